This is an optimization exercise on Yosys and OpenROAD, whose aim is small area, a short achievable clock period and few clock cycles per item, not a production implementation. Where RTL was checked, it was by simulation tests only, not by an equivalence proof against the original. Runs are listed by start time; runs that overlapped did not see each other's results, and the first one shown may already differ from the original design. Not every run is shown, and edits may drop behaviour that the tests do not exercise. The RTL of runs 2, 3, 5, 11, 13, 15 and 19 to 25 was laid out without a check of its function. Power is estimated from default activity; no workload was simulated.

<file path="flow/run.sh">
#!/bin/bash
# synth_recipe.tcl (not shown) runs the flow's synth.tcl, then flattens the netlist and writes it again
# the make line also repeats each setting of config.mk as NAME=value (left out here)
make -C /OpenROAD-flow-scripts/flow DESIGN_CONFIG=/design/flow/config.mk WORK_HOME=/design/flow/orfs CLKGATE_MAP_FILE= SYNTH_SCRIPT=/design/flow/synth_recipe.tcl finish
</file>
<file path="flow/config.mk">
export PLATFORM = sky130hd
export DESIGN_NAME = pitch_core
export DESIGN_NICKNAME = pitch_core
export VERILOG_FILES = /design/flow/design.v
export SDC_FILE = /design/flow/constraint.sdc
export NUM_CORES = 4
export LEC_CHECK = 0
export CAP_MARGIN = 20
export CORE_MARGIN = 2
export CORE_UTILIZATION = 40
export SLEW_MARGIN = 20
</file>
<file path="flow/constraint.sdc">
create_clock -name core_clock -period 10.0 [get_ports {i_clk}]
set_input_delay 2.0000 -clock core_clock [delete_from_list [all_inputs] [get_ports {i_clk}]]
set_output_delay 2.0000 -clock core_clock [all_outputs]
set_load 0.01 [all_outputs]
</file>
<file path="flow/design.v">
package audio_pkg;
    typedef logic signed [15:0] sample_t;    
    typedef struct packed {
        sample_t left;                       
        sample_t right;
    } stereo_t;
    typedef logic [$clog2(16)-1:0] win_idx_t;
    typedef struct packed {
        logic first;                         
        logic last;                          
    } frame_tag_t;
    typedef struct packed {
        logic     slot;
        win_idx_t index;
        stereo_t  data;
    } buf_wr_t;
    localparam logic [16*16-1:0] hann_coef = {
        16'd1247,  16'd4799,  16'd10114, 16'd16384,
        16'd22654, 16'd27969, 16'd31522, 16'd32768,
        16'd31522, 16'd27969, 16'd22654, 16'd16384,
        16'd10114, 16'd4799,  16'd1247,  16'd0
    };
endpackage
package sdram_pkg;
    typedef logic [23-1:0] mem_addr_t;    
    typedef logic [31:0]              mem_data_t;    
    typedef struct packed {
        logic      read;
        logic      write;
        mem_addr_t addr;
        mem_data_t writedata;                        
    } mem_req_t;
endpackage
module frame_reader (
    input  logic       i_clk,
    input  logic       reset,
    input  logic       start,
    input  sdram_pkg::mem_addr_t  src_addr,
    input  logic [3:0] speed,
    output sdram_pkg::mem_req_t   mem_req,
    input  sdram_pkg::mem_data_t  mem_readdata,
    input  logic       finished,
    input  logic [1:0] slot_full,
    output logic       wr_en,
    output audio_pkg::buf_wr_t    buf_wr,
    output logic       fill_done,
    output audio_pkg::frame_tag_t fill_tag,
    output logic       empty_run
);
    typedef audio_pkg::stereo_t stereo_t;
    typedef audio_pkg::win_idx_t win_idx_t;
    typedef audio_pkg::frame_tag_t frame_tag_t;
    typedef audio_pkg::buf_wr_t buf_wr_t;
    typedef sdram_pkg::mem_addr_t mem_addr_t;
    typedef sdram_pkg::mem_data_t mem_data_t;
    typedef sdram_pkg::mem_req_t mem_req_t;
    localparam logic [16*16-1:0] hann_coef = audio_pkg::hann_coef;
    typedef enum logic [2:0] {S_IDLE, S_HDR, S_WAIT, S_READ, S_EMPTY} state_e;
    state_e             state;
    mem_addr_t          src_q;
    mem_addr_t          hop;             
    mem_addr_t          length;
    mem_addr_t          frame_off;       
    mem_addr_t          hdr_len;
    mem_addr_t          hop_next;
    win_idx_t           idx;
    logic               slot;
    logic               first_frame;
    logic               last_frame;
    logic [3:0]         speed_eff;
    logic [23:0]        frame_end;       
    stereo_t            word_in;
    stereo_t            word_win;
    logic signed [32:0] prod_l;
    logic signed [32:0] prod_r;
    always_comb begin
        speed_eff = (speed == 4'd0) ? 4'(1 << 3) : speed;   
        hop_next  = mem_addr_t'((8 * speed_eff) >> 3);
        hdr_len   = mem_readdata[31:9];
        frame_end  = {1'b0, frame_off} + {1'b0, hop} + 24'(16);
        last_frame = frame_end > {1'b0, length};
        word_in  = stereo_t'(mem_readdata);
        prod_l   = $signed(word_in.left) * $signed({1'b0, hann_coef[16*idx +: 16]});
        prod_r   = $signed(word_in.right) * $signed({1'b0, hann_coef[16*idx +: 16]});
        word_win.left  = prod_l[15 +: 16];    
        word_win.right = prod_r[15 +: 16];
    end
    always_ff @(posedge i_clk) begin
        if (reset) begin
            state     <= S_IDLE;
            mem_req   <= '0;
            wr_en     <= 1'b0;
            fill_done <= 1'b0;
            empty_run <= 1'b0;
            slot      <= 1'b0;
        end else begin
            wr_en     <= 1'b0;
            fill_done <= 1'b0;
            empty_run <= 1'b0;
            case (state)
                S_IDLE: begin
                    if (start && slot_full == 2'b00 && !fill_done) begin
                        src_q        <= src_addr;
                        hop          <= hop_next;
                        mem_req.read <= 1'b1;
                        mem_req.addr <= src_addr;    
                        slot         <= 1'b0;
                        first_frame  <= 1'b1;
                        frame_off    <= '0;
                        state        <= S_HDR;
                    end
                end
                S_HDR: begin
                    if (finished) begin
                        length       <= hdr_len;
                        mem_req.read <= 1'b0;
                        if (hdr_len < mem_addr_t'(16)) begin
                            empty_run <= 1'b1;       
                            state     <= S_EMPTY;
                        end else begin
                            state <= S_WAIT;
                        end
                    end
                end
                S_WAIT: begin
                    if (!slot_full[slot]) begin
                        mem_req.read <= 1'b1;
                        mem_req.addr <= src_q + frame_off + 1'b1;
                        idx          <= '0;
                        state        <= S_READ;
                    end
                end
                S_READ: begin
                    if (finished) begin
                        wr_en        <= 1'b1;
                        buf_wr.slot  <= slot;
                        buf_wr.index <= idx;
                        buf_wr.data  <= word_win;
                        mem_req.addr <= mem_req.addr + 1'b1;
                        idx          <= idx + 1'b1;
                        if (idx == win_idx_t'(16 - 1)) begin
                            mem_req.read   <= 1'b0;
                            fill_done      <= 1'b1;  
                            fill_tag.first <= first_frame;
                            fill_tag.last  <= last_frame;
                            first_frame    <= 1'b0;
                            slot           <= ~slot;
                            frame_off      <= frame_off + hop;
                            state          <= last_frame ? S_IDLE : S_WAIT;
                        end
                    end
                end
                S_EMPTY: begin
                    if (!empty_run) state <= S_IDLE;     
                end
                default: state <= S_IDLE;
            endcase
        end
    end
endmodule
module frame_buffer (
    input  logic       i_clk,
    input  logic       reset,
    input  logic       wr_en,
    input  audio_pkg::buf_wr_t    buf_wr,
    input  logic       fill_done,
    input  audio_pkg::frame_tag_t fill_tag,
    input  logic       slot_release,
    input  logic       rd_en,
    input  logic       rd_slot,
    input  audio_pkg::win_idx_t   rd_index,
    output audio_pkg::stereo_t    rd_data,
    output logic [1:0] slot_full,
    output audio_pkg::frame_tag_t slot_tag
);
    typedef audio_pkg::stereo_t stereo_t;
    typedef audio_pkg::win_idx_t win_idx_t;
    typedef audio_pkg::frame_tag_t frame_tag_t;
    typedef audio_pkg::buf_wr_t buf_wr_t;
    localparam int DEPTH = 2 * 16;
    logic [31:0] store [DEPTH];          
    logic [1:0] tags  [2];
    logic [1:0] set_mask;
    logic [1:0] clr_mask;
    always_ff @(posedge i_clk) begin
        if (wr_en) store[{buf_wr.slot, buf_wr.index}] <= buf_wr.data;
        if (rd_en) rd_data <= store[{rd_slot, rd_index}];    
        if (fill_done) tags[buf_wr.slot] <= fill_tag;
    end
    assign set_mask = fill_done ? (2'b01 << buf_wr.slot) : 2'b00;
    assign clr_mask = slot_release ? (2'b01 << rd_slot) : 2'b00;
    always_ff @(posedge i_clk) begin
        if (reset) begin
            slot_full <= 2'b00;
        end else begin
            slot_full <= (slot_full | set_mask) & ~clr_mask;
        end
    end
    assign slot_tag = tags[rd_slot];     
endmodule
module ola_writer (
    input  logic       i_clk,
    input  logic       reset,
    input  logic       start,
    input  sdram_pkg::mem_addr_t  dst_addr,
    input  logic [1:0] slot_full,
    input  audio_pkg::frame_tag_t slot_tag,
    input  audio_pkg::stereo_t    rd_data,
    input  logic       empty_run,
    input  logic       finished,
    output logic       rd_en,
    output logic       rd_slot,
    output audio_pkg::win_idx_t   rd_index,
    output logic       slot_release,
    output sdram_pkg::mem_req_t   mem_req,
    output logic       done
);
    typedef audio_pkg::stereo_t stereo_t;
    typedef audio_pkg::win_idx_t win_idx_t;
    typedef audio_pkg::frame_tag_t frame_tag_t;
    typedef sdram_pkg::mem_addr_t mem_addr_t;
    typedef sdram_pkg::mem_req_t mem_req_t;
    localparam int HOP_W = $clog2(8);
    typedef enum logic [2:0] {W_IDLE, W_WAIT, W_LOAD, W_SUM, W_MEM, W_COPY, W_REL} state_e;
    state_e           state;
    mem_addr_t        dst_q;
    mem_addr_t        out_off;           
    frame_tag_t       cur_tag;
    logic [31:0]      overlap [8];   
    stereo_t          sum;
    stereo_t          ov_word;           
    logic             cp_vld;            
    logic [HOP_W-1:0] cp_idx;
    always_comb begin
        sum     = rd_data;
        ov_word = overlap[rd_index[HOP_W-1:0]];
        if (!cur_tag.first) begin
            sum.left  = rd_data.left + ov_word.left;
            sum.right = rd_data.right + ov_word.right;
        end
    end
    always_ff @(posedge i_clk) begin
        if (cp_vld) overlap[cp_idx] <= rd_data;
    end
    always_ff @(posedge i_clk) begin
        if (reset) begin
            state        <= W_IDLE;
            mem_req      <= '0;
            rd_en        <= 1'b0;
            rd_slot      <= 1'b0;
            slot_release <= 1'b0;
            done         <= 1'b0;
            cp_vld       <= 1'b0;
        end else begin
            rd_en        <= 1'b0;
            slot_release <= 1'b0;
            done         <= 1'b0;
            cp_vld       <= rd_en & rd_index[HOP_W];     
            cp_idx       <= rd_index[HOP_W-1:0];
            case (state)
                W_IDLE: begin
                    if (start && !done) begin    
                        dst_q   <= dst_addr;
                        out_off <= '0;
                        rd_slot <= 1'b0;
                        state   <= W_WAIT;
                    end
                end
                W_WAIT: begin
                    if (empty_run) begin
                        done  <= 1'b1;
                        state <= W_IDLE;
                    end else if (slot_release) begin
                        rd_slot <= ~rd_slot;     
                    end else if (slot_full[rd_slot]) begin
                        cur_tag  <= slot_tag;
                        rd_en    <= 1'b1;
                        rd_index <= '0;
                        state    <= W_LOAD;
                    end
                end
                W_LOAD: state <= W_SUM;          
                W_SUM: begin
                    mem_req.write     <= 1'b1;
                    mem_req.addr      <= dst_q + out_off + mem_addr_t'(rd_index) + 1'b1;
                    mem_req.writedata <= sum;
                    state             <= W_MEM;
                end
                W_MEM: begin
                    if (finished) begin
                        mem_req.write <= 1'b0;
                        if (rd_index == win_idx_t'(8 - 1) && cur_tag.last) begin
                            done         <= 1'b1;
                            slot_release <= 1'b1;
                            state        <= W_IDLE;
                        end else begin
                            rd_en    <= 1'b1;
                            rd_index <= rd_index + 1'b1;
                            state <= (rd_index == win_idx_t'(8 - 1)) ?
                                     W_COPY : W_LOAD;
                        end
                    end
                end
                W_COPY: begin
                    if (rd_index == win_idx_t'(16 - 1)) begin
                        state <= W_REL;
                    end else begin
                        rd_en    <= 1'b1;        
                        rd_index <= rd_index + 1'b1;
                    end
                end
                W_REL: begin
                    slot_release <= 1'b1;        
                    out_off      <= out_off + mem_addr_t'(8);
                    state        <= W_WAIT;
                end
                default: state <= W_IDLE;
            endcase
        end
    end
endmodule
module sdram_arbiter (
    input  logic     i_clk,
    input  logic     reset,
    input  sdram_pkg::mem_req_t rd_req,
    input  sdram_pkg::mem_req_t wr_req,
    output logic     rd_finished,
    output logic     wr_finished,
    output sdram_pkg::mem_req_t mem_req,
    input  logic     finished
);
    typedef sdram_pkg::mem_req_t mem_req_t;
    typedef enum logic [1:0] {G_IDLE, G_RD, G_WR} grant_e;
    grant_e grant;
    logic   rd_want;
    logic   wr_want;
    assign rd_want = rd_req.read | rd_req.write;
    assign wr_want = wr_req.read | wr_req.write;
    always_ff @(posedge i_clk) begin
        if (reset) begin
            grant   <= G_IDLE;
            mem_req <= '0;
        end else begin
            case (grant)
                G_IDLE: begin
                    if (wr_want) begin           
                        grant   <= G_WR;
                        mem_req <= wr_req;
                    end else if (rd_want) begin
                        grant   <= G_RD;
                        mem_req <= rd_req;
                    end
                end
                default: begin
                    if (finished) begin
                        grant   <= G_IDLE;
                        mem_req <= '0;           
                    end
                end
            endcase
        end
    end
    assign rd_finished = finished & (grant == G_RD);
    assign wr_finished = finished & (grant == G_WR);
endmodule
module pitch_core (
    input  logic       i_clk,
    input  logic       reset,
    input  logic       start,
    input  sdram_pkg::mem_addr_t  src_addr,
    input  sdram_pkg::mem_addr_t  dst_addr,
    input  logic [3:0] speed,
    output logic       done,
    output sdram_pkg::mem_req_t   mem_req,
    input  sdram_pkg::mem_data_t  mem_readdata,
    input  logic       finished
);
    typedef audio_pkg::stereo_t stereo_t;
    typedef audio_pkg::win_idx_t win_idx_t;
    typedef audio_pkg::frame_tag_t frame_tag_t;
    typedef audio_pkg::buf_wr_t buf_wr_t;
    typedef sdram_pkg::mem_addr_t mem_addr_t;
    typedef sdram_pkg::mem_data_t mem_data_t;
    typedef sdram_pkg::mem_req_t mem_req_t;
    mem_req_t   rd_req;
    mem_req_t   wr_req;
    logic       rd_finished;
    logic       wr_finished;
    logic       wr_en;
    buf_wr_t    buf_wr;
    logic       fill_done;
    frame_tag_t fill_tag;
    logic       empty_run;
    logic [1:0] slot_full;
    frame_tag_t slot_tag;
    logic       slot_release;
    logic       rd_en;
    logic       rd_slot;
    win_idx_t   rd_index;
    stereo_t    rd_data;
    frame_reader i_frame_reader (
        .mem_req  (rd_req),
        .finished (rd_finished),
        .*
    );
    frame_buffer i_frame_buffer (.*);
    ola_writer i_ola_writer (
        .mem_req  (wr_req),
        .finished (wr_finished),
        .*
    );
    sdram_arbiter i_sdram_arbiter (.*);
endmodule
</file>
==> impl_metrics.csv, run 1 <==
group,metric,value,unit
drt,ant_nets,0,
drt,wl,208000,µm
synth,syn-num-nets,6375,
synth,synth-xor-area-share,0.0158,
sta,drv_slew,0,
setup_path,cpMostUsedCell,"fa_1",
clocking,clk_pin_slew,60,ps
setup_path,reg2reg_slack,1950,ps
placement,hpwl,130000,µm
die,die_h,461,µm
synth,netlist-cell-type-count,90,
status,outcome,"timing/DRC/antenna clean",
synth,muxShareOfSynthArea,0.116,
drt,wl_per_cell,24.0,µm
clocking,cts_resized,0,
die,fp.dieW,461,µm
setup_path,cp_max_fo,32,
sta,max_freq,124,MHz
sta,finalSetupTns,0,ps
clocking,post_cts_buffers,0,
global_routing,overflow,0,
drt,vias,47100,
setup_path,crit_chain,"xor2_4 > mux2_2 > nand2_1 > xor2_1 > ha_1 > a21oi_1 > fa_1 > fa_1 > fa_1 > inv_1 > fa_1 > inv_1 > fa_1 > inv_1 > ha_1 > o21ai_0 > o21ai_0 > a21boi_0 > a311oi_2 > o21ai_2 > o31ai_2 > a21oi_1 > xnor2_1",
placement,io_buffers,143,
clocking,cts_buffer_depth,3,
setup_path,path_delay_family,"adder cells",
synth,ys_ff_latch,1642,
layout,drive_gt1_frac,0.155,
setup_path,crit_path_end_kind,"flop",
sta,skew,50.8,ps
sta,layout_setup_ws,1950,ps
synth,synth_comb_area_leader,"adder cells",
synth,synth_simple_gate_area_frac,0.0649,
drt,drt-pass1-iter-count,9,
global_routing,grt_pass1_wl,313000,µm
layout,final_nets,6544,
sta,slew_headroom,0.271,
sta,rsz0062_at_grt,"false",
die,core-area,207000,µm²
clocking,clock_sinks,1642,
layout,multi_input_area,32800,µm²
clocking,cts_hold_buf,0,
setup_path,path_class,"reg2reg",
layout,fin_area,94400,µm²
synth,synthArstFlopShare,0,
drt,vias_per_cell,5.45,
synth,syn-mean-instance-area,15.0,µm²
synth,ys_top_cells_by_count,"edfxtp_1, inv_1, mux4_2",
flow_run,maxCapViolations,0,
synth,synth_area_leaders,"edfxtp_1, mux4_2, fa_1",
power,vdd_drop_max,0.161,mV
sta,fin_crit,8050,ps
placement,place_ws,1260,ps
synth,yosys_warnings,4,
sta,fin_crit_sh,0.805,
global_routing,grt_start_max_net_pins,98,
synth,synthAdderAreaFrac,0.145,
synth,synth_top_area_cell,"edfxtp_1",
setup_path,critPathMaxStageDelay,860,ps
synth,synth_most_common_cell,"edfxtp_1",
synth,synth_area,83400,µm²
synth,synth_top_area_share,0.535,
clocking,cts_tree,"built",
drt,drt_iter0_markers,4415,
synth,synth_edf_count,1485,
global_routing,antenna_found_initial,8,
clocking,htreeDepth,4,
setup_path,cp_slowest_cell,"edfxtp_1",
layout,nFillCells,18000,
global_routing,grt_pass1_vias,48000,
placement,placed_area,88500,µm²
clocking,root_buffer,"clkbuf_16",
layout,regArea,47700,µm²
setup_path,arrival,8590,ps
hold_path,min_path_type,"reg2reg",
die,ios,144,
setup_path,critPathBufInv,3,
clocking,cts_buffers,169,
die,rows,167,
synth,syn_inst,5550,
die,die-area,212000,µm²
sta,setup_violations,0,
setup_path,critical_path_required,10540,ps
layout,area_growth,13.2,%
synth,yosysSeqAreaShare,0.572,
drt,drc,0,
die,initial_core_util,0.403,
power,power_leakage,34.1,nW
power,pwr_density_cell,191,nW/µm²
setup_path,setup.worst_path.start_class,"flop",
sta,hold_violations,0,
synth,synthFlopType,"edfxtp_1",
clocking,clock_latency,830,ps
synth,synth_compound_area_frac,0.0469,
sta,worst_slew_pin_slew,1090,ps
global_routing,track_usage,0.197,
placement,place_congestion,0.844,
## cells by family after synthesis
logic type               Yosys count
multiplexers                     474
flip-flops                      1642
AO/OA/AOI/OAI                    575
AND/OR/NAND/NOR                 1129
adder cells (fa/ha/maj)          739
buffers and inverters            843
XOR/XNOR                         148
## layer usage
metal	up-vias	GRT usage	wire, µm	share of wire
li1	20800	-	-	-
met1	24600	0.280	91800	0.44
met2	1442	0.321	99200	0.48
met3	259	0.0292	12700	0.061
met4	4	0.0436	4150	0.020
met5	-	0	24	0.00012
## final cells by class
cell class / count / area share
Sequential cell: 1642 / 0.506
Multi-Input combinational cell: 3065 / 0.348
Clock buffer: 213 / 0.0473
Tap cell: 2788 / 0.0370
Timing Repair Buffer: 256 / 0.0254
Inverter: 585 / 0.0233
Clock inverter: 97 / 0.0131
Antenna cell: 5 / 0.000133
## worst reg2reg max path, cell delays in order, from the launching register on
cell and delay, ps:
edfxtp_1 860, xor2_4 450, mux2_2 840, nand2_1 270
xor2_1 220, ha_1 200, a21oi_1 190, fa_1 480
fa_1 500, fa_1 540, inv_1 50, fa_1 480
inv_1 50, fa_1 470, inv_1 40, ha_1 260
o21ai_0 80, o21ai_0 260, a21boi_0 180, a311oi_2 580
o21ai_2 230, o31ai_2 320, a21oi_1 120, xnor2_1 130
## path summary, 6_finish.rpt
check | from | end | cells after the start
worst max register to register | i_frame_reader.idx[2] | i_frame_reader.buf_wr[25] | 23
worst max-delay path | i_frame_reader.idx[2] | i_frame_reader.buf_wr[25] | 23
worst min-delay path | i_frame_reader.first_frame | i_frame_reader.fill_tag[1] | 0
worst min register to register | i_frame_reader.first_frame | i_frame_reader.fill_tag[1] | 0
## layout by cell type (no fill, tap or decap), types with 40 or more instances in the layout
cell type / instances
mux2_2: 68
nor2_1: 242
dfxtp_1: 152
xnor2_1: 89
a21oi_1: 133
edfxtp_1: 1485
mux4_2: 386
xor2_1: 58
inv_1: 584
nor3_1: 52
and2_1: 177
a21o_1: 40
clkdlybuf4s50_1: 142
fa_1: 384
o21ai_0: 114
nor2_4: 40
nand3_1: 58
buf_4: 100
ha_1: 355
clkbuf_16: 171
nand2_1: 349
## sequential cells by signal (all words and copies together), names as in the netlist, 3 cells and up, named ones only
register	flops
i_frame_reader.state	3
i_frame_reader.hop	4
i_frame_reader.src_q	23
i_ola_writer.dst_q	23
i_ola_writer.mem_req	56
i_ola_writer.cp_idx	3
i_ola_writer.state	3
i_frame_reader.frame_off	23
i_frame_reader.mem_req	24
i_frame_reader.length	23
i_frame_buffer.store	1024
i_ola_writer.out_off	20
i_frame_reader.buf_wr	37
i_ola_writer.overlap	256
i_frame_reader.idx	4
i_ola_writer.rd_index	4
i_sdram_arbiter.mem_req	56
i_frame_buffer.rd_data	32
i_frame_buffer.tags	4
## through the flow
| step | hold WS [ps] | power, mW | util | instances |
|---|---|---|---|---|
| 2_1_floorplan | 400 | 10.6 | - | 5550 |
| 3_3_place_gp | 420 | 11.7 | 0.427 | 8324 |
| 3_5_place_dp | 418 | 11.7 | 0.427 | 8325 |
| 4_1_cts | 445 | 18.2 | 0.455 | 8635 |
| 5_1_grt | 448 | 19.0 | 0.456 | 8647 |
| 6_report | 445 | 18.0 | 0.456 | 8651 |
## report_power, final
part | switching, mW | internal, mW | total, mW
Sequential | 0.0705 | 7.59 | 7.66
Clock | 2.74 | 3.70 | 6.44
Combinational | 2.30 | 1.64 | 3.94
Total | 5.11 | 12.9 | 18.0
Testbench counts, summed over its fixed seeds: cycles 232,859, words 16,960.
==> inputs of run 2 (changes only) <==
==> flow/design.v (replaced) <==
package audio_pkg;
    typedef logic signed [15:0] sample_t;    
    typedef struct packed {
        sample_t left;                       
        sample_t right;
    } stereo_t;
    typedef logic [$clog2(16)-1:0] win_idx_t;
    typedef struct packed {
        logic first;                         
        logic last;                          
    } frame_tag_t;
    typedef struct packed {
        logic     slot;
        win_idx_t index;
        stereo_t  data;
    } buf_wr_t;
    localparam logic [16*16-1:0] hann_coef = {
        16'd1247,  16'd4799,  16'd10114, 16'd16384,
        16'd22654, 16'd27969, 16'd31522, 16'd32768,
        16'd31522, 16'd27969, 16'd22654, 16'd16384,
        16'd10114, 16'd4799,  16'd1247,  16'd0
    };
endpackage
package sdram_pkg;
    typedef logic [23-1:0] mem_addr_t;    
    typedef logic [31:0]              mem_data_t;    
    typedef struct packed {
        logic      read;
        logic      write;
        mem_addr_t addr;
        mem_data_t writedata;                        
    } mem_req_t;
endpackage
module pitch_mul_a (
    input  logic [15:0] x,
    input  logic [3:0]  cidx,
    output logic [15:0] s,
    output logic [15:0] c,
    output logic        cin
);
    logic [30:0] xs, nx;
    logic [30:0] r0, r1, r2, r3, r4, r5, k;
    always_comb begin
        xs = {{15{x[15]}}, x};
        nx = ~xs;
        r0 = '0; r1 = '0; r2 = '0; r3 = '0; r4 = '0; r5 = '0; k = '0;
        case (cidx)
            4'd0: begin  end    
            4'd1: begin r0 = xs << 10; r1 = xs << 8; r2 = nx << 5; r3 = nx << 0; k = 31'd33; end    
            4'd2: begin r0 = xs << 12; r1 = xs << 10; r2 = nx << 8; r3 = nx << 6; r4 = nx << 0; k = 31'd321; end    
            4'd3: begin r0 = xs << 13; r1 = xs << 11; r2 = nx << 7; r3 = xs << 1; k = 31'd128; end    
            4'd4: begin r0 = xs << 14; end    
            4'd5: begin r0 = xs << 15; r1 = nx << 13; r2 = nx << 11; r3 = xs << 7; r4 = nx << 1; k = 31'd10242; end    
            4'd6: begin r0 = xs << 15; r1 = nx << 12; r2 = nx << 10; r3 = xs << 8; r4 = xs << 6; r5 = xs << 0; k = 31'd5120; end    
            4'd7: begin r0 = xs << 15; r1 = nx << 10; r2 = nx << 8; r3 = xs << 5; r4 = xs << 1; k = 31'd1280; end    
            4'd8: begin r0 = xs << 15; end    
            4'd9: begin r0 = xs << 15; r1 = nx << 10; r2 = nx << 8; r3 = xs << 5; r4 = xs << 1; k = 31'd1280; end    
            4'd10: begin r0 = xs << 15; r1 = nx << 12; r2 = nx << 10; r3 = xs << 8; r4 = xs << 6; r5 = xs << 0; k = 31'd5120; end    
            4'd11: begin r0 = xs << 15; r1 = nx << 13; r2 = nx << 11; r3 = xs << 7; r4 = nx << 1; k = 31'd10242; end    
            4'd12: begin r0 = xs << 14; end    
            4'd13: begin r0 = xs << 13; r1 = xs << 11; r2 = nx << 7; r3 = xs << 1; k = 31'd128; end    
            4'd14: begin r0 = xs << 12; r1 = xs << 10; r2 = nx << 8; r3 = nx << 6; r4 = nx << 0; k = 31'd321; end    
            4'd15: begin r0 = xs << 10; r1 = xs << 8; r2 = nx << 5; r3 = nx << 0; k = 31'd33; end    
        endcase
    end
    logic [30:0] t0, u0, m0;
    assign t0 = r0 ^ r1 ^ r2;
    assign m0 = (r0 & r1) | (r0 & r2) | (r1 & r2);
    assign u0 = {m0[29:0], 1'b0};
    logic [30:0] t1, u1, m1;
    assign t1 = r3 ^ r4 ^ r5;
    assign m1 = (r3 & r4) | (r3 & r5) | (r4 & r5);
    assign u1 = {m1[29:0], 1'b0};
    logic [30:0] t2, u2, m2;
    assign t2 = t0 ^ u0 ^ t1;
    assign m2 = (t0 & u0) | (t0 & t1) | (u0 & t1);
    assign u2 = {m2[29:0], 1'b0};
    logic [30:0] t3, u3, m3;
    assign t3 = t2 ^ u2 ^ u1;
    assign m3 = (t2 & u2) | (t2 & u1) | (u2 & u1);
    assign u3 = {m3[29:0], 1'b0};
    logic [30:0] t4, u4, m4;
    assign t4 = t3 ^ u3 ^ k;
    assign m4 = (t3 & u3) | (t3 & k) | (u3 & k);
    assign u4 = {m4[29:0], 1'b0};
    logic [15:0] lo_sum;
    assign lo_sum = {1'b0, t4[14:0]} + {1'b0, u4[14:0]};
    assign cin = lo_sum[15];
    assign s = t4[30:15];
    assign c = u4[30:15];
endmodule
module pitch_core (
    input  logic       i_clk,
    input  logic       reset,
    input  logic       start,
    input  sdram_pkg::mem_addr_t  src_addr,
    input  sdram_pkg::mem_addr_t  dst_addr,
    input  logic [3:0] speed,
    output logic       done,
    output sdram_pkg::mem_req_t   mem_req,
    input  sdram_pkg::mem_data_t  mem_readdata,
    input  logic       finished
);
    typedef sdram_pkg::mem_addr_t mem_addr_t;
    typedef enum logic [2:0] {S_IDLE, S_HDR, S_LEN, S_WALK, S_END, S_DONE} state_e;
    state_e      st;
    logic        hdr_first;
    logic [3:0]  h;
    logic        lt8;                
    logic        eq8;                
    logic [2:0]  step;               
    logic [2:0]  r;                  
    mem_addr_t   srcq;               
    mem_addr_t   dstq;               
    mem_addr_t   lm;                 
    logic [23:0] lmh;                
    logic [23:0] remh;               
    mem_addr_t   wa;                 
    mem_addr_t   rp;                 
    logic [3:0]  d;                  
    logic        first;              
    logic [1:0]  nsh;                
    logic [31:0] lo, hi, nxt;
    logic        nxt_v;
    logic [1:0]  cstep;
    logic [15:0] qs, qc;
    logic        qcin;
    logic        q_v, q_last, q_ch, q_init;
    logic [15:0] acc_l, acc_r;
    logic [31:0] res;
    logic        res_v;
    mem_addr_t   res_addr;
    logic [4:0]  dn;
    logic        wrap;
    logic        chain_end, last_chain;
    logic [3:0]  d_n;
    mem_addr_t   wa_n;
    logic [1:0]  nsh_n;
    logic        pf_next;            
    always_comb begin
        if (lt8) begin
            wrap  = (d >= h);
            dn    = wrap ? {1'b0, d - h} : {1'b0, d} + {2'b0, step};
            wa_n  = wa + mem_addr_t'(step);
            nsh_n = wrap ? 2'd0 : 2'd1;
        end else begin
            dn    = {1'b0, d} + {2'b0, step};
            wrap  = (dn >= {1'b0, h});
            if (wrap) dn = dn - {1'b0, h};
            wa_n  = wa + (wrap ? mem_addr_t'(eq8) : mem_addr_t'(step));
            nsh_n = 2'd1;
        end
        d_n        = dn[3:0];
        chain_end  = wrap & remh[23];
        last_chain = ((r + 3'd1) == step);
        if (lt8) pf_next = !wrap || (!remh[23] && remh[22:3] != 20'd0);
        else     pf_next = !chain_end;
    end
    logic        has_out, pos_ok;
    logic [1:0]  c_first, c_last;
    logic        slot_ok, issue, issue_last, advance;
    logic        port_free, rd_fin, avail, fetched;
    logic [1:0]  need, nsh_after;
    logic        shift_now;
    logic        fin_now, wr_avail, rd_possible, want_cur, want_pf, wr_issue, rd_issue;
    mem_addr_t   rd_addr;
    assign has_out = (d[3] == 1'b0);
    assign pos_ok  = (st == S_WALK) && (nsh == 2'd0);
    assign c_first = (d == 4'd0 && !first) ? 2'd2 : 2'd0;
    assign c_last  = first ? 2'd1 : 2'd3;
    assign fin_now    = q_v && q_last;                   
    assign slot_ok    = !fin_now && !res_v;
    assign issue      = pos_ok && has_out && ((cstep != c_last) || slot_ok);
    assign issue_last = issue && (cstep == c_last);
    assign advance    = pos_ok && (!has_out || issue_last);
    assign port_free = !(mem_req.read | mem_req.write) | finished;
    assign rd_fin    = finished & mem_req.read & (st == S_WALK);
    assign avail     = nxt_v | rd_fin;
    assign fetched   = nxt_v | mem_req.read;
    always_comb begin
        if (!advance)       need = nsh;
        else if (chain_end) need = last_chain ? 2'd0 : (lt8 ? 2'd2 : 2'd1);
        else                need = nsh_n;
    end
    assign shift_now = (st == S_WALK) && (need != 2'd0) && avail;
    assign nsh_after = need - {1'b0, shift_now};
    assign wr_avail    = res_v || fin_now;
    assign rd_possible = (st == S_WALK) && !mem_req.read && !nxt_v;
    assign want_cur    = (nsh != 2'd0);
    assign want_pf     = pos_ok && (pf_next || (chain_end && !last_chain));
    assign wr_issue    = port_free && wr_avail && !(rd_possible && want_cur);
    assign rd_issue    = port_free && rd_possible && !wr_issue && (want_cur || want_pf);
    assign rd_addr     = (pos_ok && chain_end) ? srcq : rp;
    logic [15:0] x;
    logic [3:0]  cidx;
    logic [31:0] head, tail;
    logic [15:0] ms, mc;
    logic        mcin;
    always_comb begin
        head = lt8 ? lo : hi;
        tail = (lt8 | eq8) ? hi : lo;
        case (cstep)
            2'd0: x = head[31:16];
            2'd1: x = head[15:0];
            2'd2: x = tail[31:16];
            default: x = tail[15:0];
        endcase
        cidx = {cstep[1], d[2:0]};
    end
    pitch_mul_a i_mul (.x(x), .cidx(cidx), .s(ms), .c(mc), .cin(mcin));
    logic [15:0] sum_l, sum_r;
    logic [31:0] out_word;
    always_comb begin
        sum_l = (q_init ? 16'd0 : acc_l) + qs + qc + {15'd0, qcin};
        sum_r = (q_init ? 16'd0 : acc_r) + qs + qc + {15'd0, qcin};
    end
    assign out_word = q_ch ? {acc_l, sum_r} : {sum_l, acc_r};
    always_ff @(posedge i_clk) begin
        qs     <= ms;
        qc     <= mc;
        qcin   <= mcin;
        q_ch   <= cstep[0];
        q_init <= (cstep[1] == 1'b0) || (d == 4'd0);
        q_last <= (cstep == c_last);
        if (reset) begin
            st      <= S_IDLE;
            done    <= 1'b0;
            mem_req.read  <= 1'b0;
            mem_req.write <= 1'b0;
            nsh     <= 2'd0;
            nxt_v   <= 1'b0;
            q_v     <= 1'b0;
            res_v   <= 1'b0;
            cstep   <= 2'd0;
        end else begin
            done <= 1'b0;
            q_v  <= issue;
            if (port_free) begin
                mem_req.read  <= 1'b0;
                mem_req.write <= 1'b0;
            end
            if (st == S_WALK) nsh <= nsh_after;
            if (shift_now) begin
                lo    <= hi;
                hi    <= nxt_v ? nxt : mem_readdata;
                nxt_v <= 1'b0;
            end else if (rd_fin) begin
                nxt   <= mem_readdata;
                nxt_v <= 1'b1;
            end
            if (q_v) begin
                if (q_ch) acc_r <= sum_r;
                else      acc_l <= sum_l;
            end
            if (fin_now && !wr_issue) begin
                res   <= out_word;
                res_v <= 1'b1;
            end
            if (wr_issue) begin
                mem_req.write     <= 1'b1;
                mem_req.addr      <= res_addr;
                mem_req.writedata <= res_v ? res : out_word;
                res_v             <= 1'b0;
            end
            case (st)
                S_IDLE: begin
                    if (start) begin
                        srcq      <= src_addr;
                        dstq      <= dst_addr;
                        h         <= (speed == 4'd0) ? 4'd8 : speed;
                        hdr_first <= 1'b1;
                        mem_req.read <= 1'b1;
                        mem_req.addr <= src_addr;
                        st        <= S_HDR;
                    end
                end
                S_HDR: begin
                    hdr_first <= 1'b0;
                    if (hdr_first) begin
                        srcq <= srcq + 1'b1;
                        dstq <= dstq + 1'b1;
                        lt8  <= (h < 4'd8);
                        eq8  <= (h == 4'd8);
                        step <= (h < 4'd8) ? 3'(4'd8 - h) : (h == 4'd8) ? 3'd1 : 3'(h - 4'd8);
                    end
                    if (finished) begin
                        lm <= mem_readdata[31:9];
                        st <= S_LEN;
                    end
                end
                S_LEN: begin
                    if (lm < 23'd16) begin
                        st <= S_END;
                    end else begin
                        lmh   <= {1'b0, lm} - 24'd16 - {20'd0, h};
                        remh  <= {1'b0, lm} - 24'd16 - {20'd0, h};
                        r     <= 3'd0;
                        d     <= 4'd0;
                        first <= 1'b1;
                        wa    <= dstq;
                        rp    <= srcq;
                        srcq  <= srcq + 1'b1;
                        dstq  <= dstq + 1'b1;
                        nsh   <= lt8 ? 2'd2 : 2'd1;
                        cstep <= 2'd0;
                        st    <= S_WALK;
                    end
                end
                S_WALK: begin
                    if (issue) cstep <= cstep + 2'd1;
                    if (issue_last) res_addr <= wa;
                    if (advance) begin
                        if (chain_end) begin
                            if (last_chain) begin
                                st <= S_END;
                            end else begin
                                r     <= r + 3'd1;
                                d     <= {1'b0, r + 3'd1};
                                first <= 1'b1;
                                remh  <= lmh;
                                wa    <= dstq;
                                dstq  <= dstq + 1'b1;
                                srcq  <= srcq + 1'b1;
                                cstep <= 2'd0;
                                if (!fetched) rp <= srcq;
                            end
                        end else begin
                            d  <= d_n;
                            wa <= wa_n;
                            if (wrap) begin
                                first <= 1'b0;
                                remh  <= remh - {20'd0, h};
                            end
                            cstep <= (d_n == 4'd0 && !(first && !wrap)) ? 2'd2 : 2'd0;
                        end
                    end
                end
                S_END: begin
                    if (!q_v && !res_v && (!mem_req.write || finished)) begin
                        done <= 1'b1;
                        st   <= S_DONE;
                    end
                end
                S_DONE: st <= S_IDLE;
                default: st <= S_IDLE;
            endcase
            if (rd_issue) begin
                mem_req.read <= 1'b1;
                mem_req.addr <= rd_addr;
                rp           <= rd_addr + mem_addr_t'(step);
            end
        end
    end
endmodule
==> run 2 against run 1 <==
Combinational power shrank about 30%. Clock skew fell by 7.3 ps. Setup slack improved by 1300 ps. Critical endpoint is now qcin. Final cell count shrank 54%. Highest routed layer is now met4. Critical path depth decreased by 5. Fmax up 19%. Non-clock buffer count decreased by 62. Largest power group unchanged.
==> impl_metrics.csv, run 2 <==
group,metric,value,unit
synth,synth_most_common_cell,"edfxtp_1",
clocking,cts_hold_buf,0,
setup_path,cp_max_fo,26,
synth,synth_comb_area_leader,"adder cells",
setup_path,path_class,"reg2reg",
hold_path,min_path_type,"reg2reg",
clocking,cts_buffers,52,
synth,synth_area,30500,µm²
setup_path,crit_chain,"clkinv_1 > ha_1 > a222oi_1 > mux2_2 > nor2_1 > a221oi_1 > nor2b_1 > fa_1 > fa_1 > fa_1 > fa_1 > inv_1 > ha_1 > a21oi_1 > o21ai_0 > a21oi_1 > a21oi_1 > a211o_1",
drt,drc,0,
synth,synth_area_leaders,"edfxtp_1, fa_1, mux2_2",
global_routing,grt_start_max_net_pins,91,
power,vdd_drop_max,0.161,mV
layout,drive_gt1_frac,0.103,
global_routing,antenna_found_initial,2,
die,ios,144,
setup_path,critical_path.startpoint,"cstep[1]",
drt,vias_per_cell,5.68,
sta,drv_slew,0,
drt,vias,22500,
layout,regMostFlops,"mem_req",
layout,mostFrequentLayoutCell,"edfxtp_1",
global_routing,overflow,0,
sta,max_freq,147,MHz
power,power_leakage,12.7,nW
drt,drt_iter0_markers,1777,
synth,netlist-cell-type-count,89,
synth,synth-xor-area-share,0.0467,
layout,regArea,13600,µm²
clocking,clock_sinks,468,
clocking,htreeDepth,2,
sta,finalSetupTns,0,ps
placement,place_ws,3240,ps
synth,synthAdderAreaFrac,0.136,
synth,syn_inst,2840,
power,pwr_density_cell,213,nW/µm²
layout,mostFrequentLayoutCells,"edfxtp_1, nand2_1, nor2_1",
synth,synth_top_area_cell,"edfxtp_1",
synth,synthFlopType,"edfxtp_1",
placement,hpwl,60700,µm
synth,syn-mean-instance-area,10.8,µm²
clocking,root_buffer,"clkbuf_16",
synth,synth_edf_count,419,
drt,wl_per_cell,20.9,µm
synth,muxShareOfSynthArea,0.0769,
synth,synth_simple_gate_area_frac,0.126,
synth,synth_top_area_share,0.412,
clocking,cts_tree,"built",
layout,multi_input_area,15800,µm²
setup_path,critical_path_required,10480,ps
synth,yosys_warnings,2,
global_routing,grt_pass1_vias,22200,
setup_path,setup.worst_path.start_class,"flop",
status,outcome,"timing/DRC/antenna clean",
die,initial_core_util,0.403,
setup_path,arrival,7260,ps
sta,fin_crit,6790,ps
sta,slew_headroom,0.286,
setup_path,critPathMaxStageDelay,880,ps
flow_run,maxCapViolations,0,
layout,largest_reg_flops,57,
sta,skew,43.5,ps
setup_path,path_delay_family,"adder cells",
global_routing,track_usage,0.209,
sta,worst_slew_pin_slew,1070,ps
sta,fin_crit_sh,0.679,
clocking,post_cts_buffers,0,
setup_path,crit_path_end_kind,"flop",
synth,yosysSeqAreaShare,0.444,
synth,ys_top_cells_by_count,"edfxtp_1, nand2_1, nor2_1",
sta,rsz0062_at_grt,"false",
synth,ys_ff_latch,468,
synth,synth_compound_area_frac,0.130,
placement,place_congestion,0.897,
sta,layout_setup_ws,3210,ps
die,die_h,280,µm
clocking,clock_latency,630,ps
die,rows,101,
die,fp.dieW,280,µm
sta,hold_violations,0,
setup_path,cp_slowest_cell,"dfxtp_1",
clocking,clk_pin_slew,60,ps
placement,io_buffers,143,
drt,wl,82700,µm
die,die-area,78600,µm²
setup_path,r2r-start,"cstep[1]",
layout,final_nets,3268,
setup_path,critPathBufInv,2,
synth,syn-num-nets,3176,
die,core-area,75800,µm²
layout,area_growth,13.7,%
layout,nFillCells,7052,
clocking,cts_buffer_depth,3,
drt,ant_nets,0,
global_routing,grt_pass1_wl,129000,µm
hold_path,worstHoldStart,"hi[21]",
drt,drt-pass1-iter-count,8,
synth,synthArstFlopShare,0,
setup_path,cpMostUsedCell,"fa_1",
sta,setup_violations,0,
clocking,cts_resized,0,
## run 2: cell types whose count changed after synthesis, sizes merged, moves of 87 or more
cell,change
edfxtp,-1066
inv,-428
mux4,-386
fa,-248
ha,-241
and2,-166
dfxtp,-108
clkbuf,-95
nor2,-87
## run 2: logic make-up after synthesis
logic type	Yosys count
buffers and inverters	314
AOI/OAI and AO/OA	607
muxes	218
and+or+nand+nor	820
DFF	468
xor gates and xnor gates	163
adders and majority gates	250
## run 2: final timing paths
check                           cells after the start      to  slack (ps)
worst max register to register                     18    qcin        3210
worst min-delay path                                0  lo[21]         480
worst max-delay path                               18    qcin        3210
worst min register to register                      0  lo[21]         480
## run 2: power breakdown
part           switching (mW)  total (mW)  internal, mW
registers               0.223        2.75          2.53
logic                    1.58        2.74          1.15
clock network           0.808        1.92          1.11
total                    2.61        7.40          4.79
## run 2: final cells by class
cell class                      instances  area share
Inverter                              158      0.0171
Timing Repair Buffer                  194      0.0522
Antenna cell                            1   0.0000721
Clock inverter                         35      0.0105
Multi-Input combinational cell       2058       0.456
Sequential cell                       468       0.391
Tap cell                              978      0.0352
Clock buffer                           61      0.0384
## run 2: layer usage
metal / global-route usage / vias to the layer above / wire length [µm]
met1: 0.302 / 11100 / 38200
met2: 0.326 / 752 / 37500
met5: 0 / - / 0
met4: 0.0543 / 0 / 1850
met3: 0.0327 / 116 / 5180
li1: - / 10500 / -
## run 2: per-stage QoR
step	std cells	hold WS [ps]	total power [mW]	utilization	area, µm²
after floorplan	2840	407	4.73	-	30500
after global placement	3856	463	5.46	0.436	33000
after detailed placement	3856	469	5.53	0.436	33000
after CTS	3952	481	7.48	0.458	34700
after global routing	3953	496	7.96	0.458	34700
final	3953	477	7.40	0.458	34700
==> inputs of run 3 (changes only) <==
--- a/flow/config.mk
+++ b/flow/config.mk
@@ -9,3 +9,4 @@
 export CORE_MARGIN = 2
 export CORE_UTILIZATION = 40
+export SETUP_SLACK_MARGIN = 5
 export SLEW_MARGIN = 20
==> run 3 against run 2 <==
Count of clock-buffer cells in the layout grew 7. Worst hold slack lost 30 ps. First-iteration DRC count grew 8.6%. Area after synthesis is the same.
==> impl_metrics.csv, run 3 <==
group,metric,value,unit
status,outcome,"timing/DRC/antenna clean",
flow_run,maxCapViolations,0,
power,netSwitchingPower,2.71,mW
synth,synth_top_area_share,0.412,
synth,ys_ff_latch,468,
setup_path,reg2reg_slack,4460,ps
layout,final_nets,3364,
sta,slew_headroom,0.300,
power,clkPwrFrac,0.270,
die,rows,101,
clocking,cts_buffer_depth,3,
synth,syn-num-nets,3176,
setup_path,setup.worst_path.start_class,"flop",
synth,netlist-cell-type-count,89,
synth,synth_area_leaders,"edfxtp_1, fa_1, mux2_2",
synth,syn-mean-instance-area,10.8,µm²
sta,hold_violations,0,
setup_path,arrival,6010,ps
die,die_h,280,µm
sta,drv_slew,0,
setup_path,timing.rr.end,"qcin",
power,p_total,7.74,mW
die,initial_core_util,0.403,
power,seq_power_share,0.355,
hold_path,min_path_type,"reg2reg",
global_routing,overflow,0,
placement,place_congestion,0.903,
drt,wl_per_cell,21.0,µm
sta,worst_slew_pin_slew,1040,ps
drt,drc,0,
setup_path,cp_max_fo,8,
hold_path,min_to,"q_ch",
drt,vias_per_cell,5.72,
die,ios,144,
global_routing,grt_pass1_vias,22900,
global_routing,antenna_found_initial,1,
layout,area_growth,19.6,%
synth,yosys_warnings,2,
clocking,htreeDepth,2,
clocking,clock_sinks,468,
synth,synthArstFlopShare,0,
sta,skew,54.1,ps
sta,fin_crit_sh,0.554,
power,p_int,5.03,mW
die,core-area,75800,µm²
layout,fin_area,36500,µm²
drt,wl,85100,µm
sta,setup_violations,0,
sta,max_freq,180,MHz
clocking,root_buffer,"clkbuf_16",
layout,largest_reg_flops,57,
synth,ys_top_cells_by_count,"edfxtp_1, nand2_1, nor2_1",
synth,synth_area,30500,µm²
layout,regMostFlops,"mem_req",
global_routing,grt_start_max_net_pins,91,
placement,placed_area,33100,µm²
global_routing,track_usage,0.213,
setup_path,critical_path_required,10470,ps
clocking,clk_pin_slew,60,ps
drt,drt_iter0_markers,1930,
clocking,clock_latency,640,ps
global_routing,grt_pass1_wl,133000,µm
setup_path,reg2regPathDepth,23,
power,vdd_drop_max,0.198,mV
layout,mostFrequentLayoutCells,"edfxtp_1, nand2_1, o21ai_0",
layout,mostFrequentLayoutCell,"edfxtp_1",
sta,fin_crit,5540,ps
synth,synth_edf_count,419,
drt,drt-pass1-iter-count,6,
synth,syn_inst,2840,
sta,finalSetupTns,0,ps
placement,io_buffers,143,
synth,synth_top_area_cell,"edfxtp_1",
power,power_leakage,13.4,nW
drt,vias,23200,
die,fp.dieW,280,µm
hold_path,worstHoldStart,"cstep[0]",
synth,yosysSeqAreaShare,0.444,
sta,rsz0062_at_grt,"true",
synth,synthFlopType,"edfxtp_1",
hold_path,whs_path_depth,0,
setup_path,path_class,"reg2reg",
placement,place_ws,3550,ps
power,pwr_density_cell,212,nW/µm²
drt,ant_nets,0,
placement,hpwl,59400,µm
layout,drive_gt1_frac,0.169,
clocking,cts_tree,"built",
die,die-area,78600,µm²
power,switching_share,0.351,
setup_path,r2r-start,"lt8",
setup_path,crit_path_end_kind,"flop",
clocking,cts_buffers,54,
synth,synth_most_common_cell,"edfxtp_1",
sta,layout_setup_ws,4460,ps
power,comb_power_share,0.374,
[run 3: cell families after synthesis]
| kind of cell | synth area share |
|---|---|
| xor+xnor | 0.0467 |
| fa+ha+maj | 0.136 |
| flops | 0.444 |
| simple gates | 0.126 |
| compound gates | 0.130 |
| mux | 0.0769 |
| buf+inv | 0.0405 |
[run 3: final cells by class]
cell class / instances / area (µm²)
Antenna cell: 1 / 2.50
Clock buffer: 68 / 1450
Clock inverter: 34 / 442
Fill cell: 6810 / 39300
Inverter: 158 / 611
Multi-Input combinational cell: 2062 / 16600
Sequential cell: 468 / 13600
Tap cell: 978 / 1220
Timing Repair Buffer: 282 / 2650
Timing Repair inverter: 2 / 12.5
[run 3: critical path: stages (launching register included)]
cell      delay, ps
edfxtp_1        380
buf_6           150
nor2_4           90
buf_12          140
buf_8           130
mux2_2          330
a222oi_1        350
mux2i_4         200
nor2_2          210
nor2_1          110
a31o_2          270
fa_1            500
inv_1            70
ha_1            310
fa_1            510
fa_1            450
ha_2            190
a21o_1          180
a21o_1          160
a21oi_2         110
o21ai_1          80
a21oi_1         130
a21oi_1          80
a211o_1         230
[run 3: metal layers]
layer	up-vias	part of all wire	wire length [µm]	global-route usage
li1	10700	-	-	-
met1	11400	0.45	38600	0.305
met2	846	0.46	39200	0.339
met3	163	0.061	5200	0.0263
met4	0	0.026	2230	0.0650
met5	-	0	0	0
[run 3: worst max path at each step]
stage | start | endpoint | cells past startpoint
after floorplan | step[0] | d[0] | 10
after global placement | eq8 | qcin | 22
after detailed placement | d[2] | qcin | 18
after CTS | lt8 | qcin | 26
after global routing | lt8 | qcin | 26
final | lt8 | qcin | 23
[run 3: timing repair]
action | 4_1_cts | 5_1_grt
gates resized for setup | 92 | 50
cloned | 9 | 1
hold buffers | 0 | 0
setup endpoints to repair | 143 | 103
pin swaps | 35 | 33
endpoints found under the hold margin | 0 | 0
setup buffers | 66 | 26
[run 3: per-stage QoR]
| stage | utilization | hold WS [ps] | instances |
|---|---|---|---|
| global route | 0.482 | 452 | 4053 |
| detailed placement | 0.437 | 457 | 3847 |
| global placement | 0.437 | 450 | 3847 |
| finish | 0.482 | 447 | 4053 |
| floorplan | - | 407 | 2840 |
| CTS | 0.476 | 448 | 4024 |
[run 3: power groups by stage]
stage / registers (mW) / logic (mW) / clock network (mW)
after floorplan: 2.71 / 2.02 / 0
after global placement: 2.78 / 2.66 / 0
after detailed placement: 2.79 / 2.72 / 0
after CTS: 2.75 / 2.85 / 2.14
after global routing: 2.78 / 3.28 / 2.21
final: 2.75 / 2.90 / 2.09
==> inputs of run 4 (changes only) <==
--- a/flow/design.v
+++ b/flow/design.v
@@ -40,9 +40,10 @@
 );
     logic [30:0] xs, nx;
-    logic [30:0] r0, r1, r2, r3, r4, r5, k;
+    logic [30:0] r0, r1, r2, r3, r4, k, rt;
     always_comb begin
         xs = {{15{x[15]}}, x};
         nx = ~xs;
-        r0 = '0; r1 = '0; r2 = '0; r3 = '0; r4 = '0; r5 = '0; k = '0;
+        r0 = '0; r1 = '0; r2 = '0; r3 = '0; r4 = '0; k = '0;
+        rt = '0;
         case (cidx)
             4'd0: begin  end    
@@ -51,11 +52,11 @@
             4'd3: begin r0 = xs << 13; r1 = xs << 11; r2 = nx << 7; r3 = xs << 1; k = 31'd128; end    
             4'd4: begin r0 = xs << 14; end    
-            4'd5: begin r0 = xs << 15; r1 = nx << 13; r2 = nx << 11; r3 = xs << 7; r4 = nx << 1; k = 31'd10242; end    
-            4'd6: begin r0 = xs << 15; r1 = nx << 12; r2 = nx << 10; r3 = xs << 8; r4 = xs << 6; r5 = xs << 0; k = 31'd5120; end    
-            4'd7: begin r0 = xs << 15; r1 = nx << 10; r2 = nx << 8; r3 = xs << 5; r4 = xs << 1; k = 31'd1280; end    
-            4'd8: begin r0 = xs << 15; end    
-            4'd9: begin r0 = xs << 15; r1 = nx << 10; r2 = nx << 8; r3 = xs << 5; r4 = xs << 1; k = 31'd1280; end    
-            4'd10: begin r0 = xs << 15; r1 = nx << 12; r2 = nx << 10; r3 = xs << 8; r4 = xs << 6; r5 = xs << 0; k = 31'd5120; end    
-            4'd11: begin r0 = xs << 15; r1 = nx << 13; r2 = nx << 11; r3 = xs << 7; r4 = nx << 1; k = 31'd10242; end    
+            4'd5: begin r0 = nx << 13; r1 = nx << 11; r2 = xs << 7; r3 = nx << 1; k = 31'd10242; rt = {xs[15:0], 15'd0}; end    
+            4'd6: begin r0 = nx << 12; r1 = nx << 10; r2 = xs << 8; r3 = xs << 6; r4 = xs << 0; k = 31'd5120; rt = {xs[15:0], 15'd0}; end    
+            4'd7: begin r0 = nx << 10; r1 = nx << 8; r2 = xs << 5; r3 = xs << 1; k = 31'd1280; rt = {xs[15:0], 15'd0}; end    
+            4'd8: begin rt = {xs[15:0], 15'd0}; end    
+            4'd9: begin r0 = nx << 10; r1 = nx << 8; r2 = xs << 5; r3 = xs << 1; k = 31'd1280; rt = {xs[15:0], 15'd0}; end    
+            4'd10: begin r0 = nx << 12; r1 = nx << 10; r2 = xs << 8; r3 = xs << 6; r4 = xs << 0; k = 31'd5120; rt = {xs[15:0], 15'd0}; end    
+            4'd11: begin r0 = nx << 13; r1 = nx << 11; r2 = xs << 7; r3 = nx << 1; k = 31'd10242; rt = {xs[15:0], 15'd0}; end    
             4'd12: begin r0 = xs << 14; end    
             4'd13: begin r0 = xs << 13; r1 = xs << 11; r2 = nx << 7; r3 = xs << 1; k = 31'd128; end    
@@ -69,6 +70,6 @@
     assign u0 = {m0[29:0], 1'b0};
     logic [30:0] t1, u1, m1;
-    assign t1 = r3 ^ r4 ^ r5;
-    assign m1 = (r3 & r4) | (r3 & r5) | (r4 & r5);
+    assign t1 = r3 ^ r4 ^ k;
+    assign m1 = (r3 & r4) | (r3 & k) | (r4 & k);
     assign u1 = {m1[29:0], 1'b0};
     logic [30:0] t2, u2, m2;
@@ -81,6 +82,6 @@
     assign u3 = {m3[29:0], 1'b0};
     logic [30:0] t4, u4, m4;
-    assign t4 = t3 ^ u3 ^ k;
-    assign m4 = (t3 & u3) | (t3 & k) | (u3 & k);
+    assign t4 = t3 ^ u3 ^ rt;
+    assign m4 = (t3 & u3) | (t3 & rt) | (u3 & rt);
     assign u4 = {m4[29:0], 1'b0};
     logic [15:0] lo_sum;
@@ -113,5 +114,4 @@
     mem_addr_t   srcq;               
     mem_addr_t   dstq;               
-    mem_addr_t   lm;                 
     logic [23:0] lmh;                
     logic [23:0] remh;               
@@ -209,11 +209,9 @@
     end
     pitch_mul_a i_mul (.x(x), .cidx(cidx), .s(ms), .c(mc), .cin(mcin));
-    logic [15:0] sum_l, sum_r;
+    logic [15:0] acc_in, sum;
     logic [31:0] out_word;
-    always_comb begin
-        sum_l = (q_init ? 16'd0 : acc_l) + qs + qc + {15'd0, qcin};
-        sum_r = (q_init ? 16'd0 : acc_r) + qs + qc + {15'd0, qcin};
-    end
-    assign out_word = q_ch ? {acc_l, sum_r} : {sum_l, acc_r};
+    assign acc_in   = q_init ? 16'd0 : (q_ch ? acc_r : acc_l);
+    assign sum      = acc_in + qs + qc + {15'd0, qcin};
+    assign out_word = q_ch ? {acc_l, sum} : {sum, acc_r};
     always_ff @(posedge i_clk) begin
         qs     <= ms;
@@ -250,6 +248,6 @@
             end
             if (q_v) begin
-                if (q_ch) acc_r <= sum_r;
-                else      acc_l <= sum_l;
+                if (q_ch) acc_r <= sum;
+                else      acc_l <= sum;
             end
             if (fin_now && !wr_issue) begin
@@ -285,14 +283,14 @@
                     end
                     if (finished) begin
-                        lm <= mem_readdata[31:9];
+                        lmh <= {1'b0, mem_readdata[31:9]};
                         st <= S_LEN;
                     end
                 end
                 S_LEN: begin
-                    if (lm < 23'd16) begin
+                    if (lmh[22:4] == 19'd0) begin
                         st <= S_END;
                     end else begin
-                        lmh   <= {1'b0, lm} - 24'd16 - {20'd0, h};
-                        remh  <= {1'b0, lm} - 24'd16 - {20'd0, h};
+                        lmh   <= lmh - 24'd16 - {20'd0, h};
+                        remh  <= lmh - 24'd16 - {20'd0, h};
                         r     <= 3'd0;
                         d     <= 4'd0;
==> run 4 against run 3 <==
Register-to-register slack gained 480 ps. Final cell count is essentially flat. Count of clock-buffer cells in the layout shrank 12. Worst hold slack lost 15 ps. Wire length shrank 0.32%. First-iteration DRC count grew 1.2%. Clock power shrank 8%. Combinational power grew 26%. Core utilization is essentially flat. Clock skew shrank 24 ps. Die area shrank 1.9%. Design area shrank 2.1%.
==> impl_metrics.csv, run 4 <==
group,metric,value,unit
sta,fin_crit_sh,0.506,
power,power_leakage,13.3,nW
setup_path,path_class,"reg2reg",
synth,syn-mean-instance-area,10.3,µm²
sta,setup_violations,0,
sta,drv_slew,0,
synth,synth_top_area_cell,"edfxtp_1",
drt,drt-pass1-iter-count,5,
placement,place_congestion,0.860,
clocking,htreeDepth,2,
power,comb_power_share,0.435,
synth,syn-num-nets,3196,
drt,drc,0,
setup_path,cp_max_fo,11,
setup_path,crit_path_end_kind,"flop",
power,pwr_density_cell,233,nW/µm²
global_routing,grt_pass1_wl,131000,µm
synth,synth_most_common_cell,"edfxtp_1",
layout,fin_area,35800,µm²
synth,synthArstFlopShare,0,
layout,mostFrequentLayoutCell,"edfxtp_1",
sta,finalSetupTns,0,ps
synth,netlist-cell-type-count,89,
drt,vias,23200,
synth,synth_area,30000,µm²
clocking,cts_buffer_depth,3,
global_routing,track_usage,0.214,
synth,ys_ff_latch,445,
power,netSwitchingPower,3.12,mW
power,p_int,5.24,mW
placement,hpwl,57800,µm
layout,diodes,0,
power,switching_share,0.373,
setup_path,setup.worst_path.start_class,"flop",
sta,hold_slack,433,ps
layout,final_nets,3340,
status,outcome,"timing/DRC/antenna clean",
placement,io_buffers,143,
synth,synthFlopType,"edfxtp_1",
synth,yosys_warnings,2,
die,ios,144,
clocking,clock_latency,620,ps
setup_path,arrival,5550,ps
synth,synth_edf_count,396,
power,vdd_drop_max,0.179,mV
power,clkPwrFrac,0.229,
synth,yosysSeqAreaShare,0.429,
synth,synth_area_leaders,"edfxtp_1, fa_1, mux2i_1",
synth,synth_top_area_share,0.397,
global_routing,overflow,0,
layout,drive_gt1_frac,0.154,
clocking,root_buffer,"clkbuf_16",
drt,wl,84900,µm
clocking,clock_sinks,445,
die,fp.dieW,278,µm
sta,hold_violations,0,
die,die_h,278,µm
global_routing,grt_start_max_net_pins,91,
global_routing,antenna_found_initial,1,
hold_path,min_path_type,"reg2reg",
layout,area_growth,19.4,%
synth,ys_top_cells_by_count,"edfxtp_1, nand2_1, nor2_1",
die,core-area,74300,µm²
sta,fin_crit,5060,ps
setup_path,critical_path_required,10490,ps
sta,worst_slew_pin_slew,1070,ps
drt,wl_per_cell,20.9,µm
placement,placed_area,32300,µm²
drt,drt_iter0_markers,1953,
die,die-area,77100,µm²
global_routing,grt_pass1_vias,23300,
clocking,cts_hold_buf,0,
clocking,cts_tree,"built",
layout,largest_reg_flops,57,
sta,slew_headroom,0.283,
drt,ant_nets,0,
layout,mostFrequentLayoutCells,"edfxtp_1, nand2_1, nor2_1",
drt,vias_per_cell,5.72,
die,initial_core_util,0.403,
synth,syn_inst,2899,
clocking,cts_buffers,50,
clocking,clk_pin_slew,70,ps
sta,max_freq,198,MHz
layout,regMostFlops,"mem_req",
sta,skew,30.2,ps
power,seq_power_share,0.335,
sta,rsz0062_at_grt,"true",
die,rows,100,
power,p_total,8.35,mW
flow_run,maxCapViolations,0,
==> run 4: changes by cell type after synthesis, sizes merged, moves of 19 or more <==
| cell | delta |
|---|---|
| inv | -33 |
| xor2 | +23 |
| mux2i | +44 |
| fa | -24 |
| edfxtp | -23 |
| buf | +19 |
| mux2 | -43 |
| nand2 | +31 |
| a211oi | +30 |
| nor2 | +23 |
| nor2b | -32 |
| clkbuf | +20 |
==> run 4: what timing repair did <==
action | 4_1_cts | 5_1_grt
endpoints found under the hold margin | 0 | 0
pin swaps | 43 | 27
gates cloned | 6 | 3
endpoints found under the setup margin | 104 | 44
setup buffers | 75 | 12
gates resized for setup | 129 | 47
==> run 4: logic make-up (layout without fill, tap and decap cells) <==
family	after synthesis	count (layout)	share of synthesized area
simple gates	863	863	0.134
compound gates	651	652	0.145
flops	445	445	0.429
buf+inv	319	502	0.0426
mux	220	220	0.0776
fa+ha+maj	211	211	0.116
xor+xnor	190	190	0.0555
==> run 4: routing by layer <==
layer	routed length [µm]	up-vias	GRT usage
li1	-	10800	-
met1	36900	11400	0.284
met2	40900	772	0.361
met3	4630	154	0.0277
met4	2440	0	0.0701
met5	0	-	0
==> run 4: worst paths after layout <==
check                start   end  slack, ps  cells after the start
setup / recovery       lt8  qcin       4940                     20
hold / removal    cstep[0]  q_ch        430                      0
setup reg to reg       lt8  qcin       4940                     20
hold reg to reg   cstep[0]  q_ch        430                      0
==> run 4: worst max-delay path: stages (launching register included) <==
cell and delay (ps):
edfxtp_1 430, buf_6 160, buf_12 140, or2_4 300
o211ai_1 300, o31ai_4 130, buf_4 160, buf_12 120
buf_4 140, mux2i_1 150, xnor2_1 110, buf_4 150
o22a_1 210, fa_1 590, fa_1 450, fa_1 490
inv_1 60, ha_4 220, ha_4 160, a2111oi_4 340
a31oi_1 120
==> run 4: area by class of cell <==
class,instances,area [µm²]
clock buffers,56,1290
clock inverters,36,399
fillers,6827,38500
inverters,124,485
multi-input cells,2136,16700
flip-flops and latches,445,12900
well taps,969,1210
repair buffers,285,2810
repair inverters,1,5.00
==> run 4: power by group through the flow <==
stage / combinational, mW / sequential [mW] / clock [mW]
4_1_cts: 3.52 / 2.80 / 1.97
2_1_floorplan: 2.48 / 2.73 / 0
3_5_place_dp: 3.32 / 2.83 / 0
6_report: 3.64 / 2.80 / 1.92
3_3_place_gp: 3.22 / 2.83 / 0
5_1_grt: 4.11 / 2.83 / 2.03
==> run 4: per-stage QoR <==
step,worst slack (ps),instances,utilization
after floorplan,4320,2899,-
after detailed placement,3720,3864,0.435
final,4940,4052,0.481
after global routing,4770,4052,0.481
after CTS,4970,4037,0.475
after global placement,3790,3864,0.435
Testbench counts for the RTL of run 4, summed over its fixed seeds: cycles 106,900, words 16,960.
==> inputs of run 5 (changes only) <==
==> flow/design.v (replaced) <==
package audio_pkg;
    typedef logic signed [15:0] sample_t;    
    typedef struct packed {
        sample_t left;                       
        sample_t right;
    } stereo_t;
    typedef logic [$clog2(16)-1:0] win_idx_t;
    typedef struct packed {
        logic first;                         
        logic last;                          
    } frame_tag_t;
    typedef struct packed {
        logic     slot;
        win_idx_t index;
        stereo_t  data;
    } buf_wr_t;
    localparam logic [16*16-1:0] hann_coef = {
        16'd1247,  16'd4799,  16'd10114, 16'd16384,
        16'd22654, 16'd27969, 16'd31522, 16'd32768,
        16'd31522, 16'd27969, 16'd22654, 16'd16384,
        16'd10114, 16'd4799,  16'd1247,  16'd0
    };
endpackage
package sdram_pkg;
    typedef logic [23-1:0] mem_addr_t;    
    typedef logic [31:0]              mem_data_t;    
    typedef struct packed {
        logic      read;
        logic      write;
        mem_addr_t addr;
        mem_data_t writedata;                        
    } mem_req_t;
endpackage
module pitch_mul_a (
    input  logic [15:0] x,
    input  logic [3:0]  cidx,
    output logic [15:0] s,
    output logic [15:0] c,
    output logic        cin
);
    logic [30:0] xs, nx;
    logic [30:0] r0, r1, r2, r3, r4, k, rt;
    always_comb begin
        xs = {{15{x[15]}}, x};
        nx = ~xs;
        r0 = '0; r1 = '0; r2 = '0; r3 = '0; r4 = '0; k = '0;
        rt = '0;
        case (cidx)
            4'd0: begin  end    
            4'd1: begin r0 = xs << 10; r1 = xs << 8; r2 = nx << 5; r3 = nx << 0; k = 31'd33; end    
            4'd2: begin r0 = xs << 12; r1 = xs << 10; r2 = nx << 8; r3 = nx << 6; r4 = nx << 0; k = 31'd321; end    
            4'd3: begin r0 = xs << 13; r1 = xs << 11; r2 = nx << 7; r3 = xs << 1; k = 31'd128; end    
            4'd4: begin r0 = xs << 14; end    
            4'd5: begin r0 = nx << 13; r1 = nx << 11; r2 = xs << 7; r3 = nx << 1; k = 31'd10242; rt = {xs[15:0], 15'd0}; end    
            4'd6: begin r0 = nx << 12; r1 = nx << 10; r2 = xs << 8; r3 = xs << 6; r4 = xs << 0; k = 31'd5120; rt = {xs[15:0], 15'd0}; end    
            4'd7: begin r0 = nx << 10; r1 = nx << 8; r2 = xs << 5; r3 = xs << 1; k = 31'd1280; rt = {xs[15:0], 15'd0}; end    
            4'd8: begin rt = {xs[15:0], 15'd0}; end    
            4'd9: begin r0 = nx << 10; r1 = nx << 8; r2 = xs << 5; r3 = xs << 1; k = 31'd1280; rt = {xs[15:0], 15'd0}; end    
            4'd10: begin r0 = nx << 12; r1 = nx << 10; r2 = xs << 8; r3 = xs << 6; r4 = xs << 0; k = 31'd5120; rt = {xs[15:0], 15'd0}; end    
            4'd11: begin r0 = nx << 13; r1 = nx << 11; r2 = xs << 7; r3 = nx << 1; k = 31'd10242; rt = {xs[15:0], 15'd0}; end    
            4'd12: begin r0 = xs << 14; end    
            4'd13: begin r0 = xs << 13; r1 = xs << 11; r2 = nx << 7; r3 = xs << 1; k = 31'd128; end    
            4'd14: begin r0 = xs << 12; r1 = xs << 10; r2 = nx << 8; r3 = nx << 6; r4 = nx << 0; k = 31'd321; end    
            4'd15: begin r0 = xs << 10; r1 = xs << 8; r2 = nx << 5; r3 = nx << 0; k = 31'd33; end    
        endcase
    end
    logic [30:0] t0, u0, m0;
    assign t0 = r0 ^ r1 ^ r2;
    assign m0 = (r0 & r1) | (r0 & r2) | (r1 & r2);
    assign u0 = {m0[29:0], 1'b0};
    logic [30:0] t1, u1, m1;
    assign t1 = r3 ^ r4 ^ k;
    assign m1 = (r3 & r4) | (r3 & k) | (r4 & k);
    assign u1 = {m1[29:0], 1'b0};
    logic [30:0] t2, u2, m2;
    assign t2 = t0 ^ u0 ^ t1;
    assign m2 = (t0 & u0) | (t0 & t1) | (u0 & t1);
    assign u2 = {m2[29:0], 1'b0};
    logic [30:0] t3, u3, m3;
    assign t3 = t2 ^ u2 ^ u1;
    assign m3 = (t2 & u2) | (t2 & u1) | (u2 & u1);
    assign u3 = {m3[29:0], 1'b0};
    logic [30:0] t4, u4, m4;
    assign t4 = t3 ^ u3 ^ rt;
    assign m4 = (t3 & u3) | (t3 & rt) | (u3 & rt);
    assign u4 = {m4[29:0], 1'b0};
    logic [15:0] lo_sum;
    assign lo_sum = {1'b0, t4[14:0]} + {1'b0, u4[14:0]};
    assign cin = lo_sum[15];
    assign s = t4[30:15];
    assign c = u4[30:15];
endmodule
module pitch_core (
    input  logic       i_clk,
    input  logic       reset,
    input  logic       start,
    input  sdram_pkg::mem_addr_t  src_addr,
    input  sdram_pkg::mem_addr_t  dst_addr,
    input  logic [3:0] speed,
    output logic       done,
    output sdram_pkg::mem_req_t   mem_req,
    input  sdram_pkg::mem_data_t  mem_readdata,
    input  logic       finished
);
    typedef sdram_pkg::mem_addr_t mem_addr_t;
    typedef enum logic [2:0] {S_IDLE, S_HDR, S_LEN, S_WALK, S_END, S_DONE} state_e;
    state_e      st;
    logic        hdr_first;
    logic [3:0]  h;
    logic        lt8;                
    logic        eq8;                
    logic [2:0]  step;               
    logic [2:0]  r;                  
    mem_addr_t   srcq;               
    mem_addr_t   dstq;               
    logic [23:0] lmh;                
    logic [23:0] remh;               
    mem_addr_t   wa;                 
    mem_addr_t   rp;                 
    logic [3:0]  d;                  
    logic        first;              
    logic [1:0]  nsh;                
    logic [31:0] lo, hi, nxt;
    logic        nxt_v;
    logic        nx_ok;              
    logic        nx_wrap;            
    logic [3:0]  nx_d;
    logic [2:0]  nx_inc;             
    logic        nx_sh;              
    logic [1:0]  cstep;
    logic [15:0] a_x;
    logic [3:0]  a_c;
    logic        a_v, a_last, a_ch, a_init;
    logic [15:0] qs, qc;
    logic        qcin;
    logic        q_v, q_last, q_ch, q_init;
    logic [15:0] acc_l, acc_r;
    logic [31:0] res;
    logic        res_v;
    mem_addr_t   res_addr;
    logic        req_rd, req_wr;
    mem_addr_t   req_addr;
    logic [31:0] req_wdata;
    assign mem_req = {req_rd, req_wr, req_addr, req_wdata};
    logic [4:0]  dsum;
    logic        wrap_d;
    logic [3:0]  dn_d;
    logic [2:0]  inc_d;
    always_comb begin
        if (lt8) begin
            wrap_d = (d >= h);
            dsum   = wrap_d ? {1'b0, d - h} : {1'b0, d} + {2'b0, step};
            inc_d  = step;
        end else begin
            dsum   = {1'b0, d} + {2'b0, step};
            wrap_d = (dsum >= {1'b0, h});
            if (wrap_d) dsum = dsum - {1'b0, h};
            inc_d  = wrap_d ? {2'b0, eq8} : step;
        end
        dn_d = dsum[3:0];
    end
    logic        chain_end, last_chain, pf_next;
    assign chain_end  = nx_wrap & remh[23];
    assign last_chain = ((r + 3'd1) == step);
    assign pf_next    = lt8 ? (nx_sh || (!remh[23] && remh[22:3] != 20'd0)) : !chain_end;
    logic        has_out, pos_ok;
    logic [1:0]  c_last;
    logic        slot_ok, issue, issue_last, advance;
    logic        port_free, rd_fin, avail, fetched;
    logic [1:0]  need, nsh_after;
    logic        shift_now;
    logic        fin_now, wr_avail, rd_possible, want_cur, want_pf, wr_issue, rd_issue;
    mem_addr_t   rd_addr;
    assign has_out = (d[3] == 1'b0);
    assign pos_ok  = (st == S_WALK) && (nsh == 2'd0);
    assign c_last  = first ? 2'd1 : 2'd3;
    assign fin_now    = q_v && q_last;                   
    assign slot_ok    = !(a_v && a_last) && !fin_now && !res_v;
    assign issue      = pos_ok && has_out && ((cstep != c_last) || (slot_ok && nx_ok));
    assign issue_last = issue && (cstep == c_last);
    assign advance    = pos_ok && nx_ok && (!has_out || issue_last);
    assign port_free = !(req_rd | req_wr) | finished;
    assign rd_fin    = finished & req_rd & (st == S_WALK);
    assign avail     = nxt_v | rd_fin;
    assign fetched   = nxt_v | req_rd;
    always_comb begin
        if (!advance)       need = nsh;
        else if (chain_end) need = last_chain ? 2'd0 : (lt8 ? 2'd2 : 2'd1);
        else                need = {1'b0, nx_sh};
    end
    assign shift_now = (st == S_WALK) && (need != 2'd0) && avail;
    assign nsh_after = need - {1'b0, shift_now};
    assign wr_avail    = res_v || fin_now;
    assign rd_possible = (st == S_WALK) && !req_rd && !nxt_v;
    assign want_cur    = (nsh != 2'd0);
    assign want_pf     = pos_ok && nx_ok && (pf_next || (chain_end && !last_chain));
    assign wr_issue    = port_free && wr_avail && !(rd_possible && want_cur);
    assign rd_issue    = port_free && rd_possible && !wr_issue && (want_cur || want_pf);
    assign rd_addr     = (pos_ok && chain_end) ? srcq : rp;
    logic [15:0] x;
    logic [31:0] head, tail;
    logic [15:0] ms, mc;
    logic        mcin;
    always_comb begin
        head = lt8 ? lo : hi;
        tail = (lt8 | eq8) ? hi : lo;
        case (cstep)
            2'd0: x = head[31:16];
            2'd1: x = head[15:0];
            2'd2: x = tail[31:16];
            default: x = tail[15:0];
        endcase
    end
    pitch_mul_a i_mul (.x(a_x), .cidx(a_c), .s(ms), .c(mc), .cin(mcin));
    logic [15:0] acc_in, sum;
    logic [31:0] out_word;
    assign acc_in   = q_init ? 16'd0 : (q_ch ? acc_r : acc_l);
    assign sum      = acc_in + qs + qc + {15'd0, qcin};
    assign out_word = q_ch ? {acc_l, sum} : {sum, acc_r};
    always_ff @(posedge i_clk) begin
        if (reset) begin
            st            <= S_IDLE;
            done          <= 1'b0;
            req_rd  <= 1'b0;
            req_wr <= 1'b0;
            nsh           <= 2'd0;
            nxt_v         <= 1'b0;
            a_v           <= 1'b0;
            q_v           <= 1'b0;
            res_v         <= 1'b0;
        end else begin
            done <= 1'b0;
            a_v  <= issue;
            q_v  <= a_v;
            if (port_free) begin
                req_rd  <= 1'b0;
                req_wr <= 1'b0;
            end
            if (wr_issue) req_wr <= 1'b1;
            if (rd_issue) req_rd  <= 1'b1;
            if (st == S_WALK) nsh <= nsh_after;
            if (shift_now)   nxt_v <= 1'b0;
            else if (rd_fin) nxt_v <= 1'b1;
            if (fin_now && !wr_issue) res_v <= 1'b1;
            else if (wr_issue)        res_v <= 1'b0;
            case (st)
                S_IDLE: if (start) begin
                    req_rd <= 1'b1;
                    st           <= S_HDR;
                end
                S_HDR: if (finished) st <= S_LEN;
                S_LEN: begin
                    if (lmh[22:4] == 19'd0) begin
                        st <= S_END;
                    end else begin
                        nsh <= lt8 ? 2'd2 : 2'd1;
                        st  <= S_WALK;
                    end
                end
                S_WALK: if (advance && chain_end && last_chain) st <= S_END;
                S_END: begin
                    if (!a_v && !q_v && !res_v && (!req_wr || finished)) begin
                        done <= 1'b1;
                        st   <= S_DONE;
                    end
                end
                S_DONE: st <= S_IDLE;
                default: st <= S_IDLE;
            endcase
        end
    end
    always_ff @(posedge i_clk) begin
        a_x     <= x;
        a_c     <= {cstep[1], d[2:0]};
        a_ch    <= cstep[0];
        a_init  <= (cstep[1] == 1'b0) || (d == 4'd0);
        a_last  <= (cstep == c_last);
        qs      <= ms;
        qc      <= mc;
        qcin    <= mcin;
        q_ch    <= a_ch;
        q_init  <= a_init;
        q_last  <= a_last;
        nx_wrap <= wrap_d;
        nx_d    <= dn_d;
        nx_inc  <= inc_d;
        nx_sh   <= lt8 ? !wrap_d : 1'b1;
        nx_ok   <= 1'b1;
        if (shift_now) begin
            lo <= hi;
            hi <= nxt_v ? nxt : mem_readdata;
        end else if (rd_fin) begin
            nxt <= mem_readdata;
        end
        if (q_v) begin
            if (q_ch) acc_r <= sum;
            else      acc_l <= sum;
        end
        if (fin_now) res <= out_word;
        if (wr_issue) begin
            req_addr      <= res_addr;
            req_wdata <= res_v ? res : out_word;
        end
        if (rd_issue) begin
            req_addr <= rd_addr;
            rp           <= rd_addr + mem_addr_t'(step);
        end
        case (st)
            S_IDLE: begin
                srcq      <= src_addr;
                dstq      <= dst_addr;
                h         <= (speed == 4'd0) ? 4'd8 : speed;
                hdr_first <= 1'b1;
                req_addr <= src_addr;
            end
            S_HDR: begin
                hdr_first <= 1'b0;
                if (hdr_first) begin
                    srcq <= srcq + 1'b1;
                    dstq <= dstq + 1'b1;
                    lt8  <= (h < 4'd8);
                    eq8  <= (h == 4'd8);
                    step <= (h < 4'd8) ? 3'(4'd8 - h) : (h == 4'd8) ? 3'd1 : 3'(h - 4'd8);
                end
                lmh <= {1'b0, mem_readdata[31:9]};
            end
            S_LEN: begin
                lmh   <= lmh - 24'd16 - {20'd0, h};
                remh  <= lmh - 24'd16 - {20'd0, h};
                r     <= 3'd0;
                d     <= 4'd0;
                first <= 1'b1;
                wa    <= dstq;
                rp    <= srcq;
                srcq  <= srcq + 1'b1;
                dstq  <= dstq + 1'b1;
                cstep <= 2'd0;
                nx_ok <= 1'b0;
            end
            S_WALK: begin
                if (issue) cstep <= cstep + 2'd1;
                if (issue_last) res_addr <= wa;
                if (advance) begin
                    nx_ok <= 1'b0;
                    if (chain_end) begin
                        r     <= r + 3'd1;
                        d     <= {1'b0, r + 3'd1};
                        first <= 1'b1;
                        remh  <= lmh;
                        wa    <= dstq;
                        dstq  <= dstq + 1'b1;
                        srcq  <= srcq + 1'b1;
                        cstep <= 2'd0;
                        if (!fetched && !rd_issue) rp <= srcq;
                    end else begin
                        d  <= nx_d;
                        wa <= wa + mem_addr_t'(nx_inc);
                        if (nx_wrap) begin
                            first <= 1'b0;
                            remh  <= remh - {20'd0, h};
                        end
                        cstep <= (nx_d == 4'd0 && !(first && !nx_wrap)) ? 2'd2 : 2'd0;
                    end
                end
            end
            default: ;
        endcase
    end
endmodule
==> run 5 against run 4 <==
Critical endpoint unchanged. Global-route usage fell by 0.96 points. Wire length fell by 6.2%. Register-to-register slack improved by 170 ps. Critical path depth rose by 3. Largest power group unchanged. Sequential share of layout area rose by 2.9 points. Non-clock buffer count fell by 89.
==> impl_metrics.csv, run 5 <==
group,metric,value,unit
status,outcome,"timing/DRC/antenna clean",
clocking,htreeDepth,2,
layout,final_util,0.468,
synth,netlist-cell-type-count,96,
sta,fin_crit,4890,ps
global_routing,grt_pass1_wl,126000,µm
clocking,clock_sinks,479,
synth,yosys_warnings,2,
sta,hold_violations,0,
synth,synth_edf_count,375,
synth,synth_most_common_cell,"edfxtp_1",
die,core-area,73200,µm²
layout,final_nets,3206,
sta,fin_crit_sh,0.489,
synth,ys_top_cells_by_count,"edfxtp_1, nand2_1, nor2_1",
drt,wl_per_cell,20.3,µm
synth,yosysSeqAreaShare,0.449,
drt,wl,79600,µm
synth,syn-mean-instance-area,10.5,µm²
setup_path,crit_path_end_kind,"flop",
setup_path,reg2reg_slack,5110,ps
placement,dp.cells,3790,
sta,hold_slack,327,ps
power,power_leakage,12.9,nW
setup_path,r2r-start,"a_c[3]",
sta,finalSetupTns,0,ps
sta,drv_slew,0,
layout,regArea,13300,µm²
layout,multi_input_area,15300,µm²
power,seq_power_share,0.351,
setup_path,reg2regPathDepth,23,
synth,synth_top_area_share,0.379,
synth,synthFlopType,"edfxtp_1",
clocking,clk_pin_slew,60,ps
hold_path,min_path_type,"reg2reg",
setup_path,critical_path.startpoint,"a_c[3]",
die,rows,99,
power,vdd_drop_max,0.145,mV
synth,syn-num-nets,3125,
placement,io_buffers,143,
setup_path,setup.worst_path.start_class,"flop",
synth,synth_area_leaders,"edfxtp_1, fa_1, dfxtp_1",
flow_run,maxCapViolations,0,
power,pwr_density_cell,254,nW/µm²
power,p_int,5.54,mW
setup_path,path_class,"reg2reg",
layout,drive_gt1_frac,0.119,
placement,place_congestion,0.898,
drt,vias_per_cell,5.65,
drt,vias,22100,
clocking,root_buffer,"clkbuf_16",
global_routing,overflow,0,
layout,area_growth,15.4,%
synth,ys_ff_latch,479,
drt,drt_iter0_markers,1843,
hold_path,whs_path_depth,0,
setup_path,arrival,5360,ps
clocking,clock_latency,630,ps
clocking,cts_tree,"built",
global_routing,antenna_found_initial,3,
die,die_h,276,µm
die,die-area,76400,µm²
drt,drc,0,
clocking,cts_buffers,55,
setup_path,critical_path_required,10470,ps
global_routing,grt_start_max_net_pins,91,
power,comb_power_share,0.397,
setup_path,cp_slowest_cell,"fa_1",
power,clkPwrFrac,0.252,
drt,drt-pass1-iter-count,6,
setup_path,crit_chain,"buf_8 > nand2b_1 > mux2i_2 > nand2_4 > inv_6 > nor2_4 > a21oi_1 > o32ai_2 > fa_1 > inv_1 > ha_1 > inv_1 > fa_1 > inv_1 > ha_1 > ha_1 > a21o_1 > a21o_1 > a21o_1 > a21oi_1 > o21ai_0 > a21oi_1 > o21ai_0",
drt,ant_nets,0,
synth,synth_top_area_cell,"edfxtp_1",
layout,mostFrequentLayoutCells,"edfxtp_1, nand2_1, nor2_1",
power,netSwitchingPower,3.17,mW
setup_path,cp_max_fo,30,
sta,slew_headroom,0.293,
hold_path,min_to,"q_ch",
sta,skew,51.0,ps
setup_path,timing.rr.end,"qcin",
sta,rsz0062_at_grt,"true",
placement,hpwl,56600,µm
power,switching_share,0.364,
die,fp.dieW,276,µm
synth,synthArstFlopShare,0,
synth,syn_inst,2829,
synth,synth_area,29700,µm²
sta,worst_slew_pin_slew,1060,ps
global_routing,grt_pass1_vias,22100,
clocking,cts_buffer_depth,3,
layout,nFillCells,6686,
setup_path,critPathMaxStageDelay,570,ps
die,ios,144,
global_routing,track_usage,0.204,
clocking,cts_hold_buf,0,
sta,setup_violations,0,
layout,mostFrequentLayoutCell,"edfxtp_1",
die,initial_core_util,0.406,
sta,max_freq,205,MHz
hold_path,worstHoldStart,"a_ch",
layout,layout.cells.non_filler,3917,
-- run 5: cell types whose count changed in the layout (fill, tap and decap cells not counted), sizes merged, moves of 21 or more --
cell,change
a21oi,+22
nor2,+21
buf,-85
mux2,+50
o21ai,-22
mux2i,-61
dfxtp,+55
xor2,-27
edfxtp,-21
-- run 5: cell type report --
cell class,instances,share of cell area
multi-input combinational,2055,0.448
antenna,1,0.0000730
sequential,479,0.390
clock inverter,39,0.0152
timing repair buffer,196,0.0554
tap,959,0.0350
clock buffer,65,0.0431
inverter,123,0.0138
-- run 5: kinds of logic (layout without fill, tap and decap cells) --
logic type,count (synthesis),after routing,share of synthesized area
multiplexers,208,208,0.0761
AND/OR/NAND/NOR,881,882,0.139
buffers and inverters,296,423,0.0393
adder cells (fa/ha/maj),210,210,0.117
AO/OA/AOI/OAI,589,589,0.130
other,0,1,0
XOR/XNOR,166,166,0.0494
flip-flops,479,479,0.449
-- run 5: per-layer routing --
metal  wire (µm)  global-route usage
met2       39300               0.351
met4        1650              0.0525
met1       34500               0.272
met3        4110              0.0264
met5          16                   0
-- run 5: power by group through the flow --
stage / Sequential, mW / Combinational [mW] / Clock (mW)
detailed placement: 3.08 / 3.43 / 0
floorplan: 2.93 / 2.61 / 0
CTS: 3.04 / 3.47 / 2.25
finish: 3.05 / 3.46 / 2.20
global route: 3.09 / 3.92 / 2.33
global placement: 3.07 / 3.33 / 0
-- run 5: worst max-delay path, delay by kind of cell (launching register included) --
kind                       cells  cell delay (ps)
DFF                            1              340
adders and majority gates      5             1940
buffers and inverters          5              530
and+or+nand+nor                3              370
muxes                          1              240
AOI/OAI and AO/OA              9             1350
-- run 5: how the worst max path moves through the flow --
stage / end / slack, ps
after floorplan: nsh[0] / 5130
after global placement: qcin / 4070
after detailed placement: qcin / 4030
after CTS: qcin / 5000
after global routing: qcin / 4850
final: qcin / 5110
-- run 5: what timing repair did --
| action | 4_1_cts | 5_1_grt |
|---|---|---|
| endpoints found under the setup margin | 16 | 33 |
| setup buffers | 7 | 12 |
| pin swaps | 3 | 0 |
| resized for setup | 18 | 17 |
| endpoints found under the hold margin | 0 | 0 |
| cloned | 1 | 0 |
-- run 5: stage by stage --
stage | setup slack [ps] | instance area [µm²] | power [mW]
floorplan | 5130 | 29700 | 5.54
global placement | 4070 | 31900 | 6.40
detailed placement | 4030 | 31900 | 6.52
CTS | 5000 | 34100 | 8.77
global route | 4850 | 34300 | 9.34
finish | 5110 | 34300 | 8.70
==> inputs of run 6 (changes only) <==
--- a/flow/design.v
+++ b/flow/design.v
@@ -163,5 +163,7 @@
     assign chain_end  = nx_wrap & remh[23];
     assign last_chain = ((r + 3'd1) == step);
-    assign pf_next    = lt8 ? (nx_sh || (!remh[23] && remh[22:3] != 20'd0)) : !chain_end;
+    logic        chain_end_d;
+    assign chain_end_d = wrap_d & remh[23];
+    assign pf_next    = lt8 ? (!wrap_d || (!remh[23] && remh[22:3] != 20'd0)) : !chain_end_d;
     logic        has_out, pos_ok;
     logic [1:0]  c_last;
@@ -194,8 +196,8 @@
     assign rd_possible = (st == S_WALK) && !req_rd && !nxt_v;
     assign want_cur    = (nsh != 2'd0);
-    assign want_pf     = pos_ok && nx_ok && (pf_next || (chain_end && !last_chain));
+    assign want_pf     = pos_ok && (pf_next || (chain_end_d && !last_chain));
     assign wr_issue    = port_free && wr_avail && !(rd_possible && want_cur);
     assign rd_issue    = port_free && rd_possible && !wr_issue && (want_cur || want_pf);
-    assign rd_addr     = (pos_ok && chain_end) ? srcq : rp;
+    assign rd_addr     = (pos_ok && chain_end_d) ? srcq : rp;
     logic [15:0] x;
     logic [31:0] head, tail;
==> run 6 against run 5 <==
Worst hold slack worse by 3.4 ps. Design area is 1.6% higher. Highest routed layer unchanged. Area after synthesis is 1.3% higher. Critical endpoint unchanged. Fmax hardly changed.
==> impl_metrics.csv, run 6 <==
group,metric,value,unit
setup_path,cp_slowest_cell,"fa_1",
clocking,cts_buffers,54,
synth,syn-mean-instance-area,10.4,µm²
clocking,cts_hold_buf,0,
die,rows,100,
setup_path,path_class,"reg2reg",
global_routing,grt_pass1_vias,22800,
synth,muxShareOfSynthArea,0.0808,
global_routing,overflow,0,
die,fp.dieW,278,µm
clocking,clock_latency,620,ps
clocking,root_buffer,"clkbuf_16",
global_routing,met2_usage,0.352,
synth,yosysSeqAreaShare,0.443,
global_routing,grtUsageMet3,0.0301,
layout,mostFrequentLayoutCells,"edfxtp_1, nand2_1, nor2_1",
sta,drv_slew,0,
hold_path,min_to,"q_ch",
global_routing,antenna_found_initial,2,
placement,dp.cells,3856,
power,pwr_density_cell,314,nW/µm²
setup_path,reg2regPathDepth,17,
synth,synth_comb_area_leader,"compound AO/OA/AOI/OAI gates",
placement,place_congestion,0.918,
global_routing,grt_pass1_wl,131000,µm
die,die_h,278,µm
sta,worst_slew_pin_slew,1100,ps
setup_path,critPathMaxStageDelay,570,ps
synth,synthArstFlopShare,0,
setup_path,reg2reg_slack,5110,ps
setup_path,setup.worst_path.start_class,"flop",
drt,ant_nets,0,
power,power_leakage,12.9,nW
drt,drc,0,
synth,ys_ff_latch,479,
setup_path,cp_max_fo,57,
sta,max_freq,205,MHz
synth,synthFlopType,"edfxtp_1",
drt,drt_iter0_markers,2324,
power,vdd_drop_max,0.161,mV
layout,diodes,0,
placement,hpwl,58400,µm
setup_path,crit_path_end_kind,"flop",
clocking,htreeDepth,2,
synth,synthAdderAreaFrac,0.116,
layout,final_nets,3274,
setup_path,crit_chain,"buf_12 > or3_1 > a21bo_2 > clkinvlp_4 > buf_4 > nor2_1 > a21oi_1 > a221oi_2 > a21boi_0 > fa_1 > fa_1 > fa_1 > inv_1 > ha_1 > ha_1 > a21oi_1 > o21ai_0",
hold_path,min_path_type,"reg2reg",
global_routing,grt_util_met1,0.289,
sta,fin_crit,4890,ps
synth,synth-xor-area-share,0.0505,
status,outcome,"timing/DRC/antenna clean",
clocking,cts_tree,"built",
layout,area_growth,15.7,%
synth,yosys_warnings,2,
sta,fin_crit_sh,0.489,
synth,synth_top_area_cell,"edfxtp_1",
synth,synth_area,30100,µm²
hold_path,worstHoldStart,"a_ch",
hold_path,whs_path_depth,0,
sta,skew,36.1,ps
sta,setup_violations,0,
global_routing,busiest_layer,"met2",
synth,ys_top_cells_by_count,"edfxtp_1, nand2_1, nor2_1",
drt,vias,22900,
layout,layout.cells.non_filler,3988,
synth,synth_most_common_cell,"edfxtp_1",
synth,synth_simple_gate_area_frac,0.127,
synth,synth_edf_count,375,
clocking,clk_pin_slew,70,ps
setup_path,r2r-start,"a_c[1]",
drt,drt-pass1-iter-count,8,
drt,wl,84200,µm
synth,netlist-cell-type-count,93,
sta,finalSetupTns,0,ps
setup_path,cpMostUsedCell,"fa_1",
synth,syn_inst,2886,
global_routing,grt_start_max_net_pins,91,
clocking,cts_buffer_depth,3,
die,core-area,74400,µm²
setup_path,timing.rr.end,"qcin",
layout,drive_gt1_frac,0.125,
synth,synth_top_area_share,0.374,
drt,wl_per_cell,21.1,µm
global_routing,track_usage,0.213,
clocking,clock_sinks,479,
flow_run,maxCapViolations,0,
die,initial_core_util,0.404,
setup_path,critical_path_required,10490,ps
drt,vias_per_cell,5.73,
die,ios,144,
synth,synth_compound_area_frac,0.140,
sta,slew_headroom,0.264,
synth,synth_area_leaders,"edfxtp_1, fa_1, dfxtp_1",
sta,hold_violations,0,
sta,rsz0062_at_grt,"true",
synth,syn-num-nets,3183,
setup_path,arrival,5370,ps
layout,nFillCells,6811,
placement,io_buffers,143,
layout,mostFrequentLayoutCell,"edfxtp_1",
die,die-area,77400,µm²
[run 6: cell count changes after synthesis, sizes merged, moves of 13 or more]
cell	change
nor2	-21
o21ai	+41
inv	+30
clkbuf	+13
nand2	-34
a21o	-17
o22ai	+22
[run 6: final cells by class]
type,instances,area [µm²],share of cell area
multi-input combinational,2074,15700,0.450
sequential,479,13300,0.384
timing repair buffer,219,2140,0.0616
clock buffer,65,1410,0.0406
tap,969,1210,0.0348
inverter,149,574,0.0165
clock inverter,33,448,0.0129
[run 6: layer usage]
layer,share of wire,up-vias,wire length (µm)
li1,-,10600,-
met1,0.44,11200,36700
met2,0.47,844,40000
met3,0.062,147,5190
met4,0.027,4,2290
met5,0.00027,-,23
[run 6: what timing repair did]
item / in CTS / in global routing
gates resized for setup: 29 / 20
setup buffers: 17 / 12
cloned: 2 / 3
setup endpoints to repair: 38 / 21
pin swaps: 3 / 3
[run 6: per-stage QoR]
step	power [mW]	instance area, µm²	util	setup slack (ps)	hold WS, ps
after floorplan	7.15	30100	-	5080	310
after global placement	8.54	32400	0.435	4400	312
after detailed placement	8.70	32400	0.435	4290	312
after CTS	10.9	34500	0.464	4990	325
after global routing	11.8	34800	0.468	4850	328
final	10.9	34800	0.468	5110	324
[run 6: how the worst max path moves through the flow]
stage	from	end	slack [ps]
final	a_c[1]	qcin	5110
after detailed placement	a_c[2]	qcin	4290
after floorplan	a_c[2]	qcin	5080
after global placement	a_c[2]	qcin	4400
after CTS	a_c[1]	qcin	4990
after global routing	a_c[1]	qcin	4850
[run 6: worst max-delay path, delay by kind of cell, from the launching register on]
kind,cells,cell delay (ps)
AO/OA/AOI/OAI,6,1250
buffers and inverters,4,690
flip-flops,1,380
adder cells (fa/ha/maj),5,2160
AND/OR/NAND/NOR,2,270
[run 6: cell families (layout without fill, tap and decap cells)]
family | after synthesis | count (layout)
compound gates | 653 | 654
simple gates | 814 | 814
mux | 224 | 224
fa+ha+maj | 211 | 211
flops | 479 | 479
buf+inv | 334 | 466
xor+xnor | 171 | 171
[run 6: report_power, final]
group          internal (mW)  total (mW)  switching, mW  leakage (nW)
Combinational           2.33        5.43           3.10          7.61
Sequential              2.87        3.38          0.509          4.37
Clock                   1.27        2.10          0.838         0.891
Testbench counts for the RTL of run 6, summed over its fixed seeds: cycles 107,727, words 16,960.
==> inputs of run 7 (changes only) <==
==> flow/flow/run.sh (new file) <==
#!/bin/bash
set -e
MARGIN=${MARGIN:-7}
bash standard.sh finish SETUP_SLACK_MARGIN=$MARGIN > standard.log 2>&1
==> flow/standard.sh (new file) <==
#!/bin/bash
# synth_recipe.tcl (not shown) runs the flow's synth.tcl, then flattens the netlist and writes it again
# the make line also repeats each setting of config.mk as NAME=value (left out here)
make -C /OpenROAD-flow-scripts/flow DESIGN_CONFIG=/design/flow/config.mk WORK_HOME=/design/flow/orfs CLKGATE_MAP_FILE= SYNTH_SCRIPT=/design/flow/synth_recipe.tcl "${@:-finish}"
removed: flow/run.sh
==> run 7 against run 6 <==
Count of clock-buffer cells in the layout increased by 24. Critical path depth increased by 3. Global-route usage increased by 2.3 points. Critical path type unchanged. Synthesized cell count unchanged. Still clean. Combinational power increased by 44%.
==> impl_metrics.csv, run 7 <==
group,metric,value,unit
setup_path,critical_path_required,10550,ps
die,die_h,278,µm
global_routing,overflow,0,
synth,synth_top_area_cell,"edfxtp_1",
drt,drc,0,
sta,fin_crit,4450,ps
synth,synthFlopType,"edfxtp_1",
die,ios,144,
setup_path,crit_path_end_kind,"flop",
die,initial_core_util,0.404,
setup_path,arrival,4990,ps
placement,place_congestion,0.937,
synth,netlist-cell-type-count,93,
setup_path,cp_max_fo,5,
layout,mostFrequentLayoutCells,"edfxtp_1, nand2_1, nor2_1",
sta,skew,42.0,ps
global_routing,grt_pass1_vias,24400,
layout,final_nets,3518,
synth,ys_top_cells_by_count,"edfxtp_1, nand2_1, nor2_1",
power,pwr_density_cell,328,nW/µm²
hold_path,worstHoldStart,"a_init",
drt,drt_iter0_markers,2802,
synth,synth_edf_count,375,
clocking,clock_latency,630,ps
synth,synthArstFlopShare,0,
synth,synth_top_area_share,0.374,
global_routing,grt_start_max_net_pins,91,
global_routing,grt_pass1_wl,144000,µm
sta,fin_crit_sh,0.445,
clocking,clk_pin_slew,60,ps
synth,synth_area_leaders,"edfxtp_1, fa_1, dfxtp_1",
setup_path,path_class,"reg2reg",
synth,ys_ff_latch,479,
clocking,cts_buffer_depth,3,
layout,fin_area,40100,µm²
clocking,root_buffer,"clkbuf_16",
sta,hold_violations,0,
layout,area_growth,33.4,%
drt,wl_per_cell,22.7,µm
sta,drv_slew,0,
flow_run,maxCapViolations,0,
clocking,cts_hold_buf,0,
placement,placed_area,33200,µm²
clocking,cts_tree,"built",
setup_path,r2r-start,"d[0]",
sta,finalSetupTns,0,ps
synth,yosys_warnings,2,
synth,syn_inst,2886,
synth,yosysSeqAreaShare,0.443,
drt,wl,96300,µm
drt,vias_per_cell,5.87,
power,vdd_drop_max,0.195,mV
die,rows,100,
sta,slew_headroom,0.269,
placement,io_buffers,143,
global_routing,antenna_found_initial,3,
hold_path,min_path_type,"reg2reg",
drt,vias,24900,
clocking,cts_buffers,53,
sta,hold_slack,326,ps
synth,synth_most_common_cell,"edfxtp_1",
clocking,htreeDepth,2,
synth,synth_area,30100,µm²
sta,setup_violations,0,
synth,syn-num-nets,3183,
sta,rsz0062_at_grt,"true",
drt,ant_nets,0,
status,outcome,"timing/DRC/antenna clean",
placement,hpwl,58400,µm
die,fp.dieW,278,µm
sta,max_freq,225,MHz
layout,mostFrequentLayoutCell,"edfxtp_1",
layout,drive_gt1_frac,0.330,
die,core-area,74400,µm²
setup_path,critical_path.startpoint,"d[0]",
power,power_leakage,15.0,nW
clocking,clock_sinks,479,
synth,syn-mean-instance-area,10.4,µm²
drt,drt-pass1-iter-count,8,
sta,worst_slew_pin_slew,1100,ps
die,die-area,77400,µm²
setup_path,setup.worst_path.start_class,"flop",
global_routing,track_usage,0.236,
==> run 7: cells by family after synthesis <==
| group | after synthesis | share of synthesized area |
|---|---|---|
| simple gates | 814 | 0.127 |
| compound gates | 653 | 0.140 |
| flops | 479 | 0.443 |
| buf+inv | 334 | 0.0433 |
| mux | 224 | 0.0808 |
| fa+ha+maj | 211 | 0.116 |
| xor+xnor | 171 | 0.0505 |
==> run 7: what timing repair did <==
item                       4_1_cts  5_1_grt
setup buffers                  176       77
setup endpoints to repair      509      360
gates resized for setup        641      216
pin swaps                      171      139
cloned                          31        3
==> run 7: layout make-up <==
type | instances | area [µm²]
inverters | 149 | 606
repair buffers | 452 | 4710
clock buffers | 89 | 1610
fillers | 6187 | 34300
repair inverters | 1 | 7.51
flip-flops and latches | 479 | 13400
diodes | 1 | 2.50
well taps | 969 | 1210
multi-input cells | 2085 | 18500
clock inverters | 11 | 124
==> run 7: metal layers <==
layer / global-route usage / vias to the layer above / wire [µm] / share of wire
li1: - / 11200 / - / -
met1: 0.316 / 12300 / 40200 / 0.42
met2: 0.385 / 1122 / 45400 / 0.47
met3: 0.0419 / 282 / 7150 / 0.074
met4: 0.0840 / 6 / 3520 / 0.037
met5: 0 / - / 37 / 0.00038
==> run 7: critical path: stages (launching register included) <==
cell and delay [ps]:
edfxtp_1 490, ha_4 220, fa_2 400, xor2_4 220
ha_4 310, nand2_4 50, o21ai_4 180, a21bo_4 220
nand2_8 90, mux2_4 220, ha_4 130, inv_2 40
fa_2 360, nor2b_4 190, buf_6 140, or2_4 190
nand2_2 120, nor3_4 180, o22ai_1 120, a221o_1 350
a31oi_1 160
==> run 7: stage by stage <==
stage	setup WS, ps	instances	util	power [mW]
floorplan	5770	2886	-	7.59
global placement	4220	3847	0.445	8.99
detailed placement	4040	3847	0.446	9.14
CTS	5520	4154	0.516	12.4
global route	5380	4235	0.539	14.1
finish	5550	4236	0.539	13.2
==> run 7: report_power, final <==
group / switching (mW) / internal (mW) / leakage, nW
clock network: 0.828 / 1.12 / 0.845
registers: 0.535 / 2.88 / 4.38
logic: 3.97 / 3.83 / 9.76
==> run 7: path summary, 6_finish.rpt <==
kind            end  slack [ps]  cells past startpoint
max          rp[14]        5550                     20
min reg2reg  q_init         330                      0
min          q_init         330                      0
max reg2reg  rp[14]        5550                     20
==> inputs of run 8 (changes only) <==
--- a/flow/design.v
+++ b/flow/design.v
@@ -35,34 +35,59 @@
     input  logic [15:0] x,
     input  logic [3:0]  cidx,
-    output logic [15:0] s,
-    output logic [15:0] c,
+    output logic [22:0] s,
+    output logic [22:0] c,
     output logic        cin
 );
-    logic [30:0] xs, nx;
+    logic [30:0] xs;
     logic [30:0] r0, r1, r2, r3, r4, k, rt;
+    logic [3:0] e0;
+    logic n0;
+    logic [2:0] e1;
+    logic n1;
+    logic [2:0] e2;
+    logic n2;
+    logic [2:0] e3;
+    logic n3;
+    logic [0:0] e4;
+    logic n4;
+    logic et;
+    assign xs = {{15{x[15]}}, x};
     always_comb begin
-        xs = {{15{x[15]}}, x};
-        nx = ~xs;
-        r0 = '0; r1 = '0; r2 = '0; r3 = '0; r4 = '0; k = '0;
-        rt = '0;
+        e0 = '0; n0 = 1'b0; e1 = '0; n1 = 1'b0; e2 = '0; n2 = 1'b0; e3 = '0; n3 = 1'b0; e4 = '0; n4 = 1'b0; et = 1'b0; k = '0;
         case (cidx)
             4'd0: begin  end    
-            4'd1: begin r0 = xs << 10; r1 = xs << 8; r2 = nx << 5; r3 = nx << 0; k = 31'd33; end    
-            4'd2: begin r0 = xs << 12; r1 = xs << 10; r2 = nx << 8; r3 = nx << 6; r4 = nx << 0; k = 31'd321; end    
-            4'd3: begin r0 = xs << 13; r1 = xs << 11; r2 = nx << 7; r3 = xs << 1; k = 31'd128; end    
-            4'd4: begin r0 = xs << 14; end    
-            4'd5: begin r0 = nx << 13; r1 = nx << 11; r2 = xs << 7; r3 = nx << 1; k = 31'd10242; rt = {xs[15:0], 15'd0}; end    
-            4'd6: begin r0 = nx << 12; r1 = nx << 10; r2 = xs << 8; r3 = xs << 6; r4 = xs << 0; k = 31'd5120; rt = {xs[15:0], 15'd0}; end    
-            4'd7: begin r0 = nx << 10; r1 = nx << 8; r2 = xs << 5; r3 = xs << 1; k = 31'd1280; rt = {xs[15:0], 15'd0}; end    
-            4'd8: begin rt = {xs[15:0], 15'd0}; end    
-            4'd9: begin r0 = nx << 10; r1 = nx << 8; r2 = xs << 5; r3 = xs << 1; k = 31'd1280; rt = {xs[15:0], 15'd0}; end    
-            4'd10: begin r0 = nx << 12; r1 = nx << 10; r2 = xs << 8; r3 = xs << 6; r4 = xs << 0; k = 31'd5120; rt = {xs[15:0], 15'd0}; end    
-            4'd11: begin r0 = nx << 13; r1 = nx << 11; r2 = xs << 7; r3 = nx << 1; k = 31'd10242; rt = {xs[15:0], 15'd0}; end    
-            4'd12: begin r0 = xs << 14; end    
-            4'd13: begin r0 = xs << 13; r1 = xs << 11; r2 = nx << 7; r3 = xs << 1; k = 31'd128; end    
-            4'd14: begin r0 = xs << 12; r1 = xs << 10; r2 = nx << 8; r3 = nx << 6; r4 = nx << 0; k = 31'd321; end    
-            4'd15: begin r0 = xs << 10; r1 = xs << 8; r2 = nx << 5; r3 = nx << 0; k = 31'd33; end    
+            4'd1: begin e0[3] = 1'b1; e1[2] = 1'b1; e2[2] = 1'b1; n2 = 1'b1; e3[2] = 1'b1; n3 = 1'b1; k = 31'd2; end    
+            4'd2: begin e0[2] = 1'b1; e1[1] = 1'b1; e2[0] = 1'b1; n2 = 1'b1; e3[0] = 1'b1; n3 = 1'b1; e4[0] = 1'b1; n4 = 1'b1; k = 31'd3; end    
+            4'd3: begin e0[1] = 1'b1; e1[0] = 1'b1; e2[1] = 1'b1; n2 = 1'b1; e3[1] = 1'b1; k = 31'd1; end    
+            4'd4: begin e0[0] = 1'b1; end    
+            4'd5: begin e0[1] = 1'b1; n0 = 1'b1; e1[0] = 1'b1; n1 = 1'b1; e2[1] = 1'b1; e3[1] = 1'b1; n3 = 1'b1; et = 1'b1; k = 31'd3; end    
+            4'd6: begin e0[2] = 1'b1; n0 = 1'b1; e1[1] = 1'b1; n1 = 1'b1; e2[0] = 1'b1; e3[0] = 1'b1; e4[0] = 1'b1; et = 1'b1; k = 31'd2; end    
+            4'd7: begin e0[3] = 1'b1; n0 = 1'b1; e1[2] = 1'b1; n1 = 1'b1; e2[2] = 1'b1; e3[1] = 1'b1; et = 1'b1; k = 31'd2; end    
+            4'd8: begin et = 1'b1; end    
+            4'd9: begin e0[3] = 1'b1; n0 = 1'b1; e1[2] = 1'b1; n1 = 1'b1; e2[2] = 1'b1; e3[1] = 1'b1; et = 1'b1; k = 31'd2; end    
+            4'd10: begin e0[2] = 1'b1; n0 = 1'b1; e1[1] = 1'b1; n1 = 1'b1; e2[0] = 1'b1; e3[0] = 1'b1; e4[0] = 1'b1; et = 1'b1; k = 31'd2; end    
+            4'd11: begin e0[1] = 1'b1; n0 = 1'b1; e1[0] = 1'b1; n1 = 1'b1; e2[1] = 1'b1; e3[1] = 1'b1; n3 = 1'b1; et = 1'b1; k = 31'd3; end    
+            4'd12: begin e0[0] = 1'b1; end    
+            4'd13: begin e0[1] = 1'b1; e1[0] = 1'b1; e2[1] = 1'b1; n2 = 1'b1; e3[1] = 1'b1; k = 31'd1; end    
+            4'd14: begin e0[2] = 1'b1; e1[1] = 1'b1; e2[0] = 1'b1; n2 = 1'b1; e3[0] = 1'b1; n3 = 1'b1; e4[0] = 1'b1; n4 = 1'b1; k = 31'd3; end    
+            4'd15: begin e0[3] = 1'b1; e1[2] = 1'b1; e2[2] = 1'b1; n2 = 1'b1; e3[2] = 1'b1; n3 = 1'b1; k = 31'd2; end    
+            default: ;
         endcase
     end
+    assign r0 = (({31{e0[0]}} & (xs << 14))
+        | ({31{e0[1]}} & (xs << 13))
+        | ({31{e0[2]}} & (xs << 12))
+        | ({31{e0[3]}} & (xs << 10))) ^ {31{n0}};
+    assign r1 = (({31{e1[0]}} & (xs << 11))
+        | ({31{e1[1]}} & (xs << 10))
+        | ({31{e1[2]}} & (xs << 8))) ^ {31{n1}};
+    assign r2 = (({31{e2[0]}} & (xs << 8))
+        | ({31{e2[1]}} & (xs << 7))
+        | ({31{e2[2]}} & (xs << 5))) ^ {31{n2}};
+    assign r3 = (({31{e3[0]}} & (xs << 6))
+        | ({31{e3[1]}} & (xs << 1))
+        | ({31{e3[2]}} & (xs << 0))) ^ {31{n3}};
+    assign r4 = (({31{e4[0]}} & (xs << 0))) ^ {31{n4}};
+    assign rt = {31{et}} & {xs[15:0], 15'd0};
     logic [30:0] t0, u0, m0;
     assign t0 = r0 ^ r1 ^ r2;
@@ -85,9 +110,9 @@
     assign m4 = (t3 & u3) | (t3 & rt) | (u3 & rt);
     assign u4 = {m4[29:0], 1'b0};
-    logic [15:0] lo_sum;
-    assign lo_sum = {1'b0, t4[14:0]} + {1'b0, u4[14:0]};
-    assign cin = lo_sum[15];
-    assign s = t4[30:15];
-    assign c = u4[30:15];
+    logic [8:0] lo_sum;
+    assign lo_sum = {1'b0, t4[7:0]} + {1'b0, u4[7:0]};
+    assign cin = lo_sum[8];
+    assign s = t4[30:8];
+    assign c = u4[30:8];
 endmodule
 module pitch_core (
@@ -104,5 +129,5 @@
 );
     typedef sdram_pkg::mem_addr_t mem_addr_t;
-    typedef enum logic [2:0] {S_IDLE, S_HDR, S_LEN, S_WALK, S_END, S_DONE} state_e;
+    typedef enum logic [2:0] {S_IDLE, S_HDR, S_LEN, S_LEN2, S_WALK, S_END, S_DONE} state_e;
     state_e      st;
     logic        hdr_first;
@@ -132,5 +157,5 @@
     logic [3:0]  a_c;
     logic        a_v, a_last, a_ch, a_init;
-    logic [15:0] qs, qc;
+    logic [22:0] qs, qc;             
     logic        qcin;
     logic        q_v, q_last, q_ch, q_init;
@@ -161,9 +186,11 @@
     end
     logic        chain_end, last_chain, pf_next;
-    assign chain_end  = nx_wrap & remh[23];
+    assign chain_end  = remh[23] & (nx_wrap | (!lt8 & nx_d[3]));
     assign last_chain = ((r + 3'd1) == step);
     logic        chain_end_d;
-    assign chain_end_d = wrap_d & remh[23];
+    assign chain_end_d = remh[23] & (wrap_d | (!lt8 & dn_d[3]));
     assign pf_next    = lt8 ? (!wrap_d || (!remh[23] && remh[22:3] != 20'd0)) : !chain_end_d;
+    logic [23:0] rem_sub;
+    assign rem_sub = remh - ((st == S_LEN) ? 24'd16 : {20'd0, h});
     logic        has_out, pos_ok;
     logic [1:0]  c_last;
@@ -202,5 +229,5 @@
     logic [15:0] x;
     logic [31:0] head, tail;
-    logic [15:0] ms, mc;
+    logic [22:0] ms, mc;
     logic        mcin;
     always_comb begin
@@ -215,8 +242,10 @@
     end
     pitch_mul_a i_mul (.x(a_x), .cidx(a_c), .s(ms), .c(mc), .cin(mcin));
+    logic [22:0] tot;
     logic [15:0] acc_in, sum;
     logic [31:0] out_word;
     assign acc_in   = q_init ? 16'd0 : (q_ch ? acc_r : acc_l);
-    assign sum      = acc_in + qs + qc + {15'd0, qcin};
+    assign tot      = {acc_in, 7'd0} + qs + qc + {22'd0, qcin};
+    assign sum      = tot[22:7];
     assign out_word = q_ch ? {acc_l, sum} : {sum, acc_r};
     always_ff @(posedge i_clk) begin
@@ -252,11 +281,8 @@
                 end
                 S_HDR: if (finished) st <= S_LEN;
-                S_LEN: begin
-                    if (lmh[22:4] == 19'd0) begin
-                        st <= S_END;
-                    end else begin
-                        nsh <= lt8 ? 2'd2 : 2'd1;
-                        st  <= S_WALK;
-                    end
+                S_LEN: st <= (lmh[22:4] == 19'd0) ? S_END : S_LEN2;
+                S_LEN2: begin
+                    nsh <= lt8 ? 2'd2 : 2'd1;
+                    st  <= S_WALK;
                 end
                 S_WALK: if (advance && chain_end && last_chain) st <= S_END;
@@ -306,6 +332,7 @@
         if (rd_issue) begin
             req_addr <= rd_addr;
-            rp           <= rd_addr + mem_addr_t'(step);
+            rp       <= rd_addr;
         end
+        if (rd_fin) rp <= rp + mem_addr_t'(step);
         case (st)
             S_IDLE: begin
@@ -325,9 +352,11 @@
                     step <= (h < 4'd8) ? 3'(4'd8 - h) : (h == 4'd8) ? 3'd1 : 3'(h - 4'd8);
                 end
-                lmh <= {1'b0, mem_readdata[31:9]};
+                lmh  <= {1'b0, mem_readdata[31:9]};
+                remh <= {1'b0, mem_readdata[31:9]};
             end
-            S_LEN: begin
-                lmh   <= lmh - 24'd16 - {20'd0, h};
-                remh  <= lmh - 24'd16 - {20'd0, h};
+            S_LEN: remh <= rem_sub;
+            S_LEN2: begin
+                lmh   <= rem_sub;
+                remh  <= rem_sub;
                 r     <= 3'd0;
                 d     <= 4'd0;
@@ -360,5 +389,5 @@
                         if (nx_wrap) begin
                             first <= 1'b0;
-                            remh  <= remh - {20'd0, h};
+                            remh  <= rem_sub;
                         end
                         cstep <= (nx_d == 4'd0 && !(first && !nx_wrap)) ? 2'd2 : 2'd0;
==> flow/run.sh (new file) <==
#!/bin/bash
# synth_recipe.tcl (not shown) runs the flow's synth.tcl, then flattens the netlist and writes it again
# the make line also repeats each setting of config.mk as NAME=value (left out here)
make -C /OpenROAD-flow-scripts/flow DESIGN_CONFIG=/design/flow/config.mk WORK_HOME=/design/flow/orfs CLKGATE_MAP_FILE= SYNTH_SCRIPT=/design/flow/synth_recipe.tcl finish
removed: flow/flow/run.sh
removed: flow/standard.sh
==> run 8 against run 7 <==
Still clean. Setup slack lost 170 ps. Core utilization shrank 7.6 points. Fmax shrank 3.8%. Clock power grew 3%. Clock skew grew 33 ps. Synthesized cell count shrank 10%. Largest cell class unchanged. Highest routed layer unchanged.
==> impl_metrics.csv, run 8 <==
group,metric,value,unit
drt,vias,19800,
die,rows,98,
synth,syn-mean-instance-area,11.2,µm²
synth,yosys_warnings,2,
sta,fin_crit,4620,ps
synth,syn-num-nets,2884,
layout,final_nets,2976,
global_routing,grt_start_max_net_pins,90,
setup_path,path_class,"reg2reg",
sta,hold_violations,0,
global_routing,grtUsageMet3,0.0274,
global_routing,grt_pass1_vias,20000,
die,die-area,74800,µm²
power,vdd_drop_max,0.149,mV
layout,mostFrequentLayoutCell,"edfxtp_1",
synth,synthArstFlopShare,0,
hold_path,whs_path_depth,0,
sta,fin_crit_sh,0.462,
clocking,clk_pin_slew,60,ps
layout,drive_gt1_frac,0.111,
sta,drv_slew,0,
die,fp.dieW,274,µm
synth,synth_area_leaders,"edfxtp_1, dfxtp_1, fa_1",
setup_path,cp_max_fo,35,
sta,rsz0062_at_grt,"false",
global_routing,track_usage,0.185,
drt,drt_iter0_markers,1586,
drt,ant_nets,0,
clocking,cts_tree,"built",
setup_path,reg2regPathDepth,11,
global_routing,overflow,0,
setup_path,setup.worst_path.start_class,"flop",
setup_path,arrival,4860,ps
placement,dp.cells,3565,
die,initial_core_util,0.405,
global_routing,grt_pass1_wl,111000,µm
synth,synth_area,29100,µm²
layout,mostFrequentLayoutCells,"edfxtp_1, nand2_1, nor2_1",
power,p_total,7.08,mW
power,power_leakage,12.6,nW
drt,drc,0,
global_routing,grt_util_met1,0.250,
synth,synth_edf_count,375,
clocking,cts_buffers,56,
placement,io_buffers,143,
layout,diodes,0,
sta,finalSetupTns,0,ps
placement,place_congestion,0.890,
synth,synth_most_common_cell,"edfxtp_1",
drt,wl,69200,µm
synth,synthFlopType,"edfxtp_1",
die,die_h,274,µm
status,outcome,"timing/DRC/antenna clean",
sta,setup_violations,0,
sta,skew,75.1,ps
synth,syn_inst,2584,
sta,slew_headroom,0.292,
synth,netlist-cell-type-count,94,
drt,drt-pass1-iter-count,8,
hold_path,min_path_type,"reg2reg",
die,ios,144,
drt,wl_per_cell,18.8,µm
setup_path,critical_path_required,10240,ps
layout,area_growth,14.3,%
setup_path,crit_path_end_kind,"flop",
sta,worst_slew_pin_slew,1060,ps
synth,yosysSeqAreaShare,0.475,
global_routing,antenna_found_initial,2,
sta,max_freq,216,MHz
clocking,cts_hold_buf,0,
synth,synth_top_area_cell,"edfxtp_1",
global_routing,busiest_layer,"met2",
layout,layout.cells.non_filler,3673,
synth,synth_top_area_share,0.387,
die,core-area,71700,µm²
clocking,clock_sinks,502,
synth,ys_top_cells_by_count,"edfxtp_1, nand2_1, nor2_1",
clocking,root_buffer,"clkbuf_16",
drt,vias_per_cell,5.38,
clocking,cts_buffer_depth,3,
synth,ys_ff_latch,502,
flow_run,maxCapViolations,0,
placement,hpwl,50000,µm
power,pwr_density_cell,213,nW/µm²
clocking,htreeDepth,2,
clocking,clock_latency,650,ps
global_routing,met2_usage,0.306,
run 8: per-stage QoR:
| step | hold slack, ps | worst slack, ps | area [µm²] | utilization |
|---|---|---|---|---|
| 2_1_floorplan | 310 | 5040 | 29100 | - |
| 3_3_place_gp | 339 | 5100 | 31400 | 0.438 |
| 3_5_place_dp | 340 | 5020 | 31400 | 0.438 |
| 4_1_cts | 329 | 5230 | 33200 | 0.463 |
| 5_1_grt | 331 | 5190 | 33200 | 0.463 |
| 6_report | 335 | 5380 | 33200 | 0.463 |
run 8: area by class of cell:
cell class                      count  area, µm²
Clock inverter                     35        315
Fill cell                        6538      38500
Timing Repair Buffer              176       1700
Clock buffer                       70       1450
Sequential cell                   502      13800
Tap cell                          950       1190
Multi-Input combinational cell   1792      14200
Inverter                          148        556
run 8: final timing paths:
kind	startpoint	slack, ps	endpoint
hold reg to reg	a_init	340	q_init
hold / removal	a_init	340	q_init
setup reg to reg	step[0]	5380	req_addr[7]
setup / recovery	step[0]	5380	req_addr[7]
run 8: power by group:
group	switching (mW)	internal, mW
Clock	0.865	1.14
Combinational	1.24	0.953
Sequential	0.216	2.67
run 8: worst max-delay path, cell delays in order (launching register included):
cell and delay (ps):
edfxtp_1 490, ha_1 280, fa_1 510, ha_1 320, nor2b_1 150, o31ai_1 370, o211ai_1 340, a211o_2 440
a21oi_4 260, buf_4 500, or3_1 180, buf_4 350
run 8: cell families (layout without fill, tap and decap cells):
logic type / Yosys count / in the layout / synth area share
muxes: 214 / 214 / 0.0801
DFF: 502 / 502 / 0.475
buffers and inverters: 290 / 429 / 0.0389
adders and majority gates: 215 / 215 / 0.122
and+or+nand+nor: 699 / 699 / 0.114
xor gates and xnor gates: 208 / 208 / 0.0632
AOI/OAI and AO/OA: 456 / 456 / 0.107
run 8: what timing repair did:
| item | CTS | global route |
|---|---|---|
| setup endpoints to repair | 0 | 21 |
| setup buffers | 0 | 1 |
| gates resized for setup | 0 | 0 |
run 8: metal layers:
metal	vias up	wire length, µm
li1	9456	-
met1	9690	31000
met2	512	33000
met3	119	3510
met4	2	1680
met5	-	17
Testbench counts for the RTL of run 8, summed over its fixed seeds: cycles 107,217, words 16,960.
==> inputs of run 9 (changes only) <==
==> flow/flow/run.sh (new file) <==
#!/bin/bash
set -e
MARGIN=${MARGIN:-6.5}
bash standard.sh finish SETUP_SLACK_MARGIN=$MARGIN > standard.log 2>&1
==> flow/standard.sh (new file) <==
#!/bin/bash
# synth_recipe.tcl (not shown) runs the flow's synth.tcl, then flattens the netlist and writes it again
# the make line also repeats each setting of config.mk as NAME=value (left out here)
make -C /OpenROAD-flow-scripts/flow DESIGN_CONFIG=/design/flow/config.mk WORK_HOME=/design/flow/orfs CLKGATE_MAP_FILE= SYNTH_SCRIPT=/design/flow/synth_recipe.tcl "${@:-finish}"
removed: flow/run.sh
==> run 9 against run 8 <==
Die area unchanged. Largest power group unchanged. Critical endpoint is now rp[20]. Critical path type unchanged. Register-to-register slack improved by 980 ps. Largest cell class unchanged. Wire length increased by 7.1%.
==> impl_metrics.csv, run 9 <==
group,metric,value,unit
clocking,cts_buffers,57,
clocking,cts_buffer_depth,3,
global_routing,antenna_found_initial,1,
placement,io_buffers,143,
global_routing,grt_start_max_net_pins,90,
synth,synth_edf_count,375,
synth,synth_top_area_cell,"edfxtp_1",
die,die-area,74800,µm²
setup_path,critical_path_required,10500,ps
status,outcome,"timing/DRC/antenna clean",
placement,placed_area,31500,µm²
global_routing,overflow,0,
drt,wl_per_cell,19.7,µm
synth,syn-num-nets,2884,
clocking,clk_pin_slew,60,ps
power,power_leakage,13.6,nW
setup_path,crit_chain,"buf_6 > fa_2 > xor2_4 > ha_4 > a41o_1 > a211oi_2 > o211ai_1 > a211o_2 > a21oi_4 > buf_12 > buf_12 > buf_6 > o21ai_4 > o32a_1",
sta,layout_setup_ws,6360,ps
sta,hold_violations,0,
hold_path,min_path_type,"reg2reg",
placement,hpwl,49600,µm
drt,wl,74100,µm
layout,diodes,0,
sta,drv_slew,0,
global_routing,grt_pass1_vias,20900,
power,vdd_drop_max,0.158,mV
sta,fin_crit,3640,ps
layout,area_growth,22.5,%
sta,worst_slew_pin_slew,1170,ps
placement,dp.cells,3560,
setup_path,reg2regPathDepth,14,
setup_path,setup.worst_path.start_class,"flop",
layout,nFillCells,6321,
power,p_total,7.85,mW
synth,synth_area,29100,µm²
setup_path,reg2reg_slack,6360,ps
layout,layout.cells.non_filler,3764,
clocking,htreeDepth,2,
sta,setup_violations,0,
synth,syn_inst,2584,
drt,vias_per_cell,5.50,
setup_path,r2r-start,"step[1]",
layout,mostFrequentLayoutCells,"edfxtp_1, nand2_1, nor2_1",
setup_path,critical_path.startpoint,"step[1]",
sta,finalSetupTns,0,ps
drt,vias,20700,
synth,synth_most_common_cell,"edfxtp_1",
flow_run,maxCapViolations,0,
die,ios,144,
power,pwr_density_cell,221,nW/µm²
setup_path,cp_slowest_cell,"edfxtp_1",
setup_path,path_class,"reg2reg",
clocking,root_buffer,"clkbuf_16",
placement,place_ws,4710,ps
synth,yosysSeqAreaShare,0.475,
die,fp.dieW,274,µm
sta,max_freq,274,MHz
drt,drc,0,
setup_path,crit_path_end_kind,"flop",
synth,ys_ff_latch,502,
clocking,clock_latency,620,ps
die,initial_core_util,0.405,
layout,drive_gt1_frac,0.194,
sta,skew,19.8,ps
global_routing,grt_pass1_wl,116000,µm
layout,mostFrequentLayoutCell,"edfxtp_1",
synth,ys_top_cells_by_count,"edfxtp_1, nand2_1, nor2_1",
global_routing,track_usage,0.194,
setup_path,endpoint,"rp[20]",
die,rows,98,
synth,syn-mean-instance-area,11.2,µm²
setup_path,critPathMaxStageDelay,460,ps
drt,ant_nets,0,
sta,slew_headroom,0.217,
placement,place_congestion,0.895,
layout,final_nets,3066,
setup_path,timing.rr.end,"rp[20]",
layout,fin_area,35600,µm²
sta,fin_crit_sh,0.364,
sta,hold_slack,326,ps
synth,yosys_warnings,2,
synth,synth_area_leaders,"edfxtp_1, dfxtp_1, fa_1",
setup_path,arrival,4150,ps
synth,netlist-cell-type-count,94,
synth,synth_top_area_share,0.387,
synth,synthFlopType,"edfxtp_1",
drt,drt_iter0_markers,1772,
layout,final_util,0.496,
clocking,clock_sinks,502,
die,die_h,274,µm
sta,rsz0062_at_grt,"true",
clocking,cts_tree,"built",
die,core-area,71700,µm²
drt,drt-pass1-iter-count,7,
synth,synthArstFlopShare,0,
setup_path,cp_max_fo,6,
run 9: cell types whose count changed in the layout (fill, tap and decap cells not counted), moves of 14 or more:
cell / delta
clkdlybuf4s50_1: -58
dfxtp_2: +16
buf_6: +20
o21ai_0: -22
buf_4: +40
ha_4: +14
ha_1: -16
dlygate4sd2_1: +49
dfxtp_1: -27
o21ai_1: +18
run 9: worst max-delay path: cells and delay by family, from the launching register on:
| kind | cells | cell delay, ps |
|---|---|---|
| AOI/OAI and AO/OA | 7 | 1650 |
| xor gates and xnor gates | 1 | 180 |
| adders and majority gates | 2 | 640 |
| buffers and inverters | 4 | 570 |
| DFF | 1 | 460 |
run 9: final cells by class:
| class | count | area (µm²) | area share |
|---|---|---|---|
| multi-input combinational | 1798 | 15200 | 0.426 |
| sequential | 502 | 13900 | 0.389 |
| timing repair buffer | 258 | 2710 | 0.0760 |
| clock buffer | 71 | 1530 | 0.0430 |
| tap | 950 | 1190 | 0.0334 |
| inverter | 148 | 566 | 0.0159 |
| clock inverter | 36 | 563 | 0.0158 |
| timing repair inverter | 1 | 7.51 | 0.000211 |
run 9: logic make-up (layout without fill, tap and decap cells):
logic type	after synthesis	count (layout)	share of synthesized area
simple gates	699	704	0.114
flops	502	502	0.475
compound gates	456	457	0.107
buf+inv	290	514	0.0389
fa+ha+maj	215	215	0.122
mux	214	214	0.0801
xor+xnor	208	208	0.0632
run 9: layer usage:
metal / routed length [µm] / GRT usage / vias to the layer above
li1: - / - / 9664
met1: 32100 / 0.259 / 10200
met2: 35400 / 0.323 / 674
met3: 4150 / 0.0287 / 165
met4: 2400 / 0.0651 / 0
met5: 0 / 0 / -
run 9: timing repair:
item,in CTS,in global routing
setup endpoints to repair,383,187
resized for setup,199,102
hold endpoints to repair,0,0
hold buffers,0,0
pin swaps,33,41
gates cloned,15,3
setup buffers,52,27
run 9: worst min path at each step:
stage / from / endpoint / slack (ps) / cells past startpoint
6_report: a_ch / q_ch / 330 / 0
5_1_grt: a_ch / q_ch / 330 / 0
4_1_cts: a_ch / q_ch / 320 / 0
3_5_place_dp: a_ch / q_ch / 310 / 0
3_3_place_gp: a_init / q_init / 310 / 0
2_1_floorplan: a_ch / q_ch / 310 / 0
run 9: power by group:
group          leakage [nW]  switching [mW]  internal [mW]
Clock                 0.995           0.886           1.43
Sequential             4.54           0.230           2.67
Combinational          8.06            1.44           1.20
Total                  13.6            2.56           5.29
==> inputs of run 10 (changes only) <==
==> flow/flow/run.sh (replaced) <==
#!/bin/bash
set -e
MARGIN=${MARGIN:-7.2}
bash standard.sh finish SETUP_SLACK_MARGIN=$MARGIN > standard.log 2>&1
==> run 10 against run 9 <==
Design area up 7.3%. Clock power down 8%. Final cell count up 2.9%. Non-clock buffer count up 112. Sequential cell count unchanged. Total power up 9.3%. Global-route usage up 0.75 points. Die area unchanged. Fmax down 1.7%. Combinational power up 34%. Via count up 1.9%. Area after synthesis unchanged.
==> impl_metrics.csv, run 10 <==
group,metric,value,unit
global_routing,met2_usage,0.342,
sta,drv_slew,0,
sta,max_freq,270,MHz
placement,hpwl,50100,µm
setup_path,crit_path_end_kind,"flop",
synth,synthArstFlopShare,0,
synth,synth_most_common_cell,"edfxtp_1",
synth,synthFlopType,"edfxtp_1",
drt,wl_per_cell,19.9,µm
synth,ys_ff_latch,502,
synth,syn-num-nets,2884,
global_routing,grt_util_met1,0.267,
global_routing,overflow,0,
sta,rsz0062_at_grt,"true",
layout,area_growth,31.4,%
drt,drc,0,
power,seq_power_share,0.338,
setup_path,arrival,4220,ps
drt,ant_nets,0,
synth,syn-mean-instance-area,11.2,µm²
power,p_int,5.67,mW
synth,synth_top_area_share,0.387,
sta,skew,43.3,ps
placement,io_buffers,143,
layout,mostFrequentLayoutCell,"edfxtp_1",
global_routing,antenna_found_initial,0,
layout,final_nets,3177,
synth,synth_top_area_cell,"edfxtp_1",
power,netSwitchingPower,2.91,mW
clocking,clk_pin_slew,60,ps
clocking,cts_tree,"built",
placement,place_congestion,0.853,
die,initial_core_util,0.405,
drt,drt-pass1-iter-count,8,
die,ios,144,
clocking,clock_latency,640,ps
synth,synth_area_leaders,"edfxtp_1, dfxtp_1, fa_1",
setup_path,setup.worst_path.start_class,"flop",
power,pwr_density_cell,225,nW/µm²
layout,mostFrequentLayoutCells,"edfxtp_1, nand2_1, nor2_1",
flow_run,maxCapViolations,0,
clocking,htreeDepth,2,
setup_path,cp_max_fo,7,
clocking,clock_sinks,502,
die,die-area,74800,µm²
synth,yosysSeqAreaShare,0.475,
setup_path,path_class,"reg2reg",
sta,slew_headroom,0.210,
setup_path,r2r-start,"step[0]",
die,die_h,274,µm
power,power_leakage,14.7,nW
drt,vias,21100,
drt,wl,77200,µm
status,outcome,"timing/DRC/antenna clean",
power,switching_share,0.339,
synth,synth_area,29100,µm²
power,comb_power_share,0.414,
sta,fin_crit,3710,ps
synth,netlist-cell-type-count,94,
layout,diodes,0,
sta,hold_violations,0,
clocking,root_buffer,"clkbuf_16",
setup_path,critical_path_required,10510,ps
drt,drt_iter0_markers,1488,
sta,finalSetupTns,0,ps
placement,placed_area,32400,µm²
clocking,cts_buffers,57,
setup_path,critical_path.startpoint,"step[0]",
synth,ys_top_cells_by_count,"edfxtp_1, nand2_1, nor2_1",
hold_path,worstHoldStart,"a_ch",
power,clkPwrFrac,0.248,
power,vdd_drop_max,0.149,mV
global_routing,busiest_layer,"met2",
synth,syn_inst,2584,
sta,fin_crit_sh,0.371,
clocking,cts_buffer_depth,3,
die,core-area,71700,µm²
sta,worst_slew_pin_slew,1180,ps
layout,nFillCells,6026,
synth,synth_edf_count,375,
sta,setup_violations,0,
global_routing,grt_pass1_wl,120000,µm
hold_path,min_path_type,"reg2reg",
global_routing,grtUsageMet3,0.0246,
layout,drive_gt1_frac,0.324,
drt,vias_per_cell,5.44,
layout,fin_area,38200,µm²
die,fp.dieW,274,µm
die,rows,98,
global_routing,track_usage,0.202,
global_routing,grt_pass1_vias,21500,
global_routing,grt_start_max_net_pins,90,
synth,yosys_warnings,2,
-- run 10: cell counts after synthesis --
No cell type changed its count.
-- run 10: logic make-up (layout without fill, tap and decap cells) --
kind of cell             count (synthesis)  count (layout)  share of synthesized area
XOR/XNOR                               208             208                     0.0632
buffers and inverters                  290             627                     0.0389
flip-flops                             502             502                      0.475
AND/OR/NAND/NOR                        699             703                      0.114
multiplexers                           214             214                     0.0801
adder cells (fa/ha/maj)                215             215                      0.122
AO/OA/AOI/OAI                          456             456                      0.107
-- run 10: final cells by class --
class	instances	area [µm²]	share of cell area
clock buffers	72	1550	0.0405
clock inverters	35	374	0.00980
inverters	148	591	0.0155
multi-input cells	1796	16900	0.442
flip-flops and latches	502	13900	0.364
well taps	950	1190	0.0311
repair buffers	370	3690	0.0966
repair inverters	2	15.0	0.000393
-- run 10: through the flow --
step,power [mW],utilization,hold slack [ps],worst slack [ps],std cells
finish,8.58,0.532,338,6290,3875
CTS,8.15,0.514,343,6350,3816
floorplan,4.76,-,310,6010,2584
detailed placement,5.40,0.452,322,4960,3559
global route,9.04,0.532,348,6190,3875
global placement,5.32,0.451,314,4860,3558
-- run 10: metal layers --
layer | up-vias | wire length, µm
met5 | - | 0
met4 | 0 | 2200
met3 | 149 | 3480
met2 | 594 | 38100
met1 | 10400 | 33500
li1 | 9884 | -
-- run 10: what timing repair did --
item | 4_1_cts | 5_1_grt
resized for setup | 581 | 172
pin swaps | 133 | 83
gates cloned | 17 | 3
endpoints found under the hold margin | 0 | 0
endpoints found under the setup margin | 555 | 424
setup buffers | 133 | 56
hold buffers | 0 | 0
-- run 10: power groups by stage --
| stage | logic [mW] | clock network, mW | registers [mW] |
|---|---|---|---|
| final | 3.55 | 2.13 | 2.90 |
| after global routing | 3.86 | 2.25 | 2.93 |
| after CTS | 3.09 | 2.18 | 2.89 |
| after detailed placement | 2.47 | 0 | 2.93 |
| after global placement | 2.39 | 0 | 2.93 |
| after floorplan | 1.91 | 0 | 2.86 |
-- run 10: final timing paths --
kind                            endpoint  slack [ps]  cells after the start
worst min register to register      q_ch         340                      0
worst min-delay path                q_ch         340                      0
worst max register to register     rp[2]        6290                     15
worst max-delay path               rp[2]        6290                     15
-- run 10: worst max-delay path, cell delays in order (launching register included) --
cell	delay (ps)
edfxtp_1	470
ha_4	210
fa_2	430
xor2_4	200
ha_4	240
a41o_1	210
a211oi_2	150
o211ai_1	100
buf_4	170
a211o_4	350
buf_6	120
buf_6	110
a211oi_4	240
and2b_4	280
buf_12	150
a2bb2oi_2	120
==> inputs of run 11 (changes only) <==
--- a/flow/design.v
+++ b/flow/design.v
@@ -57,36 +57,46 @@
         case (cidx)
             4'd0: begin  end    
-            4'd1: begin e0[3] = 1'b1; e1[2] = 1'b1; e2[2] = 1'b1; n2 = 1'b1; e3[2] = 1'b1; n3 = 1'b1; k = 31'd2; end    
-            4'd2: begin e0[2] = 1'b1; e1[1] = 1'b1; e2[0] = 1'b1; n2 = 1'b1; e3[0] = 1'b1; n3 = 1'b1; e4[0] = 1'b1; n4 = 1'b1; k = 31'd3; end    
-            4'd3: begin e0[1] = 1'b1; e1[0] = 1'b1; e2[1] = 1'b1; n2 = 1'b1; e3[1] = 1'b1; k = 31'd1; end    
+            4'd1: begin e0[3] = 1'b1; e1[2] = 1'b1; e2[2] = 1'b1; n2 = 1'b1; e3[2] = 1'b1; n3 = 1'b1; k = 31'd33; end    
+            4'd2: begin e0[2] = 1'b1; e1[1] = 1'b1; e2[0] = 1'b1; n2 = 1'b1; e3[0] = 1'b1; n3 = 1'b1; e4[0] = 1'b1; n4 = 1'b1; k = 31'd321; end    
+            4'd3: begin e0[1] = 1'b1; e1[0] = 1'b1; e2[1] = 1'b1; n2 = 1'b1; e3[1] = 1'b1; k = 31'd128; end    
             4'd4: begin e0[0] = 1'b1; end    
-            4'd5: begin e0[1] = 1'b1; n0 = 1'b1; e1[0] = 1'b1; n1 = 1'b1; e2[1] = 1'b1; e3[1] = 1'b1; n3 = 1'b1; et = 1'b1; k = 31'd3; end    
-            4'd6: begin e0[2] = 1'b1; n0 = 1'b1; e1[1] = 1'b1; n1 = 1'b1; e2[0] = 1'b1; e3[0] = 1'b1; e4[0] = 1'b1; et = 1'b1; k = 31'd2; end    
-            4'd7: begin e0[3] = 1'b1; n0 = 1'b1; e1[2] = 1'b1; n1 = 1'b1; e2[2] = 1'b1; e3[1] = 1'b1; et = 1'b1; k = 31'd2; end    
+            4'd5: begin e0[1] = 1'b1; n0 = 1'b1; e1[0] = 1'b1; n1 = 1'b1; e2[1] = 1'b1; e3[1] = 1'b1; n3 = 1'b1; et = 1'b1; k = 31'd10242; end    
+            4'd6: begin e0[2] = 1'b1; n0 = 1'b1; e1[1] = 1'b1; n1 = 1'b1; e2[0] = 1'b1; e3[0] = 1'b1; e4[0] = 1'b1; et = 1'b1; k = 31'd5120; end    
+            4'd7: begin e0[3] = 1'b1; n0 = 1'b1; e1[2] = 1'b1; n1 = 1'b1; e2[2] = 1'b1; e3[1] = 1'b1; et = 1'b1; k = 31'd1280; end    
             4'd8: begin et = 1'b1; end    
-            4'd9: begin e0[3] = 1'b1; n0 = 1'b1; e1[2] = 1'b1; n1 = 1'b1; e2[2] = 1'b1; e3[1] = 1'b1; et = 1'b1; k = 31'd2; end    
-            4'd10: begin e0[2] = 1'b1; n0 = 1'b1; e1[1] = 1'b1; n1 = 1'b1; e2[0] = 1'b1; e3[0] = 1'b1; e4[0] = 1'b1; et = 1'b1; k = 31'd2; end    
-            4'd11: begin e0[1] = 1'b1; n0 = 1'b1; e1[0] = 1'b1; n1 = 1'b1; e2[1] = 1'b1; e3[1] = 1'b1; n3 = 1'b1; et = 1'b1; k = 31'd3; end    
+            4'd9: begin e0[3] = 1'b1; n0 = 1'b1; e1[2] = 1'b1; n1 = 1'b1; e2[2] = 1'b1; e3[1] = 1'b1; et = 1'b1; k = 31'd1280; end    
+            4'd10: begin e0[2] = 1'b1; n0 = 1'b1; e1[1] = 1'b1; n1 = 1'b1; e2[0] = 1'b1; e3[0] = 1'b1; e4[0] = 1'b1; et = 1'b1; k = 31'd5120; end    
+            4'd11: begin e0[1] = 1'b1; n0 = 1'b1; e1[0] = 1'b1; n1 = 1'b1; e2[1] = 1'b1; e3[1] = 1'b1; n3 = 1'b1; et = 1'b1; k = 31'd10242; end    
             4'd12: begin e0[0] = 1'b1; end    
-            4'd13: begin e0[1] = 1'b1; e1[0] = 1'b1; e2[1] = 1'b1; n2 = 1'b1; e3[1] = 1'b1; k = 31'd1; end    
-            4'd14: begin e0[2] = 1'b1; e1[1] = 1'b1; e2[0] = 1'b1; n2 = 1'b1; e3[0] = 1'b1; n3 = 1'b1; e4[0] = 1'b1; n4 = 1'b1; k = 31'd3; end    
-            4'd15: begin e0[3] = 1'b1; e1[2] = 1'b1; e2[2] = 1'b1; n2 = 1'b1; e3[2] = 1'b1; n3 = 1'b1; k = 31'd2; end    
+            4'd13: begin e0[1] = 1'b1; e1[0] = 1'b1; e2[1] = 1'b1; n2 = 1'b1; e3[1] = 1'b1; k = 31'd128; end    
+            4'd14: begin e0[2] = 1'b1; e1[1] = 1'b1; e2[0] = 1'b1; n2 = 1'b1; e3[0] = 1'b1; n3 = 1'b1; e4[0] = 1'b1; n4 = 1'b1; k = 31'd321; end    
+            4'd15: begin e0[3] = 1'b1; e1[2] = 1'b1; e2[2] = 1'b1; n2 = 1'b1; e3[2] = 1'b1; n3 = 1'b1; k = 31'd33; end    
             default: ;
         endcase
     end
-    assign r0 = (({31{e0[0]}} & (xs << 14))
-        | ({31{e0[1]}} & (xs << 13))
-        | ({31{e0[2]}} & (xs << 12))
-        | ({31{e0[3]}} & (xs << 10))) ^ {31{n0}};
-    assign r1 = (({31{e1[0]}} & (xs << 11))
-        | ({31{e1[1]}} & (xs << 10))
-        | ({31{e1[2]}} & (xs << 8))) ^ {31{n1}};
-    assign r2 = (({31{e2[0]}} & (xs << 8))
-        | ({31{e2[1]}} & (xs << 7))
-        | ({31{e2[2]}} & (xs << 5))) ^ {31{n2}};
-    assign r3 = (({31{e3[0]}} & (xs << 6))
-        | ({31{e3[1]}} & (xs << 1))
-        | ({31{e3[2]}} & (xs << 0))) ^ {31{n3}};
-    assign r4 = (({31{e4[0]}} & (xs << 0))) ^ {31{n4}};
+    logic [30:0] xs0;
+    assign xs0 = {{15{x[15] ^ n0}}, x ^ {16{n0}}};
+    assign r0 = ({31{e0[0]}} & (xs0 << 14))
+        | ({31{e0[1]}} & (xs0 << 13))
+        | ({31{e0[2]}} & (xs0 << 12))
+        | ({31{e0[3]}} & (xs0 << 10));
+    logic [30:0] xs1;
+    assign xs1 = {{15{x[15] ^ n1}}, x ^ {16{n1}}};
+    assign r1 = ({31{e1[0]}} & (xs1 << 11))
+        | ({31{e1[1]}} & (xs1 << 10))
+        | ({31{e1[2]}} & (xs1 << 8));
+    logic [30:0] xs2;
+    assign xs2 = {{15{x[15] ^ n2}}, x ^ {16{n2}}};
+    assign r2 = ({31{e2[0]}} & (xs2 << 8))
+        | ({31{e2[1]}} & (xs2 << 7))
+        | ({31{e2[2]}} & (xs2 << 5));
+    logic [30:0] xs3;
+    assign xs3 = {{15{x[15] ^ n3}}, x ^ {16{n3}}};
+    assign r3 = ({31{e3[0]}} & (xs3 << 6))
+        | ({31{e3[1]}} & (xs3 << 1))
+        | ({31{e3[2]}} & (xs3 << 0));
+    logic [30:0] xs4;
+    assign xs4 = {{15{x[15] ^ n4}}, x ^ {16{n4}}};
+    assign r4 = ({31{e4[0]}} & (xs4 << 0));
     assign rt = {31{et}} & {xs[15:0], 15'd0};
     logic [30:0] t0, u0, m0;
@@ -203,5 +213,5 @@
     assign has_out = (d[3] == 1'b0);
     assign pos_ok  = (st == S_WALK) && (nsh == 2'd0);
-    assign c_last  = first ? 2'd1 : 2'd3;
+    assign c_last  = (lt8 ? first : (d == 4'd0 && !first)) ? 2'd1 : 2'd3;
     assign fin_now    = q_v && q_last;                   
     assign slot_ok    = !(a_v && a_last) && !fin_now && !res_v;
@@ -228,16 +238,16 @@
     assign rd_addr     = (pos_ok && chain_end_d) ? srcq : rp;
     logic [15:0] x;
-    logic [31:0] head, tail;
+    logic        selw, is_tail;
     logic [22:0] ms, mc;
     logic        mcin;
     always_comb begin
-        head = lt8 ? lo : hi;
-        tail = (lt8 | eq8) ? hi : lo;
-        case (cstep)
-            2'd0: x = head[31:16];
-            2'd1: x = head[15:0];
-            2'd2: x = tail[31:16];
-            default: x = tail[15:0];
+        selw = cstep[1] | eq8;
+        case ({selw, cstep[0]})
+            2'd0: x = lo[31:16];
+            2'd1: x = lo[15:0];
+            2'd2: x = hi[31:16];
+            default: x = hi[15:0];
         endcase
+        is_tail = lt8 ? cstep[1] : !cstep[1];
     end
     pitch_mul_a i_mul (.x(a_x), .cidx(a_c), .s(ms), .c(mc), .cin(mcin));
@@ -300,7 +310,7 @@
     always_ff @(posedge i_clk) begin
         a_x     <= x;
-        a_c     <= {cstep[1], d[2:0]};
+        a_c     <= {is_tail, d[2:0]};
         a_ch    <= cstep[0];
-        a_init  <= (cstep[1] == 1'b0) || (d == 4'd0);
+        a_init  <= !cstep[1] || (lt8 ? (d == 4'd0) : first);
         a_last  <= (cstep == c_last);
         qs      <= ms;
@@ -366,5 +376,5 @@
                 srcq  <= srcq + 1'b1;
                 dstq  <= dstq + 1'b1;
-                cstep <= 2'd0;
+                cstep <= lt8 ? 2'd0 : 2'd2;
                 nx_ok <= 1'b0;
             end
@@ -382,5 +392,5 @@
                         dstq  <= dstq + 1'b1;
                         srcq  <= srcq + 1'b1;
-                        cstep <= 2'd0;
+                        cstep <= lt8 ? 2'd0 : 2'd2;
                         if (!fetched && !rd_issue) rp <= srcq;
                     end else begin
@@ -391,5 +401,6 @@
                             remh  <= rem_sub;
                         end
-                        cstep <= (nx_d == 4'd0 && !(first && !nx_wrap)) ? 2'd2 : 2'd0;
+                        if (lt8) cstep <= (nx_d == 4'd0 && !(first && !nx_wrap)) ? 2'd2 : 2'd0;
+                        else     cstep <= (first && !nx_wrap) ? 2'd2 : 2'd0;
                     end
                 end
==> flow/flow/run.sh (replaced) <==
#!/bin/bash
set -e
MARGIN=${MARGIN:-6.5}
bash standard.sh finish SETUP_SLACK_MARGIN=$MARGIN > standard.log 2>&1
==> run 11 against run 10 <==
Design area is 6.2% lower. Setup slack worse by 240 ps. Clock skew is 52 ps higher. Largest cell class unchanged. Via count is 3.8% lower. Sequential share of layout area is 2.6 points higher. Wire length is 2.5% lower. Non-clock buffer count is 33 lower. Global-route usage is 0.072 points higher. Critical path type unchanged. Core utilization is 1.3 points lower. Worst hold slack worse by 25 ps. Synthesized cell count is 5.3% lower.
==> impl_metrics.csv, run 11 <==
group,metric,value,unit
setup_path,cp.depth,14,
synth,synth_edf_count,375,
status,outcome,"timing/DRC/antenna clean",
synth,ys_ff_latch,506,
setup_path,critPathMaxStageDelay,470,ps
synth,syn-mean-instance-area,11.4,µm²
layout,mostFrequentLayoutCell,"edfxtp_1",
synth,synth_most_common_cell,"edfxtp_1",
clocking,root_buffer,"clkbuf_16",
sta,hold_violations,0,
sta,drv_slew,0,
synth,synthFlopType,"edfxtp_1",
global_routing,grt_pass1_vias,20400,
global_routing,track_usage,0.202,
setup_path,cp_max_fo,8,
synth,syn-num-nets,2740,
synth,synth_area,28000,µm²
sta,fin_crit,3950,ps
synth,synth_area_leaders,"edfxtp_1, dfxtp_1, fa_1",
setup_path,critPathBufInv,1,
placement,placed_area,30700,µm²
drt,wl_per_cell,20.4,µm
power,power_leakage,13.5,nW
layout,final_util,0.520,
synth,synthArstFlopShare,0,
global_routing,overflow,0,
setup_path,critical_path_required,10560,ps
sta,rsz0062_at_grt,"true",
synth,yosys_warnings,2,
clocking,cts_buffer_depth,3,
power,p_total,8.00,mW
die,fp.dieW,269,µm
synth,synth_top_area_cell,"edfxtp_1",
layout,area_growth,28.0,%
sta,hold_slack,313,ps
synth,yosysSeqAreaShare,0.496,
clocking,clock_sinks,506,
setup_path,path_class,"reg2reg",
sta,slew_headroom,0.325,
power,vdd_drop_max,0.174,mV
layout,final_nets,3002,
setup_path,crit_path_end_kind,"flop",
sta,skew,94.9,ps
die,core-area,68900,µm²
sta,setup_violations,0,
layout,fin_area,35800,µm²
sta,layout_setup_ws,6050,ps
sta,finalSetupTns,0,ps
drt,vias,20300,
setup_path,reg2reg_slack,6050,ps
clocking,clock_latency,660,ps
die,die-area,72100,µm²
clocking,cts_tree,"built",
setup_path,setup.worst_path.start_class,"flop",
synth,netlist-cell-type-count,72,
setup_path,path_delay_family,"compound AO/OA/AOI/OAI gates",
drt,wl,75300,µm
placement,place_ws,4880,ps
global_routing,grt_pass1_wl,115000,µm
layout,mostFrequentLayoutCells,"edfxtp_1, nor2_1, nand2_1",
clocking,cts_buffers,56,
die,ios,144,
sta,worst_slew_pin_slew,1010,ps
placement,dp.cells,3417,
drt,ant_nets,0,
placement,place_congestion,0.860,
die,rows,96,
hold_path,min_path_type,"reg2reg",
clocking,cts_hold_buf,0,
drt,drc,0,
placement,io_buffers,143,
synth,syn_inst,2447,
drt,vias_per_cell,5.49,
global_routing,grt_start_max_net_pins,91,
setup_path,cp_slowest_cell,"a221o_2",
drt,drt-pass1-iter-count,8,
drt,drt_iter0_markers,1680,
flow_run,maxCapViolations,0,
global_routing,antenna_found_initial,0,
sta,max_freq,253,MHz
placement,hpwl,49300,µm
layout,drive_gt1_frac,0.243,
sta,fin_crit_sh,0.395,
clocking,htreeDepth,2,
clocking,clk_pin_slew,60,ps
setup_path,crit_chain,"ha_2 > fa_2 > xor2_2 > ha_4 > nand2_4 > o21ai_4 > nor3_2 > a221o_1 > o21a_2 > a221o_2 > buf_6 > a21oi_4 > o21ai_0 > a31oi_1",
synth,ys_top_cells_by_count,"edfxtp_1, nor2_1, nand2_1",
setup_path,reg2regPathDepth,14,
power,pwr_density_cell,223,nW/µm²
hold_path,whs_path_depth,0,
synth,synth_top_area_share,0.402,
die,die_h,269,µm
layout,layout.cells.non_filler,3690,
die,initial_core_util,0.406,
setup_path,arrival,4510,ps
run 11: cell count changes in the layout (fill, tap and decap cells not counted), sizes merged, moves of 17 or more:
cell and delta:
mux2i -35, o22ai +17, dlygate4sd2 +49, nand2 -49, inv -27, xor2 +32
nor2 +48, xnor2 -60, mux2 -43, buf -96
run 11: final cells by class:
cell class,count,area [µm²]
clock inverters,28,392
inverters,123,492
clock buffers,78,1560
repair buffers,337,3420
multi-input cells,1685,14800
flip-flops and latches,506,14000
well taps,931,1160
fillers,5962,33100
diodes,2,5.00
run 11: power by group:
group	internal (mW)	switching, mW
sequential	2.71	0.253
clock	1.28	0.872
combinational	1.39	1.50
run 11: cells by family (layout without fill, tap and decap cells):
family                     Yosys count  in the layout  synth area share
muxes                              151            151            0.0654
DFF                                506            506             0.496
xor gates and xnor gates           179            179            0.0560
adders and majority gates          207            207             0.122
AOI/OAI and AO/OA                  483            485             0.117
and+or+nand+nor                    658            663             0.108
buffers and inverters              263            566            0.0361
other                                0              2                 0
run 11: what timing repair did:
action,CTS,global route
hold endpoints to repair,0,0
endpoints found under the setup margin,325,244
pin swaps,60,118
setup buffers,75,72
gates resized for setup,222,199
cloned,9,8
run 11: final timing paths:
path	startpoint	to
setup / recovery	step[0]	rp[7]
hold / removal	a_init	q_init
setup reg to reg	step[0]	rp[7]
hold reg to reg	a_init	q_init
run 11: routing by layer:
layer | GRT usage | wire length [µm] | up-vias | share of wire
met5 | 0 | 0 | - | 0
met1 | 0.266 | 31800 | 10100 | 0.42
met3 | 0.0249 | 3680 | 149 | 0.049
met4 | 0.0680 | 2400 | 0 | 0.032
met2 | 0.347 | 37400 | 649 | 0.50
li1 | - | - | 9387 | -
==> inputs of run 12 (changes only) <==
--- a/flow/design.v
+++ b/flow/design.v
@@ -216,5 +216,8 @@
     assign fin_now    = q_v && q_last;                   
     assign slot_ok    = !(a_v && a_last) && !fin_now && !res_v;
-    assign issue      = pos_ok && has_out && ((cstep != c_last) || (slot_ok && nx_ok));
+    logic        early_ok;
+    assign early_ok   = (st == S_WALK) && (nsh == 2'd1) && !eq8 && !cstep[1];
+    assign issue      = (pos_ok || early_ok) && has_out
+                        && ((cstep != c_last) || (pos_ok && slot_ok && nx_ok));
     assign issue_last = issue && (cstep == c_last);
     assign advance    = pos_ok && nx_ok && (!has_out || issue_last);
@@ -242,5 +245,5 @@
     logic        mcin;
     always_comb begin
-        selw = cstep[1] | eq8;
+        selw = cstep[1] | eq8 | nsh[0];
         case ({selw, cstep[0]})
             2'd0: x = lo[31:16];
--- a/flow/config.mk
+++ b/flow/config.mk
@@ -8,5 +8,5 @@
 export CAP_MARGIN = 20
 export CORE_MARGIN = 2
-export CORE_UTILIZATION = 40
+export CORE_UTILIZATION = 60
 export SETUP_SLACK_MARGIN = 5
 export SLEW_MARGIN = 20
==> run 12 against run 11 <==
Clock power is 11% lower. Critical path type unchanged. Highest routed layer unchanged. Via count is 1.4% higher. Non-clock buffer count shrank 1. Largest power group unchanged. Total power shrank 4.6%.
==> impl_metrics.csv, run 12 <==
group,metric,value,unit
setup_path,setup.worst_path.start_class,"flop",
synth,synth_most_common_cell,"edfxtp_1",
layout,drive_gt1_frac,0.221,
layout,fin_area,34700,µm²
global_routing,overflow,0,
clocking,htreeDepth,2,
global_routing,grt_pass1_wl,109000,µm
sta,slew_headroom,0.332,
synth,syn_inst,2431,
synth,ys_top_cells_by_count,"edfxtp_1, nand2_1, nor2_1",
placement,hpwl,45100,µm
sta,worst_slew_pin_slew,1000,ps
power,pwr_density_cell,220,nW/µm²
flow_run,maxCapViolations,0,
synth,syn-mean-instance-area,11.4,µm²
layout,final_util,0.761,
placement,io_buffers,143,
clocking,cts_buffers,53,
sta,finalSetupTns,0,ps
global_routing,grt_start_max_net_pins,91,
drt,wl_per_cell,21.9,µm
hold_path,min_path_type,"reg2reg",
clocking,clk_pin_slew,60,ps
die,die_h,219,µm
sta,hold_slack,326,ps
die,fp.dieW,219,µm
power,vdd_drop_max,0.213,mV
sta,max_freq,256,MHz
synth,netlist-cell-type-count,77,
layout,final_nets,2989,
synth,yosys_warnings,2,
global_routing,grt_pass1_vias,20200,
synth,synth_top_area_share,0.405,
synth,synth_area_leaders,"edfxtp_1, dfxtp_1, fa_1",
drt,drc,0,
power,power_leakage,13.4,nW
drt,drt_iter0_markers,1944,
synth,synth_area,27800,µm²
clocking,clock_latency,610,ps
die,rows,78,
placement,place_congestion,0.912,
sta,rsz0062_at_grt,"true",
layout,nFillCells,2992,
layout,multi_input_area,14300,µm²
setup_path,cp_max_fo,6,
synth,syn-num-nets,2724,
clocking,root_buffer,"clkbuf_16",
drt,drt-pass1-iter-count,8,
setup_path,critical_path_required,10350,ps
sta,fin_crit_sh,0.390,
placement,dp.cells,3064,
global_routing,track_usage,0.291,
synth,yosysSeqAreaShare,0.500,
setup_path,critPathMaxStageDelay,530,ps
clocking,cts_tree,"built",
synth,synthArstFlopShare,0,
drt,vias,20500,
layout,area_growth,24.7,%
layout,regArea,14000,µm²
die,core-area,45600,µm²
drt,vias_per_cell,6.15,
clocking,clock_sinks,506,
die,die-area,48100,µm²
setup_path,crit_path_end_kind,"flop",
sta,hold_violations,0,
setup_path,crit_chain,"buf_12 > mux2i_1 > nor2_1 > fa_1 > ha_4 > and2_4 > a221o_1 > a21o_1 > a21oi_2 > buf_4 > nand2_2 > buf_6 > buf_6 > xor2_4 > mux2_4 > mux2_4",
sta,fin_crit,3900,ps
sta,drv_slew,0,
die,ios,144,
synth,ys_ff_latch,506,
layout,mostFrequentLayoutCells,"edfxtp_1, nand2_1, nor2_1",
layout,mostFrequentLayoutCell,"edfxtp_1",
die,initial_core_util,0.610,
synth,synthFlopType,"edfxtp_1",
global_routing,antenna_found_initial,0,
status,outcome,"timing/DRC/antenna clean",
sta,setup_violations,0,
synth,synth_edf_count,375,
setup_path,arrival,4250,ps
clocking,cts_hold_buf,0,
layout,layout.cells.non_filler,3339,
drt,wl,73200,µm
synth,synth_top_area_cell,"edfxtp_1",
sta,skew,18.7,ps
placement,placed_area,29800,µm²
layout,diodes,0,
setup_path,path_class,"reg2reg",
setup_path,cp_slowest_cell,"fa_1",
drt,ant_nets,0,
clocking,cts_buffer_depth,3,
==> run 12: cell types whose count changed in the layout (fill, tap and decap cells not counted), moves of 8 or more <==
cell	delta
fa_2	-10
inv_1	-8
dlygate4sd2_1	-26
nand3_2	-8
fa_1	+10
o21ai_1	+34
buf_6	+8
mux2_2	-20
a31oi_1	-17
o211ai_1	+8
clkdlybuf4s50_1	+21
nand2_1	+19
==> run 12: where the power goes <==
part	internal, mW	switching [mW]
registers	2.68	0.239
logic	1.37	1.43
clock network	1.07	0.844
==> run 12: timing repair <==
item                                    in CTS  in global routing
gates resized for setup                    191                224
endpoints found under the setup margin     332                175
pin swaps                                   52                 97
setup buffers                               77                 75
gates cloned                                12                 12
endpoints found under the hold margin        0                  0
==> run 12: cells by family after synthesis <==
group / after synthesis / share of synthesized area
simple gates: 649 / 0.105
flops: 506 / 0.500
compound gates: 496 / 0.119
buf+inv: 254 / 0.0354
fa+ha+maj: 207 / 0.123
xor+xnor: 181 / 0.0570
mux: 138 / 0.0606
==> run 12: path summary, 6_finish.rpt <==
path                            slack (ps)      endpoint  start  depth (start not counted)
worst max-delay path                  6100  req_wdata[9]   q_ch                         16
worst min-delay path                   330          q_ch   a_ch                          0
worst max register to register        6100  req_wdata[9]   q_ch                         16
worst min register to register         330          q_ch   a_ch                          0
==> run 12: critical path: cells and delay by family, from the launching register on <==
kind | cells | cell delay (ps)
flip-flops | 1 | 350
adder cells (fa/ha/maj) | 2 | 800
multiplexers | 3 | 680
buffers and inverters | 4 | 540
AO/OA/AOI/OAI | 3 | 680
AND/OR/NAND/NOR | 3 | 420
XOR/XNOR | 1 | 160
==> run 12: routing by layer <==
metal,vias to the layer above,GRT usage,share of wire
met5,-,0,0
met1,10100,0.388,0.40
li1,9318,-,-
met3,172,0.0317,0.069
met2,935,0.499,0.50
met4,0,0.0950,0.033
==> run 12: metrics by stage <==
| step | power, mW | setup slack [ps] |
|---|---|---|
| after floorplan | 4.32 | 5760 |
| after global placement | 4.80 | 5260 |
| after detailed placement | 4.89 | 5210 |
| after CTS | 7.22 | 6300 |
| after global routing | 7.99 | 5990 |
| final | 7.63 | 6100 |
==> run 12: layout make-up <==
type | instances | share of cell area
multi-input combinational | 1681 | 0.413
inverter | 117 | 0.0135
clock inverter | 26 | 0.00552
sequential | 506 | 0.403
timing repair buffer | 336 | 0.100
timing repair inverter | 1 | 0.000217
clock buffer | 72 | 0.0429
tap | 600 | 0.0217
Testbench counts for the RTL of run 12, summed over its fixed seeds: cycles 105,755, words 16,960.
==> inputs of run 13 (changes only) <==
--- a/flow/design.v
+++ b/flow/design.v
@@ -158,5 +158,4 @@
     logic [31:0] lo, hi, nxt;
     logic        nxt_v;
-    logic        nx_ok;              
     logic        nx_wrap;            
     logic [3:0]  nx_d;
@@ -178,27 +177,33 @@
     logic [31:0] req_wdata;
     assign mem_req = {req_rd, req_wr, req_addr, req_wdata};
-    logic [4:0]  dsum;
-    logic        wrap_d;
-    logic [3:0]  dn_d;
-    logic [2:0]  inc_d;
-    always_comb begin
-        if (lt8) begin
-            wrap_d = (d >= h);
-            dsum   = wrap_d ? {1'b0, d - h} : {1'b0, d} + {2'b0, step};
-            inc_d  = step;
+    function automatic logic [8:0] nx_of(input logic [3:0] dv, input logic lt8_i,
+                                         input logic eq8_i, input logic [3:0] h_i,
+                                         input logic [2:0] step_i);
+        logic [4:0] ds;
+        logic       w;
+        logic [2:0] inc;
+        if (lt8_i) begin
+            w   = (dv >= h_i);
+            ds  = w ? {1'b0, dv - h_i} : {1'b0, dv} + {2'b0, step_i};
+            inc = step_i;
         end else begin
-            dsum   = {1'b0, d} + {2'b0, step};
-            wrap_d = (dsum >= {1'b0, h});
-            if (wrap_d) dsum = dsum - {1'b0, h};
-            inc_d  = wrap_d ? {2'b0, eq8} : step;
-        end
-        dn_d = dsum[3:0];
-    end
+            ds  = {1'b0, dv} + {2'b0, step_i};
+            w   = (ds >= {1'b0, h_i});
+            if (w) ds = ds - {1'b0, h_i};
+            inc = w ? {2'b0, eq8_i} : step_i;
+        end
+        nx_of = {w, ds[3:0], inc, lt8_i ? !w : 1'b1};
+    endfunction
+    logic [8:0]  nx_a, nx_b;
+    logic [3:0]  d_b;
+    assign d_b  = (st == S_WALK) ? {1'b0, r + 3'd1} : 4'd0;
+    assign nx_a = nx_of(nx_d, lt8, eq8, h, step);
+    assign nx_b = nx_of(d_b, lt8, eq8, h, step);
+    logic [8:0]  nx_sel;
+    assign nx_sel = (advance && !chain_end) ? nx_a : nx_b;
     logic        chain_end, last_chain, pf_next;
     assign chain_end  = remh[23] & (nx_wrap | (!lt8 & nx_d[3]));
     assign last_chain = ((r + 3'd1) == step);
-    logic        chain_end_d;
-    assign chain_end_d = remh[23] & (wrap_d | (!lt8 & dn_d[3]));
-    assign pf_next    = lt8 ? (!wrap_d || (!remh[23] && remh[22:3] != 20'd0)) : !chain_end_d;
+    assign pf_next    = lt8 ? (nx_sh || (!remh[23] && remh[22:3] != 20'd0)) : !chain_end;
     logic [23:0] rem_sub;
     assign rem_sub = remh - ((st == S_LEN) ? 24'd16 : {20'd0, h});
@@ -219,7 +224,7 @@
     assign early_ok   = (st == S_WALK) && (nsh == 2'd1) && !eq8 && !cstep[1];
     assign issue      = (pos_ok || early_ok) && has_out
-                        && ((cstep != c_last) || (pos_ok && slot_ok && nx_ok));
+                        && ((cstep != c_last) || (pos_ok && slot_ok));
     assign issue_last = issue && (cstep == c_last);
-    assign advance    = pos_ok && nx_ok && (!has_out || issue_last);
+    assign advance    = pos_ok && (!has_out || issue_last);
     assign port_free = !(req_rd | req_wr) | finished;
     assign rd_fin    = finished & req_rd & (st == S_WALK);
@@ -236,8 +241,8 @@
     assign rd_possible = (st == S_WALK) && !req_rd && !nxt_v;
     assign want_cur    = (nsh != 2'd0);
-    assign want_pf     = pos_ok && (pf_next || (chain_end_d && !last_chain));
+    assign want_pf     = pos_ok && (pf_next || (chain_end && !last_chain));
     assign wr_issue    = port_free && wr_avail && !(rd_possible && want_cur);
     assign rd_issue    = port_free && rd_possible && !wr_issue && (want_cur || want_pf);
-    assign rd_addr     = (pos_ok && chain_end_d) ? srcq : rp;
+    assign rd_addr     = (pos_ok && chain_end) ? srcq : rp;
     logic [15:0] x;
     logic        selw, is_tail;
@@ -323,9 +328,10 @@
         q_init  <= a_init;
         q_last  <= a_last;
-        nx_wrap <= wrap_d;
-        nx_d    <= dn_d;
-        nx_inc  <= inc_d;
-        nx_sh   <= lt8 ? !wrap_d : 1'b1;
-        nx_ok   <= 1'b1;
+        if (advance || st == S_LEN2) begin
+            nx_wrap <= nx_sel[8];
+            nx_d    <= nx_sel[7:4];
+            nx_inc  <= nx_sel[3:1];
+            nx_sh   <= nx_sel[0];
+        end
         if (shift_now) begin
             lo <= hi;
@@ -380,5 +386,4 @@
                 dstq  <= dstq + 1'b1;
                 cstep <= lt8 ? 2'd0 : 2'd2;
-                nx_ok <= 1'b0;
             end
             S_WALK: begin
@@ -386,5 +391,4 @@
                 if (issue_last) res_addr <= wa;
                 if (advance) begin
-                    nx_ok <= 1'b0;
                     if (chain_end) begin
                         r     <= r + 3'd1;
--- a/flow/config.mk
+++ b/flow/config.mk
@@ -8,5 +8,5 @@
 export CAP_MARGIN = 20
 export CORE_MARGIN = 2
-export CORE_UTILIZATION = 60
+export CORE_UTILIZATION = 40
 export SETUP_SLACK_MARGIN = 5
 export SLEW_MARGIN = 20
==> run 13 against run 12 <==
Core utilization fell by 26 points. Register-to-register slack better by 190 ps. Worst hold slack worse by 4.2 ps. Highest routed layer is now met5. Clock power rose by 7%. Setup slack gained 190 ps. Sequential cell count decreased by 1. Still clean. Fmax up 5.2%. Synthesized cell count up 4.7%. Wire length is 2.4% higher. Sequential power grew 14%.
==> impl_metrics.csv, run 13 <==
group,metric,value,unit
status,outcome,"timing/DRC/antenna clean",
layout,area_growth,22.9,%
power,vdd_drop_max,0.158,mV
synth,synth_simple_gate_area_frac,0.112,
layout,fin_area,35500,µm²
placement,io_buffers,143,
synth,synth_area_leaders,"edfxtp_1, dfxtp_1, fa_1",
synth,synth_top_area_cell,"edfxtp_1",
clocking,cts_tree,"built",
synth,yosysSeqAreaShare,0.484,
sta,hold_violations,0,
clocking,root_buffer,"clkbuf_16",
clocking,cts_buffer_depth,3,
sta,finalSetupTns,0,ps
power,pwr_density_cell,281,nW/µm²
synth,synthFlopType,"edfxtp_1",
clocking,htreeDepth,2,
synth,synth_most_common_cell,"edfxtp_1",
synth,synth_area,28900,µm²
die,ios,144,
synth,synth_edf_count,384,
setup_path,crit_path_end_kind,"flop",
setup_path,path_class,"reg2reg",
synth,synthArstFlopShare,0,
drt,drt-pass1-iter-count,8,
synth,synthAdderAreaFrac,0.125,
synth,synth_comb_area_leader,"adder cells",
power,power_leakage,13.5,nW
synth,synth_compound_area_frac,0.124,
global_routing,overflow,0,
global_routing,grt_pass1_vias,20900,
layout,final_nets,3057,
global_routing,track_usage,0.197,
sta,fin_crit,3710,ps
synth,syn-num-nets,2852,
synth,synth_top_area_share,0.400,
die,die-area,74300,µm²
clocking,clock_sinks,505,
hold_path,min_path_type,"reg2reg",
global_routing,grt_start_max_net_pins,91,
layout,nFillCells,6263,
synth,ys_ff_latch,505,
sta,skew,67.1,ps
drt,vias,20800,
drt,vias_per_cell,5.54,
die,rows,98,
global_routing,antenna_found_initial,2,
sta,rsz0062_at_grt,"true",
global_routing,grt_pass1_wl,116000,µm
sta,slew_headroom,0.349,
synth,muxShareOfSynthArea,0.0618,
setup_path,critical_path_required,10380,ps
drt,wl_per_cell,20.0,µm
drt,ant_nets,0,
drt,drt_iter0_markers,1572,
flow_run,maxCapViolations,0,
clocking,cts_hold_buf,0,
setup_path,cp_max_fo,8,
die,core-area,71500,µm²
synth,yosys_warnings,2,
layout,drive_gt1_frac,0.198,
placement,hpwl,49900,µm
layout,mostFrequentLayoutCell,"edfxtp_1",
clocking,clock_latency,650,ps
layout,final_util,0.496,
synth,syn-mean-instance-area,11.3,µm²
synth,syn_inst,2546,
setup_path,arrival,4090,ps
layout,regArea,14000,µm²
synth,netlist-cell-type-count,90,
sta,drv_slew,0,
drt,wl,75000,µm
setup_path,setup.worst_path.start_class,"flop",
die,initial_core_util,0.404,
placement,placed_area,31400,µm²
sta,max_freq,270,MHz
die,fp.dieW,273,µm
synth,synth-xor-area-share,0.0566,
placement,place_congestion,0.886,
synth,ys_top_cells_by_count,"edfxtp_1, nand2_1, nor2_1",
clocking,clk_pin_slew,60,ps
drt,drc,0,
sta,setup_violations,0,
layout,mostFrequentLayoutCells,"edfxtp_1, nand2_1, nor2_1",
clocking,cts_buffers,55,
sta,fin_crit_sh,0.371,
die,die_h,273,µm
layout,multi_input_area,15000,µm²
sta,worst_slew_pin_slew,976,ps
## run 13: changes by cell type in the layout (fill, tap and decap cells not counted), moves of 16 or more
cell             change
o21ai_0             +52
nand2_1             +47
o21ai_1             -41
nor2_1              -32
a21oi_1             -31
dlygate4sd2_1       +30
clkdlybuf4s50_1     -24
buf_6               -22
mux2_2              +22
a211oi_1            +16
## run 13: cell type report
class,instances,share of cell area
clock buffer,69,0.0409
timing repair buffer,297,0.0825
clock inverter,33,0.0106
tap,950,0.0335
inverter,117,0.0132
antenna,1,0.0000706
multi-input combinational,1774,0.424
sequential,505,0.395
timing repair inverter,1,0.000141
## run 13: logic make-up after synthesis
logic type | count (synthesis)
xor+xnor | 184
flops | 505
simple gates | 705
buf+inv | 270
mux | 146
fa+ha+maj | 220
compound gates | 516
## run 13: final timing paths
path	startpoint	to	slack (ps)	cells past startpoint
max	q_ch	req_wdata[25]	6290	10
min	a_ch	q_ch	320	0
max reg2reg	q_ch	req_wdata[25]	6290	10
min reg2reg	a_ch	q_ch	320	0
## run 13: per-stage QoR
step,hold WS (ps),std cells,setup slack (ps),power (mW)
global placement,313,3521,4880,7.16
CTS,319,3686,6300,9.72
floorplan,310,2546,5740,6.21
finish,321,3747,6290,9.96
global route,321,3746,6200,10.7
detailed placement,312,3523,4780,7.30
## run 13: per-layer routing
| metal | wire length (µm) | vias up | GRT usage |
|---|---|---|---|
| li1 | - | 9655 | - |
| met1 | 31600 | 10300 | 0.254 |
| met2 | 36900 | 646 | 0.333 |
| met3 | 3840 | 179 | 0.0281 |
| met4 | 2740 | 4 | 0.0785 |
| met5 | 27 | - | 0 |
## run 13: timing repair
item	in CTS	in global routing
pin swaps	48	74
setup endpoints to repair	357	165
setup buffers	50	57
gates resized for setup	188	107
cloned	11	3
## run 13: critical path: stages (launching register included)
cell	delay [ps]
dfxtp_4	370
buf_12	150
mux2i_2	240
nor2_1	100
fa_1	470
ha_1	430
a21o_1	220
a2111oi_1	690
a211oi_4	190
mux2_2	320
mux2_2	260
## run 13: where the power goes
part | switching, mW | internal (mW)
clock network | 0.875 | 1.19
registers | 0.398 | 2.94
logic | 2.43 | 2.13
total | 3.70 | 6.26
==> inputs of run 14 (changes only) <==
==> flow/design.v: back to that of run 12 <==
==> run 14 against run 13 <==
Area after synthesis shrank 3.7%. Count of clock-buffer cells in the layout grew 7. Setup slack gained 76 ps. Total power shrank 24%. Clock power grew 9%. Critical path type unchanged. Largest cell class unchanged.
==> impl_metrics.csv, run 14 <==
group,metric,value,unit
synth,synth_area_leaders,"edfxtp_1, dfxtp_1, fa_1",
flow_run,maxCapViolations,0,
die,die-area,71600,µm²
synth,synthFlopType,"edfxtp_1",
clocking,htreeDepth,2,
die,core-area,68700,µm²
synth,yosys_warnings,2,
clocking,root_buffer,"clkbuf_16",
drt,vias_per_cell,5.41,
clocking,clk_pin_slew,60,ps
layout,mostFrequentLayoutCell,"edfxtp_1",
sta,fin_crit,3630,ps
setup_path,reg2regPathDepth,13,
hold_path,min_to,"q_init",
synth,syn-num-nets,2724,
drt,ant_nets,0,
clocking,clock_latency,650,ps
die,initial_core_util,0.404,
drt,drt_iter0_markers,1504,
synth,syn_inst,2431,
layout,final_util,0.502,
global_routing,antenna_found_initial,0,
power,switching_share,0.312,
placement,io_buffers,143,
synth,synth_edf_count,375,
synth,synth_area,27800,µm²
clocking,clock_sinks,506,
drt,drt-pass1-iter-count,7,
layout,area_growth,24.2,%
sta,fin_crit_sh,0.363,
clocking,cts_tree,"built",
layout,nFillCells,6057,
sta,skew,58.1,ps
clocking,cts_buffer_depth,3,
clocking,cts_buffers,58,
sta,finalSetupTns,0,ps
setup_path,crit_path_end_kind,"flop",
power,netSwitchingPower,2.35,mW
global_routing,grt_start_max_net_pins,91,
sta,drv_slew,0,
global_routing,overflow,0,
die,rows,96,
die,ios,144,
layout,diodes,0,
global_routing,grt_pass1_wl,107000,µm
setup_path,critical_path_required,10370,ps
drt,vias,19700,
drt,drc,0,
setup_path,path_class,"reg2reg",
sta,worst_slew_pin_slew,1040,ps
sta,hold_violations,0,
power,p_int,5.18,mW
hold_path,min_path_type,"reg2reg",
synth,synth_top_area_cell,"edfxtp_1",
layout,mostFrequentLayoutCells,"edfxtp_1, nand2_1, nor2_1",
status,outcome,"timing/DRC/antenna clean",
synth,synth_most_common_cell,"edfxtp_1",
sta,rsz0062_at_grt,"true",
synth,ys_top_cells_by_count,"edfxtp_1, nand2_1, nor2_1",
placement,hpwl,45900,µm
placement,place_congestion,0.877,
sta,slew_headroom,0.307,
sta,setup_violations,0,
global_routing,grt_pass1_vias,19700,
power,power_leakage,13.0,nW
sta,max_freq,275,MHz
die,fp.dieW,268,µm
setup_path,cp_max_fo,7,
setup_path,arrival,4000,ps
layout,final_nets,2946,
setup_path,setup.worst_path.start_class,"flop",
drt,wl_per_cell,19.2,µm
synth,yosysSeqAreaShare,0.500,
drt,wl,69700,µm
power,seq_power_share,0.386,
hold_path,whs_path_depth,0,
setup_path,r2r-start,"q_ch",
synth,syn-mean-instance-area,11.4,µm²
setup_path,critical_path.startpoint,"q_ch",
die,die_h,268,µm
synth,synthArstFlopShare,0,
hold_path,worstHoldStart,"a_init",
layout,drive_gt1_frac,0.210,
clocking,cts_hold_buf,0,
setup_path,reg2reg_slack,6370,ps
global_routing,track_usage,0.188,
synth,netlist-cell-type-count,77,
setup_path,timing.rr.end,"req_wdata[12]",
power,pwr_density_cell,218,nW/µm²
synth,synth_top_area_share,0.405,
power,comb_power_share,0.315,
power,vdd_drop_max,0.155,mV
synth,ys_ff_latch,506,
power,clkPwrFrac,0.298,
## run 14: metrics by stage
stage	std cells	setup WS, ps	hold WS [ps]	cell area [µm²]	power, mW
final	3633	6370	327	34500	7.53
after global routing	3633	6280	341	34500	7.96
after detailed placement	3395	5250	312	30300	4.85
after CTS	3573	6390	327	33200	7.28
after global placement	3395	5290	313	30300	4.78
after floorplan	2431	5760	310	28000	4.32
## run 14: how the worst max path moves through the flow
stage / to / slack, ps / cells past startpoint
floorplan: nsh[0] / 5760 / 8
global placement: nsh[0] / 5290 / 9
detailed placement: req_addr[16] / 5250 / 5
CTS: req_wdata[28] / 6390 / 14
global route: req_wdata[12] / 6280 / 13
finish: req_wdata[12] / 6370 / 13
## run 14: cell families (layout without fill, tap and decap cells)
| logic type | after synthesis | in the layout | share of synthesized area |
|---|---|---|---|
| AO/OA/AOI/OAI | 496 | 498 | 0.119 |
| XOR/XNOR | 181 | 181 | 0.0570 |
| adder cells (fa/ha/maj) | 207 | 207 | 0.123 |
| buffers and inverters | 254 | 515 | 0.0354 |
| flip-flops | 506 | 506 | 0.500 |
| multiplexers | 138 | 138 | 0.0606 |
| AND/OR/NAND/NOR | 649 | 657 | 0.105 |
## run 14: per-layer routing
layer / track usage / wire (µm) / vias to the layer above
li1: - / - / 9233
met1: 0.245 / 29800 / 9659
met2: 0.320 / 34100 / 631
met3: 0.0272 / 3640 / 141
met4: 0.0664 / 2100 / 0
met5: 0 / 0 / -
## run 14: critical path, cell delays in order (launching register included)
cell and delay [ps]:
dfxtp_4 440, mux2i_2 260, nor2_1 70, fa_1 520, ha_4 220, and2_4 160, a221o_1 300, a21o_1 190
a21oi_2 160, a21o_1 170, nand3b_1 160, xor2_2 210, mux2_4 280, mux2_2 260
## run 14: power groups by stage
stage | Sequential, mW | Combinational [mW] | Clock (mW)
2_1_floorplan | 2.87 | 1.45 | 0
3_3_place_gp | 2.93 | 1.85 | 0
3_5_place_dp | 2.94 | 1.91 | 0
4_1_cts | 2.90 | 2.09 | 2.29
5_1_grt | 2.94 | 2.65 | 2.37
6_report | 2.91 | 2.38 | 2.25
## run 14: cell type report
cell class / count / area [µm²] / area share
sequential: 506 / 14000 / 0.404
clock inverter: 33 / 479 / 0.0139
tap: 931 / 1160 / 0.0338
timing repair buffer: 287 / 2770 / 0.0803
clock buffer: 76 / 1560 / 0.0452
timing repair inverter: 2 / 15.0 / 0.000435
inverter: 117 / 469 / 0.0136
multi-input combinational: 1681 / 14100 / 0.408
## run 14: repair_timing
| action | in CTS | in global routing |
|---|---|---|
| gates resized for setup | 168 | 183 |
| pin swaps | 32 | 101 |
| gates cloned | 9 | 10 |
| endpoints found under the setup margin | 367 | 155 |
| setup buffers | 60 | 50 |
Testbench counts for the RTL of run 14, summed over its fixed seeds: cycles 105,755, words 16,960.
==> inputs of run 15 (changes only) <==
==> flow/design.v: back to that of run 13 <==
--- a/flow/config.mk
+++ b/flow/config.mk
@@ -9,4 +9,6 @@
 export CORE_MARGIN = 2
 export CORE_UTILIZATION = 40
+export CTS_BUF_LIST = sky130_fd_sc_hd__clkbuf_8
+export CTS_CLUSTER_SIZE = 30
 export SETUP_SLACK_MARGIN = 5
 export SLEW_MARGIN = 20
==> run 15 against run 14 <==
Fmax fell by 1.1%. Wire length up 7.2%. Sequential power grew 15%. Highest routed layer is now met5. Still clean.
==> impl_metrics.csv, run 15 <==
group,metric,value,unit
status,outcome,"timing/DRC/antenna clean",
drt,drt-pass1-iter-count,7,
synth,synth-xor-area-share,0.0566,
synth,syn-num-nets,2852,
setup_path,cp_max_fo,6,
power,vdd_drop_max,0.127,mV
power,power_leakage,13.6,nW
layout,fin_area,35300,µm²
synth,ys_ff_latch,505,
synth,synth_area,28900,µm²
synth,muxShareOfSynthArea,0.0618,
die,die-area,74300,µm²
drt,vias_per_cell,5.51,
synth,synthArstFlopShare,0,
hold_path,worstHoldStart,"a_ch",
sta,worst_slew_pin_slew,996,ps
global_routing,grt_start_max_net_pins,91,
global_routing,grt_pass1_vias,21200,
setup_path,reg2regPathDepth,13,
placement,hpwl,49900,µm
setup_path,r2r-start,"q_ch",
synth,synth_most_common_cell,"edfxtp_1",
clocking,clk_pin_slew,60,ps
die,rows,98,
global_routing,grt_pass1_wl,117000,µm
sta,fin_crit_sh,0.367,
die,die_h,273,µm
placement,place_congestion,0.886,
setup_path,reg2reg_slack,6330,ps
hold_path,min_to,"q_ch",
clocking,cts_tree,"built",
global_routing,overflow,0,
synth,synthFlopType,"edfxtp_1",
drt,wl_per_cell,19.6,µm
power,p_total,9.85,mW
sta,rsz0062_at_grt,"true",
synth,synth_area_leaders,"edfxtp_1, dfxtp_1, fa_1",
power,pwr_density_cell,279,nW/µm²
sta,hold_violations,0,
synth,yosys_warnings,2,
layout,area_growth,22.2,%
hold_path,whs_path_depth,0,
layout,final_nets,3088,
drt,wl,74700,µm
die,fp.dieW,273,µm
clocking,cts_hold_buf,0,
die,ios,144,
synth,syn_inst,2546,
setup_path,arrival,4110,ps
clocking,clock_sinks,505,
setup_path,crit_path_end_kind,"flop",
setup_path,path_class,"reg2reg",
synth,synth_simple_gate_area_frac,0.112,
setup_path,setup.worst_path.start_class,"flop",
synth,synthAdderAreaFrac,0.125,
drt,vias,21000,
flow_run,maxCapViolations,0,
setup_path,timing.rr.end,"req_wdata[14]",
placement,placed_area,31400,µm²
sta,fin_crit,3670,ps
synth,synth_comb_area_leader,"adder cells",
sta,skew,56.7,ps
layout,mostFrequentLayoutCell,"edfxtp_1",
layout,nFillCells,6350,
die,core-area,71500,µm²
synth,netlist-cell-type-count,90,
clocking,cts_buffer_depth,3,
global_routing,antenna_found_initial,3,
layout,drive_gt1_frac,0.208,
sta,drv_slew,0,
sta,setup_violations,0,
hold_path,min_path_type,"reg2reg",
synth,synth_top_area_share,0.400,
synth,synth_compound_area_frac,0.124,
drt,drc,0,
setup_path,critical_path.startpoint,"q_ch",
synth,synth_edf_count,384,
sta,slew_headroom,0.335,
drt,ant_nets,0,
die,initial_core_util,0.404,
synth,ys_top_cells_by_count,"edfxtp_1, nand2_1, nor2_1",
setup_path,critical_path_required,10440,ps
synth,yosysSeqAreaShare,0.484,
sta,finalSetupTns,0,ps
synth,synth_top_area_cell,"edfxtp_1",
clocking,htreeDepth,3,
drt,drt_iter0_markers,1682,
global_routing,track_usage,0.198,
clocking,clock_latency,690,ps
layout,mostFrequentLayoutCells,"edfxtp_1, nand2_1, nor2_1",
clocking,cts_buffers,89,
placement,io_buffers,143,
clocking,root_buffer,"clkbuf_8",
synth,syn-mean-instance-area,11.3,µm²
sta,max_freq,273,MHz
-- run 15: kinds of logic after synthesis --
family / after synthesis
DFF: 505
xor gates and xnor gates: 184
muxes: 146
buffers and inverters: 270
AOI/OAI and AO/OA: 516
adders and majority gates: 220
and+or+nand+nor: 705
-- run 15: critical path, cell delays in order, from the launching register on --
cell	delay [ps]
dfxtp_4	410
buf_12	160
mux2i_2	250
nor2_1	90
fa_1	540
ha_4	240
o21a_1	140
o211a_4	270
o31ai_4	210
a31oi_4	80
a211oi_4	360
xnor2_2	120
mux2_4	280
mux2_4	260
-- run 15: final cells by class --
type,instances,area (µm²),share of cell area
Timing Repair inverter,1,5.00,0.000142
Multi-Input combinational cell,1774,14800,0.420
Tap cell,950,1190,0.0337
Inverter,117,469,0.0133
Clock buffer,98,1350,0.0383
Clock inverter,69,554,0.0157
Timing Repair Buffer,294,2860,0.0811
Sequential cell,505,14000,0.398
Antenna cell,1,2.50,0.0000710
-- run 15: how the worst max path moves through the flow --
stage | endpoint | slack (ps) | depth (start not counted)
floorplan | nsh[1] | 5740 | 9
global placement | req_addr[0] | 4880 | 7
detailed placement | req_addr[0] | 4780 | 7
CTS | req_wdata[14] | 6310 | 13
global route | req_wdata[30] | 6220 | 13
finish | req_wdata[14] | 6330 | 13
-- run 15: timing repair --
action	4_1_cts	5_1_grt
endpoints found under the setup margin	381	189
setup buffers	62	42
gates resized for setup	205	75
cloned	10	4
pin swaps	40	49
-- run 15: per-stage QoR --
step	cells	setup slack [ps]	utilization	hold slack (ps)
global placement	3521	4880	0.439	313
floorplan	2546	5740	-	310
finish	3809	6330	0.493	317
global route	3809	6220	0.493	330
CTS	3762	6310	0.483	325
detailed placement	3523	4780	0.440	312
-- run 15: power by group --
group | leakage, nW | switching [mW] | internal, mW | total (mW)
combinational | 8.02 | 2.39 | 2.09 | 4.48
sequential | 4.58 | 0.399 | 2.94 | 3.34
clock | 1.04 | 0.905 | 1.13 | 2.03
-- run 15: routing by layer --
| metal | wire length (µm) | track usage |
|---|---|---|
| met4 | 2380 | 0.0761 |
| met5 | 26 | 0 |
| met1 | 31500 | 0.255 |
| met2 | 36700 | 0.334 |
| met3 | 4100 | 0.0318 |
==> inputs of run 16 (changes only) <==
--- a/flow/design.v
+++ b/flow/design.v
@@ -100,4 +100,6 @@
     assign r4 = ({31{e4[0]}} & (xs4 << 0));
     assign rt = {31{et}} & {xs[15:0], 15'd0};
+    logic [30:0] rtk;
+    assign rtk = rt | k;
     logic [30:0] t0, u0, m0;
     assign t0 = r0 ^ r1 ^ r2;
@@ -105,6 +107,6 @@
     assign u0 = {m0[29:0], 1'b0};
     logic [30:0] t1, u1, m1;
-    assign t1 = r3 ^ r4 ^ k;
-    assign m1 = (r3 & r4) | (r3 & k) | (r4 & k);
+    assign t1 = r3 ^ r4 ^ rtk;
+    assign m1 = (r3 & r4) | (r3 & rtk) | (r4 & rtk);
     assign u1 = {m1[29:0], 1'b0};
     logic [30:0] t2, u2, m2;
@@ -116,13 +118,9 @@
     assign m3 = (t2 & u2) | (t2 & u1) | (u2 & u1);
     assign u3 = {m3[29:0], 1'b0};
-    logic [30:0] t4, u4, m4;
-    assign t4 = t3 ^ u3 ^ rt;
-    assign m4 = (t3 & u3) | (t3 & rt) | (u3 & rt);
-    assign u4 = {m4[29:0], 1'b0};
     logic [8:0] lo_sum;
-    assign lo_sum = {1'b0, t4[7:0]} + {1'b0, u4[7:0]};
+    assign lo_sum = {1'b0, t3[7:0]} + {1'b0, u3[7:0]};
     assign cin = lo_sum[8];
-    assign s = t4[30:8];
-    assign c = u4[30:8];
+    assign s = t3[30:8];
+    assign c = u3[30:8];
 endmodule
 module pitch_core (
@@ -165,9 +163,9 @@
     logic [15:0] a_x;
     logic [3:0]  a_c;
-    logic        a_v, a_last, a_ch, a_init;
+    logic        a_v, a_last, a_init;
     logic [22:0] qs, qc;             
     logic        qcin;
-    logic        q_v, q_last, q_ch, q_init;
-    logic [15:0] acc_l, acc_r;
+    logic        q_v, q_last, q_init;
+    logic [15:0] acc0, acc1;         
     logic [31:0] res;
     logic        res_v;
@@ -263,8 +261,8 @@
     logic [15:0] acc_in, sum;
     logic [31:0] out_word;
-    assign acc_in   = q_init ? 16'd0 : (q_ch ? acc_r : acc_l);
+    assign acc_in   = q_init ? 16'd0 : acc1;
     assign tot      = {acc_in, 7'd0} + qs + qc + {22'd0, qcin};
     assign sum      = tot[22:7];
-    assign out_word = q_ch ? {acc_l, sum} : {sum, acc_r};
+    assign out_word = {acc0, sum};      
     always_ff @(posedge i_clk) begin
         if (reset) begin
@@ -319,5 +317,4 @@
         a_x     <= x;
         a_c     <= {is_tail, d[2:0]};
-        a_ch    <= cstep[0];
         a_init  <= !cstep[1] || (lt8 ? (d == 4'd0) : first);
         a_last  <= (cstep == c_last);
@@ -325,5 +322,4 @@
         qc      <= mc;
         qcin    <= mcin;
-        q_ch    <= a_ch;
         q_init  <= a_init;
         q_last  <= a_last;
@@ -341,6 +337,6 @@
         end
         if (q_v) begin
-            if (q_ch) acc_r <= sum;
-            else      acc_l <= sum;
+            acc1 <= acc0;
+            acc0 <= sum;
         end
         if (fin_now) res <= out_word;
--- a/flow/config.mk
+++ b/flow/config.mk
@@ -9,6 +9,4 @@
 export CORE_MARGIN = 2
 export CORE_UTILIZATION = 40
-export CTS_BUF_LIST = sky130_fd_sc_hd__clkbuf_8
-export CTS_CLUSTER_SIZE = 30
 export SETUP_SLACK_MARGIN = 5
 export SLEW_MARGIN = 20
==> run 16 against run 15 <==
Still clean. Sequential share of layout area rose by 3.2 points. Core utilization down 2.0 points. Combinational power decreased by about 60%. First-iteration DRC count down 1.7%. Critical path depth decreased by 1. Non-clock buffer count fell by 92. Global-route usage shrank 0.53 points. Design area is 7.8% lower. Clock power is essentially flat. Critical path type unchanged.
==> impl_metrics.csv, run 16 <==
group,metric,value,unit
drt,wl,68900,µm
sta,finalSetupTns,0,ps
power,seq_power_share,0.431,
sta,drv_slew,0,
placement,hpwl,47600,µm
setup_path,critical_path.startpoint,"st[2]",
die,initial_core_util,0.404,
setup_path,reg2regPathDepth,12,
drt,drc,0,
sta,hold_slack,335,ps
clocking,htreeDepth,2,
power,netSwitchingPower,2.10,mW
setup_path,arrival,3870,ps
synth,netlist-cell-type-count,80,
die,die-area,71500,µm²
layout,final_util,0.473,
sta,setup_violations,0,
synth,synth_most_common_cell,"edfxtp_1",
clocking,cts_buffers,56,
setup_path,timing.rr.end,"nx_inc[0]",
synth,synthArstFlopShare,0,
layout,drive_gt1_frac,0.130,
clocking,cts_tree,"built",
layout,layout.cells.non_filler,3540,
synth,syn-num-nets,2726,
power,p_total,6.71,mW
synth,syn-mean-instance-area,11.4,µm²
synth,synth_area_leaders,"edfxtp_1, dfxtp_1, fa_1",
die,rows,96,
placement,place_ws,4910,ps
synth,ys_ff_latch,503,
placement,place_congestion,0.875,
drt,wl_per_cell,19.5,µm
drt,vias_per_cell,5.43,
setup_path,r2r-start,"st[2]",
synth,synthFlopType,"edfxtp_1",
setup_path,crit_path_end_kind,"flop",
power,comb_power_share,0.267,
synth,yosysSeqAreaShare,0.501,
power,pwr_density_cell,206,nW/µm²
setup_path,reg2reg_slack,6530,ps
drt,ant_nets,0,
die,die_h,267,µm
power,p_int,4.61,mW
synth,syn_inst,2437,
layout,regArea,13900,µm²
die,fp.dieW,267,µm
power,power_leakage,12.4,nW
sta,fin_crit,3470,ps
synth,synth_top_area_share,0.415,
global_routing,track_usage,0.192,
layout,diodes,0,
status,outcome,"timing/DRC/antenna clean",
synth,synth_area,27800,µm²
hold_path,min_path_type,"reg2reg",
setup_path,setup.worst_path.start_class,"flop",
clocking,root_buffer,"clkbuf_16",
power,vdd_drop_max,0.162,mV
layout,nFillCells,6256,
sta,rsz0062_at_grt,"true",
sta,worst_slew_pin_slew,991,ps
placement,io_buffers,143,
layout,mostFrequentLayoutCells,"edfxtp_1, nand2_1, o21ai_0",
drt,vias,19200,
setup_path,critical_path_required,10400,ps
global_routing,antenna_found_initial,2,
synth,synth_edf_count,384,
sta,skew,45.7,ps
layout,fin_area,32500,µm²
global_routing,grt_pass1_vias,19400,
placement,placed_area,30100,µm²
sta,slew_headroom,0.337,
layout,mostFrequentLayoutCell,"edfxtp_1",
synth,synth_top_area_cell,"edfxtp_1",
sta,max_freq,288,MHz
flow_run,maxCapViolations,0,
setup_path,path_class,"reg2reg",
clocking,cts_buffer_depth,3,
setup_path,endpoint,"nx_inc[0]",
power,switching_share,0.313,
sta,fin_crit_sh,0.347,
placement,dp.cells,3402,
global_routing,overflow,0,
setup_path,cp_max_fo,8,
sta,hold_violations,0,
synth,yosys_warnings,2,
die,ios,144,
power,clkPwrFrac,0.302,
sta,layout_setup_ws,6530,ps
global_routing,grt_pass1_wl,109000,µm
die,core-area,68700,µm²
clocking,clock_sinks,503,
layout,area_growth,17.1,%
global_routing,grt_start_max_net_pins,91,
clocking,clk_pin_slew,60,ps
synth,ys_top_cells_by_count,"edfxtp_1, nand2_1, o21ai_0",
layout,multi_input_area,13100,µm²
layout,final_nets,2851,
drt,drt_iter0_markers,1653,
clocking,clock_latency,650,ps
drt,drt-pass1-iter-count,5,
## run 16: repair_timing
action,CTS,global route
pin swaps,7,11
setup endpoints to repair,434,174
hold endpoints to repair,0,0
resized for setup,101,45
hold buffers,0,0
gates cloned,5,1
setup buffers,11,15
## run 16: power by group through the flow
stage	clock network, mW	registers [mW]	logic, mW
after detailed placement	0	2.92	1.77
after CTS	2.07	2.88	1.80
after floorplan	0	2.85	1.31
after global placement	0	2.92	1.73
after global routing	2.15	2.92	2.04
final	2.03	2.89	1.79
## run 16: logic make-up after synthesis
group,after synthesis,synth area share
XOR/XNOR,183,0.0583
multiplexers,109,0.0502
buffers and inverters,281,0.0395
adder cells (fa/ha/maj),203,0.122
AO/OA/AOI/OAI,501,0.121
flip-flops,503,0.501
AND/OR/NAND/NOR,657,0.108
## run 16: worst min-delay path by stage
| stage | from | endpoint | cells past startpoint |
|---|---|---|---|
| 2_1_floorplan | a_init | q_init | 0 |
| 3_3_place_gp | a_init | q_init | 0 |
| 3_5_place_dp | a_init | q_init | 0 |
| 4_1_cts | a_init | q_init | 0 |
| 5_1_grt | a_init | q_init | 0 |
| 6_report | a_init | q_init | 0 |
## run 16: metal layers
metal / GRT usage / vias to the layer above / wire [µm]
li1: - / 9031 / -
met1: 0.264 / 9487 / 30300
met2: 0.322 / 584 / 33300
met3: 0.0254 / 99 / 3720
met4: 0.0486 / 4 / 1500
met5: 0 / - / 28
## run 16: worst max-delay path: stages, from the launching register on
cell and delay, ps:
dfxtp_4 390, nor3b_4 250, nand2b_1 120, inv_1 100
ha_2 200, fa_2 480, fa_2 380, a21o_1 160
a21o_1 200, o22a_2 240, nor3b_1 160, nor2_2 200
mux2_2 350
## run 16: area by class of cell
class | count | share of cell area
flip-flops and latches | 503 | 0.429
multi-input cells | 1655 | 0.402
repair buffers | 202 | 0.0603
clock buffers | 77 | 0.0476
well taps | 931 | 0.0358
inverters | 144 | 0.0169
clock inverters | 28 | 0.00812
Testbench counts for the RTL of run 16, summed over its fixed seeds: cycles 105,755, words 16,960.
==> inputs of run 17 (changes only) <==
==> flow/flow/run.sh (replaced) <==
#!/bin/bash
set -e
MARGIN=${MARGIN:-6.9}
bash standard.sh finish SETUP_SLACK_MARGIN=$MARGIN > standard.log 2>&1
==> run 17 against run 16 <==
Via count rose by 4.7%. Total power rose by 5.7%. Synthesized cell count stayed put. Sequential cell count stayed put. Global-route usage increased by 0.94 points. Fmax up 3.6%. Clock power shrank 2%. Final cell count rose by 3.3%. Worst hold slack got worse by 2.6 ps. Critical endpoint is now mem_req[37]. Largest cell class is now multi-input gates. Highest routed layer is now met4.
==> impl_metrics.csv, run 17 <==
group,metric,value,unit
status,outcome,"timing/DRC/antenna clean",
die,fp.dieW,267,µm
sta,layout_setup_ws,6650,ps
clocking,cts_buffers,56,
power,p_int,4.82,mW
sta,skew,66.0,ps
layout,diodes,0,
drt,drt-pass1-iter-count,10,
setup_path,critical_path.startpoint,"req_addr[5]",
global_routing,grt_pass1_wl,114000,µm
layout,mostFrequentLayoutCell,"edfxtp_1",
die,die_h,267,µm
sta,setup_violations,0,
synth,yosysSeqAreaShare,0.501,
clocking,root_buffer,"clkbuf_16",
layout,multi_input_area,14000,µm²
setup_path,path_delay_family,"flip-flops",
layout,area_growth,24.3,%
setup_path,critical_path_required,8000,ps
power,power_leakage,13.3,nW
die,rows,96,
placement,io_buffers,143,
synth,synth_top_area_cell,"edfxtp_1",
layout,final_util,0.502,
setup_path,critPathMaxStageDelay,490,ps
drt,wl,74800,µm
placement,place_congestion,0.884,
global_routing,grt_pass1_vias,20200,
hold_path,min_path_type,"reg2reg",
drt,drc,0,
drt,drt_iter0_markers,1925,
synth,synth_edf_count,384,
power,switching_share,0.321,
setup_path,cp_slowest_cell,"edfxtp_1",
setup_path,setup.worst_path.start_class,"flop",
drt,vias,20100,
synth,synth_area_leaders,"edfxtp_1, dfxtp_1, fa_1",
setup_path,crit_chain,"buf_2",
sta,hold_slack,333,ps
global_routing,grt_start_max_net_pins,91,
clocking,clock_latency,660,ps
sta,slew_headroom,0.338,
placement,hpwl,48100,µm
sta,finalSetupTns,0,ps
layout,final_nets,2966,
synth,ys_ff_latch,503,
sta,drv_slew,0,
drt,vias_per_cell,5.50,
layout,nFillCells,6017,
die,ios,144,
layout,mostFrequentLayoutCells,"edfxtp_1, nand2_1, o21ai_0",
die,die-area,71500,µm²
die,core-area,68700,µm²
setup_path,path_class,"reg2out",
drt,wl_per_cell,20.5,µm
synth,synth_most_common_cell,"edfxtp_1",
synth,syn-num-nets,2726,
sta,max_freq,299,MHz
global_routing,track_usage,0.202,
setup_path,critPathBufInv,1,
clocking,htreeDepth,2,
synth,synth_top_area_share,0.415,
setup_path,cp_max_fo,1,
sta,hold_violations,0,
power,vdd_drop_max,0.140,mV
setup_path,arrival,1350,ps
clocking,clock_sinks,503,
synth,synthFlopType,"edfxtp_1",
power,p_total,7.09,mW
synth,synth_area,27800,µm²
power,netSwitchingPower,2.27,mW
power,seq_power_share,0.408,
placement,place_ws,4860,ps
synth,syn-mean-instance-area,11.4,µm²
sta,rsz0062_at_grt,"true",
synth,netlist-cell-type-count,80,
clocking,cts_buffer_depth,3,
sta,worst_slew_pin_slew,993,ps
setup_path,crit_path_end_kind,"output pin",
global_routing,overflow,0,
flow_run,maxCapViolations,0,
hold_path,worstHoldStart,"a_init",
clocking,cts_tree,"built",
sta,fin_crit_sh,0.335,
synth,syn_inst,2437,
setup_path,r2r-start,"q_init",
power,clkPwrFrac,0.281,
power,comb_power_share,0.311,
layout,regArea,14000,µm²
power,pwr_density_cell,205,nW/µm²
synth,yosys_warnings,2,
sta,fin_crit,3350,ps
die,initial_core_util,0.404,
synth,synthArstFlopShare,0,
layout,drive_gt1_frac,0.243,
global_routing,antenna_found_initial,0,
synth,ys_top_cells_by_count,"edfxtp_1, nand2_1, o21ai_0",
drt,ant_nets,0,
clocking,clk_pin_slew,60,ps
-- run 17: worst paths after layout --
kind / endpoint / slack [ps] / cells past startpoint
setup / recovery: mem_req[37] / 6650 / 1
hold / removal: q_init / 330 / 0
setup reg to reg: req_wdata[15] / 6730 / 12
hold reg to reg: q_init / 330 / 0
-- run 17: cell type report --
class	count	share of cell area
clock buffer	66	0.0426
clock inverter	40	0.00884
inverter	144	0.0167
multi-input combinational	1656	0.406
sequential	503	0.405
tap	931	0.0337
timing repair buffer	315	0.0862
timing repair inverter	1	0.000217
-- run 17: kinds of logic after synthesis --
family                   count (synthesis)  synth area share
AND/OR/NAND/NOR                        657             0.108
AO/OA/AOI/OAI                          501             0.121
buffers and inverters                  281            0.0395
adder cells (fa/ha/maj)                203             0.122
multiplexers                           109            0.0502
flip-flops                             503             0.501
XOR/XNOR                               183            0.0583
-- run 17: power groups by stage --
stage	Sequential, mW	Clock, mW	Combinational [mW]
2_1_floorplan	2.85	0	1.32
4_1_cts	2.88	2.03	2.03
5_1_grt	2.92	2.10	2.46
3_3_place_gp	2.92	0	1.74
3_5_place_dp	2.93	0	1.79
6_report	2.89	1.99	2.21
-- run 17: timing repair --
item | CTS | global route
endpoints found under the setup margin | 515 | 372
setup buffers | 92 | 42
hold buffers | 0 | 0
gates cloned | 9 | 8
pin swaps | 60 | 92
resized for setup | 419 | 177
-- run 17: metal layers --
metal  track usage  part of all wire
met4        0.0737             0.035
met2         0.338              0.48
met5             0                 0
met3        0.0257             0.059
met1         0.269              0.43
-- run 17: stage by stage --
step | std cells | cell area [µm²]
after CTS | 3605 | 33300
after detailed placement | 3398 | 30200
after global placement | 3398 | 30200
after floorplan | 2437 | 28000
after global routing | 3656 | 34500
final | 3656 | 34500
==> inputs of run 18 (changes only) <==
==> flow/flow/run.sh (replaced) <==
#!/bin/bash
set -e
MARGIN=${MARGIN:-6.5}
bash standard.sh finish SETUP_SLACK_MARGIN=$MARGIN > standard.log 2>&1
--- a/flow/config.mk
+++ b/flow/config.mk
@@ -11,2 +11,3 @@
 export SETUP_SLACK_MARGIN = 5
 export SLEW_MARGIN = 20
+export TNS_END_PERCENT = 10
==> run 18 against run 17 <==
Still clean on timing, DRC and antenna. Via count is 5.5% lower. Design area is 5.3% lower. Count of clock-buffer cells in the layout is 8 higher. Setup slack worse by 300 ps. Total power is 2.6% lower. Combinational power is 18% lower. Register-to-register slack worse by 210 ps. Sequential cell count stayed put. First-iteration DRC count is 27% lower. Critical path depth stayed put. Synthesized cell count stayed put. Clock skew is 25 ps lower. Critical path type unchanged. Critical endpoint is now mem_req[54]. Highest routed layer is now met5.
==> impl_metrics.csv, run 18 <==
group,metric,value,unit
clocking,clock_sinks,503,
synth,synth_edf_count,384,
drt,vias,19000,
status,outcome,"timing/DRC/antenna clean",
sta,drv_slew,0,
sta,setup_violations,0,
synth,netlist-cell-type-count,80,
synth,synth_top_area_share,0.415,
layout,mostFrequentLayoutCell,"edfxtp_1",
global_routing,overflow,0,
die,ios,144,
placement,placed_area,30200,µm²
power,pwr_density_cell,211,nW/µm²
die,core-area,68700,µm²
drt,drt_iter0_markers,1407,
layout,final_nets,2853,
sta,skew,41.2,ps
global_routing,grt_pass1_vias,19400,
layout,drive_gt1_frac,0.131,
layout,fin_area,32700,µm²
synth,synthFlopType,"edfxtp_1",
global_routing,grt_start_max_net_pins,91,
setup_path,path_delay_family,"buffers and inverters",
power,power_leakage,12.4,nW
hold_path,min_path_type,"reg2reg",
die,die-area,71500,µm²
drt,wl_per_cell,19.1,µm
synth,synth_top_area_cell,"edfxtp_1",
drt,drc,0,
global_routing,track_usage,0.190,
clocking,clock_latency,640,ps
clocking,cts_tree,"built",
power,comb_power_share,0.264,
synth,yosys_warnings,2,
die,rows,96,
global_routing,antenna_found_initial,3,
power,p_total,6.90,mW
synth,ys_ff_latch,503,
setup_path,arrival,1650,ps
sta,worst_slew_pin_slew,990,ps
sta,fin_crit_sh,0.365,
die,initial_core_util,0.404,
die,die_h,267,µm
layout,diodes,0,
placement,io_buffers,143,
power,clkPwrFrac,0.319,
sta,hold_violations,0,
synth,ys_top_cells_by_count,"edfxtp_1, nand2_1, o21ai_0",
setup_path,critPathBufInv,1,
clocking,cts_hold_buf,0,
clocking,clk_pin_slew,60,ps
clocking,htreeDepth,2,
synth,syn_inst,2437,
layout,area_growth,17.8,%
setup_path,critical_path_required,8000,ps
drt,drt-pass1-iter-count,8,
synth,synthArstFlopShare,0,
setup_path,critPathMaxStageDelay,590,ps
sta,finalSetupTns,0,ps
setup_path,cp_max_fo,1,
synth,synth_area_leaders,"edfxtp_1, dfxtp_1, fa_1",
drt,vias_per_cell,5.36,
placement,place_ws,4620,ps
power,seq_power_share,0.417,
placement,hpwl,46700,µm
sta,layout_setup_ws,6350,ps
setup_path,crit_chain,"clkdlybuf4s50_1",
sta,rsz0062_at_grt,"true",
clocking,cts_buffer_depth,3,
drt,ant_nets,0,
power,switching_share,0.306,
sta,max_freq,274,MHz
layout,multi_input_area,13000,µm²
power,netSwitchingPower,2.11,mW
layout,regArea,13900,µm²
synth,synth_most_common_cell,"edfxtp_1",
power,p_int,4.79,mW
placement,place_congestion,0.890,
synth,yosysSeqAreaShare,0.501,
setup_path,cp_slowest_cell,"clkdlybuf4s50_1",
global_routing,grt_pass1_wl,108000,µm
flow_run,maxCapViolations,0,
layout,mostFrequentLayoutCells,"edfxtp_1, nand2_1, o21ai_0",
clocking,cts_buffers,56,
sta,hold_slack,324,ps
setup_path,setup.worst_path.start_class,"flop",
setup_path,path_class,"reg2out",
sta,fin_crit,3650,ps
synth,syn-mean-instance-area,11.4,µm²
setup_path,crit_path_end_kind,"output pin",
sta,slew_headroom,0.340,
die,fp.dieW,267,µm
layout,nFillCells,6251,
drt,wl,67500,µm
power,vdd_drop_max,0.140,mV
synth,synth_area,27800,µm²
synth,syn-num-nets,2726,
clocking,root_buffer,"clkbuf_16",
[run 18: stage by stage]
stage | std cells | utilization
after floorplan | 2437 | -
after global placement | 3411 | 0.439
after detailed placement | 3411 | 0.439
after CTS | 3526 | 0.472
after global routing | 3543 | 0.476
final | 3543 | 0.476
[run 18: power by group through the flow]
stage | combinational (mW) | clock, mW | sequential, mW
finish | 1.82 | 2.20 | 2.88
CTS | 1.82 | 2.25 | 2.88
detailed placement | 1.78 | 0 | 2.92
floorplan | 1.31 | 0 | 2.85
global route | 2.08 | 2.33 | 2.91
global placement | 1.74 | 0 | 2.91
[run 18: cell type report]
| class | count | area share |
|---|---|---|
| Inverter | 144 | 0.0165 |
| Multi-Input combinational cell | 1654 | 0.398 |
| Clock buffer | 74 | 0.0478 |
| Tap cell | 931 | 0.0356 |
| Clock inverter | 32 | 0.0138 |
| Timing Repair Buffer | 205 | 0.0621 |
| Sequential cell | 503 | 0.426 |
[run 18: what timing repair did]
action / in CTS / in global routing
setup buffers: 5 / 16
gates cloned: 4 / 1
pin swaps: 5 / 11
endpoints found under the setup margin: 415 / 201
resized for setup: 48 / 29
[run 18: path summary, 6_finish.rpt]
| path | from | endpoint | slack (ps) | cells after the start |
|---|---|---|---|---|
| max | req_addr[22] | mem_req[54] | 6350 | 1 |
| min | a_init | q_init | 320 | 0 |
| max reg2reg | a_x[5] | qs[9] | 6520 | 7 |
| min reg2reg | a_init | q_init | 320 | 0 |
[run 18: cell families (layout without fill, tap and decap cells)]
family          after synthesis  count (layout)  share of synthesized area
fa+ha+maj                   203             203                      0.122
mux                         109             109                     0.0502
flops                       503             503                      0.501
simple gates                657             658                      0.108
xor+xnor                    183             183                     0.0583
buf+inv                     281             455                     0.0395
compound gates              501             501                      0.121
[run 18: routing by layer]
metal / global-route usage / wire length, µm
met5: 0 / 22
met4: 0.0672 / 2140
met3: 0.0238 / 3300
met2: 0.310 / 31900
met1: 0.260 / 30100
==> inputs of run 19 (changes only) <==
--- a/flow/design.v
+++ b/flow/design.v
@@ -237,10 +237,11 @@
     assign nsh_after = need - {1'b0, shift_now};
     assign wr_avail    = res_v || fin_now;
-    assign rd_possible = (st == S_WALK) && !req_rd && !nxt_v;
-    assign want_cur    = (nsh != 2'd0);
-    assign want_pf     = pos_ok && (pf_next || (chain_end && !last_chain));
+    assign rd_possible = (st == S_WALK) && !nxt_v && (!req_rd || (need != 2'd0));
+    assign want_cur    = req_rd ? (need == 2'd2) : (nsh != 2'd0);
+    assign want_pf     = req_rd ? (!advance && nsh == 2'd1 && pf_next)
+                                : (pos_ok && (pf_next || (chain_end && !last_chain)));
     assign wr_issue    = port_free && wr_avail && !(rd_possible && want_cur);
     assign rd_issue    = port_free && rd_possible && !wr_issue && (want_cur || want_pf);
-    assign rd_addr     = (pos_ok && chain_end) ? srcq : rp;
+    assign rd_addr     = req_rd ? rp + mem_addr_t'(step) : ((pos_ok && chain_end) ? srcq : rp);
     logic [15:0] x;
     logic        selw, is_tail;
--- a/flow/config.mk
+++ b/flow/config.mk
@@ -11,3 +11,2 @@
 export SETUP_SLACK_MARGIN = 5
 export SLEW_MARGIN = 20
-export TNS_END_PERCENT = 10
==> run 19 against run 18 <==
Still clean. Count of clock-buffer cells in the layout decreased by 3. Global-route usage grew 0.71 points. Via count grew 8.2%. Clock power is 6% lower. Critical path type unchanged. Critical endpoint is now mem_req[24].
==> impl_metrics.csv, run 19 <==
group,metric,value,unit
synth,syn-mean-instance-area,11.1,µm²
setup_path,critPathBufInv,1,
die,fp.dieW,272,µm
sta,hold_violations,0,
die,core-area,71200,µm²
clocking,cts_tree,"built",
sta,fin_crit_sh,0.345,
sta,finalSetupTns,0,ps
placement,dp.cells,3574,
layout,layout.cells.non_filler,3728,
layout,fin_area,33800,µm²
placement,place_ws,4850,ps
setup_path,setup.worst_path.start_class,"flop",
layout,mostFrequentLayoutCell,"edfxtp_1",
die,rows,98,
synth,synth_area_leaders,"edfxtp_1, dfxtp_1, fa_1",
status,outcome,"timing/DRC/antenna clean",
sta,skew,27.6,ps
drt,wl,72800,µm
setup_path,critPathMaxStageDelay,530,ps
die,die_h,272,µm
clocking,cts_buffer_depth,3,
sta,setup_violations,0,
synth,syn_inst,2597,
clocking,root_buffer,"clkbuf_16",
drt,ant_nets,0,
setup_path,path_delay_family,"buffers and inverters",
die,ios,144,
synth,syn-num-nets,2886,
drt,vias,20600,
placement,place_congestion,0.904,
placement,hpwl,49200,µm
synth,synth_edf_count,384,
layout,nFillCells,6383,
setup_path,crit_path_end_kind,"output pin",
synth,ys_top_cells_by_count,"edfxtp_1, nand2_1, nor2_1",
sta,rsz0062_at_grt,"true",
synth,ys_ff_latch,503,
synth,synth_area,28700,µm²
sta,worst_slew_pin_slew,934,ps
synth,synth_most_common_cell,"edfxtp_1",
die,initial_core_util,0.403,
sta,max_freq,290,MHz
placement,io_buffers,143,
synth,yosys_warnings,2,
layout,drive_gt1_frac,0.139,
synth,synth_top_area_share,0.402,
layout,mostFrequentLayoutCells,"edfxtp_1, nand2_1, nor2_1",
global_routing,grt_pass1_vias,21100,
setup_path,arrival,1450,ps
clocking,cts_hold_buf,0,
drt,drt_iter0_markers,1580,
drt,wl_per_cell,19.5,µm
synth,synth_top_area_cell,"edfxtp_1",
sta,fin_crit,3450,ps
clocking,htreeDepth,2,
synth,yosysSeqAreaShare,0.485,
power,vdd_drop_max,0.123,mV
setup_path,critical_path_required,8000,ps
layout,area_growth,17.9,%
setup_path,cp_slowest_cell,"clkdlybuf4s50_1",
clocking,clock_latency,630,ps
global_routing,antenna_found_initial,2,
drt,vias_per_cell,5.52,
clocking,clk_pin_slew,60,ps
sta,layout_setup_ws,6550,ps
power,power_leakage,12.8,nW
placement,placed_area,31100,µm²
layout,diodes,0,
sta,slew_headroom,0.375,
layout,final_nets,3022,
hold_path,min_path_type,"reg2reg",
synth,synthFlopType,"edfxtp_1",
layout,regArea,13900,µm²
die,die-area,73900,µm²
global_routing,grt_start_max_net_pins,89,
synth,netlist-cell-type-count,88,
setup_path,crit_chain,"clkdlybuf4s50_1",
drt,drc,0,
setup_path,cp_max_fo,1,
global_routing,overflow,0,
clocking,clock_sinks,503,
power,pwr_density_cell,203,nW/µm²
synth,synthArstFlopShare,0,
sta,drv_slew,0,
global_routing,track_usage,0.197,
flow_run,maxCapViolations,0,
drt,drt-pass1-iter-count,7,
layout,multi_input_area,14200,µm²
setup_path,path_class,"reg2out",
clocking,cts_buffers,55,
global_routing,grt_pass1_wl,116000,µm
[run 19: power by group]
part	internal, mW	switching (mW)	total [mW]
logic	0.869	1.08	1.95
clock network	1.21	0.855	2.06
registers	2.64	0.222	2.86
total	4.72	2.15	6.87
[run 19: metal layers]
metal | up-vias | track usage | wire length [µm]
met1 | 10100 | 0.253 | 30500
met2 | 683 | 0.341 | 36000
met3 | 128 | 0.0285 | 4260
li1 | 9637 | - | -
met4 | 4 | 0.0629 | 1990
met5 | - | 0 | 31
[run 19: worst register-to-register path, stage by stage, from the launching register on]
cell and delay [ps]:
dfxtp_4 370, or3b_4 530, nor2_2 260, ha_1 320, xor2_2 210, ha_1 330, a21o_1 160, o22a_2 210
nor2_2 60, a211oi_4 310, mux2_2 380
[run 19: metrics by stage]
stage          hold slack (ps)  power [mW]   util
2_1_floorplan              310        4.17      -
6_report                   329        6.87  0.475
4_1_cts                    332        6.88  0.470
3_5_place_dp               314        4.72  0.437
3_3_place_gp               316        4.66  0.437
5_1_grt                    347        7.30  0.475
[run 19: timing repair]
action / CTS / global route
pin swaps: 17 / 19
resized for setup: 110 / 58
cloned: 6 / 1
setup buffers: 26 / 19
endpoints found under the setup margin: 332 / 139
[run 19: layout make-up]
class / count / area share
clock buffer: 71 / 0.0437
clock inverter: 31 / 0.0104
inverter: 155 / 0.0175
multi-input combinational: 1792 / 0.418
sequential: 503 / 0.412
tap: 950 / 0.0351
timing repair buffer: 226 / 0.0629
[run 19: cells by family (layout without fill, tap and decap cells)]
group	count (synthesis)	count (layout)	share of synthesized area
AO/OA/AOI/OAI	544	545	0.127
XOR/XNOR	188	188	0.0578
adder cells (fa/ha/maj)	203	203	0.118
buffers and inverters	307	483	0.0415
flip-flops	503	503	0.485
multiplexers	125	125	0.0542
AND/OR/NAND/NOR	727	731	0.117
[run 19: final timing paths]
kind / from / endpoint / slack (ps) / cells past startpoint
max: req_wdata[24] / mem_req[24] / 6550 / 1
min: a_init / q_init / 330 / 0
min reg2reg: a_init / q_init / 330 / 0
max reg2reg: st[0] / nx_inc[0] / 6610 / 10
==> inputs of run 20 (changes only) <==
--- a/flow/config.mk
+++ b/flow/config.mk
@@ -9,4 +9,7 @@
 export CORE_MARGIN = 2
 export CORE_UTILIZATION = 40
+export CTS_BUF_LIST = sky130_fd_sc_hd__clkbuf_16
+export CTS_CLUSTER_DIAMETER = 80
+export CTS_CLUSTER_SIZE = 20
 export SETUP_SLACK_MARGIN = 5
 export SLEW_MARGIN = 20
==> run 20 against run 19 <==
Sequential power about the same. Fmax decreased by 0.19%. Global-route usage decreased by 0.20 points. Still clean.
==> impl_metrics.csv, run 20 <==
group,metric,value,unit
placement,place_congestion,0.904,
sta,layout_setup_ws,6540,ps
synth,synth_top_area_share,0.402,
synth,syn-num-nets,2886,
sta,fin_crit_sh,0.346,
clocking,cts_hold_buf,0,
drt,wl_per_cell,19.4,µm
setup_path,cp.depth,9,
drt,dr_wl_met2,35200,µm
die,initial_core_util,0.403,
power,power_leakage,12.5,nW
setup_path,crit_path_end_kind,"flop",
sta,slew_headroom,0.342,
setup_path,reg2regPathDepth,7,
setup_path,critical_path_required,10350,ps
synth,synth_area_leaders,"edfxtp_1, dfxtp_1, fa_1",
layout,final_util,0.466,
sta,fin_crit,3460,ps
global_routing,grt_pass1_vias,20900,
clocking,clock_latency,590,ps
global_routing,track_usage,0.195,
setup_path,setup.worst_path.start_class,"primary input",
setup_path,cp_max_fo,7,
hold_path,whs_path_depth,0,
clocking,cts_buffer_depth,3,
placement,hpwl,49200,µm
layout,area_growth,15.7,%
die,core-area,71200,µm²
drt,ant_nets,0,
setup_path,path_class,"in2reg",
die,fp.dieW,272,µm
setup_path,path_delay_family,"compound AO/OA/AOI/OAI gates",
synth,ys_top_cells_by_count,"edfxtp_1, nand2_1, nor2_1",
clocking,cts_tree,"built",
power,p_int,4.25,mW
placement,place_ws,4850,ps
clocking,root_buffer,"clkbuf_16",
setup_path,arrival,3810,ps
setup_path,critPathBufInv,2,
power,seq_power_share,0.452,
drt,routed.top_layer,"met5",
clocking,cts_buffers,36,
synth,ys_ff_latch,503,
drt,wl_met1,30000,µm
power,vdd_drop_max,0.134,mV
drt,wl_met3,4300,µm
die,rows,98,
sta,drv_slew,0,
drt,drc,0,
setup_path,cp_slowest_cell,"a211oi_4",
sta,rsz0062_at_grt,"true",
sta,worst_slew_pin_slew,983,ps
synth,yosys_warnings,2,
synth,synthFlopType,"edfxtp_1",
clocking,clk_pin_slew,80,ps
sta,hold_slack,327,ps
die,ios,144,
synth,synth_top_area_cell,"edfxtp_1",
placement,io_buffers,143,
hold_path,min_path_type,"reg2reg",
synth,synthArstFlopShare,0,
sta,hold_violations,0,
synth,yosysSeqAreaShare,0.485,
sta,max_freq,289,MHz
layout,diodes,0,
die,die_h,272,µm
synth,synth_area,28700,µm²
drt,wl,71800,µm
setup_path,cpMostUsedCell,"mux2_4",
synth,netlist-cell-type-count,88,
setup_path,crit_chain,"buf_2 > o21bai_2 > nand2_2 > a211oi_4 > o22ai_4 > nor2_4 > buf_12 > mux2_4 > mux2_4",
power,comb_power_share,0.307,
layout,mostFrequentLayoutCells,"edfxtp_1, nand2_1, nor2_1",
power,clkPwrFrac,0.241,
synth,syn-mean-instance-area,11.1,µm²
layout,drive_gt1_frac,0.132,
clocking,htreeDepth,2,
status,outcome,"timing/DRC/antenna clean",
power,pwr_density_cell,190,nW/µm²
drt,drt_iter0_markers,1626,
power,netSwitchingPower,2.08,mW
setup_path,critPathMaxStageDelay,330,ps
sta,finalSetupTns,0,ps
drt,vias_per_cell,5.54,
layout,mostFrequentLayoutCell,"edfxtp_1",
global_routing,antenna_found_initial,2,
synth,synth_edf_count,384,
synth,synth_most_common_cell,"edfxtp_1",
power,switching_share,0.329,
flow_run,maxCapViolations,0,
synth,syn_inst,2597,
sta,setup_violations,0,
sta,skew,39.5,ps
clocking,clock_sinks,503,
global_routing,grt_start_max_net_pins,89,
global_routing,overflow,0,
die,die-area,73900,µm²
drt,vias,20500,
drt,drt-pass1-iter-count,6,
global_routing,grt_pass1_wl,115000,µm
layout,final_nets,3005,
==> run 20: cell counts after synthesis <==
No cell type changed its count.
==> run 20: power by group through the flow <==
stage                     Combinational, mW  Sequential (mW)  Clock (mW)
final                                  1.95             2.86        1.52
after CTS                              1.91             2.86        1.57
after global routing                   2.22             2.89        1.64
after detailed placement               1.81             2.91           0
after global placement                 1.75             2.90           0
after floorplan                        1.35             2.82           0
==> run 20: area by class of cell <==
cell class / count / area (µm²)
clock buffer: 38 / 951
clock inverter: 27 / 228
fill: 6449 / 38000
inverter: 155 / 591
multi-input combinational: 1791 / 14200
sequential: 503 / 13900
tap: 950 / 1190
timing repair buffer: 229 / 2160
==> run 20: logic make-up after synthesis <==
group,count (synthesis),share of synthesized area
AOI/OAI and AO/OA,544,0.127
and+or+nand+nor,727,0.117
xor gates and xnor gates,188,0.0578
buffers and inverters,307,0.0415
adders and majority gates,203,0.118
DFF,503,0.485
muxes,125,0.0542
==> run 20: repair_timing <==
| action | CTS | global route |
|---|---|---|
| setup buffers | 27 | 22 |
| setup endpoints to repair | 277 | 126 |
| cloned | 5 | 0 |
| resized for setup | 99 | 58 |
| pin swaps | 15 | 23 |
| endpoints found under the hold margin | 0 | 0 |
==> run 20: worst paths after layout <==
path	from	endpoint	slack, ps
setup / recovery	finished	req_addr[21]	6540
hold / removal	a_init	q_init	330
setup reg to reg	remh[17]	req_addr[21]	6600
hold reg to reg	a_init	q_init	330
==> run 20: metrics by stage <==
stage	instances	power [mW]	cell area, µm²
global route	3693	6.76	33200
global placement	3574	4.66	31100
CTS	3671	6.34	32900
floorplan	2597	4.17	28800
finish	3693	6.33	33200
detailed placement	3574	4.72	31100
==> run 20: routing by layer <==
layer	GRT usage	up-vias
met4	0.0674	4
met3	0.0256	132
li1	-	9575
met1	0.250	10000
met5	0	-
met2	0.338	719
==> inputs of run 21 (changes only) <==
==> flow/flow/run.sh (replaced) <==
#!/bin/bash
set -e
MARGIN=${MARGIN:-6.3}
bash standard.sh finish SETUP_SLACK_MARGIN=$MARGIN > standard.log 2>&1
--- a/flow/config.mk
+++ b/flow/config.mk
@@ -9,7 +9,4 @@
 export CORE_MARGIN = 2
 export CORE_UTILIZATION = 40
-export CTS_BUF_LIST = sky130_fd_sc_hd__clkbuf_16
-export CTS_CLUSTER_DIAMETER = 80
-export CTS_CLUSTER_SIZE = 20
 export SETUP_SLACK_MARGIN = 5
 export SLEW_MARGIN = 20
==> run 21 against run 20 <==
Still clean. First-iteration DRC count down 6.5%. Largest cell class is now registers. Register-to-register slack lost 150 ps. Setup slack worse by 170 ps. Critical path depth stayed put. Non-clock buffer count is 20 lower. Die area is the same. Sequential cell count stayed put.
==> impl_metrics.csv, run 21 <==
group,metric,value,unit
status,outcome,"timing/DRC/antenna clean",
global_routing,grt_pass1_vias,20900,
placement,io_buffers,143,
layout,drive_gt1_frac,0.120,
layout,final_nets,3002,
power,vdd_drop_max,0.125,mV
placement,dp.cells,3579,
clocking,cts_buffer_depth,3,
synth,syn_inst,2597,
synth,ys_top_cells_by_count,"edfxtp_1, nand2_1, nor2_1",
synth,synth_top_area_share,0.402,
layout,diodes,0,
die,fp.dieW,272,µm
global_routing,overflow,0,
clocking,cts_buffers,56,
sta,hold_violations,0,
placement,placed_area,31100,µm²
global_routing,antenna_found_initial,2,
synth,synth_top_area_cell,"edfxtp_1",
setup_path,arrival,4000,ps
synth,yosysSeqAreaShare,0.485,
clocking,cts_hold_buf,0,
die,initial_core_util,0.403,
layout,area_growth,16.6,%
clocking,root_buffer,"clkbuf_16",
sta,worst_slew_pin_slew,968,ps
sta,finalSetupTns,0,ps
clocking,cts_tree,"built",
synth,syn-num-nets,2886,
drt,vias_per_cell,5.50,
synth,synth_edf_count,384,
synth,yosys_warnings,2,
clocking,htreeDepth,2,
clocking,clk_pin_slew,70,ps
die,die-area,73900,µm²
die,ios,144,
clocking,clock_sinks,503,
layout,mostFrequentLayoutCells,"edfxtp_1, nand2_1, nor2_1",
placement,place_congestion,0.896,
layout,fin_area,33500,µm²
drt,wl,71200,µm
synth,synth_area,28700,µm²
clocking,clock_latency,630,ps
setup_path,setup.worst_path.start_class,"primary input",
global_routing,track_usage,0.191,
sta,fin_crit_sh,0.362,
synth,synthArstFlopShare,0,
drt,drt-pass1-iter-count,7,
setup_path,critical_path_required,10380,ps
layout,mostFrequentLayoutCell,"edfxtp_1",
placement,hpwl,49200,µm
setup_path,cp_max_fo,6,
sta,skew,43.2,ps
sta,setup_violations,0,
power,pwr_density_cell,204,nW/µm²
sta,slew_headroom,0.349,
die,die_h,272,µm
power,p_total,6.82,mW
setup_path,path_class,"in2reg",
power,power_leakage,12.5,nW
die,core-area,71200,µm²
sta,rsz0062_at_grt,"true",
sta,drv_slew,0,
drt,vias,20400,
synth,synthFlopType,"edfxtp_1",
drt,ant_nets,0,
hold_path,min_path_type,"reg2reg",
global_routing,grt_pass1_wl,114000,µm
setup_path,crit_path_end_kind,"flop",
layout,layout.cells.non_filler,3711,
die,rows,98,
global_routing,grt_start_max_net_pins,89,
synth,synth_most_common_cell,"edfxtp_1",
drt,drt_iter0_markers,1520,
synth,netlist-cell-type-count,88,
synth,synth_area_leaders,"edfxtp_1, dfxtp_1, fa_1",
synth,ys_ff_latch,503,
flow_run,maxCapViolations,0,
synth,syn-mean-instance-area,11.1,µm²
drt,drc,0,
drt,wl_per_cell,19.2,µm
sta,max_freq,276,MHz
sta,fin_crit,3620,ps
[run 21: cell counts after synthesis]
Identical to the previous run, type by type.
[run 21: repair_timing]
action | 4_1_cts | 5_1_grt
gates resized for setup | 36 | 17
endpoints found under the setup margin | 193 | 80
cloned | 1 | 0
pin swaps | 6 | 2
setup buffers | 11 | 14
[run 21: per-layer routing]
layer / up-vias / part of all wire / track usage
met5: - / 0.00039 / 0
met4: 4 / 0.025 / 0.0586
met3: 122 / 0.051 / 0.0284
met2: 609 / 0.49 / 0.332
met1: 10100 / 0.43 / 0.247
li1: 9590 / - / -
[run 21: report_power, final]
group	switching, mW	total (mW)	internal, mW
Combinational	1.05	1.85	0.806
Clock	0.871	2.10	1.23
Sequential	0.224	2.87	2.64
Total	2.14	6.82	4.68
[run 21: kinds of logic after synthesis]
| family | count (synthesis) | synth area share |
|---|---|---|
| AOI/OAI and AO/OA | 544 | 0.127 |
| xor gates and xnor gates | 188 | 0.0578 |
| adders and majority gates | 203 | 0.118 |
| buffers and inverters | 307 | 0.0415 |
| DFF | 503 | 0.485 |
| muxes | 125 | 0.0542 |
| and+or+nand+nor | 727 | 0.117 |
[run 21: final timing paths]
| check | start | endpoint | slack [ps] | depth (start not counted) |
|---|---|---|---|---|
| setup / recovery | finished | req_addr[21] | 6380 | 9 |
| hold / removal | a_init | q_init | 330 | 0 |
| setup reg to reg | r[0] | nx_d[1] | 6450 | 11 |
| hold reg to reg | a_init | q_init | 330 | 0 |
[run 21: stage by stage]
step	hold WS [ps]	worst slack (ps)	util
2_1_floorplan	310	5720	-
6_report	329	6380	0.470
4_1_cts	331	6280	0.467
5_1_grt	340	6210	0.470
3_5_place_dp	319	4870	0.437
3_3_place_gp	319	4960	0.437
[run 21: cell type report]
cell class	count	area (µm²)
Tap cell	950	1190
Clock buffer	77	1570
Timing Repair Buffer	209	2030
Multi-Input combinational cell	1788	13900
Clock inverter	29	308
Inverter	155	584
Fill cell	6380	37800
Sequential cell	503	13900
[run 21: worst max-delay path: stages]
cell and delay [ps]:
dlygate4sd2_1 300, o21bai_1 210, nand2_2 140, a211oi_4 270, o22ai_4 190, nor2_4 160, buf_12 150, mux2_2 330
mux2_2 250
==> inputs of run 22 (changes only) <==
==> flow/flow/run.sh (replaced) <==
#!/bin/bash
set -e
MARGIN=${MARGIN:-6.7}
bash standard.sh finish SETUP_SLACK_MARGIN=$MARGIN > standard.log 2>&1
==> run 22 against run 21 <==
Global-route usage is 0.66 points higher. Combinational power rose by 14%. Critical endpoint is now req_wdata[15]. Synthesized cell count did not move. Count of clock-buffer cells in the layout fell by 6. Final cell count is 1.9% higher. Worst hold slack got worse by 1.2 ps. Critical path type is now reg2reg. Sequential power hardly changed. Fmax grew 6.4%. Still clean on timing, DRC and antenna. Wire length increased by 4.2%. Clock skew down 1.1 ps. First-iteration DRC count grew 7.7%. Setup slack better by 220 ps.
==> impl_metrics.csv, run 22 <==
group,metric,value,unit
synth,netlist-cell-type-count,88,
sta,drv_slew,0,
setup_path,timing.rr.end,"req_wdata[15]",
setup_path,reg2reg_slack,6590,ps
drt,drt_iter0_markers,1637,
synth,yosysSeqAreaShare,0.485,
setup_path,path_delay_family,"simple AND/OR/NAND/NOR gates",
die,ios,144,
clocking,cts_tree,"built",
global_routing,grt_start_max_net_pins,89,
setup_path,critical_path_required,10350,ps
drt,ant_nets,0,
power,pwr_density_cell,202,nW/µm²
clocking,clock_latency,630,ps
setup_path,reg2regPathDepth,14,
clocking,cts_hold_buf,0,
layout,mostFrequentLayoutCells,"edfxtp_1, nand2_1, nor2_1",
global_routing,track_usage,0.198,
drt,wl_per_cell,19.6,µm
die,core-area,71200,µm²
sta,fin_crit,3410,ps
setup_path,crit_path_end_kind,"flop",
placement,place_congestion,0.892,
sta,skew,42.1,ps
synth,syn-num-nets,2886,
placement,dp.cells,3576,
die,fp.dieW,272,µm
setup_path,critPathBufInv,3,
drt,drt-pass1-iter-count,9,
global_routing,antenna_found_initial,1,
sta,layout_setup_ws,6590,ps
layout,diodes,0,
setup_path,critPathMaxStageDelay,450,ps
synth,synth_top_area_share,0.402,
synth,synth_area,28700,µm²
flow_run,maxCapViolations,0,
synth,synthAdderAreaFrac,0.118,
synth,synthArstFlopShare,0,
placement,place_ws,4840,ps
drt,vias_per_cell,5.51,
layout,layout.cells.non_filler,3781,
clocking,htreeDepth,2,
sta,fin_crit_sh,0.341,
synth,synth_simple_gate_area_frac,0.117,
global_routing,grt_pass1_wl,117000,µm
synth,muxShareOfSynthArea,0.0542,
status,outcome,"timing/DRC/antenna clean",
sta,max_freq,293,MHz
power,power_leakage,13.0,nW
global_routing,overflow,0,
clocking,root_buffer,"clkbuf_16",
hold_path,worstHoldStart,"a_init",
die,initial_core_util,0.403,
synth,synthFlopType,"edfxtp_1",
synth,yosys_warnings,2,
global_routing,grt_pass1_vias,21400,
drt,wl,74200,µm
clocking,cts_buffer_depth,3,
synth,syn-mean-instance-area,11.1,µm²
power,vdd_drop_max,0.133,mV
synth,synth_most_common_cell,"edfxtp_1",
setup_path,cp_slowest_cell,"fa_1",
drt,drc,0,
setup_path,cpMostUsedCell,"o211ai_1",
synth,synth_area_leaders,"edfxtp_1, dfxtp_1, fa_1",
setup_path,path_class,"reg2reg",
synth,ys_top_cells_by_count,"edfxtp_1, nand2_1, nor2_1",
sta,slew_headroom,0.403,
die,die-area,73900,µm²
layout,drive_gt1_frac,0.176,
synth,syn_inst,2597,
clocking,clk_pin_slew,70,ps
synth,synth_top_area_cell,"edfxtp_1",
sta,rsz0062_at_grt,"true",
layout,area_growth,20.1,%
hold_path,min_path_type,"reg2reg",
synth,ys_ff_latch,503,
setup_path,cp_max_fo,4,
layout,nFillCells,6350,
sta,setup_violations,0,
die,die_h,272,µm
synth,synth_comb_area_leader,"compound AO/OA/AOI/OAI gates",
hold_path,whs_path_depth,0,
setup_path,r2r-start,"q_init",
drt,vias,20800,
layout,final_util,0.484,
power,p_total,6.96,mW
placement,io_buffers,143,
sta,finalSetupTns,0,ps
setup_path,arrival,3760,ps
synth,synth_compound_area_frac,0.127,
clocking,cts_buffers,56,
synth,synth-xor-area-share,0.0578,
layout,mostFrequentLayoutCell,"edfxtp_1",
clocking,clock_sinks,503,
die,rows,98,
synth,synth_edf_count,384,
setup_path,setup.worst_path.start_class,"flop",
sta,hold_violations,0,
sta,worst_slew_pin_slew,896,ps
placement,hpwl,49300,µm
layout,final_nets,3073,
setup_path,crit_chain,"buf_8 > nor2b_4 > fa_1 > ha_4 > nand4_1 > or3b_4 > o211ai_1 > o31a_1 > o21ai_2 > o211ai_1 > buf_4 > buf_6 > and4_1 > nor3_2",
hold_path,min_to,"q_init",
## run 22: what timing repair did
action                                  CTS  global route
pin swaps                                39            47
gates cloned                              6             2
gates resized for setup                 268            64
setup buffers                            56            36
endpoints found under the setup margin  422           143
## run 22: metrics by stage
stage | instance area (µm²) | hold slack, ps
5_1_grt | 34500 | 335
3_3_place_gp | 31200 | 320
6_report | 34500 | 328
3_5_place_dp | 31200 | 317
4_1_cts | 34000 | 329
2_1_floorplan | 28900 | 310
## run 22: worst max path at each step
stage,depth (start not counted),slack (ps),end,from
2_1_floorplan,10,5750,nsh[1],finished
3_3_place_gp,8,4930,rp[2],finished
3_5_place_dp,7,4840,rp[2],st[2]
4_1_cts,13,6600,req_wdata[14],q_init
5_1_grt,14,6470,req_wdata[15],q_init
6_report,14,6590,req_wdata[15],q_init
## run 22: power by group
part / switching, mW / internal [mW] / leakage [nW]
logic: 1.15 / 0.957 / 7.59
clock network: 0.866 / 1.13 / 0.866
registers: 0.218 / 2.64 / 4.55
total: 2.23 / 4.73 / 13.0
## run 22: worst register-to-register path, cell delays in order, from the launching register on
cell and delay [ps]:
dfxtp_4 380, buf_8 150, nor2b_4 110, fa_1 450, ha_4 300, nand4_1 140, or3b_4 400, o211ai_1 190
o31a_1 260, o21ai_2 90, o211ai_1 170, buf_4 170, buf_6 100, and4_1 200, nor3_2 50
## run 22: kinds of logic after synthesis
kind of cell               after synthesis
and+or+nand+nor                        727
DFF                                    503
buffers and inverters                  307
adders and majority gates              203
muxes                                  125
AOI/OAI and AO/OA                      544
xor gates and xnor gates               188
## run 22: routing by layer
layer / vias up / global-route usage / routed length, µm
met3: 153 / 0.0269 / 4070
met1: 10200 / 0.251 / 31200
met2: 682 / 0.347 / 36600
met5: - / 0 / 14
met4: 2 / 0.0675 / 2230
li1: 9733 / - / -
## run 22: final cells by class
cell class,instances,area (µm²),area share
clock inverters,34,280,0.00813
multi-input cells,1790,14400,0.418
flip-flops and latches,503,14000,0.405
clock buffers,71,1490,0.0431
inverters,155,593,0.0172
repair buffers,278,2570,0.0744
well taps,950,1190,0.0345
==> inputs of run 23 (changes only) <==
--- a/flow/design.v
+++ b/flow/design.v
@@ -226,5 +226,5 @@
     assign advance    = pos_ok && (!has_out || issue_last);
     assign port_free = !(req_rd | req_wr) | finished;
-    assign rd_fin    = finished & req_rd & (st == S_WALK);
+    assign rd_fin    = finished & req_rd & (st == S_WALK || st == S_LEN || st == S_LEN2);
     assign avail     = nxt_v | rd_fin;
     assign fetched   = nxt_v | req_rd;
@@ -295,7 +295,11 @@
                 S_IDLE: if (start) begin
                     req_rd <= 1'b1;
-                    st           <= S_HDR;
+                    nxt_v  <= 1'b0;
+                    st     <= S_HDR;
+                end
+                S_HDR: if (finished) begin
+                    req_rd <= 1'b1;
+                    st     <= S_LEN;
                 end
-                S_HDR: if (finished) st <= S_LEN;
                 S_LEN: st <= (lmh[22:4] == 19'd0) ? S_END : S_LEN2;
                 S_LEN2: begin
@@ -305,5 +309,5 @@
                 S_WALK: if (advance && chain_end && last_chain) st <= S_END;
                 S_END: begin
-                    if (!a_v && !q_v && !res_v && (!req_wr || finished)) begin
+                    if (!a_v && !q_v && !res_v && (!(req_wr || req_rd) || finished)) begin
                         done <= 1'b1;
                         st   <= S_DONE;
@@ -370,4 +374,8 @@
                 lmh  <= {1'b0, mem_readdata[31:9]};
                 remh <= {1'b0, mem_readdata[31:9]};
+                if (finished) begin
+                    req_addr <= srcq;
+                    rp       <= srcq;
+                end
             end
             S_LEN: remh <= rem_sub;
@@ -379,5 +387,4 @@
                 first <= 1'b1;
                 wa    <= dstq;
-                rp    <= srcq;
                 srcq  <= srcq + 1'b1;
                 dstq  <= dstq + 1'b1;
==> flow/flow/run.sh (replaced) <==
#!/bin/bash
set -e
MARGIN=${MARGIN:-6.5}
bash standard.sh finish SETUP_SLACK_MARGIN=$MARGIN > standard.log 2>&1
==> run 23 against run 22 <==
Critical path type unchanged. Register-to-register slack worse by 60 ps. Critical endpoint is now nx_inc[0]. Fmax down 1.6%. Core utilization down 0.77 points. Largest cell class unchanged.
==> impl_metrics.csv, run 23 <==
group,metric,value,unit
status,outcome,"timing/DRC/antenna clean",
synth,yosysSeqAreaShare,0.473,
sta,hold_slack,335,ps
sta,layout_setup_ws,6540,ps
drt,vias_per_cell,5.59,
global_routing,grt_pass1_wl,120000,µm
global_routing,track_usage,0.203,
setup_path,crit_path_end_kind,"flop",
setup_path,cp_slowest_cell,"fa_2",
synth,syn-mean-instance-area,10.8,µm²
synth,synth_area,28900,µm²
global_routing,busiest_layer,"met2",
synth,yosys_warnings,2,
drt,drt_iter0_markers,1925,
setup_path,reg2regPathDepth,13,
hold_path,whs_path_depth,0,
setup_path,setup.worst_path.start_class,"flop",
clocking,clock_sinks,503,
layout,mostFrequentLayoutCell,"edfxtp_1",
hold_path,worstHoldStart,"a_init",
synth,synth_most_common_cell,"edfxtp_1",
synth,synth_top_area_cell,"edfxtp_1",
sta,slew_headroom,0.284,
setup_path,path_class,"reg2reg",
layout,drive_gt1_frac,0.138,
drt,drt-pass1-iter-count,8,
synth,synth_edf_count,361,
die,fp.dieW,273,µm
die,die-area,74500,µm²
synth,netlist-cell-type-count,71,
clocking,cts_tree,"built",
layout,final_nets,3096,
layout,mostFrequentLayoutCells,"edfxtp_1, nand2_1, nor2_1",
global_routing,grt_start_max_net_pins,90,
global_routing,grt_util_met1,0.270,
placement,hpwl,52700,µm
global_routing,grt_pass1_vias,21100,
synth,synthFlopType,"edfxtp_1",
synth,synth_area_leaders,"edfxtp_1, dfxtp_1, fa_1",
global_routing,grtUsageMet3,0.0283,
sta,fin_crit,3460,ps
placement,place_ws,4520,ps
setup_path,critical_path_required,10390,ps
sta,hold_violations,0,
drt,ant_nets,0,
setup_path,critPathMaxStageDelay,480,ps
synth,synthArstFlopShare,0,
sta,max_freq,289,MHz
sta,setup_violations,0,
synth,synth_top_area_share,0.374,
power,pwr_density_cell,236,nW/µm²
power,power_leakage,13.0,nW
clocking,cts_buffers,56,
global_routing,overflow,0,
clocking,htreeDepth,2,
layout,final_util,0.476,
die,core-area,71600,µm²
power,vdd_drop_max,0.148,mV
sta,rsz0062_at_grt,"true",
setup_path,path_delay_family,"adder cells",
drt,vias,21300,
clocking,root_buffer,"clkbuf_16",
layout,nFillCells,6539,
hold_path,min_to,"q_init",
drt,drc,0,
sta,finalSetupTns,0,ps
sta,skew,51.5,ps
synth,syn_inst,2688,
clocking,cts_buffer_depth,3,
layout,area_growth,17.9,%
die,ios,144,
synth,syn-num-nets,2977,
setup_path,r2r-start,"st[1]",
placement,io_buffers,143,
hold_path,min_path_type,"reg2reg",
global_routing,antenna_found_initial,2,
drt,wl,77200,µm
drt,wl_per_cell,20.3,µm
clocking,clock_latency,650,ps
synth,ys_top_cells_by_count,"edfxtp_1, nand2_1, nor2_1",
sta,fin_crit_sh,0.346,
synth,ys_ff_latch,503,
setup_path,timing.rr.end,"nx_inc[0]",
setup_path,reg2reg_slack,6540,ps
setup_path,crit_chain,"buf_6 > or3b_4 > or2_4 > inv_4 > ha_4 > fa_2 > ha_4 > a21o_1 > a21oi_4 > a21oi_4 > nor2_2 > a211oi_2 > mux2_4",
sta,drv_slew,0,
setup_path,cp_max_fo,5,
flow_run,maxCapViolations,0,
die,rows,98,
layout,fin_area,34100,µm²
die,die_h,273,µm
clocking,clk_pin_slew,60,ps
sta,worst_slew_pin_slew,1070,ps
placement,placed_area,31300,µm²
global_routing,met2_usage,0.337,
setup_path,arrival,3860,ps
placement,place_congestion,0.902,
die,initial_core_util,0.404,
setup_path,critPathBufInv,2,
## run 23: per-stage QoR
| stage | power [mW] | instances |
|---|---|---|
| after floorplan | 5.04 | 2688 |
| after global placement | 5.81 | 3647 |
| after detailed placement | 5.89 | 3647 |
| after CTS | 8.03 | 3783 |
| after global routing | 8.58 | 3805 |
| final | 8.04 | 3806 |
## run 23: layer usage
metal,vias to the layer above,wire length (µm)
li1,9914,-
met1,10400,33000
met2,772,36300
met3,171,5050
met4,0,2840
met5,-,0
## run 23: cell families after synthesis
family                   Yosys count  synth area share
AO/OA/AOI/OAI                    583             0.133
XOR/XNOR                         202            0.0616
adder cells (fa/ha/maj)          203             0.117
buffers and inverters            323            0.0433
flip-flops                       503             0.473
multiplexers                     133            0.0567
AND/OR/NAND/NOR                  741             0.116
## run 23: how the worst max path moves through the flow
stage / endpoint / slack [ps] / cells past startpoint / from
after floorplan: nsh[1] / 5490 / 13 / finished
after global placement: req_addr[15] / 4600 / 10 / finished
after detailed placement: req_addr[15] / 4520 / 10 / finished
after CTS: qs[3] / 6460 / 8 / i_mul.e4
after global routing: rp[2] / 6420 / 11 / remh[18]
final: nx_inc[0] / 6540 / 13 / st[1]
## run 23: area by class of cell
type                       count  area, µm²  share of cell area
antenna                        2       5.00            0.000147
timing repair buffer         233       2280              0.0667
tap                          950       1190              0.0348
timing repair inverter         1       7.51            0.000220
clock inverter                34        358              0.0105
multi-input combinational   1863      14500               0.425
inverter                     149        579              0.0170
clock buffer                  71       1480              0.0433
sequential                   503      13700               0.402
## run 23: report_power, final
part	internal [mW]	switching, mW	total (mW)
clock network	1.19	0.872	2.06
registers	2.76	0.391	3.15
logic	1.21	1.61	2.83
## run 23: timing repair
action	CTS	global route
setup buffers	25	18
gates resized for setup	146	55
pin swaps	8	18
hold endpoints to repair	0	0
hold buffers	0	0
gates cloned	6	2
endpoints found under the setup margin	378	191
==> inputs of run 24 (changes only) <==
==> flow/flow/run.sh (replaced) <==
#!/bin/bash
set -e
MARGIN=${MARGIN:-6.6}
bash standard.sh finish SETUP_SLACK_MARGIN=$MARGIN > standard.log 2>&1
==> run 24 against run 23 <==
Setup slack better by 65 ps. Largest cell class unchanged. Count of clock-buffer cells in the layout is 2 lower. First-iteration DRC count is 3.7% higher. Sequential cell count stayed put. Clock skew is 7.9 ps higher. Critical path depth stayed put. Critical endpoint is now rp[9]. Via count is 0.59% higher. Worst hold slack better by 15 ps. Design area is 1.2% higher.
==> impl_metrics.csv, run 24 <==
group,metric,value,unit
synth,syn-num-nets,2977,
synth,ys_ff_latch,503,
global_routing,overflow,0,
setup_path,critical_path_required,10500,ps
placement,io_buffers,143,
drt,ant_nets,0,
sta,hold_violations,0,
synth,syn_inst,2688,
setup_path,path_class,"in2reg",
placement,dp.cells,3645,
global_routing,grt_pass1_vias,21100,
clocking,cts_buffer_depth,3,
layout,regArea,13700,µm²
drt,drt-pass1-iter-count,6,
global_routing,antenna_found_initial,2,
drt,vias,21400,
synth,netlist-cell-type-count,71,
layout,multi_input_area,14600,µm²
synth,synthFlopType,"edfxtp_1",
synth,ys_top_cells_by_count,"edfxtp_1, nand2_1, nor2_1",
placement,placed_area,31300,µm²
sta,fin_crit,3400,ps
die,core-area,71600,µm²
sta,slew_headroom,0.229,
synth,synth_most_common_cell,"edfxtp_1",
synth,synth_edf_count,361,
die,die_h,273,µm
die,fp.dieW,273,µm
clocking,clock_latency,650,ps
synth,yosysSeqAreaShare,0.473,
status,outcome,"timing/DRC/antenna clean",
clocking,cts_buffers,55,
drt,vias_per_cell,5.60,
global_routing,track_usage,0.206,
power,pwr_density_cell,235,nW/µm²
clocking,cts_tree,"built",
layout,drive_gt1_frac,0.154,
sta,rsz0062_at_grt,"true",
setup_path,arrival,3900,ps
layout,mostFrequentLayoutCells,"edfxtp_1, nand2_1, nor2_1",
global_routing,grt_pass1_wl,122000,µm
layout,final_nets,3116,
clocking,clock_sinks,503,
synth,synth_area,28900,µm²
sta,worst_slew_pin_slew,1150,ps
layout,fin_area,34500,µm²
setup_path,cp_max_fo,16,
sta,max_freq,294,MHz
drt,wl,78500,µm
clocking,root_buffer,"clkbuf_16",
synth,synth_area_leaders,"edfxtp_1, dfxtp_1, fa_1",
layout,mostFrequentLayoutCell,"edfxtp_1",
die,ios,144,
global_routing,grt_start_max_net_pins,90,
drt,drt_iter0_markers,1997,
setup_path,setup.worst_path.start_class,"primary input",
synth,yosys_warnings,2,
placement,place_congestion,0.910,
synth,syn-mean-instance-area,10.8,µm²
synth,synth_top_area_cell,"edfxtp_1",
drt,wl_per_cell,20.5,µm
power,vdd_drop_max,0.142,mV
drt,drc,0,
synth,synthArstFlopShare,0,
layout,nFillCells,6500,
sta,hold_slack,350,ps
sta,fin_crit_sh,0.340,
sta,skew,59.5,ps
flow_run,maxCapViolations,0,
synth,synth_top_area_share,0.374,
die,rows,98,
sta,drv_slew,0,
layout,area_growth,19.3,%
placement,hpwl,52800,µm
die,initial_core_util,0.404,
power,power_leakage,13.2,nW
hold_path,min_path_type,"reg2reg",
layout,layout.cells.non_filler,3826,
clocking,htreeDepth,2,
sta,setup_violations,0,
die,die-area,74500,µm²
setup_path,crit_path_end_kind,"flop",
sta,finalSetupTns,0,ps
clocking,clk_pin_slew,60,ps
-- run 24: path summary, 6_finish.rpt --
path | startpoint | end | slack (ps) | depth (start not counted)
max | finished | rp[9] | 6600 | 13
max reg2reg | st[0] | nx_inc[0] | 6610 | 12
min reg2reg | a_last | q_last | 350 | 0
min | a_last | q_last | 350 | 0
-- run 24: power breakdown --
group / switching (mW) / internal, mW
Sequential: 0.387 / 2.76
Clock: 0.860 / 1.21
Combinational: 1.65 / 1.24
-- run 24: cells by family after synthesis --
| kind of cell | count (synthesis) | share of synthesized area |
|---|---|---|
| DFF | 503 | 0.473 |
| muxes | 133 | 0.0567 |
| and+or+nand+nor | 741 | 0.116 |
| AOI/OAI and AO/OA | 583 | 0.133 |
| adders and majority gates | 203 | 0.117 |
| xor gates and xnor gates | 202 | 0.0616 |
| buffers and inverters | 323 | 0.0433 |
-- run 24: cell type report --
cell class,count,area share
timing repair buffer,253,0.0734
timing repair inverter,1,0.000217
inverter,149,0.0170
clock buffer,69,0.0430
multi-input combinational,1864,0.424
tap,950,0.0344
clock inverter,35,0.0107
antenna,2,0.000145
sequential,503,0.398
-- run 24: worst max-delay path, stage by stage --
cell,delay (ps)
buf_4,130
buf_12,130
inv_8,60
o21ai_4,80
nand2_2,90
a31oi_4,220
buf_4,150
o21a_4,150
buf_12,170
nand2_1,110
o22ai_2,170
a2111oi_2,110
a221o_1,300
-- run 24: timing repair --
action / CTS / global route
gates cloned: 10 / 3
hold buffers: 0 / 0
endpoints found under the setup margin: 389 / 155
pin swaps: 14 / 23
hold endpoints to repair: 0 / 0
setup buffers: 35 / 27
resized for setup: 169 / 62
-- run 24: metal layers --
metal | vias up | share of wire | track usage
li1 | 9946 | - | -
met1 | 10500 | 0.43 | 0.278
met2 | 798 | 0.47 | 0.334
met3 | 173 | 0.063 | 0.0322
met4 | 0 | 0.038 | 0.0818
met5 | - | 0 | 0
-- run 24: metrics by stage --
step	setup slack (ps)	utilization	power (mW)
finish	6600	0.482	8.12
global route	6520	0.482	8.66
CTS	6600	0.475	8.07
detailed placement	4470	0.438	5.90
global placement	4600	0.438	5.82
floorplan	5490	-	5.04
==> inputs of run 25 (changes only) <==
==> flow/flow/run.sh (replaced) <==
#!/bin/bash
set -e
MARGIN=${MARGIN:-6.5}
bash standard.sh finish SETUP_SLACK_MARGIN=$MARGIN > standard.log 2>&1
--- a/flow/config.mk
+++ b/flow/config.mk
@@ -9,4 +9,7 @@
 export CORE_MARGIN = 2
 export CORE_UTILIZATION = 40
+export CTS_BUF_LIST = sky130_fd_sc_hd__clkbuf_16
+export CTS_CLUSTER_DIAMETER = 80
+export CTS_CLUSTER_SIZE = 20
 export SETUP_SLACK_MARGIN = 5
 export SLEW_MARGIN = 20
==> run 25 against run 24 <==
Worst hold slack lost 14 ps. Fmax shrank 1.9%. Largest power group unchanged. Count of clock-buffer cells in the layout shrank 30. Largest cell class unchanged. First-iteration DRC count shrank 12%. Setup slack lost 65 ps.
==> impl_metrics.csv, run 25 <==
group,metric,value,unit
die,fp.dieW,273,µm
sta,rsz0062_at_grt,"true",
setup_path,cp.depth,12,
setup_path,arrival,3820,ps
placement,place_congestion,0.902,
global_routing,grt_start_max_net_pins,90,
setup_path,critPathMaxStageDelay,480,ps
power,pwr_density_cell,226,nW/µm²
sta,max_freq,289,MHz
sta,fin_crit,3460,ps
global_routing,overflow,0,
setup_path,setup.worst_path.start_class,"flop",
synth,synth_area_leaders,"edfxtp_1, dfxtp_1, fa_1",
hold_path,whs_path_depth,0,
layout,nFillCells,6553,
sta,finalSetupTns,0,ps
hold_path,min_to,"q_init",
layout,mostFrequentLayoutCells,"edfxtp_1, nand2_1, nor2_1",
clocking,root_buffer,"clkbuf_16",
synth,ys_top_cells_by_count,"edfxtp_1, nand2_1, nor2_1",
drt,wl,76100,µm
global_routing,grt_pass1_wl,119000,µm
sta,drv_slew,0,
setup_path,timing.rr.end,"nx_inc[0]",
synth,ys_ff_latch,503,
synth,synthArstFlopShare,0,
synth,synth_top_area_cell,"edfxtp_1",
die,ios,144,
drt,wl_per_cell,20.2,µm
layout,mostFrequentLayoutCell,"edfxtp_1",
global_routing,busiest_layer,"met2",
synth,syn-mean-instance-area,10.8,µm²
die,initial_core_util,0.404,
clocking,clock_latency,590,ps
setup_path,r2r-start,"st[2]",
global_routing,grt_util_met1,0.270,
clocking,htreeDepth,2,
global_routing,met2_usage,0.334,
drt,drt_iter0_markers,1757,
drt,drc,0,
die,rows,98,
power,power_leakage,12.7,nW
die,die-area,74500,µm²
layout,area_growth,15.9,%
hold_path,worstHoldStart,"a_init",
die,die_h,273,µm
sta,fin_crit_sh,0.346,
global_routing,grtUsageMet3,0.0240,
clocking,clk_pin_slew,90,ps
synth,synth_most_common_cell,"edfxtp_1",
power,vdd_drop_max,0.126,mV
setup_path,reg2reg_slack,6540,ps
synth,synthFlopType,"edfxtp_1",
drt,vias_per_cell,5.61,
layout,final_nets,3074,
clocking,clock_sinks,503,
synth,synth_edf_count,361,
synth,netlist-cell-type-count,71,
flow_run,maxCapViolations,0,
clocking,cts_buffer_depth,3,
setup_path,crit_path_end_kind,"flop",
status,outcome,"timing/DRC/antenna clean",
clocking,cts_tree,"built",
global_routing,track_usage,0.201,
setup_path,reg2regPathDepth,12,
drt,vias,21100,
layout,drive_gt1_frac,0.131,
setup_path,cp_slowest_cell,"fa_2",
synth,syn-num-nets,2977,
power,p_total,7.58,mW
die,core-area,71600,µm²
drt,ant_nets,0,
synth,yosysSeqAreaShare,0.473,
sta,setup_violations,0,
setup_path,cp_max_fo,5,
hold_path,min_path_type,"reg2reg",
global_routing,grt_pass1_vias,20900,
setup_path,path_delay_family,"adder cells",
sta,hold_violations,0,
global_routing,antenna_found_initial,3,
sta,skew,27.6,ps
clocking,cts_buffers,38,
setup_path,crit_chain,"or3b_4 > or2_4 > inv_4 > ha_4 > fa_2 > ha_4 > a21o_1 > a21oi_4 > a21oi_4 > nor2_2 > a211oi_2 > mux2_4",
synth,yosys_warnings,2,
synth,syn_inst,2688,
synth,synth_area,28900,µm²
setup_path,critical_path_required,10350,ps
setup_path,critical_path.startpoint,"st[2]",
placement,io_buffers,143,
sta,slew_headroom,0.277,
setup_path,path_class,"reg2reg",
placement,hpwl,52700,µm
synth,synth_top_area_share,0.374,
sta,worst_slew_pin_slew,1080,ps
setup_path,critPathBufInv,1,
drt,drt-pass1-iter-count,7,
## run 25: changes by cell type in the layout (fill, tap and decap cells not counted), sizes merged
cell	delta
clkbuf	-28
dlygate4sd2	-27
clkdlybuf4s50	+24
buf	-23
inv	+20
clkinv	-16
clkinvlp	-5
bufinv	-4
bufbuf	-3
dlymetal6s2s	+3
nor2	-1
## run 25: how the worst max path moves through the flow
stage	end	slack, ps
after detailed placement	req_addr[15]	4520
final	nx_inc[0]	6540
after global placement	req_addr[15]	4600
after CTS	nsh[1]	6500
after global routing	nsh[1]	6420
after floorplan	nsh[1]	5490
## run 25: metal layers
metal	vias up	wire length [µm]
met1	10400	33100
met4	0	2760
met3	150	4340
met5	-	0
met2	761	36000
li1	9852	-
## run 25: worst reg2reg max path, delay by kind of cell, from the launching register on
kind	cells	cell delay, ps
multiplexers	1	330
buffers and inverters	1	70
flip-flops	1	390
AO/OA/AOI/OAI	4	800
AND/OR/NAND/NOR	3	730
adder cells (fa/ha/maj)	3	910
## run 25: logic make-up after synthesis
| logic type | after synthesis | synth area share |
|---|---|---|
| AND/OR/NAND/NOR | 741 | 0.116 |
| AO/OA/AOI/OAI | 583 | 0.133 |
| flip-flops | 503 | 0.473 |
| buffers and inverters | 323 | 0.0433 |
| adder cells (fa/ha/maj) | 203 | 0.117 |
| XOR/XNOR | 202 | 0.0616 |
| multiplexers | 133 | 0.0567 |
## run 25: power breakdown
part	switching (mW)	internal [mW]	total, mW
logic	1.61	1.21	2.82
clock network	0.810	0.799	1.61
registers	0.393	2.76	3.15
## run 25: layout make-up
| class | count | area, µm² | area share |
|---|---|---|---|
| multi-input cells | 1863 | 14500 | 0.433 |
| flip-flops and latches | 503 | 13700 | 0.409 |
| repair buffers | 229 | 2240 | 0.0669 |
| well taps | 950 | 1190 | 0.0354 |
| clock buffers | 39 | 976 | 0.0291 |
| inverters | 149 | 577 | 0.0172 |
| clock inverters | 30 | 304 | 0.00906 |
| repair inverters | 1 | 7.51 | 0.000224 |
| diodes | 2 | 5.00 | 0.000149 |
## run 25: through the flow
stage / std cells / setup WS (ps) / hold slack (ps) / util / cell area [µm²]
2_1_floorplan: 2688 / 5490 / 310 / - / 29100
3_3_place_gp: 3647 / 4600 / 320 / 0.437 / 31300
3_5_place_dp: 3647 / 4520 / 326 / 0.438 / 31300
4_1_cts: 3745 / 6500 / 337 / 0.463 / 33200
5_1_grt: 3765 / 6420 / 342 / 0.468 / 33500
6_report: 3766 / 6540 / 336 / 0.469 / 33500
## run 25: repair_timing
action	4_1_cts	5_1_grt
setup endpoints to repair	355	178
gates resized for setup	125	55
hold buffers	0	0
cloned	5	2
pin swaps	7	24
setup buffers	24	16
==> inputs of run 26 (changes only) <==
==> flow/design.v: back to that of run 16 <==
==> run 26 against run 25 <==
Still clean on timing, DRC and antenna. Fmax decreased by 0.21%. Sequential cell count unchanged. Clock skew increased by 10 ps. Die area decreased by 4.0%. Combinational power decreased by 37%. Setup slack got worse by 7.3 ps. Final cell count decreased by 7.1%. Largest cell class is now registers. Largest power group unchanged.
==> impl_metrics.csv, run 26 <==
group,metric,value,unit
drt,vias,19100,
drt,drc,0,
synth,syn-mean-instance-area,11.4,µm²
sta,worst_slew_pin_slew,999,ps
power,power_leakage,12.2,nW
die,ios,144,
synth,syn-num-nets,2726,
setup_path,setup.worst_path.start_class,"flop",
global_routing,grt_start_max_net_pins,91,
synth,synthArstFlopShare,0,
layout,area_growth,15.0,%
layout,diodes,0,
clocking,htreeDepth,2,
layout,final_nets,2832,
power,vdd_drop_max,0.132,mV
setup_path,timing.rr.end,"nx_inc[0]",
hold_path,min_path_type,"reg2reg",
clocking,clock_sinks,503,
synth,synth_edf_count,384,
drt,ant_nets,0,
synth,synth_area_leaders,"edfxtp_1, dfxtp_1, fa_1",
die,initial_core_util,0.404,
sta,fin_crit,3470,ps
clocking,clock_latency,590,ps
synth,synthFlopType,"edfxtp_1",
global_routing,antenna_found_initial,4,
synth,synth_top_area_cell,"edfxtp_1",
drt,wl_per_cell,19.6,µm
sta,fin_crit_sh,0.347,
drt,vias_per_cell,5.47,
global_routing,grt_pass1_wl,109000,µm
clocking,clk_pin_slew,90,ps
synth,netlist-cell-type-count,80,
hold_path,worstHoldStart,"a_init",
synth,ys_ff_latch,503,
setup_path,critical_path_required,10340,ps
sta,setup_violations,0,
placement,dp.cells,3402,
layout,mostFrequentLayoutCells,"edfxtp_1, nand2_1, o21ai_0",
sta,rsz0062_at_grt,"true",
hold_path,whs_path_depth,0,
synth,synth_top_area_share,0.415,
global_routing,overflow,0,
setup_path,reg2reg_slack,6530,ps
clocking,cts_hold_buf,0,
setup_path,r2r-start,"st[0]",
placement,io_buffers,143,
synth,syn_inst,2437,
sta,hold_violations,0,
die,die_h,267,µm
placement,place_congestion,0.875,
sta,slew_headroom,0.334,
drt,drt-pass1-iter-count,7,
flow_run,maxCapViolations,0,
synth,synth_most_common_cell,"edfxtp_1",
global_routing,grt_pass1_vias,19200,
synth,synth_area,27800,µm²
setup_path,path_class,"reg2reg",
clocking,cts_buffer_depth,3,
drt,drt_iter0_markers,1628,
placement,hpwl,47600,µm
die,core-area,68700,µm²
synth,ys_top_cells_by_count,"edfxtp_1, nand2_1, o21ai_0",
die,fp.dieW,267,µm
layout,drive_gt1_frac,0.120,
synth,yosysSeqAreaShare,0.501,
setup_path,cp_max_fo,7,
die,die-area,71500,µm²
setup_path,crit_path_end_kind,"flop",
drt,wl,68500,µm
layout,mostFrequentLayoutCell,"edfxtp_1",
setup_path,reg2regPathDepth,12,
synth,yosys_warnings,2,
die,rows,96,
clocking,cts_buffers,35,
clocking,root_buffer,"clkbuf_16",
sta,drv_slew,0,
global_routing,track_usage,0.192,
sta,max_freq,288,MHz
sta,finalSetupTns,0,ps
status,outcome,"timing/DRC/antenna clean",
clocking,cts_tree,"built",
sta,skew,37.9,ps
setup_path,arrival,3810,ps
hold_path,min_to,"q_init",
power,pwr_density_cell,194,nW/µm²
layout,layout.cells.non_filler,3500,
==> run 26: cell types whose count changed in the layout (fill, tap and decap cells not counted), sizes merged, moves of 11 or more <==
cell,before,now
a21oi,173,68
nor2,210,131
o21ai,106,170
nand2,272,307
buf,82,55
a22oi,50,24
dfxtp,142,119
edfxtp,361,384
mux2i,30,10
xor2,114,100
nor3,32,21
==> run 26: cells by family (layout without fill, tap and decap cells) <==
group,count (synthesis),in the layout,synth area share
simple gates,657,659,0.108
buf+inv,281,411,0.0395
mux,109,109,0.0502
compound gates,501,501,0.121
fa+ha+maj,203,203,0.122
xor+xnor,183,183,0.0583
flops,503,503,0.501
==> run 26: cell type report <==
type	instances	area [µm²]
clock buffers	37	926
clock inverters	26	229
fillers	6292	36800
inverters	144	548
multi-input cells	1655	13100
flip-flops and latches	503	14000
well taps	931	1160
repair buffers	204	2050
==> run 26: what timing repair did <==
action                     CTS  global route
pin swaps                   10             8
hold endpoints to repair     0             0
gates cloned                 6             1
setup buffers               19             8
resized for setup           76            50
setup endpoints to repair  408           206
==> run 26: power by group <==
group          total, mW  internal [mW]  leakage (nW)  switching, mW
Sequential          2.88           2.66          4.57          0.228
Clock               1.52          0.745         0.596          0.774
Combinational       1.79          0.800          7.08          0.992
==> run 26: routing by layer <==
layer / GRT usage / up-vias / routed length (µm) / share of wire
met5: 0 / - / 28 / 0.00041
met4: 0.0399 / 4 / 1220 / 0.018
met2: 0.324 / 572 / 33400 / 0.49
li1: - / 8959 / - / -
met3: 0.0272 / 89 / 3770 / 0.055
met1: 0.263 / 9508 / 30100 / 0.44
==> run 26: worst max-delay path, stage by stage, from the launching register on <==
cell	delay (ps)
dfxtp_4	380
nor3b_4	260
nand2b_1	130
inv_1	100
ha_1	190
fa_2	490
fa_2	390
a21o_1	160
a21o_1	200
o22a_2	240
nor3b_1	170
nor2_2	180
mux2_2	350
==> run 26: metrics by stage <==
step / total power [mW] / hold slack, ps / worst slack, ps / utilization / instance area, µm²
finish: 6.19 / 334 / 6530 / 0.465 / 31900
global route: 6.59 / 349 / 6350 / 0.465 / 31900
global placement: 4.65 / 314 / 5070 / 0.439 / 30100
floorplan: 4.16 / 310 / 5750 / - / 27900
CTS: 6.25 / 337 / 6350 / 0.461 / 31700
detailed placement: 4.70 / 325 / 4910 / 0.439 / 30100
==> run 26: worst max-delay path by stage <==
stage                   from   endpoint  cells after the start
CTS                     r[0]  nx_inc[0]                     11
detailed placement  finished     rp[19]                      9
finish                 st[0]  nx_inc[0]                     12
global route           st[0]  nx_inc[0]                     12
global placement    finished     rp[20]                      9
floorplan           finished     nsh[1]                      9
Testbench counts for the RTL of run 26, summed over its fixed seeds: cycles 105,755, words 16,960.

## static timing again, ports no longer ideal
The results above use ideal ports. As a check the final layouts listed here were re-extracted and re-timed, cells and wires unchanged. Step 1 sets driving cells, clkbuf_16 on the clock port and buf_2 on the other inputs (assumed; they add their load-dependent delay and slew). Step 2 moves the port delays by t, midway between the first and last clock arrival at a register: inputs arrive t later, outputs are due t later. That takes back most of the time a late clock gives input paths. Slacks: ideal ports / drivers / drivers and shift; pairs: ideal ports / drivers.
run | shift t [ns] | slack for setup (ns) | worst slew at a driven data input, ns
run 1 | 0.893 | 1.949 / 1.949 / 1.266 | 0.14
run 2 | 0.665 | 3.213 / 3.213 / 3.213 | 0.12
run 3 | 0.667 | 4.459 / 4.459 / 4.459 | 0.11
run 4 | 0.665 | 4.943 / 4.943 / 4.943 | 0.05
run 5 | 0.665 | 5.113 / 5.113 / 4.675 | 0.09
run 6 | 0.663 | 5.113 / 5.113 / 4.613 | 0.11
run 7 | 0.681 | 5.553 / 5.553 / 5.553 | 0.14
run 8 | 0.674 | 5.379 / 5.379 / 5.002 | 0.04
run 9 | 0.681 | 6.357 / 6.357 / 5.883 | 0.05
run 10 | 0.688 | 6.293 / 6.293 / 6.162 | 0.06
run 11 | 0.666 | 6.050 / 6.050 / 5.548 | 0.13
run 12 | 0.665 | 6.099 / 6.099 / 6.099 | 0.05
run 13 | 0.684 | 6.294 / 6.294 / 5.940 | 0.09
run 14 | 0.676 | 6.370 / 6.370 / 6.101 | 0.04
run 15 | 0.732 | 6.330 / 6.330 / 5.814 | 0.08
run 16 | 0.686 | 6.532 / 6.505 / 5.856 | 0.07
run 17 | 0.686 | 6.652 / 6.594 / 6.077 | 0.10
run 18 | 0.676 | 6.350 / 6.292 / 5.684 | 0.07
run 19 | 0.683 | 6.551 / 6.479 / 5.896 | 0.08
run 20 | 0.640 | 6.545 / 6.494 / 5.887 | 0.08
run 21 | 0.676 | 6.376 / 6.333 / 5.681 | 0.08
run 22 | 0.679 | 6.593 / 6.593 / 6.043 | 0.08
run 23 | 0.686 | 6.536 / 6.485 / 5.980 | 0.12
run 24 | 0.683 | 6.601 / 6.555 / 5.960 | 0.13
run 25 | 0.640 | 6.536 / 6.489 / 5.983 | 0.13
run 26 | 0.619 | 6.529 / 6.503 / 5.989 | 0.08
After both steps setup and hold are still met in every run listed. The setup slack of run 21, which loses most, moves by -0.043 ns with the drivers and by -0.695 ns with both steps.
